This design comes from an exercise in tuning for small area and a short achievable clock period on the open sky130 flow, not from production work.
Where RTL was checked, it was by simulation tests only, not by an equivalence proof against the original.
Runs are listed by start time; runs that overlapped did not see each other's results, and the first one shown may already differ from the original design.
Some runs may be left out. An edit can pass the tests and still lose a function that they never use.
No functional check of the RTL was part of runs 3, 4 and 8.
No activity file was given, so power comes from the tool's default toggle rates.

### design.v
package pe_array_pkg;
    localparam int NCOL   = 4;
    localparam int BW     = 16;
    localparam int ACC_BW = 24;
    localparam int OUT_BW = 8;
    typedef enum logic [1:0] {
        ST_IDLE  = 2'd0,
        ST_RUN   = 2'd1,
        ST_DRAIN = 2'd2,
        ST_DONE  = 2'd3
    } state_t;
    localparam logic signed [ACC_BW:0] SAT_HI = (ACC_BW+1)'(2**(OUT_BW-1) - 1);
    localparam logic signed [ACC_BW:0] SAT_LO = (ACC_BW+1)'(-(2**(OUT_BW-1)));
endpackage
module sync_fifo #(
    parameter int WIDTH = 32,
    parameter int DEPTH = 4
) (
    input  logic                         iCLK,
    input  logic                         iRSTn,
    input  logic                         wr_en,
    input  logic [WIDTH-1:0]             wr_data,
    input  logic                         rd_en,
    output logic [WIDTH-1:0]             rd_data,
    output logic                         full,
    output logic                         empty,
    output logic [$clog2(DEPTH+1)-1:0]   count
);
    localparam int AW = $clog2(DEPTH);
    localparam int CW = $clog2(DEPTH+1);
    logic [WIDTH-1:0] mem [DEPTH];
    logic [AW-1:0]    wr_ptr, rd_ptr;
    logic             wr_ok, rd_ok;
    assign empty   = (count == '0);
    assign full    = (count == CW'(DEPTH));
    assign wr_ok   = wr_en && (!full || rd_en);
    assign rd_ok   = rd_en && !empty;
    assign rd_data = empty ? '0 : mem[rd_ptr];
    function automatic logic [AW-1:0] ptr_inc(input logic [AW-1:0] p);
        ptr_inc = (p == AW'(DEPTH-1)) ? '0 : p + AW'(1);
    endfunction
    always_ff @(posedge iCLK or negedge iRSTn) begin
        if (!iRSTn) begin
            wr_ptr <= '0;
            rd_ptr <= '0;
            count  <= '0;
        end else begin
            if (wr_ok) wr_ptr <= ptr_inc(wr_ptr);
            if (rd_ok) rd_ptr <= ptr_inc(rd_ptr);
            case ({wr_ok, rd_ok})
                2'b10:   count <= count + CW'(1);
                2'b01:   count <= count - CW'(1);
                default: count <= count;
            endcase
        end
    end
    always_ff @(posedge iCLK) begin
        if (wr_ok) mem[wr_ptr] <= wr_data;
    end
endmodule
import pe_array_pkg::*;
module psum_drain
#(
    parameter int MAX_ROWS = 16,
    parameter int OFIFO_D  = 4,
    parameter int SHIFT    = 0,
    parameter int RELU     = 0
) (
    input  logic                        iCLK,
    input  logic                        iRSTn,
    input  logic                        iStart,
    input  logic [$clog2(MAX_ROWS):0]   iNumRows,
    input  logic [7:0]                  iNumPass,
    input  logic                        iPsumVld,
    input  logic [NCOL*BW-1:0]          iPsum,
    output logic [NCOL*OUT_BW-1:0]      oData,
    output logic                        oValid,
    input  logic                        iReady,
    output logic                        oBusy,
    output logic                        oDone,
    output logic                        oOvf
);
    localparam int RA = $clog2(MAX_ROWS);
    localparam int RW = RA + 1;
    logic [1:0]                  state, state_nxt;
    logic [RW-1:0]               num_rows_q, num_rows_in, row_cnt;
    logic [7:0]                  num_pass_q, num_pass_in, pass_cnt;
    logic [NCOL-1:0]             vld_sr;
    logic                        row_vld, take, last_row, last_pass;
    logic                        push, pop, drop, ovf_q;
    logic                        fifo_full, fifo_empty;
    logic [$clog2(OFIFO_D+1)-1:0] fifo_count;
    logic [BW-1:0]               col_al [NCOL];
    logic signed [ACC_BW-1:0]    acc_mem [MAX_ROWS][NCOL];
    logic signed [ACC_BW-1:0]    sum [NCOL];
    logic [NCOL*OUT_BW-1:0]      push_data;
    logic [RA-1:0]               row_idx;
    for (genvar c = 0; c < NCOL; c++) begin : g_col
        localparam int D = NCOL - c;
        logic [BW-1:0] sr [D];
        always_ff @(posedge iCLK or negedge iRSTn) begin
            if (!iRSTn) begin
                for (int i = 0; i < D; i++) sr[i] <= '0;
            end else begin
                sr[0] <= iPsum[c*BW +: BW];
                for (int i = 1; i < D; i++) sr[i] <= sr[i-1];
            end
        end
        assign col_al[c] = sr[D-1];
    end
    always_ff @(posedge iCLK or negedge iRSTn) begin
        if (!iRSTn) vld_sr <= '0;
        else        vld_sr <= {vld_sr[NCOL-2:0], iPsumVld};
    end
    assign row_vld   = vld_sr[NCOL-1];
    assign row_idx   = row_cnt[RA-1:0];
    assign last_row  = (row_cnt == num_rows_q - RW'(1));
    assign last_pass = (pass_cnt == num_pass_q - 8'd1);
    always_comb begin
        num_rows_in = iNumRows;
        if (iNumRows == '0)                num_rows_in = RW'(1);
        else if (iNumRows > RW'(MAX_ROWS)) num_rows_in = RW'(MAX_ROWS);
        num_pass_in = (iNumPass == 8'd0) ? 8'd1 : iNumPass;
    end
    logic signed [ACC_BW:0]      rq_v [NCOL];
    always_comb begin
        push_data = '0;
        for (int c = 0; c < NCOL; c++) begin
            sum[c] = {{(ACC_BW-BW){col_al[c][BW-1]}}, col_al[c]};
            if (pass_cnt != 8'd0)
                sum[c] = sum[c] + acc_mem[row_idx][c];
            rq_v[c] = {sum[c][ACC_BW-1], sum[c]};
            if (SHIFT > 0)
                rq_v[c] = rq_v[c] + ((ACC_BW+1)'(1) << (SHIFT - 1));
            rq_v[c] = rq_v[c] >>> SHIFT;
            if (RELU != 0 && rq_v[c][ACC_BW])
                rq_v[c] = '0;
            if (rq_v[c] > SAT_HI)
                push_data[c*OUT_BW +: OUT_BW] = SAT_HI[OUT_BW-1:0];
            else if (rq_v[c] < SAT_LO)
                push_data[c*OUT_BW +: OUT_BW] = SAT_LO[OUT_BW-1:0];
            else
                push_data[c*OUT_BW +: OUT_BW] = rq_v[c][OUT_BW-1:0];
        end
    end
    always_ff @(posedge iCLK) begin
        if (take)
            for (int c = 0; c < NCOL; c++) acc_mem[row_idx][c] <= sum[c];
    end
    always_ff @(posedge iCLK or negedge iRSTn) begin
        if (!iRSTn) state <= ST_IDLE;
        else        state <= state_nxt;
    end
    always_comb begin
        state_nxt = state;
        case (state)
            ST_IDLE:  if (iStart) state_nxt = ST_RUN;
            ST_RUN:   if (row_vld && last_row && last_pass) state_nxt = ST_DRAIN;
            ST_DRAIN: if (fifo_count == '0) state_nxt = ST_DONE;
            ST_DONE:  state_nxt = ST_IDLE;
            default:  state_nxt = ST_IDLE;
        endcase
    end
    always_comb begin
        oBusy = 1'b0;
        oDone = 1'b0;
        take  = 1'b0;
        case (state)
            ST_RUN:   begin oBusy = 1'b1; take = row_vld; end
            ST_DRAIN: oBusy = 1'b1;
            ST_DONE:  oDone = 1'b1;
            default:  ;
        endcase
    end
    always_ff @(posedge iCLK or negedge iRSTn) begin
        if (!iRSTn) begin
            num_rows_q <= '0;
            num_pass_q <= '0;
            row_cnt    <= '0;
            pass_cnt   <= '0;
            ovf_q      <= 1'b0;
        end else begin
            if (state == ST_IDLE && iStart) begin
                num_rows_q <= num_rows_in;
                num_pass_q <= num_pass_in;
                row_cnt    <= '0;
                pass_cnt   <= '0;
                ovf_q      <= 1'b0;
            end else if (take) begin
                if (last_row) begin
                    row_cnt  <= '0;
                    pass_cnt <= pass_cnt + 8'd1;
                end else begin
                    row_cnt  <= row_cnt + RW'(1);
                end
            end
            if (drop) ovf_q <= 1'b1;
        end
    end
    assign push   = take && last_pass;
    assign pop    = oValid && iReady;
    assign drop   = push && fifo_full && !pop;
    assign oValid = !fifo_empty;
    assign oOvf   = ovf_q;
    sync_fifo #(
        .WIDTH (NCOL*OUT_BW),
        .DEPTH (OFIFO_D)
    ) u_ofifo (
        .iCLK    (iCLK),
        .iRSTn   (iRSTn),
        .wr_en   (push),
        .wr_data (push_data),
        .rd_en   (pop),
        .rd_data (oData),
        .full    (fifo_full),
        .empty   (fifo_empty),
        .count   (fifo_count)
    );
endmodule
module psum_drain_top (
    input  logic        iCLK,
    input  logic        iRSTn,
    input  logic        iStart,
    input  logic [4:0]  iNumRows,
    input  logic [7:0]  iNumPass,
    input  logic        iPsumVld,
    input  logic [63:0] iPsum,
    output logic [31:0] oData,
    output logic        oValid,
    input  logic        iReady,
    output logic        oBusy,
    output logic        oDone,
    output logic        oOvf
);
    psum_drain #(
        .MAX_ROWS (16),
        .OFIFO_D  (8),
        .SHIFT    (2),
        .RELU     (1)
    ) u_drain (
        .iCLK     (iCLK),
        .iRSTn    (iRSTn),
        .iStart   (iStart),
        .iNumRows (iNumRows),
        .iNumPass (iNumPass),
        .iPsumVld (iPsumVld),
        .iPsum    (iPsum),
        .oData    (oData),
        .oValid   (oValid),
        .iReady   (iReady),
        .oBusy    (oBusy),
        .oDone    (oDone),
        .oOvf     (oOvf)
    );
endmodule
### run.sh
#!/bin/bash
# synth_recipe.tcl (not shown) runs the flow's synth.tcl, then flattens the netlist and writes it again
# the make line also repeats each setting of config.mk as NAME=value (left out here)
make -C /OpenROAD-flow-scripts/flow DESIGN_CONFIG=/design/flow/config.mk WORK_HOME=/design/flow/orfs CLKGATE_MAP_FILE= SYNTH_SCRIPT=/design/flow/synth_recipe.tcl finish
### config.mk
export PLATFORM = sky130hd
export DESIGN_NAME = psum_drain_top
export DESIGN_NICKNAME = psum_drain_top
export VERILOG_FILES = /design/flow/design.v
export SDC_FILE = /design/flow/constraint.sdc
export NUM_CORES = 4
export LEC_CHECK = 0
export CAP_MARGIN = 20
export CORE_MARGIN = 2
export CORE_UTILIZATION = 40
export SLEW_MARGIN = 20
### constraint.sdc
create_clock -name core_clock -period 7.5 [get_ports {iCLK}]
set_input_delay 1.5000 -clock core_clock [delete_from_list [all_inputs] [get_ports {iCLK}]]
set_output_delay 1.5000 -clock core_clock [all_outputs]
set_load 0.01 [all_outputs]
==> key figures, run 1 <==
Outcome
  – Outcome: finished clean

Synthesis
  – Number of instances in the synthesized netlist: 5336
  – Async set-or-reset flop fraction in the synthesized netlist: 0.102
  – Warnings, synthesis: 9
  – Syn_area_per_cell: 15.3 um2
  – Yosys cell types: about 100
  – Summed instance area of the synthesized netlist: 81600 um2
  – Count of flip-flops with a built-in enable after synthesis: 1792
  – Sequential share of the synthesized area: 0.722
  – Ys flop type: edfxtp_1
  – Number of flip-flops and latches in the synthesized netlist: ~2000

Power and ir drop
  – Part of the total power dissipated in combinational logic: 0.368
  – Share of power burned in the clock network: 0.248
  – Peak supply drop: 0.000261 V
  – Sequential share of power: 0.384
  – Leakage Power: roughly 32 nW
  – Final total power: 39.0 mW
  – Total power density per cell area: 417 nW/um2
  – Psw: 13.9 mW
  – Switching share of total power: 0.356
  – Internal power component: ~25 mW

Detailed routing
  – Drt pass-1 iters: 6
  – Detailed router's first-iteration violation count: around 4900
  – Via count: 48500
  – Antenna-violating nets left: 0
  – Wire length reported by the detailed router: approximately 210000 um
  – Average wire per standard cell: between 20 and 30 um
  – Vias per std cell: approximately 5.7
  – Remaining DRCs: 0

Timing
  – Setup repair after global routing missed its margin: true
  – Final Hold Vio Count: 0
  – Worst rel slew slack: 0.241
  – Fin Clk Skew: 0.0441 ns
  – Final critical-path required period: around 7 ns
  – Final Setup Violations: 0
  – Transition time at the pin with the least slew margin: 1.14 ns
  – Max-slew violation count: 0
  – Ratio of final minimum period to clock period: 0.946
  – Maximum operating frequency: between 100 and 150 MHz

Worst setup path
  – Minimum setup slack among reg-to-reg paths: just over 0.4 ns
  – Worst reg2reg path depth: 23
  – Required time worst endpoint: 7.99 ns
  – Worst Setup End Kind: flop
  – Slowest-stage cell, CP: a2111oi_1
  – Launching point of the worst reg2reg path: u_drain.row_cnt[3]$_DFFE_PN0P_
  – Classification of the worst setup path: flop to flop
  – Max Fanout on Critical Path: 31
  – Worst path max stage delay: ~0.58 ns
  – Reg-to-reg endpoint: u_drain.u_ofifo.mem[6][26]$_DFFE_PP_
  – Cell-by-cell trace of the critical path: buf_4, inv_1, nor3_2, buf_12, buf_4, a221o_1, o21ai_0, nand3_1, ha_1, inv_1, fa_1, and2b_1, o211ai_1, a2111oi_1, buf_4, nor2_1, xor2_1, o21ai_0, o2111a_1, nand4_1, or4_1, a21oi_4, a21oi_1
  – Most frequent cell on the critical path: buf_4
  – Arrival time at the worst endpoint: around 7.6 ns
  – Crit start category: flop

Global route
  – Tot GR Track Use: 0.201
  – Number of antenna violations at the first check in global routing: 9
  – Maximum number of pins on one net before global-route repair: 101
  – Global route total overflow: 0
  – Wire length of the first global-routing pass: roughly 320000 um
  – Vias in the first global route: 47600

Placement
  – RD Place Congestion: 0.880
  – HPWL after detailed placement: 120000 um
  – Buffers added on ports: 117

Floorplanning
  – Vertical die dimension: 456 um
  – Area enclosed by the die boundary: a little over 200000 um2
  – Cell Rows: 165
  – Die boundary width: 456 um
  – Core area: 202000 um2
  – Io pins: roughly 120
  – Starting utilization of the core area: 0.403

Clock tree
  – Maximum buffer depth of the clock tree: 3
  – Clock buffer count from CTS: 201
  – Number of H-tree branching levels: 4
  – TritonCTS Sinks: 1995
  – Root Buffer Master: clkbuf_16
  – Clock transition at the registers of the reported paths: 0.06 ns
  – Worst-Skew Late Latency: 0.85 ns
  – Clock tree from TritonCTS: built

Worst hold path
  – Hold path startpoint: u_drain.g_col[1].sr[0][13]$_DFF_PN0_
  – Cell depth of the worst hold path: 0
  – Classification of the worst-slack hold path: flop to flop
  – Worst Hold Endpoint: u_drain.g_col[1].sr[1][13]$_DFF_PN0_

Run
  – Max-capacitance violation count: 0

Cells and area
  – Commonest cells after routing, fill and taps aside: 1792 x edfxtp_1, 345 x mux2i_1, 316 x a21oi_1
  – Final #Nets: 5800
  – Multi-input logic area: 21800 um2
  – Fraction of final layout cells sized beyond drive strength 1: 0.113
  – Leading cell type in the layout, fill and taps excluded: edfxtp_1
  – Layout Area Growth over Synthesis: 14.8%
  – Sequential standard cell area: 58900 um2
  – Filler Cells Inserted: approximately 17000
  – Final Util: 0.463
-- flip-flops by register name, summed over array words and instances (netlist names), 2 cells and up --
signal,cells
u_drain.acc_mem,1536
u_drain.u_ofifo.mem,256
u_drain.g_col.sr,160
u_drain.num_pass_q,8
u_drain.pass_cnt,8
u_drain.num_rows_q,5
u_drain.row_cnt,5
u_drain.u_ofifo.count,4
u_drain.vld_sr,4
u_drain.u_ofifo.rd_ptr,3
u_drain.u_ofifo.wr_ptr,3
u_drain.state,2
-- layout make-up --
type                       instances  area share
sequential                      1995       0.629
multi-input combinational       3023       0.232
clock buffer                     265      0.0586
tap                             2672      0.0357
timing repair buffer             304      0.0312
clock inverter                   107     0.00969
inverter                          75     0.00301
antenna                            2   0.0000535
-- critical path, delay by kind of cell, from the launching register on --
family,cells,cell delay [ns]
compound gates,8,2.47
fa+ha+maj,2,0.68
buf+inv,6,1.29
xor+xnor,1,0.14
simple gates,6,1.61
flops,1,0.52
-- Yosys cell counts (48+ instances only) --
cell / n / area share
ha_1: 113 / 0.017
a22oi_1: 278 / 0.026
inv_1: 75 / 0.0035
a21o_1: 48 / 0.0044
edfxtp_1: 1792 / 0.66
nor2_1: 260 / 0.012
a221o_1: 49 / 0.0060
xnor2_1: 56 / 0.0060
mux2i_1: 345 / 0.042
o21ai_0: 185 / 0.011
dfrtp_1: 203 / 0.062
o22ai_1: 96 / 0.0074
buf_1: 51 / 0.0023
a22o_1: 59 / 0.0063
clkbuf_1: 209 / 0.0096
mux4_2: 66 / 0.018
nand2_1: 254 / 0.012
nor3_1: 65 / 0.0040
nand3_1: 239 / 0.015
a21oi_1: 325 / 0.020
-- metal layers --
layer	GRT usage	part of all wire
met1	0.289	0.45
met5	0	0
met3	0.0265	0.062
met2	0.325	0.47
met4	0.0493	0.019
-- worst max-delay path by stage --
stage	slack, ns	cells after the start	endpoint	from
floorplan	0.25	23	u_drain.u_ofifo.mem[0][1]$_DFFE_PP_	u_drain.row_cnt[0]$_DFFE_PN0P_
global placement	0.24	21	u_drain.u_ofifo.mem[0][0]$_DFFE_PP_	u_drain.row_cnt[2]$_DFFE_PN0P_
detailed placement	0.08	21	u_drain.u_ofifo.mem[7][1]$_DFFE_PP_	u_drain.row_cnt[2]$_DFFE_PN0P_
CTS	0.01	21	u_drain.u_ofifo.mem[4][0]$_DFFE_PP_	u_drain.row_cnt[2]$_DFFE_PN0P_
global route	-0.03	24	u_drain.u_ofifo.mem[6][14]$_DFFE_PP_	u_drain.row_cnt[1]$_DFFE_PN0P_
finish	0.40	23	u_drain.u_ofifo.mem[6][26]$_DFFE_PP_	u_drain.row_cnt[3]$_DFFE_PN0P_
-- cell families after synthesis --
kind of cell	count (synthesis)	synth area share
other	1	0.0000460
AO/OA/AOI/OAI	1281	0.106
multiplexers	419	0.0617
AND/OR/NAND/NOR	1070	0.0640
flip-flops	1995	0.722
adder cells (fa/ha/maj)	118	0.0186
buffers and inverters	349	0.0170
XOR/XNOR	103	0.0111
-- power by group through the flow --
stage | combinational, mW | sequential (mW) | clock (mW)
3_5_place_dp | 14.2 | 15.2 | 0
5_1_grt | 15.7 | 15.0 | 10.3
2_1_floorplan | 9.58 | 15.1 | 0
3_3_place_gp | 14.0 | 15.2 | 0
4_1_cts | 14.2 | 15.0 | 9.87
6_report | 14.4 | 15.0 | 9.68
-- per-stage QoR --
stage	area [um2]	cells	worst slack (ns)	setup TNS, ns	hold WS (ns)
finish	93600	8443	0.405	0	0.335
global route	93600	8443	-0.0321	-0.622	0.348
CTS	93500	8432	0.0104	0	0.338
detailed placement	87000	8060	0.0796	0	0.335
global placement	87000	8060	0.243	0	0.333
floorplan	81700	5367	0.250	0	0.331
-- repair_timing --
item / in CTS / in global routing
hold buffers: 0 / 0
endpoints found under the setup margin: 16 / 216
setup buffers: 0 / 7
pin swaps: 0 / 1
gates resized for setup: 2 / 13
endpoints found under the hold margin: 0 / 0
cloned: 0 / 0
==> run 2, diff against run 1 <==
==> design.v (replaced) <==
package pe_array_pkg;
    localparam int NCOL   = 4;
    localparam int BW     = 16;
    localparam int ACC_BW = 24;
    localparam int OUT_BW = 8;
endpackage
import pe_array_pkg::*;
module psum_drain
#(
    parameter int MAX_ROWS = 16,
    parameter int OFIFO_D  = 8,
    parameter int SHIFT    = 2,
    parameter int RELU     = 1
) (
    input  logic                        iCLK,
    input  logic                        iRSTn,
    input  logic                        iStart,
    input  logic [$clog2(MAX_ROWS):0]   iNumRows,
    input  logic [7:0]                  iNumPass,
    input  logic                        iPsumVld,
    input  logic [NCOL*BW-1:0]          iPsum,
    output logic [NCOL*OUT_BW-1:0]      oData,
    output logic                        oValid,
    input  logic                        iReady,
    output logic                        oBusy,
    output logic                        oDone,
    output logic                        oOvf
);
    localparam int RA = $clog2(MAX_ROWS);
    localparam int HOLD = OFIFO_D + 1;
    logic [NCOL*BW-1:0] lane_q;
    logic               vld_q;
    always_ff @(posedge iCLK) lane_q <= iPsum;
    always_ff @(posedge iCLK or negedge iRSTn)
        if (!iRSTn) vld_q <= 1'b0;
        else        vld_q <= iPsumVld;
    logic          busy, done_q, fin, first, ovf_q;
    logic [RA-1:0] rm1, row, wslot, rdp;
    logic [7:0]    left;
    logic [RA:0]   held, avail;
    logic          ov;
    logic          start, done_c, pop, load;
    assign start  = iStart && !busy && !done_q;
    assign done_c = busy && fin && (held == '0);
    logic                     take0, lst0, acc0;
    logic [NCOL-1:0]          s_wen, s_fst, s_lst;
    logic [NCOL-1:0][RA-1:0]  s_ra, s_wa;
    logic [NCOL-1:1]          r_wen, r_fst, r_lst;
    logic [NCOL-1:1][RA-1:0]  r_ra, r_wa;
    assign take0 = vld_q && busy && !fin;
    assign lst0  = (left == 8'd0);
    assign acc0  = (held < (RA+1)'(HOLD));
    always_comb begin
        s_wen[0] = take0 && (!lst0 || acc0);
        s_fst[0] = first;
        s_lst[0] = lst0;
        s_ra[0]  = row;
        s_wa[0]  = lst0 ? wslot : row;
        for (int k = 1; k < NCOL; k++) begin
            s_wen[k] = r_wen[k];
            s_fst[k] = r_fst[k];
            s_lst[k] = r_lst[k];
            s_ra[k]  = r_ra[k];
            s_wa[k]  = r_wa[k];
        end
    end
    always_ff @(posedge iCLK or negedge iRSTn) begin
        if (!iRSTn) r_wen <= '0;
        else        r_wen <= s_wen[NCOL-2:0];
    end
    always_ff @(posedge iCLK) begin
        r_fst <= s_fst[NCOL-2:0];
        r_lst <= s_lst[NCOL-2:0];
        r_ra  <= s_ra[NCOL-2:0];
        r_wa  <= s_wa[NCOL-2:0];
    end
    always_ff @(posedge iCLK or negedge iRSTn) begin
        if (!iRSTn) begin
            busy   <= 1'b0;
            done_q <= 1'b0;
            ovf_q  <= 1'b0;
            fin    <= 1'b0;
        end else begin
            done_q <= done_c;
            if (done_c) busy <= 1'b0;
            if (start) begin
                busy  <= 1'b1;
                ovf_q <= 1'b0;
                fin   <= 1'b0;
            end
            if (take0 && lst0 && !acc0) ovf_q <= 1'b1;
            if (take0 && lst0 && row == rm1) fin <= 1'b1;
        end
    end
    always_ff @(posedge iCLK) begin
        if (start) begin
            if (iNumRows == '0)                      rm1 <= '0;
            else if (iNumRows >= (RA+1)'(MAX_ROWS))   rm1 <= RA'(MAX_ROWS - 1);
            else                                     rm1 <= RA'(iNumRows - 1'b1);
            left  <= (iNumPass == 8'd0) ? 8'd0 : iNumPass - 8'd1;
            row   <= '0;
            first <= 1'b1;
            wslot <= '0;
        end else if (take0) begin
            if (row == rm1) begin
                row <= '0;
                if (!lst0) begin
                    left  <= left - 8'd1;
                    first <= 1'b0;
                end
            end else begin
                row <= row + 1'b1;
            end
            if (lst0 && acc0) wslot <= wslot + 1'b1;
        end
    end
    logic [ACC_BW-1:0] bank [NCOL][MAX_ROWS];
    for (genvar c = 0; c < NCOL; c++) begin : g_col
        logic signed [ACC_BW-1:0] x, a, s;
        logic [ACC_BW-1:0]        wd;
        assign x = {{(ACC_BW-BW){lane_q[c*BW+BW-1]}}, lane_q[c*BW +: BW]};
        assign a = s_fst[c] ? '0 : bank[c][s_ra[c]];
        assign s = x + a;
        always_comb begin
            wd = s;
            if (s_lst[c]) wd[9] = |s[ACC_BW-2:9];
        end
        always_ff @(posedge iCLK) begin
            if (s_wen[c]) bank[c][s_wa[c]] <= wd;
        end
    end
    logic [NCOL*OUT_BW-1:0] oq, rq;
    always_comb begin
        for (int c = 0; c < NCOL; c++) begin
            logic [ACC_BW-1:0] e;
            e = bank[c][rdp];
            if (e[ACC_BW-1])                 rq[c*OUT_BW +: OUT_BW] = 8'd0;
            else if (e[9] || (&e[8:1]))      rq[c*OUT_BW +: OUT_BW] = 8'd127;
            else                             rq[c*OUT_BW +: OUT_BW] = {1'b0, e[8:2] + {6'd0, e[1]}};
        end
    end
    assign pop  = ov && iReady;
    assign load = (avail != '0) && (!ov || iReady);
    always_ff @(posedge iCLK or negedge iRSTn) begin
        if (!iRSTn) begin
            oq    <= '0;
            ov    <= 1'b0;
            held  <= '0;
            avail <= '0;
        end else begin
            if (load) begin
                oq <= rq;
                ov <= 1'b1;
            end else if (pop) begin
                oq <= '0;
                ov <= 1'b0;
            end
            held  <= held + (RA+1)'(take0 && lst0 && acc0) - (RA+1)'(pop);
            avail <= avail + (RA+1)'(s_wen[NCOL-1] && s_lst[NCOL-1]) - (RA+1)'(load);
        end
    end
    always_ff @(posedge iCLK) begin
        if (start)     rdp <= '0;
        else if (load) rdp <= rdp + 1'b1;
    end
    assign oData  = oq;
    assign oValid = ov;
    assign oBusy  = busy;
    assign oDone  = done_q;
    assign oOvf   = ovf_q;
endmodule
module psum_drain_top (
    input  logic        iCLK,
    input  logic        iRSTn,
    input  logic        iStart,
    input  logic [4:0]  iNumRows,
    input  logic [7:0]  iNumPass,
    input  logic        iPsumVld,
    input  logic [63:0] iPsum,
    output logic [31:0] oData,
    output logic        oValid,
    input  logic        iReady,
    output logic        oBusy,
    output logic        oDone,
    output logic        oOvf
);
    psum_drain #(
        .MAX_ROWS (16),
        .OFIFO_D  (8),
        .SHIFT    (2),
        .RELU     (1)
    ) u_drain (
        .iCLK     (iCLK),
        .iRSTn    (iRSTn),
        .iStart   (iStart),
        .iNumRows (iNumRows),
        .iNumPass (iNumPass),
        .iPsumVld (iPsumVld),
        .iPsum    (iPsum),
        .oData    (oData),
        .oValid   (oValid),
        .iReady   (iReady),
        .oBusy    (oBusy),
        .oDone    (oDone),
        .oOvf     (oOvf)
    );
endmodule
==> run 2 against run 1 <==
Effect of this change:
- hold slack gained 0.062 ns
- combinational power decreased by 3%
- synthesized cell count shrank 29%
- critical path depth shrank 9
- clock skew increased by 0.016 ns
- core utilization rose by 0.59 points
- first-iteration DRC count fell by 28%
- sequential cell count down 285
==> key figures, run 2 <==
Floorplanning
  – Io pins: 118 (unchanged)
  – Die boundary width: 434 um (was 456 um)
  – Area enclosed by the die boundary: 189000 um2 (was 208000 um2)
  – Starting utilization of the core area: 0.404 (was 0.403)
  – Vertical die dimension: 434 um (was 456 um)
  – Core area: 183000 um2 (was 202000 um2)
  – Cell Rows: 157 (was 165)

Cells and area
  – Leading cell type in the layout, fill and taps excluded: edfxtp_1 (unchanged)
  – Fraction of final layout cells sized beyond drive strength 1: 0.295 (was 0.113)
  – Final #Nets: 4262 (was 5800)
  – Layout Area Growth over Synthesis: 16.0% (was 14.8%)
  – Commonest cells after routing, fill and taps aside: 1548 x edfxtp_1, 678 x mux4_2, 187 x clkbuf_16 (was 1792 x edfxtp_1, 345 x mux2i_1, 316 x a21oi_1)
  – Number of flip-flops in the largest register: 1536 (unchanged)
  – Final cell area excluding filler cells: 86000 um2 (was 93600 um2)

Worst setup path
  – Worst reg2reg path depth: 14 (was 23)
  – Worst Setup End Kind: flop (unchanged)
  – Crit start category: flop (unchanged)
  – Arrival time at the worst endpoint: 6.78 ns (was 7.59 ns)
  – Required time worst endpoint: 7.98 ns (was 7.99 ns)
  – Max Fanout on Critical Path: 30 (was 31)
  – Classification of the worst setup path: flop to flop (unchanged)
  – Minimum setup slack among reg-to-reg paths: 1.20 ns (was 0.40 ns)

Detailed routing
  – Detailed router's first-iteration violation count: 3480 (was 4863)
  – Routed wl met3: 9160 um (was 13200 um)
  – Vias per std cell: 5.69 (was 5.74)
  – Routed length on met2: 91900 um (was 101000 um)
  – Uppermost routed layer: met4 (unchanged)
  – Remaining DRCs: 0 (unchanged)
  – Wire length reported by the detailed router: 180000 um (was 213000 um)
  – Via count: 38000 (was 48500)
  – Average wire per standard cell: 27.0 um (was 25.2 um)
  – Antenna-violating nets left: 0 (unchanged)
  – Drt pass-1 iters: 5 (was 6)
  – Wire length on met1: 74800 um (was 95100 um)

Timing
  – Worst rel slew slack: 0.266 (was 0.241)
  – Setup repair after global routing missed its margin: false (was true)
  – Transition time at the pin with the least slew margin: 1.10 ns (was 1.14 ns)
  – Fin Clk Skew: 0.0600 ns (was 0.0441 ns)
  – Worst hold slack: 0.397 ns (was 0.335 ns)
  – Post-Route Setup TNS: 0 ns (unchanged)
  – Max-slew violation count: 0 (unchanged)
  – Final Hold Vio Count: 0 (unchanged)
  – Ratio of final minimum period to clock period: 0.840 (was 0.946)
  – Maximum operating frequency: 159 MHz (was 141 MHz)
  – Final Setup Violations: 0 (unchanged)
  – Final critical-path required period: 6.30 ns (was 7.10 ns)

Synthesis
  – Count of flip-flops with a built-in enable after synthesis: 1548 (was 1792)
  – Top cells by area in the synthesized netlist: edfxtp_1 63%, mux4_2 21%, dfxtp_1 3.1% (was edfxtp_1 66%, dfrtp_1 6.2%, mux2i_1 4.2%)
  – Warnings, synthesis: 1 (was 9)
  – Sequential share of the synthesized area: 0.674 (was 0.722)
  – Number of flip-flops and latches in the synthesized netlist: 1710 (was 1995)
  – Summed instance area of the synthesized netlist: 74100 um2 (was 81600 um2)
  – Number of instances in the synthesized netlist: 3800 (was 5336)
  – Synth top cells by count: 1548 x edfxtp_1, 678 x mux4_2, 155 x nor2_1 (was 1792 x edfxtp_1, 345 x mux2i_1, 325 x a21oi_1)
  – Ys flop type: edfxtp_1 (unchanged)
  – Library cell with the largest summed area after synthesis: edfxtp_1 (unchanged)
  – Portion of synthesized cell area occupied by the leading cell type: 0.627 (was 0.660)
  – Async set-or-reset flop fraction in the synthesized netlist: 0.0275 (was 0.102)
  – Top-count cell post-synth: edfxtp_1 (unchanged)
  – Yosys cell types: 75 (was 101)
  – Syn_area_per_cell: 19.5 um2 (was 15.3 um2)

Placement
  – HPWL after detailed placement: 104000 um (was 120000 um)
  – Buffers added on ports: 113 (was 117)
  – RD Place Congestion: 0.804 (was 0.880)
  – Standard cell area after detailed placement: 79200 um2 (was 87000 um2)

Outcome
  – Outcome: finished clean (unchanged)

Power and ir drop
  – Leakage Power: 27.9 nW (was 31.6 nW)
  – Total power density per cell area: 456 nW/um2 (was 417 nW/um2)
  – Peak supply drop: 0.000233 V (was 0.000261 V)
  – Switching share of total power: 0.329 (was 0.356)
  – Share of power burned in the clock network: 0.242 (was 0.248)
  – Part of the total power dissipated in combinational logic: 0.356 (was 0.368)
  – Sequential share of power: 0.401 (was 0.384)
  – Psw: 12.9 mW (was 13.9 mW)
  – Internal power component: 26.3 mW (was 25.1 mW)

Global route
  – Global route total overflow: 0 (unchanged)
  – Wire length of the first global-routing pass: 264000 um (was 316000 um)
  – Tot GR Track Use: 0.192 (was 0.201)
  – Vias in the first global route: 39000 (was 47600)
  – Maximum number of pins on one net before global-route repair: 61 (was 101)
  – Number of antenna violations at the first check in global routing: 2 (was 9)

Clock tree
  – Root Buffer Master: clkbuf_16 (unchanged)
  – Clock transition at the registers of the reported paths: 0.06 ns (about the same)
  – Clock buffer count from CTS: 184 (was 201)
  – Worst-Skew Late Latency: 0.85 ns (about the same)
  – Total of cells resized after clock tree synthesis: 0 (was 2)
  – Number of hold buffers added after CTS: 0 (unchanged)
  – Maximum buffer depth of the clock tree: 3 (unchanged)
  – Clock tree from TritonCTS: built (unchanged)
  – Post-CTS Setup Inserts: 0 (unchanged)
  – Number of H-tree branching levels: 4 (unchanged)
  – TritonCTS Sinks: 1710 (was 1995)

Worst hold path
  – Cell depth of the worst hold path: 0 (unchanged)
  – Classification of the worst-slack hold path: flop to flop (unchanged)

Run
  – Max-capacitance violation count: 0 (unchanged)
==> run 2: changes by cell type after synthesis, moves of 90 or more <==
cell | before | now
a22oi_1 | 278 | 0
nor2_1 | 260 | 155
clkbuf_1 | 209 | 104
edfxtp_1 | 1792 | 1548
mux4_2 | 66 | 678
mux2i_1 | 345 | 14
nand2_1 | 254 | 99
o21ai_0 | 185 | 72
a21oi_1 | 325 | 83
dfxtp_1 | 0 | 115
o22ai_1 | 96 | 6
nor2b_1 | 7 | 107
nand3_1 | 239 | 37
dfrtp_1 | 203 | 47
==> run 2: layout make-up <==
| class | count | area [um2] |
|---|---|---|
| multi-input combinational | 1831 | 23800 |
| fill | 15300 | 97500 |
| inverter | 76 | 285 |
| clock buffer | 226 | 4890 |
| clock inverter | 121 | 1530 |
| antenna | 1 | 2.50 |
| tap | 2464 | 3080 |
| sequential | 1710 | 50000 |
| timing repair buffer | 250 | 2310 |
==> run 2: final timing paths <==
path | endpoint | from
worst max-delay path | u_drain.bank[18][9]$_DFFE_PP_ | u_drain.r_ra[0]$_DFF_P_
worst min-delay path | u_drain.r_wa[4]$_DFF_P_ | u_drain.r_wa[0]$_DFF_P_
worst max register to register | u_drain.bank[18][9]$_DFFE_PP_ | u_drain.r_ra[0]$_DFF_P_
worst min register to register | u_drain.r_wa[4]$_DFF_P_ | u_drain.r_wa[0]$_DFF_P_
max in group asynchronous | u_drain.oq[18]$_DFFE_PN0P_ | iRSTn
min in group asynchronous | u_drain.oq[1]$_DFFE_PN0P_ | iRSTn
==> run 2: power groups by stage <==
stage / combinational [mW] / sequential [mW] / clock (mW)
CTS: 13.9 / 15.8 / 9.72
global placement: 13.6 / 16.0 / 0
finish: 14.0 / 15.7 / 9.50
global route: 15.2 / 15.9 / 10.1
floorplan: 10.2 / 14.9 / 0
detailed placement: 13.9 / 16.0 / 0
==> run 2: logic make-up (layout without fill, tap and decap cells) <==
logic type | count (synthesis) | after routing | synth area share
AOI/OAI and AO/OA | 344 | 344 | 0.0303
muxes | 694 | 694 | 0.208
xor gates and xnor gates | 113 | 113 | 0.0134
adders and majority gates | 127 | 127 | 0.0221
other | 1 | 5 | 0.0000506
and+or+nand+nor | 549 | 549 | 0.0374
DFF | 1710 | 1710 | 0.674
buffers and inverters | 262 | 673 | 0.0142
==> run 2: critical path: stages, from the launching register on <==
cell       delay, ns
dfxtp_4         0.80
mux4_2          0.58
mux4_2          0.46
nor2b_1         0.14
ha_1            0.23
fa_1            0.46
a211oi_1        0.38
nor4_1          0.09
or3_1           0.45
o21ai_0         0.32
xnor2_2         0.25
or4_1           0.55
a2111oi_0       0.41
nor4bb_1        0.47
a31oi_2         0.34
==> run 2: metal layers <==
metal  GRT usage  up-vias
met4      0.0569        0
met5           0        -
li1            -    16300
met1       0.257    20300
met2       0.327     1071
met3      0.0289      278
==> run 2: per-stage QoR <==
step                 util  setup slack, ns  std cells  power, mW
floorplan               -            0.778       3803       25.2
global placement    0.431             1.12       6326       29.6
detailed placement  0.432            0.993       6328       29.9
CTS                 0.467            0.946       6675       39.5
global route        0.468            0.627       6679       41.2
finish              0.468             1.20       6679       39.2
==> run 3, diff against run 2 <==
==> design.v (replaced) <==
package pe_array_pkg;
    localparam int NCOL   = 4;
    localparam int BW     = 16;
    localparam int ACC_BW = 24;
    localparam int OUT_BW = 8;
endpackage
import pe_array_pkg::*;
module psum_drain
#(
    parameter int MAX_ROWS = 16,
    parameter int OFIFO_D  = 8,
    parameter int SHIFT    = 2,
    parameter int RELU     = 1
) (
    input  logic                        iCLK,
    input  logic                        iRSTn,
    input  logic                        iStart,
    input  logic [$clog2(MAX_ROWS):0]   iNumRows,
    input  logic [7:0]                  iNumPass,
    input  logic                        iPsumVld,
    input  logic [NCOL*BW-1:0]          iPsum,
    output logic [NCOL*OUT_BW-1:0]      oData,
    output logic                        oValid,
    input  logic                        iReady,
    output logic                        oBusy,
    output logic                        oDone,
    output logic                        oOvf
);
    localparam int RA   = $clog2(MAX_ROWS);
    localparam int LO_W = 12;                  
    localparam int HI_W = ACC_BW - LO_W;       
    localparam int XH_W = BW - LO_W;           
    localparam int NST  = NCOL + 1;            
    localparam int SA   = $clog2(OFIFO_D);
    logic          busy, done_q, fin, first, ovf_q, ov;
    logic [RA-1:0] rm1, row;
    logic [SA-1:0] wslot, rdp;
    logic [7:0]    left;
    logic [RA:0]   held, avail;
    logic          start, done_c, pop, load;
    logic [RA-1:0] rm1_in;
    logic [7:0]    left_in;
    always_comb begin
        if (iNumRows == '0)                        rm1_in = '0;
        else if (iNumRows >= (RA+1)'(MAX_ROWS))     rm1_in = RA'(MAX_ROWS - 1);
        else                                       rm1_in = RA'(iNumRows - 1'b1);
        left_in = (iNumPass == 8'd0) ? 8'd0 : iNumPass - 8'd1;
    end
    assign start  = iStart && !busy && !done_q;
    assign done_c = busy && fin && (held == '0);
    logic          take0, fst0, lst0, acc0, wrap0;
    logic [RA-1:0] rm1_e;
    assign take0 = iPsumVld && !fin && (busy || start);
    assign fst0  = first;
    assign lst0  = start ? (left_in == 8'd0) : (left == 8'd0);
    assign rm1_e = start ? rm1_in : rm1;
    assign wrap0 = (row == rm1_e);
    assign acc0  = (held < (RA+1)'(OFIFO_D));
    logic [NST-1:0]          s_wen, s_fst, s_lst;
    logic [NST-1:0][RA-1:0]  s_ra, s_wa;
    logic [NST-1:1]          r_wen, r_fst, r_lst;
    logic [NST-1:1][RA-1:0]  r_ra, r_wa;
    always_comb begin
        s_wen[0] = take0 && (!lst0 || acc0);
        s_fst[0] = fst0;
        s_lst[0] = lst0;
        s_ra[0]  = row;
        s_wa[0]  = lst0 ? RA'(wslot) : row;
        for (int k = 1; k < NST; k++) begin
            s_wen[k] = r_wen[k];
            s_fst[k] = r_fst[k];
            s_lst[k] = r_lst[k];
            s_ra[k]  = r_ra[k];
            s_wa[k]  = r_wa[k];
        end
    end
    always_ff @(posedge iCLK or negedge iRSTn) begin
        if (!iRSTn) r_wen <= '0;
        else        r_wen <= s_wen[NST-2:0];
    end
    always_ff @(posedge iCLK) begin
        r_fst <= s_fst[NST-2:0];
        r_lst <= s_lst[NST-2:0];
        r_ra  <= s_ra[NST-2:0];
        r_wa  <= s_wa[NST-2:0];
    end
    logic [RA-1:0] row_nx;
    logic          first_nx;
    always_comb begin
        row_nx   = row;
        first_nx = first;
        if (take0) begin
            row_nx = wrap0 ? '0 : row + 1'b1;
            if (wrap0 && !lst0) first_nx = 1'b0;
        end
        if (done_c) first_nx = 1'b1;
    end
    always_ff @(posedge iCLK or negedge iRSTn) begin
        if (!iRSTn) begin
            busy   <= 1'b0;
            done_q <= 1'b0;
            ovf_q  <= 1'b0;
            fin    <= 1'b0;
            row    <= '0;
            wslot  <= '0;
            first  <= 1'b1;
        end else begin
            done_q <= done_c;
            row    <= row_nx;
            first  <= first_nx;
            if (done_c) begin
                busy  <= 1'b0;
                fin   <= 1'b0;
                wslot <= '0;
            end
            if (start) begin
                busy  <= 1'b1;
                ovf_q <= 1'b0;
            end
            if (take0 && lst0 && acc0) wslot <= wslot + 1'b1;
            if (take0 && lst0 && !acc0) ovf_q <= 1'b1;
            if (take0 && lst0 && wrap0) fin <= 1'b1;
        end
    end
    always_ff @(posedge iCLK) begin
        if (start) begin
            rm1   <= rm1_in;
            left  <= left_in;
        end
        if (take0 && wrap0 && !lst0) left <= (start ? left_in : left) - 8'd1;
    end
    logic [LO_W-1:0] bank_lo [NCOL][MAX_ROWS];
    logic [HI_W-1:0] bank_hi [NCOL][MAX_ROWS];
    logic [NCOL-1:0][MAX_ROWS-1:0] psel;      
    logic [MAX_ROWS-1:0]           nsel;      
    for (genvar i = 0; i < MAX_ROWS; i++) begin : g_row
        for (genvar k = 0; k < NCOL; k++) begin : g_sel
            assign psel[k][i] = (s_ra[k] == RA'(i));
        end
        assign nsel[i] = (row_nx == RA'(i));
    end
    for (genvar c = 0; c < NCOL; c++) begin : g_col
        logic [LO_W-1:0] p_lo, r_lo, n_lo;
        logic [LO_W:0]   s_lo;
        logic            cy_q, nz_q;
        logic [XH_W-1:0] xh_q;
        logic            f_lo, b_lo;
        always_comb begin
            r_lo = '0;
            for (int i = 0; i < MAX_ROWS; i++)
                if ((c == 0) ? nsel[i] : psel[(c == 0) ? 0 : c-1][i]) r_lo = r_lo | bank_lo[c][i];
        end
        if (c == 0) begin : g_f0
            assign f_lo = first_nx;
            assign b_lo = s_wen[0] && (s_wa[0] == row_nx);
        end else begin : g_fc
            assign f_lo = s_fst[c-1];
            assign b_lo = s_wen[c] && (s_wa[c] == s_ra[c-1]);
        end
        assign n_lo = f_lo ? '0 : (b_lo ? s_lo[LO_W-1:0] : r_lo);
        always_ff @(posedge iCLK) p_lo <= n_lo;
        ks_add #(.W(LO_W)) u_add_lo (
            .a  (iPsum[c*BW +: LO_W]),
            .b  (p_lo),
            .ci (1'b0),
            .s  (s_lo[LO_W-1:0]),
            .co (s_lo[LO_W])
        );
        always_ff @(posedge iCLK) begin
            if (s_wen[c]) bank_lo[c][s_wa[c]] <= s_lo[LO_W-1:0];
            cy_q <= s_lo[LO_W];
            nz_q <= |s_lo[LO_W-1:9];
            xh_q <= iPsum[c*BW+LO_W +: XH_W];
        end
        logic [HI_W-1:0] p_hi, r_hi, n_hi, b_hi, s_hi, wd_hi;
        logic            hz, co_hi, b_hb;
        always_comb begin
            r_hi = '0;
            for (int i = 0; i < MAX_ROWS; i++)
                if (psel[c][i]) r_hi = r_hi | bank_hi[c][i];
        end
        assign b_hb = s_wen[c+1] && (s_wa[c+1] == s_ra[c]);
        assign n_hi = s_fst[c] ? '0 : (b_hb ? wd_hi : r_hi);
        always_ff @(posedge iCLK) p_hi <= n_hi;
        assign b_hi = {{(HI_W-XH_W){xh_q[XH_W-1]}}, xh_q};
        ks_add #(.W(HI_W)) u_add_hi (
            .a  (p_hi),
            .b  (b_hi),
            .ci (cy_q),
            .s  (s_hi),
            .co (co_hi)
        );
        always_comb begin
            hz = ((p_hi[0] ^ b_hi[0]) == cy_q);
            for (int i = 1; i < HI_W-1; i++)
                hz = hz && ((p_hi[i] ^ b_hi[i]) == (p_hi[i-1] | b_hi[i-1]));
        end
        always_comb begin
            wd_hi = s_hi;
            if (s_lst[c+1]) wd_hi[0] = nz_q || !hz;
        end
        always_ff @(posedge iCLK) begin
            if (s_wen[c+1]) bank_hi[c][s_wa[c+1]] <= wd_hi;
        end
    end
    logic [NCOL*OUT_BW-1:0] oq, rq;
    always_comb begin
        for (int c = 0; c < NCOL; c++) begin
            logic [LO_W-1:0] el;
            logic [HI_W-1:0] eh;
            el = bank_lo[c][RA'(rdp)];
            eh = bank_hi[c][RA'(rdp)];
            if (eh[HI_W-1])                  rq[c*OUT_BW +: OUT_BW] = 8'd0;
            else if (eh[0] || (&el[8:1]))    rq[c*OUT_BW +: OUT_BW] = 8'd127;
            else                             rq[c*OUT_BW +: OUT_BW] = {1'b0, el[8:2] + {6'd0, el[1]}};
        end
    end
    assign pop  = ov && iReady;
    assign load = (avail != '0) && (!ov || iReady);
    always_ff @(posedge iCLK or negedge iRSTn) begin
        if (!iRSTn) begin
            oq    <= '0;
            ov    <= 1'b0;
            held  <= '0;
            avail <= '0;
        end else begin
            if (load) begin
                oq <= rq;
                ov <= 1'b1;
            end else if (pop) begin
                oq <= '0;
                ov <= 1'b0;
            end
            held  <= held + (RA+1)'(take0 && lst0 && acc0) - (RA+1)'(pop);
            avail <= avail + (RA+1)'(s_wen[NST-1] && s_lst[NST-1]) - (RA+1)'(load);
        end
    end
    always_ff @(posedge iCLK) begin
        if (start)     rdp <= '0;
        else if (load) rdp <= rdp + 1'b1;
    end
    assign oData  = oq;
    assign oValid = ov;
    assign oBusy  = busy;
    assign oDone  = done_q;
    assign oOvf   = ovf_q;
endmodule
module ks_add #(
    parameter int W = 12
) (
    input  logic [W-1:0] a,
    input  logic [W-1:0] b,
    input  logic         ci,
    output logic [W-1:0] s,
    output logic         co
);
    localparam int L = $clog2(W + 1);
    logic [W:0] g [L+1];
    logic [W:0] p [L+1];
    assign g[0] = {a & b, ci};
    assign p[0] = {a ^ b, 1'b0};
    for (genvar l = 0; l < L; l++) begin : g_lvl
        for (genvar i = 0; i <= W; i++) begin : g_bit
            if (i >= (1 << l)) begin : g_op
                assign g[l+1][i] = g[l][i] | (p[l][i] & g[l][i - (1 << l)]);
                assign p[l+1][i] = p[l][i] & p[l][i - (1 << l)];
            end else begin : g_pass
                assign g[l+1][i] = g[l][i];
                assign p[l+1][i] = p[l][i];
            end
        end
    end
    assign s  = p[0][W:1] ^ g[L][W-1:0];
    assign co = g[L][W];
endmodule
module psum_drain_top (
    input  logic        iCLK,
    input  logic        iRSTn,
    input  logic        iStart,
    input  logic [4:0]  iNumRows,
    input  logic [7:0]  iNumPass,
    input  logic        iPsumVld,
    input  logic [63:0] iPsum,
    output logic [31:0] oData,
    output logic        oValid,
    input  logic        iReady,
    output logic        oBusy,
    output logic        oDone,
    output logic        oOvf
);
    psum_drain #(
        .MAX_ROWS (16),
        .OFIFO_D  (8),
        .SHIFT    (2),
        .RELU     (1)
    ) u_drain (
        .iCLK     (iCLK),
        .iRSTn    (iRSTn),
        .iStart   (iStart),
        .iNumRows (iNumRows),
        .iNumPass (iNumPass),
        .iPsumVld (iPsumVld),
        .iPsum    (iPsum),
        .oData    (oData),
        .oValid   (oValid),
        .iReady   (iReady),
        .oBusy    (oBusy),
        .oDone    (oDone),
        .oOvf     (oOvf)
    );
endmodule
--- a/config.mk
+++ b/config.mk
@@ -10,2 +10,4 @@
 export CORE_UTILIZATION = 40
+export SETUP_SLACK_MARGIN = 4.3
 export SLEW_MARGIN = 20
+export TNS_END_PERCENT = 10
==> run 3 against run 2 <==
Effect of this change:
- maximum frequency up 71%
- final area about the same
- hold slack better by 0.0093 ns
- core utilization up 1.4 points
- clock skew down 0.0034 ns
- clock power down 4.1%
- sequential share of layout area up 1.2 points
- routed wire length up 19%
- still clean
- critical path depth unchanged
- setup slack better by 2.6 ns
==> key figures, run 3 <==
Global route
  – Global route total overflow: 0 (unchanged)
  – Vias in the first global route: 44400 (was 39000)
  – Maximum number of pins on one net before global-route repair: 49 (was 61)
  – Tot GR Track Use: 0.229 (was 0.192)
  – Number of antenna violations at the first check in global routing: 0 (was 2)
  – Wire length of the first global-routing pass: 305000 um (was 264000 um)

Clock tree
  – Number of hold buffers added after CTS: 0 (unchanged)
  – Maximum buffer depth of the clock tree: 3 (unchanged)
  – Clock tree from TritonCTS: built (unchanged)
  – Clock transition at the registers of the reported paths: 0.06 ns (about the same)
  – Number of H-tree branching levels: 4 (unchanged)
  – Clock buffer count from CTS: 180 (was 184)
  – Worst-Skew Late Latency: 0.83 ns (was 0.85 ns)
  – TritonCTS Sinks: 1764 (was 1710)
  – Root Buffer Master: clkbuf_16 (unchanged)

Timing
  – Fin Clk Skew: 0.0566 ns (was 0.0600 ns)
  – Final Setup Violations: 0 (unchanged)
  – Transition time at the pin with the least slew margin: 1.16 ns (was 1.10 ns)
  – Maximum operating frequency: 272 MHz (was 159 MHz)
  – Ratio of final minimum period to clock period: 0.490 (was 0.840)
  – Max-slew violation count: 0 (unchanged)
  – Post-Route Setup TNS: 0 ns (unchanged)
  – Worst rel slew slack: 0.228 (was 0.266)
  – Final Hold Vio Count: 0 (unchanged)
  – Final critical-path required period: 3.67 ns (was 6.30 ns)
  – Worst setup margin: 3.83 ns (was 1.20 ns)
  – Setup repair after global routing missed its margin: true (was false)

Floorplanning
  – Cell Rows: 155 (was 157)
  – Vertical die dimension: 427 um (was 434 um)
  – Area enclosed by the die boundary: 183000 um2 (was 189000 um2)
  – Starting utilization of the core area: 0.402 (was 0.404)
  – Io pins: 118 (unchanged)
  – Die boundary width: 427 um (was 434 um)
  – Core area: 178000 um2 (was 183000 um2)

Synthesis
  – Synth top cells by count: 1536 x edfxtp_1, 479 x a22oi_1, 306 x nor2_1 (was 1548 x edfxtp_1, 678 x mux4_2, 155 x nor2_1)
  – Count of flip-flops with a built-in enable after synthesis: 1536 (was 1548)
  – Portion of synthesized cell area occupied by the leading cell type: 0.643 (was 0.627)
  – Top-count cell post-synth: edfxtp_1 (unchanged)
  – Top cells by area in the synthesized netlist: edfxtp_1 64%, a22oi_1 5.0%, dfxtp_1 4.8% (was edfxtp_1 63%, mux4_2 21%, dfxtp_1 3.1%)
  – Summed instance area of the synthesized netlist: 71700 um2 (was 74100 um2)
  – Ys flop type: edfxtp_1 (unchanged)
  – Number of flip-flops and latches in the synthesized netlist: 1764 (was 1710)
  – Syn_area_per_cell: 15.1 um2 (was 19.5 um2)
  – Sequential share of the synthesized area: 0.711 (was 0.674)
  – Library cell with the largest summed area after synthesis: edfxtp_1 (unchanged)
  – Yosys cell types: 74 (was 75)
  – Number of instances in the synthesized netlist: 4746 (was 3800)
  – Warnings, synthesis: 4 (was 1)
  – Async set-or-reset flop fraction in the synthesized netlist: 0.0312 (was 0.0275)

Worst setup path
  – Worst reg2reg path depth: 11 (was 14)
  – Arrival time at the worst endpoint: 4.36 ns (was 6.78 ns)
  – Crit start category: input port (was flop)
  – Required time worst endpoint: 8.19 ns (was 7.98 ns)
  – Max Fanout on Critical Path: 6 (was 30)
  – Worst path max stage delay: 0.67 ns (was 0.80 ns)
  – Slowest-stage cell, CP: or4_4 (was dfxtp_4)
  – Worst Setup End Kind: flop (unchanged)
  – Cell-by-cell trace of the critical path: buf_8, inv_4, ha_4, nor4b_4, buf_4, a211oi_4, o32ai_4, a41oi_4, mux2_4, xnor2_2, nand2_2, or4_4, o21bai_1, a31oi_1 (was mux4_2, mux4_2, nor2b_1, ha_1, fa_1, a211oi_1, nor4_1, or3_1, o21ai_0, xnor2_2, or4_1, a2111oi_0, nor4bb_1, a31oi_2)
  – Classification of the worst setup path: input port to flop (was flop to flop)

Detailed routing
  – Via count: 45200 (was 38000)
  – Average wire per standard cell: 28.2 um (was 27.0 um)
  – Vias per std cell: 5.95 (was 5.69)
  – Antenna-violating nets left: 0 (unchanged)
  – Detailed router's first-iteration violation count: 5138 (was 3480)
  – Wire length reported by the detailed router: 214000 um (was 180000 um)
  – Remaining DRCs: 0 (unchanged)
  – Drt pass-1 iters: 8 (was 5)

Placement
  – HPWL after detailed placement: 122000 um (was 104000 um)
  – Standard cell area after detailed placement: 77000 um2 (was 79200 um2)
  – Worst-case setup slack after placement: 1.57 ns (was 0.993 ns)
  – Total instance count after detailed placement: 7129 (was 6328)
  – Buffers added on ports: 113 (unchanged)
  – RD Place Congestion: 0.896 (was 0.804)

Power and ir drop
  – Internal power component: 23.8 mW (was 26.3 mW)
  – Share of power burned in the clock network: 0.248 (was 0.242)
  – Sequential share of power: 0.408 (was 0.401)
  – Peak supply drop: 0.000318 V (was 0.000233 V)
  – Switching share of total power: 0.353 (was 0.329)
  – Leakage Power: 28.9 nW (was 27.9 nW)
  – Total power density per cell area: 428 nW/um2 (was 456 nW/um2)
  – Psw: 13.0 mW (was 12.9 mW)
  – Part of the total power dissipated in combinational logic: 0.344 (was 0.356)

Run
  – Max-capacitance violation count: 0 (unchanged)

Cells and area
  – Filler Cells Inserted: 15000 (was 15300)
  – Count of inserted antenna diode cells: 0 (was 1)
  – Commonest cells after routing, fill and taps aside: 1536 x edfxtp_1, 478 x a22oi_1, 242 x buf_4 (was 1548 x edfxtp_1, 678 x mux4_2, 187 x clkbuf_16)
  – Final #Nets: 5346 (was 4262)
  – Leading cell type in the layout, fill and taps excluded: edfxtp_1 (unchanged)
  – Final cell area excluding filler cells: 85900 um2 (was 86000 um2)
  – Fraction of final layout cells sized beyond drive strength 1: 0.203 (was 0.295)
  – Final standard cell count with taps included and fillers excluded: 7603 (was 6679)
  – Layout Area Growth over Synthesis: 19.8% (was 16.0%)

Outcome
  – Outcome: finished clean (unchanged)

Worst hold path
  – Cell depth of the worst hold path: 0 (unchanged)
  – Classification of the worst-slack hold path: flop to flop (unchanged)
run 3: cell types whose count changed after synthesis, moves of 83 or more:
cell | before | now
clkbuf_1 | 104 | 199
mux4_2 | 678 | 80
nor2b_1 | 107 | 24
a22o_1 | 7 | 117
nor2_1 | 155 | 306
nand3_1 | 37 | 150
a221oi_1 | 3 | 113
nor3_1 | 34 | 232
a22oi_1 | 0 | 479
run 3: per-stage QoR:
step,utilization,hold WS (ns),power [mW]
floorplan,-,0.325,21.8
global placement,0.431,0.429,26.0
detailed placement,0.432,0.422,26.3
CTS,0.474,0.417,36.0
global route,0.482,0.414,38.3
finish,0.482,0.407,36.7
run 3: worst max-delay path: cells and delay by family:
| family | cells | cell delay (ns) |
|---|---|---|
| and+or+nand+nor | 3 | 1.02 |
| AOI/OAI and AO/OA | 5 | 0.83 |
| muxes | 1 | 0.38 |
| buffers and inverters | 3 | 0.35 |
| xor gates and xnor gates | 1 | 0.14 |
| adders and majority gates | 1 | 0.12 |
run 3: power groups by stage:
| stage | clock network [mW] | registers [mW] | logic [mW] |
|---|---|---|---|
| after CTS | 9.23 | 15.0 | 11.8 |
| after detailed placement | 0 | 15.2 | 11.1 |
| after global routing | 9.63 | 15.1 | 13.6 |
| after global placement | 0 | 15.2 | 10.9 |
| final | 9.11 | 15.0 | 12.7 |
| after floorplan | 0 | 14.6 | 7.25 |
run 3: cells by family after synthesis:
kind of cell / share of synthesized area
other cells: 0.0000523
mux: 0.0340
flops: 0.711
simple gates: 0.0717
compound gates: 0.110
xor+xnor: 0.0208
fa+ha+maj: 0.0314
buf+inv: 0.0218
run 3: cell type report:
class,instances,area (um2),share of cell area
multi-input combinational,2598,21700,0.253
clock inverter,92,1070,0.0125
inverter,156,604,0.00703
tap,2355,2950,0.0343
timing repair buffer,390,3560,0.0415
sequential,1764,51000,0.594
clock buffer,248,5040,0.0587
run 3: metal layers:
metal  part of all wire  global-route usage
met5                  0                   0
met3              0.073              0.0352
met4              0.040              0.0891
met1               0.40               0.299
met2               0.49               0.384
run 3: final timing paths:
path                       slack (ns)                                  end                     start
min in group asynchronous        0.53           u_drain.oq[14]$_DFFE_PN0P_                     iRSTn
min reg2reg                      0.41             u_drain.r_lst[4]$_DFF_P_  u_drain.r_lst[3]$_DFF_P_
max reg2reg                      4.10  u_drain.g_col[0].p_lo[5]$_SDFF_PP0_  u_drain.row[1]$_DFF_PN0_
max in group asynchronous        5.76             u_drain.row[2]$_DFF_PN0_                     iRSTn
max                              3.83  u_drain.g_col[0].p_lo[5]$_SDFF_PP0_               iNumPass[0]
min                              0.41             u_drain.r_lst[4]$_DFF_P_  u_drain.r_lst[3]$_DFF_P_
run 3: repair_timing:
action	4_1_cts	5_1_grt
pin swaps	58	82
gates cloned	10	5
setup endpoints to repair	940	1003
setup buffers	56	62
gates resized for setup	229	159
==> run 4, diff against run 3 <==
--- a/config.mk
+++ b/config.mk
@@ -12,2 +12 @@
 export SLEW_MARGIN = 20
-export TNS_END_PERCENT = 10
==> run 4 against run 3 <==
Effect of this change:
- final cell count grew 0.38%
- sequential cell count is the same
- via count is essentially flat
- critical endpoint is now u_drain.g_col[0].p_lo[10]$_SDFF_PP0_
- largest power group unchanged
- largest cell class unchanged
- still clean on timing, DRC and antenna
==> key figures, run 4 <==
Synthesis
  – Top-count cell post-synth: edfxtp_1 (unchanged)
  – Syn_area_per_cell: 15.1 um2 (unchanged)
  – Number of flip-flops and latches in the synthesized netlist: 1764 (unchanged)
  – Yosys cell types: 74 (unchanged)
  – Summed instance area of the synthesized netlist: 71700 um2 (unchanged)
  – Library cell with the largest summed area after synthesis: edfxtp_1 (unchanged)
  – Number of instances in the synthesized netlist: 4746 (unchanged)
  – Portion of synthesized cell area occupied by the leading cell type: 0.643 (unchanged)
  – Warnings, synthesis: 4 (unchanged)
  – Synth top cells by count: 1536 x edfxtp_1, 479 x a22oi_1, 306 x nor2_1 (unchanged)
  – Sequential share of the synthesized area: 0.711 (unchanged)
  – Async set-or-reset flop fraction in the synthesized netlist: 0.0312 (unchanged)
  – Top cells by area in the synthesized netlist: edfxtp_1 64%, a22oi_1 5.0%, dfxtp_1 4.8% (unchanged)
  – Ys flop type: edfxtp_1 (unchanged)
  – Count of flip-flops with a built-in enable after synthesis: 1536 (unchanged)

Worst setup path
  – Arrival time at the worst endpoint: 4.46 ns (was 4.36 ns)
  – Classification of the worst setup path: input port to flop (unchanged)
  – Capture point of the critical path: u_drain.g_col[0].p_lo[10]$_SDFF_PP0_ (was u_drain.g_col[0].p_lo[5]$_SDFF_PP0_)
  – Launching point of the worst reg2reg path: u_drain.busy$_DFFE_PN0P_ (was u_drain.row[1]$_DFF_PN0_)
  – Max Fanout on Critical Path: 6 (unchanged)
  – Worst setup startpoint: iNumPass[1] (was iNumPass[0])
  – Crit start category: input port (unchanged)
  – Required time worst endpoint: 8.18 ns (was 8.19 ns)
  – Worst Setup End Kind: flop (unchanged)
  – Reg-to-reg endpoint: u_drain.g_col[0].p_lo[10]$_SDFF_PP0_ (was u_drain.g_col[0].p_lo[5]$_SDFF_PP0_)
  – Worst reg2reg path depth: 11 (unchanged)
  – Minimum setup slack among reg-to-reg paths: 4.15 ns (was 4.10 ns)

Detailed routing
  – Antenna-violating nets left: 0 (unchanged)
  – Drt pass-1 iters: 6 (was 8)
  – Vias per std cell: 5.93 (was 5.95)
  – Wire length on met1: 82900 um (was 85300 um)
  – Remaining DRCs: 0 (unchanged)
  – Routed wl met3: 16500 um (was 15600 um)
  – Detailed router's first-iteration violation count: 5608 (was 5138)
  – Via count: 45200 (about the same)
  – Routed length on met2: 103000 um (was 105000 um)
  – Average wire per standard cell: 27.6 um (was 28.2 um)
  – Uppermost routed layer: met5 (was met4)
  – Wire length reported by the detailed router: 211000 um (was 214000 um)

Power and ir drop
  – Final total power: 37.0 mW (was 36.7 mW)
  – Leakage Power: 29.3 nW (was 28.9 nW)
  – Total power density per cell area: 427 nW/um2 (was 428 nW/um2)
  – Peak supply drop: 0.000278 V (was 0.000318 V)

Clock tree
  – Clock tree from TritonCTS: built (unchanged)
  – Maximum buffer depth of the clock tree: 3 (unchanged)
  – Number of H-tree branching levels: 4 (unchanged)
  – Clock buffer count from CTS: 182 (was 180)
  – Clock transition at the registers of the reported paths: 0.06 ns (about the same)
  – Worst-Skew Late Latency: 0.81 ns (was 0.83 ns)
  – Number of hold buffers added after CTS: 0 (unchanged)
  – TritonCTS Sinks: 1764 (unchanged)
  – Root Buffer Master: clkbuf_16 (unchanged)

Cells and area
  – Layout Area Growth over Synthesis: 20.8% (was 19.8%)
  – Fraction of final layout cells sized beyond drive strength 1: 0.218 (was 0.203)
  – Filler Cells Inserted: 14900 (was 15000)
  – Final Util: 0.486 (was 0.482)
  – Final cell area excluding filler cells: 86600 um2 (was 85900 um2)
  – Leading cell type in the layout, fill and taps excluded: edfxtp_1 (unchanged)
  – Final standard cell count with taps included and fillers excluded: 7632 (was 7603)
  – Final #Nets: 5374 (was 5346)
  – Commonest cells after routing, fill and taps aside: 1536 x edfxtp_1, 477 x a22oi_1, 233 x buf_4 (was 1536 x edfxtp_1, 478 x a22oi_1, 242 x buf_4)

Timing
  – Post-Route Setup TNS: 0 ns (unchanged)
  – Ratio of final minimum period to clock period: 0.505 (was 0.490)
  – Maximum operating frequency: 264 MHz (was 272 MHz)
  – Worst setup margin: 3.72 ns (was 3.83 ns)
  – Worst hold slack: 0.416 ns (was 0.407 ns)
  – Final critical-path required period: 3.78 ns (was 3.67 ns)
  – Fin Clk Skew: 0.0311 ns (was 0.0566 ns)
  – Final Hold Vio Count: 0 (unchanged)
  – Transition time at the pin with the least slew margin: 1.16 ns (about the same)
  – Max-slew violation count: 0 (unchanged)
  – Final Setup Violations: 0 (unchanged)
  – Worst rel slew slack: 0.222 (was 0.228)
  – Setup repair after global routing missed its margin: true (unchanged)

Floorplanning
  – Io pins: 118 (unchanged)
  – Vertical die dimension: 427 um (unchanged)
  – Starting utilization of the core area: 0.402 (unchanged)
  – Cell Rows: 155 (unchanged)
  – Die boundary width: 427 um (unchanged)
  – Area enclosed by the die boundary: 183000 um2 (unchanged)
  – Core area: 178000 um2 (unchanged)

Placement
  – Buffers added on ports: 113 (unchanged)
  – Standard cell area after detailed placement: 77300 um2 (was 77000 um2)
  – RD Place Congestion: 0.877 (was 0.896)
  – HPWL after detailed placement: 117000 um (was 122000 um)
  – Worst-case setup slack after placement: 1.34 ns (was 1.57 ns)
  – Total instance count after detailed placement: 7107 (was 7129)

Outcome
  – Outcome: finished clean (unchanged)

Global route
  – Wire length of the first global-routing pass: 301000 um (was 305000 um)
  – Maximum number of pins on one net before global-route repair: 56 (was 49)
  – Global route total overflow: 0 (unchanged)
  – Tot GR Track Use: 0.225 (was 0.229)
  – Vias in the first global route: 44400 (about the same)
  – Number of antenna violations at the first check in global routing: 6 (was 0)

Worst hold path
  – Classification of the worst-slack hold path: flop to flop (unchanged)

Run
  – Max-capacitance violation count: 0 (unchanged)
[run 4: cell type report]
type	count	area, um2	area share
antenna	2	5.00	0.0000578
clock buffer	243	5020	0.0579
clock inverter	98	960	0.0111
inverter	156	617	0.00712
multi-input combinational	2594	22000	0.254
sequential	1764	51000	0.589
tap	2355	2950	0.0340
timing repair buffer	420	4090	0.0472
[run 4: worst min path at each step]
stage	startpoint	cells after the start	slack [ns]	to
after floorplan	u_drain.r_lst[1]$_DFF_P_	0	0.32	u_drain.r_lst[2]$_DFF_P_
after global placement	u_drain.r_wa[10]$_DFF_P_	0	0.41	u_drain.r_wa[14]$_DFF_P_
after detailed placement	u_drain.r_wa[10]$_DFF_P_	0	0.41	u_drain.r_wa[14]$_DFF_P_
after CTS	u_drain.r_wa[10]$_DFF_P_	0	0.41	u_drain.r_wa[14]$_DFF_P_
after global routing	u_drain.r_wa[11]$_DFF_P_	0	0.42	u_drain.r_wa[15]$_DFF_P_
final	u_drain.r_wa[10]$_DFF_P_	0	0.42	u_drain.r_wa[14]$_DFF_P_
[run 4: worst max-delay path, stage by stage]
cell and delay (ns):
buf_8 0.10, or3_4 0.41, nor3b_4 0.23, mux2i_2 0.32
a41oi_4 0.16, buf_12 0.18, mux2_4 0.34, xnor2_2 0.18
nand2_2 0.15, or4_4 0.58, o21bai_1 0.23, a31oi_1 0.07
[run 4: timing repair]
item,4_1_cts,5_1_grt
setup buffers,104,60
cloned,10,4
endpoints found under the setup margin,1017,783
resized for setup,293,170
pin swaps,117,106
[run 4: metal layers]
metal	up-vias	global-route usage
li1	19600	-
met1	23000	0.293
met2	2188	0.379
met3	449	0.0386
met4	6	0.0814
met5	-	0
[run 4: cells by family (layout without fill, tap and decap cells)]
| group | Yosys count | in the layout | synth area share |
|---|---|---|---|
| xor+xnor | 170 | 170 | 0.0208 |
| buf+inv | 399 | 917 | 0.0218 |
| other cells | 1 | 6 | 0.0000523 |
| mux | 141 | 141 | 0.0340 |
| compound gates | 1048 | 1050 | 0.110 |
| fa+ha+maj | 174 | 174 | 0.0314 |
| flops | 1764 | 1764 | 0.711 |
| simple gates | 1049 | 1055 | 0.0717 |
[run 4: power by group]
part / internal [mW] / switching [mW]
registers: 14.0 / 0.944
logic: 4.83 / 8.17
clock network: 5.16 / 3.85
==> run 5, diff against run 4 <==
--- a/design.v
+++ b/design.v
@@ -35,5 +35,7 @@
     logic          busy, done_q, fin, first, ovf_q, ov;
+    logic          lst_q;                      
+    logic          r1_q;                       
     logic [RA-1:0] rm1, row;
     logic [SA-1:0] wslot, rdp;
-    logic [7:0]    left;
+    logic [7:0]    left;                       
     logic [RA:0]   held, avail;
@@ -41,3 +43,3 @@
     logic [RA-1:0] rm1_in;
-    logic [7:0]    left_in;
+    logic          r1_in, p1_in, p2_in;
     always_comb begin
@@ -46,3 +48,5 @@
         else                                       rm1_in = RA'(iNumRows - 1'b1);
-        left_in = (iNumPass == 8'd0) ? 8'd0 : iNumPass - 8'd1;
+        r1_in = (iNumRows[RA:1] == '0);
+        p1_in = (iNumPass[7:1] == '0);                         
+        p2_in = (iNumPass[7:2] == '0) && !(&iNumPass[1:0]);    
     end
@@ -50,10 +54,9 @@
     assign done_c = busy && fin && (held == '0);
-    logic          take0, fst0, lst0, acc0, wrap0;
-    logic [RA-1:0] rm1_e;
+    logic take0, lst0, acc0, wrap0, r1_e, adv;
     assign take0 = iPsumVld && !fin && (busy || start);
-    assign fst0  = first;
-    assign lst0  = start ? (left_in == 8'd0) : (left == 8'd0);
-    assign rm1_e = start ? rm1_in : rm1;
-    assign wrap0 = (row == rm1_e);
+    assign lst0  = start ? p1_in : lst_q;
+    assign r1_e  = start ? r1_in : r1_q;
+    assign wrap0 = start ? r1_in : (row == rm1);
     assign acc0  = (held < (RA+1)'(OFIFO_D));
+    assign adv   = take0 && wrap0 && !lst0;           
     logic [NST-1:0]          s_wen, s_fst, s_lst;
@@ -63,7 +66,7 @@
     always_comb begin
-        s_wen[0] = take0 && (!lst0 || acc0);
-        s_fst[0] = fst0;
+        s_wen[0] = take0 && (!lst_q || acc0);
+        s_fst[0] = first;
         s_lst[0] = lst0;
         s_ra[0]  = row;
-        s_wa[0]  = lst0 ? RA'(wslot) : row;
+        s_wa[0]  = lst_q ? RA'(wslot) : row;
         for (int k = 1; k < NST; k++) begin
@@ -91,6 +94,4 @@
         first_nx = first;
-        if (take0) begin
-            row_nx = wrap0 ? '0 : row + 1'b1;
-            if (wrap0 && !lst0) first_nx = 1'b0;
-        end
+        if (take0) row_nx = wrap0 ? '0 : row + 1'b1;
+        if (adv)    first_nx = 1'b0;
         if (done_c) first_nx = 1'b1;
@@ -119,3 +120,3 @@
             end
-            if (take0 && lst0 && acc0) wslot <= wslot + 1'b1;
+            if (take0 && lst0 && acc0)  wslot <= wslot + 1'b1;
             if (take0 && lst0 && !acc0) ovf_q <= 1'b1;
@@ -127,5 +128,9 @@
             rm1   <= rm1_in;
-            left  <= left_in;
+            r1_q  <= r1_in;
+            left  <= adv ? iNumPass - 8'd2 : iNumPass - 8'd1;
+            lst_q <= adv ? p2_in : p1_in;
+        end else if (adv) begin
+            left  <= left - 8'd1;
+            lst_q <= (left == 8'd1);
         end
-        if (take0 && wrap0 && !lst0) left <= (start ? left_in : left) - 8'd1;
     end
@@ -141,4 +146,16 @@
     end
+    logic [NCOL-1:0][MAX_ROWS-1:0] lsel;      
+    logic [NCOL-1:0]               lfst, lfwd;
+    always_comb begin
+        lsel[0] = nsel;
+        lfst[0] = first_nx;
+        lfwd[0] = take0 && r1_e;
+        for (int c = 1; c < NCOL; c++) begin
+            lsel[c] = psel[c-1];
+            lfst[c] = s_fst[c-1];
+            lfwd[c] = s_wen[c] && r1_q;
+        end
+    end
     for (genvar c = 0; c < NCOL; c++) begin : g_col
-        logic [LO_W-1:0] p_lo, r_lo, n_lo;
+        logic [LO_W-1:0] p_lo, r_lo;
         logic [LO_W:0]   s_lo;
@@ -146,3 +163,2 @@
         logic [XH_W-1:0] xh_q;
-        logic            f_lo, b_lo;
         always_comb begin
@@ -150,13 +166,6 @@
             for (int i = 0; i < MAX_ROWS; i++)
-                if ((c == 0) ? nsel[i] : psel[(c == 0) ? 0 : c-1][i]) r_lo = r_lo | bank_lo[c][i];
-        end
-        if (c == 0) begin : g_f0
-            assign f_lo = first_nx;
-            assign b_lo = s_wen[0] && (s_wa[0] == row_nx);
-        end else begin : g_fc
-            assign f_lo = s_fst[c-1];
-            assign b_lo = s_wen[c] && (s_wa[c] == s_ra[c-1]);
+                if (lsel[c][i]) r_lo = r_lo | bank_lo[c][i];
         end
-        assign n_lo = f_lo ? '0 : (b_lo ? s_lo[LO_W-1:0] : r_lo);
-        always_ff @(posedge iCLK) p_lo <= n_lo;
+        always_ff @(posedge iCLK)
+            p_lo <= lfst[c] ? LO_W'(2) : (lfwd[c] ? s_lo[LO_W-1:0] : r_lo);
         ks_add #(.W(LO_W)) u_add_lo (
@@ -174,4 +183,4 @@
         end
-        logic [HI_W-1:0] p_hi, r_hi, n_hi, b_hi, s_hi, wd_hi;
-        logic            hz, co_hi, b_hb;
+        logic [HI_W-1:0] p_hi, r_hi, b_hi, s_hi, wd_hi;
+        logic            hz, co_hi;
         always_comb begin
@@ -181,5 +190,4 @@
         end
-        assign b_hb = s_wen[c+1] && (s_wa[c+1] == s_ra[c]);
-        assign n_hi = s_fst[c] ? '0 : (b_hb ? wd_hi : r_hi);
-        always_ff @(posedge iCLK) p_hi <= n_hi;
+        always_ff @(posedge iCLK)
+            p_hi <= s_fst[c] ? '0 : ((s_wen[c+1] && r1_q) ? wd_hi : r_hi);
         assign b_hi = {{(HI_W-XH_W){xh_q[XH_W-1]}}, xh_q};
@@ -212,5 +220,5 @@
             eh = bank_hi[c][RA'(rdp)];
-            if (eh[HI_W-1])                  rq[c*OUT_BW +: OUT_BW] = 8'd0;
-            else if (eh[0] || (&el[8:1]))    rq[c*OUT_BW +: OUT_BW] = 8'd127;
-            else                             rq[c*OUT_BW +: OUT_BW] = {1'b0, el[8:2] + {6'd0, el[1]}};
+            if (eh[HI_W-1])   rq[c*OUT_BW +: OUT_BW] = 8'd0;
+            else if (eh[0])   rq[c*OUT_BW +: OUT_BW] = 8'd127;
+            else              rq[c*OUT_BW +: OUT_BW] = {1'b0, el[8:2]};
         end
--- a/config.mk
+++ b/config.mk
@@ -10,3 +10,5 @@
 export CORE_UTILIZATION = 40
-export SETUP_SLACK_MARGIN = 4.3
+export CTS_BUF_LIST = sky130_fd_sc_hd__clkbuf_4 sky130_fd_sc_hd__clkbuf_8
+export SETUP_SLACK_MARGIN = 4.5
 export SLEW_MARGIN = 20
+export TNS_END_PERCENT = 10
==> run 5 against run 4 <==
Effect of this change:
- sequential power down 3%
- via count is 1.4% lower
- power shrank 6.7%
- hold slack worse by 0.025 ns
- critical path type is now flop to output pin
- synthesized area shrank 1.5%
- register-to-register slack improved by 0.17 ns
- core utilization decreased by 0.89 points
==> key figures, run 5 <==
Worst setup path
  – Number of buffer and inverter instances along the worst setup path: 1 (was 2)
  – Slowest-stage cell, CP: dfrtp_2 (was or4_4)
  – Required time worst endpoint: 6.00 ns (was 8.18 ns)
  – Max Fanout on Critical Path: 2 (was 6)
  – Worst Setup End Kind: output pin (was flop)
  – Cell-by-cell trace of the critical path: dlygate4sd2_1 (was buf_8, or3_4, nor3b_4, mux2i_2, a41oi_4, buf_12, mux2_4, xnor2_2, nand2_2, or4_4, o21bai_1, a31oi_1)
  – Worst path max stage delay: 0.47 ns (was 0.58 ns)
  – Crit start category: flop (was input port)
  – Classification of the worst setup path: flop to output pin (was input port to flop)
  – Arrival time at the worst endpoint: 1.80 ns (was 4.46 ns)
  – Top Family by Delay on Critical Path: flip-flops (was simple AND/OR/NAND/NOR gates)

Detailed routing
  – Detailed router's first-iteration violation count: 5913 (was 5608)
  – Average wire per standard cell: 28.7 um (was 27.6 um)
  – Via count: 44600 (was 45200)
  – Drt pass-1 iters: 8 (was 6)
  – Vias per std cell: 5.92 (was 5.93)
  – Antenna-violating nets left: 0 (unchanged)
  – Remaining DRCs: 0 (unchanged)
  – Wire length reported by the detailed router: 216000 um (was 211000 um)

Synthesis
  – Sequential share of the synthesized area: 0.724 (was 0.711)
  – Count of flip-flops with a built-in enable after synthesis: 1549 (was 1536)
  – Number of instances in the synthesized netlist: 4496 (was 4746)
  – Async set-or-reset flop fraction in the synthesized netlist: 0.0311 (was 0.0312)
  – Warnings, synthesis: 4 (unchanged)
  – Summed instance area of the synthesized netlist: 70600 um2 (was 71700 um2)
  – Top-count cell post-synth: edfxtp_1 (unchanged)
  – Number of flip-flops and latches in the synthesized netlist: 1766 (was 1764)
  – Synth top cells by count: 1549 x edfxtp_1, 293 x a22oi_1, 261 x nor2_1 (was 1536 x edfxtp_1, 479 x a22oi_1, 306 x nor2_1)
  – Top cells by area in the synthesized netlist: edfxtp_1 66%, dfxtp_1 4.6%, a22oi_1 3.1% (was edfxtp_1 64%, a22oi_1 5.0%, dfxtp_1 4.8%)
  – Syn_area_per_cell: 15.7 um2 (was 15.1 um2)
  – Portion of synthesized cell area occupied by the leading cell type: 0.659 (was 0.643)
  – Yosys cell types: 87 (was 74)
  – Ys flop type: edfxtp_1 (unchanged)
  – Library cell with the largest summed area after synthesis: edfxtp_1 (unchanged)

Cells and area
  – Multi-input logic area: 19900 um2 (was 22000 um2)
  – Filler Cells Inserted: 15000 (was 14900)
  – Final #Nets: 5208 (was 5374)
  – Commonest cells after routing, fill and taps aside: 1549 x edfxtp_1, 334 x clkbuf_8, 291 x a22oi_1 (was 1536 x edfxtp_1, 477 x a22oi_1, 233 x buf_4)
  – Sequential standard cell area: 51200 um2 (was 51000 um2)
  – Fraction of final layout cells sized beyond drive strength 1: 0.227 (was 0.218)
  – Final standard cell count with taps included and fillers excluded: 7527 (was 7632)
  – Leading cell type in the layout, fill and taps excluded: edfxtp_1 (unchanged)
  – Layout Area Growth over Synthesis: 18.8% (was 20.8%)

Global route
  – Vias in the first global route: 43700 (was 44400)
  – Global route total overflow: 0 (unchanged)
  – Tot GR Track Use: 0.234 (was 0.225)
  – Wire length of the first global-routing pass: 306000 um (was 301000 um)
  – Maximum number of pins on one net before global-route repair: 56 (unchanged)
  – Number of antenna violations at the first check in global routing: 2 (was 6)

Power and ir drop
  – Leakage Power: 28.4 nW (was 29.3 nW)
  – Total power density per cell area: 412 nW/um2 (was 427 nW/um2)
  – Peak supply drop: 0.000269 V (was 0.000278 V)

Clock tree
  – Clock tree from TritonCTS: built (unchanged)
  – Number of H-tree branching levels: 5 (was 4)
  – TritonCTS Sinks: 1766 (was 1764)
  – Worst-Skew Late Latency: 1.04 ns (was 0.81 ns)
  – Clock buffer count from CTS: 306 (was 182)
  – Maximum buffer depth of the clock tree: 4 (was 3)
  – Clock transition at the registers of the reported paths: 0.06 ns (about the same)
  – Number of hold buffers added after CTS: 0 (unchanged)
  – Root Buffer Master: clkbuf_8 (was clkbuf_16)

Timing
  – Final Setup Violations: 0 (unchanged)
  – Final Hold Vio Count: 0 (unchanged)
  – Post-Route Setup TNS: 0 ns (unchanged)
  – Transition time at the pin with the least slew margin: 1.18 ns (was 1.16 ns)
  – Setup repair after global routing missed its margin: true (unchanged)
  – Worst rel slew slack: 0.212 (was 0.222)
  – Final critical-path required period: 3.30 ns (was 3.78 ns)
  – Max-slew violation count: 0 (unchanged)
  – Maximum operating frequency: 303 MHz (was 264 MHz)
  – Ratio of final minimum period to clock period: 0.440 (was 0.505)
  – Fin Clk Skew: 0.0860 ns (was 0.0311 ns)

Worst hold path
  – Classification of the worst-slack hold path: flop to flop (unchanged)

Floorplanning
  – Area enclosed by the die boundary: 180000 um2 (was 183000 um2)
  – Core area: 176000 um2 (was 178000 um2)
  – Die boundary width: 424 um (was 427 um)
  – Starting utilization of the core area: 0.402 (about the same)
  – Io pins: 118 (unchanged)
  – Cell Rows: 154 (was 155)
  – Vertical die dimension: 424 um (was 427 um)

Run
  – Max-capacitance violation count: 0 (unchanged)

Placement
  – RD Place Congestion: 0.904 (was 0.877)
  – Total instance count after detailed placement: 6897 (was 7107)
  – Buffers added on ports: 113 (unchanged)
  – HPWL after detailed placement: 122000 um (was 117000 um)

Outcome
  – Outcome: finished clean (unchanged)
## run 5: final cells by class
class	count	area share
flip-flops and latches	1766	0.610
inverters	154	0.00740
well taps	2340	0.0349
multi-input cells	2369	0.237
clock inverters	87	0.00682
clock buffers	444	0.0647
repair inverters	4	0.000358
diodes	7	0.000209
repair buffers	356	0.0382
## run 5: cells by family (layout without fill, tap and decap cells)
logic type	Yosys count	count (layout)	share of synthesized area
multiplexers	116	116	0.0292
buffers and inverters	366	1045	0.0204
AND/OR/NAND/NOR	793	793	0.0547
AO/OA/AOI/OAI	1137	1139	0.122
flip-flops	1766	1766	0.724
adder cells (fa/ha/maj)	169	169	0.0310
other	1	11	0.0000531
XOR/XNOR	148	148	0.0185
## run 5: timing repair
| item | CTS | global route |
|---|---|---|
| pin swaps | 30 | 46 |
| setup endpoints to repair | 1058 | 916 |
| gates cloned | 2 | 5 |
| setup buffers | 54 | 29 |
| gates resized for setup | 201 | 103 |
## run 5: per-layer routing
metal  track usage  wire [um]
met1         0.308      84700
met2         0.385     105000
met3        0.0406      18700
met4        0.0942       8070
met5             0          0
## run 5: final timing paths
path,start,slack (ns),cells past startpoint,endpoint
setup / recovery,u_drain.oq[21]$_DFFE_PN0P_,4.20,1,oData[21]
setup reg to reg,u_drain.row[1]$_DFF_PN0_,4.32,12,u_drain.g_col[0].p_lo[2]$_SDFF_PP0_
min in group asynchronous,iRSTn,0.54,1,u_drain.oq[6]$_DFFE_PN0P_
hold / removal,u_drain.r_wa[0]$_DFF_P_,0.39,0,u_drain.r_wa[4]$_DFF_P_
hold reg to reg,u_drain.r_wa[0]$_DFF_P_,0.39,0,u_drain.r_wa[4]$_DFF_P_
max in group asynchronous,iRSTn,6.33,1,u_drain.row[0]$_DFF_PN0_
## run 5: metrics by stage
stage / total power, mW / setup WS [ns] / utilization / hold slack, ns / area (um2)
2_1_floorplan: 20.6 / 3.86 / - / 0.325 / 71100
3_3_place_gp: 24.7 / 2.41 / 0.432 / 0.409 / 75900
3_5_place_dp: 24.9 / 2.34 / 0.433 / 0.395 / 76000
4_1_cts: 34.1 / 4.12 / 0.472 / 0.401 / 83000
5_1_grt: 35.9 / 4.12 / 0.477 / 0.409 / 83900
6_report: 34.5 / 4.20 / 0.477 / 0.391 / 83900
## run 5: power by group
part,internal (mW),switching [mW],total [mW]
combinational,4.11,7.23,11.3
sequential,13.6,0.885,14.5
clock,4.84,3.87,8.71
==> run 6, diff against run 5 <==
--- a/config.mk
+++ b/config.mk
@@ -10,3 +10,2 @@
 export CORE_UTILIZATION = 40
-export CTS_BUF_LIST = sky130_fd_sc_hd__clkbuf_4 sky130_fd_sc_hd__clkbuf_8
 export SETUP_SLACK_MARGIN = 4.5
==> run 6 against run 5 <==
Effect of this change:
- power up 1.2%
- register-to-register slack better by 0.02 ns
- sequential cell count unchanged
- clock skew down 0.041 ns
- global-route usage about the same
- synthesized cell count unchanged
- final area up 0.12%
- clock power up 3.6%
- core utilization up 0.059 points
- largest cell class unchanged
==> key figures, run 6 <==
Worst setup path
  – Launching point of the worst reg2reg path: u_drain.rdp[0]$_SDFFE_PN0P_ (was u_drain.row[1]$_DFF_PN0_)
  – Required time worst endpoint: 8.01 ns (was 6.00 ns)
  – Minimum setup slack among reg-to-reg paths: 4.34 ns (was 4.32 ns)
  – Max Fanout on Critical Path: 8 (was 2)
  – Classification of the worst setup path: input port to flop (was flop to output pin)
  – Worst reg2reg path depth: 5 (was 12)
  – Worst setup startpoint: iPsum[56] (was u_drain.oq[21]$_DFFE_PN0P_)
  – Arrival time at the worst endpoint: 3.85 ns (was 1.80 ns)
  – Reg-to-reg endpoint: u_drain.oq[30]$_DFFE_PN0P_ (was u_drain.g_col[0].p_lo[2]$_SDFF_PP0_)
  – Worst Setup End Kind: flop (was output pin)
  – Crit start category: input port (was flop)

Clock tree
  – Root Buffer Master: clkbuf_16 (was clkbuf_8)
  – Maximum buffer depth of the clock tree: 3 (was 4)
  – Clock buffer count from CTS: 180 (was 306)
  – Number of H-tree branching levels: 4 (was 5)
  – Clock tree from TritonCTS: built (unchanged)
  – Worst-Skew Late Latency: 0.83 ns (was 1.04 ns)
  – Clock transition at the registers of the reported paths: 0.06 ns (about the same)
  – TritonCTS Sinks: 1766 (unchanged)

Synthesis
  – Portion of synthesized cell area occupied by the leading cell type: 0.659 (unchanged)
  – Library cell with the largest summed area after synthesis: edfxtp_1 (unchanged)
  – Number of instances in the synthesized netlist: 4496 (unchanged)
  – Syn_area_per_cell: 15.7 um2 (unchanged)
  – Synth top cells by count: 1549 x edfxtp_1, 293 x a22oi_1, 261 x nor2_1 (unchanged)
  – Count of flip-flops with a built-in enable after synthesis: 1549 (unchanged)
  – Ys flop type: edfxtp_1 (unchanged)
  – Async set-or-reset flop fraction in the synthesized netlist: 0.0311 (unchanged)
  – Yosys cell types: 87 (unchanged)
  – Number of flip-flops and latches in the synthesized netlist: 1766 (unchanged)
  – Top-count cell post-synth: edfxtp_1 (unchanged)
  – Top cells by area in the synthesized netlist: edfxtp_1 66%, dfxtp_1 4.6%, a22oi_1 3.1% (unchanged)
  – Warnings, synthesis: 4 (unchanged)
  – Sequential share of the synthesized area: 0.724 (unchanged)
  – Summed instance area of the synthesized netlist: 70600 um2 (unchanged)

Timing
  – Worst hold slack: 0.404 ns (was 0.391 ns)
  – Final Hold Vio Count: 0 (unchanged)
  – Maximum operating frequency: 300 MHz (was 303 MHz)
  – Transition time at the pin with the least slew margin: 1.15 ns (was 1.18 ns)
  – Final critical-path required period: 3.34 ns (was 3.30 ns)
  – Fin Clk Skew: 0.0448 ns (was 0.0860 ns)
  – Final Setup Violations: 0 (unchanged)
  – Setup repair after global routing missed its margin: true (unchanged)
  – Ratio of final minimum period to clock period: 0.445 (was 0.440)
  – Post-Route Setup TNS: 0 ns (unchanged)
  – Worst rel slew slack: 0.228 (was 0.212)
  – Max-slew violation count: 0 (unchanged)

Detailed routing
  – Via count: 43800 (was 44600)
  – Average wire per standard cell: 29.2 um (was 28.7 um)
  – Detailed router's first-iteration violation count: 5983 (was 5913)
  – Antenna-violating nets left: 0 (unchanged)
  – Drt pass-1 iters: 9 (was 8)
  – Remaining DRCs: 0 (unchanged)
  – Vias per std cell: 5.97 (was 5.92)
  – Wire length reported by the detailed router: 214000 um (was 216000 um)

Global route
  – Vias in the first global route: 42900 (was 43700)
  – Tot GR Track Use: 0.234 (about the same)
  – Wire length of the first global-routing pass: 305000 um (was 306000 um)
  – Maximum number of pins on one net before global-route repair: 56 (unchanged)
  – Number of antenna violations at the first check in global routing: 2 (unchanged)
  – Global route total overflow: 0 (unchanged)

Cells and area
  – Layout Area Growth over Synthesis: 18.9% (was 18.8%)
  – Final Util: 0.478 (was 0.477)
  – Final cell area excluding filler cells: 84000 um2 (was 83900 um2)
  – Final #Nets: 5090 (was 5208)
  – Count of inserted antenna diode cells: 0 (was 7)
  – Filler Cells Inserted: 14800 (was 15000)
  – Leading cell type in the layout, fill and taps excluded: edfxtp_1 (unchanged)
  – Fraction of final layout cells sized beyond drive strength 1: 0.193 (was 0.227)
  – Commonest cells after routing, fill and taps aside: 1549 x edfxtp_1, 292 x a22oi_1, 225 x buf_4 (was 1549 x edfxtp_1, 334 x clkbuf_8, 291 x a22oi_1)

Power and ir drop
  – Peak supply drop: 0.000259 V (was 0.000269 V)
  – Total power density per cell area: 416 nW/um2 (was 412 nW/um2)
  – Final total power: 35.0 mW (was 34.5 mW)
  – Leakage Power: 28.4 nW (about the same)

Worst hold path
  – Classification of the worst-slack hold path: flop to flop (unchanged)
  – Hold path startpoint: u_drain.r_wa[3]$_DFF_P_ (was u_drain.r_wa[0]$_DFF_P_)
  – Cell depth of the worst hold path: 0 (unchanged)
  – Worst Hold Endpoint: u_drain.r_wa[7]$_DFF_P_ (was u_drain.r_wa[4]$_DFF_P_)

Run
  – Max-capacitance violation count: 0 (unchanged)

Placement
  – Buffers added on ports: 113 (unchanged)
  – HPWL after detailed placement: 122000 um (unchanged)
  – Standard cell area after detailed placement: 76000 um2 (unchanged)
  – RD Place Congestion: 0.904 (unchanged)

Floorplanning
  – Cell Rows: 154 (unchanged)
  – Die boundary width: 424 um (unchanged)
  – Area enclosed by the die boundary: 180000 um2 (unchanged)
  – Vertical die dimension: 424 um (unchanged)
  – Io pins: 118 (unchanged)
  – Starting utilization of the core area: 0.402 (unchanged)
  – Core area: 176000 um2 (unchanged)

Outcome
  – Outcome: finished clean (unchanged)
## run 6: cell counts after synthesis
No cell type changed its count.
## run 6: critical path, stage by stage
cell,delay [ns]
clkdlybuf4s50_1,0.56
ha_2,0.36
nand3_1,0.09
nand2_1,0.05
a41o_1,0.27
o41a_1,0.51
xnor2_4,0.28
clkinvlp_4,0.22
## run 6: stage by stage
stage / instances / setup slack (ns)
2_1_floorplan: 4499 / 3.86
3_3_place_gp: 6893 / 2.41
3_5_place_dp: 6897 / 2.34
4_1_cts: 7309 / 4.10
5_1_grt: 7335 / 4.09
6_report: 7335 / 4.16
## run 6: logic make-up after synthesis
family          share of synthesized area
xor+xnor                           0.0185
mux                                0.0292
compound gates                      0.122
buf+inv                            0.0204
fa+ha+maj                          0.0310
flops                               0.724
other cells                     0.0000531
simple gates                       0.0547
## run 6: final cells by class
class | instances | area [um2] | share of cell area
Sequential cell | 1766 | 51200 | 0.610
Multi-Input combinational cell | 2369 | 20000 | 0.238
Clock buffer | 271 | 5190 | 0.0618
Timing Repair Buffer | 363 | 3250 | 0.0387
Tap cell | 2340 | 2930 | 0.0349
Clock inverter | 67 | 792 | 0.00943
Inverter | 154 | 621 | 0.00739
Timing Repair inverter | 5 | 35.0 | 0.000417
## run 6: how the worst max path moves through the flow
stage | endpoint | slack, ns | depth (start not counted)
after detailed placement | u_drain.g_col[0].p_lo[5]$_SDFF_PP0_ | 2.34 | 9
after global placement | u_drain.g_col[0].p_lo[5]$_SDFF_PP0_ | 2.41 | 10
after CTS | oData[26] | 4.10 | 1
after global routing | u_drain.g_col[2].p_hi[9]$_SDFF_PP0_ | 4.09 | 11
final | u_drain.bank_lo[55][11]$_DFFE_PP_ | 4.16 | 8
after floorplan | u_drain.bank_lo[16][11]$_DFFE_PP_ | 3.86 | 10
## run 6: metal layers
layer  up-vias  track usage  wire [um]
met5         -            0          0
met1     22400        0.312      85000
li1      18800            -          -
met2      2267        0.386     104000
met3       350       0.0364      17700
met4         0       0.0856       7990
## run 6: what timing repair did
item,CTS,global route
setup buffers,68,23
resized for setup,179,109
endpoints found under the setup margin,1116,979
pin swaps,62,49
cloned,6,2
hold buffers,0,0
## run 6: power by group
| part | switching (mW) | internal, mW |
|---|---|---|
| combinational | 7.30 | 4.19 |
| clock | 3.82 | 5.20 |
| sequential | 0.854 | 13.6 |
==> run 7, diff against run 6 <==
--- a/design.v
+++ b/design.v
@@ -38,3 +38,4 @@
     logic [RA-1:0] rm1, row;
-    logic [SA-1:0] wslot, rdp;
+    logic [SA-1:0] wslot;
+    logic [OFIFO_D-1:0] rdp;                   
     logic [7:0]    left;                       
@@ -218,4 +219,9 @@
             logic [HI_W-1:0] eh;
-            el = bank_lo[c][RA'(rdp)];
-            eh = bank_hi[c][RA'(rdp)];
+            el = '0;
+            eh = '0;
+            for (int i = 0; i < OFIFO_D; i++)
+                if (rdp[i]) begin
+                    el = el | bank_lo[c][i];
+                    eh = eh | bank_hi[c][i];
+                end
             if (eh[HI_W-1])   rq[c*OUT_BW +: OUT_BW] = 8'd0;
@@ -246,4 +252,4 @@
     always_ff @(posedge iCLK) begin
-        if (start)     rdp <= '0;
-        else if (load) rdp <= rdp + 1'b1;
+        if (start)     rdp <= OFIFO_D'(1);
+        else if (load) rdp <= {rdp[OFIFO_D-2:0], rdp[OFIFO_D-1]};
     end
==> flow/run.sh (new file) <==
#!/bin/bash
# The standard layout (standard.sh, standard synthesis unchanged), with
# the port buffers made from sky130_fd_sc_hd__buf_2 instead of the default
# delay-cell buffer. Every input and output port is still buffered.
set -euo pipefail
bash standard.sh "BUFFER_PORTS_ARGS=-buffer_cell sky130_fd_sc_hd__buf_2" finish > standard_flow.log 2>&1
==> standard.sh (new file) <==
#!/bin/bash
# synth_recipe.tcl (not shown) runs the flow's synth.tcl, then flattens the netlist and writes it again
# the make line also repeats each setting of config.mk as NAME=value (left out here)
make -C /OpenROAD-flow-scripts/flow DESIGN_CONFIG=/design/flow/config.mk WORK_HOME=/design/flow/orfs CLKGATE_MAP_FILE= SYNTH_SCRIPT=/design/flow/synth_recipe.tcl "${@:-finish}"
removed: run.sh
==> run 7 against run 6 <==
Effect of this change:
- sequential power barely moved
- final area is 1.4% lower
- critical endpoint is now u_drain.g_col[0].p_lo[10]$_SDFF_PP0_
- hold slack worse by 0.0075 ns
- clock-buffer cell count shrank 15
- global-route usage is 0.060 points lower
- combinational power about the same
- die area about the same
- largest cell class unchanged
==> key figures, run 7 <==
Detailed routing
  – Antenna-violating nets left: 0 (unchanged)
  – Wire length reported by the detailed router: 215000 um (was 214000 um)
  – Vias per std cell: 6.08 (was 5.97)
  – Drt pass-1 iters: 6 (was 9)
  – Average wire per standard cell: 28.7 um (was 29.2 um)
  – Via count: 45500 (was 43800)
  – Remaining DRCs: 0 (unchanged)
  – Detailed router's first-iteration violation count: 6140 (was 5983)

Synthesis
  – Sequential share of the synthesized area: 0.724 (about the same)
  – Library cell with the largest summed area after synthesis: edfxtp_1 (unchanged)
  – Syn_area_per_cell: 15.1 um2 (was 15.7 um2)
  – Top cells by area in the synthesized netlist: edfxtp_1 66%, dfxtp_1 4.6%, a22oi_1 3.0% (was edfxtp_1 66%, dfxtp_1 4.6%, a22oi_1 3.1%)
  – Ys flop type: edfxtp_1 (unchanged)
  – Count of flip-flops with a built-in enable after synthesis: 1549 (unchanged)
  – Top-count cell post-synth: edfxtp_1 (unchanged)
  – Synth top cells by count: 1549 x edfxtp_1, 281 x a22oi_1, 271 x nor2_1 (was 1549 x edfxtp_1, 293 x a22oi_1, 261 x nor2_1)
  – Yosys cell types: 88 (was 87)
  – Warnings, synthesis: 4 (unchanged)
  – Async set-or-reset flop fraction in the synthesized netlist: 0.0311 (about the same)
  – Number of instances in the synthesized netlist: 4686 (was 4496)
  – Number of flip-flops and latches in the synthesized netlist: 1768 (was 1766)
  – Portion of synthesized cell area occupied by the leading cell type: 0.658 (was 0.659)
  – Summed instance area of the synthesized netlist: 70700 um2 (was 70600 um2)

Clock tree
  – Number of hold buffers added after CTS: 0 (unchanged)
  – Clock tree from TritonCTS: built (unchanged)
  – Clock buffer count from CTS: 178 (was 180)
  – Root Buffer Master: clkbuf_16 (unchanged)
  – Maximum buffer depth of the clock tree: 3 (unchanged)
  – Clock transition at the registers of the reported paths: 0.06 ns (about the same)
  – Number of H-tree branching levels: 4 (unchanged)
  – TritonCTS Sinks: 1768 (was 1766)
  – Worst-Skew Late Latency: 0.83 ns (about the same)

Timing
  – Worst rel slew slack: 0.249 (was 0.228)
  – Maximum operating frequency: 315 MHz (was 300 MHz)
  – Final Hold Vio Count: 0 (unchanged)
  – Setup repair after global routing missed its margin: true (unchanged)
  – Fin Clk Skew: 0.0330 ns (was 0.0448 ns)
  – Post-Route Setup TNS: 0 ns (unchanged)
  – Final critical-path required period: 3.18 ns (was 3.34 ns)
  – Final Setup Violations: 0 (unchanged)
  – Transition time at the pin with the least slew margin: 1.12 ns (was 1.15 ns)
  – Ratio of final minimum period to clock period: 0.424 (was 0.445)
  – Max-slew violation count: 0 (unchanged)

Worst setup path
  – Top Family by Delay on Critical Path: compound AO/OA/AOI/OAI gates (was buffers and inverters)
  – Critical path depth: 11 (was 8)
  – Worst Setup End Kind: flop (unchanged)
  – Worst setup startpoint: iStart (was iPsum[56])
  – Worst reg2reg path depth: 10 (was 5)
  – Most frequent cell on the critical path: buf_4
  – Arrival time at the worst endpoint: 3.89 ns (was 3.85 ns)
  – Slowest-stage cell, CP: a2111oi_4 (was clkdlybuf4s50_1)
  – Required time worst endpoint: 8.21 ns (was 8.01 ns)
  – Crit start category: input port (unchanged)
  – Cell-by-cell trace of the critical path: buf_8, buf_4, nand2b_1, a2111oi_4, o211ai_1, buf_4, nor3b_2, a222oi_1, nor2_1, or3_1, o211a_1 (was clkdlybuf4s50_1, ha_2, nand3_1, nand2_1, a41o_1, o41a_1, xnor2_4, clkinvlp_4)
  – Reg-to-reg endpoint: u_drain.g_col[1].p_lo[7]$_SDFF_PP0_ (was u_drain.oq[30]$_DFFE_PN0P_)
  – Classification of the worst setup path: input port to flop (unchanged)
  – Worst path max stage delay: 0.41 ns (was 0.56 ns)
  – Number of buffer and inverter instances along the worst setup path: 3 (was 2)
  – Launching point of the worst reg2reg path: u_drain.row[0]$_DFF_PN0_ (was u_drain.rdp[0]$_SDFFE_PN0P_)
  – Max Fanout on Critical Path: 7 (was 8)
  – Capture point of the critical path: u_drain.g_col[0].p_lo[10]$_SDFF_PP0_ (was u_drain.bank_lo[55][11]$_DFFE_PP_)
  – Minimum setup slack among reg-to-reg paths: 4.34 ns (about the same)

Cells and area
  – Leading cell type in the layout, fill and taps excluded: edfxtp_1 (unchanged)
  – Filler Cells Inserted: 15000 (was 14800)
  – Final Util: 0.471 (was 0.478)
  – Final #Nets: 5234 (was 5090)
  – Commonest cells after routing, fill and taps aside: 1549 x edfxtp_1, 279 x a22oi_1, 218 x a22o_1 (was 1549 x edfxtp_1, 292 x a22oi_1, 225 x buf_4)
  – Fraction of final layout cells sized beyond drive strength 1: 0.177 (was 0.193)
  – Layout Area Growth over Synthesis: 17.2% (was 18.9%)

Power and ir drop
  – Psw: 12.2 mW (was 12.0 mW)
  – Total power density per cell area: 423 nW/um2 (was 416 nW/um2)
  – Share of power burned in the clock network: 0.258 (about the same)
  – Leakage Power: 27.8 nW (was 28.4 nW)
  – Switching share of total power: 0.349 (was 0.343)
  – Peak supply drop: 0.000335 V (was 0.000259 V)
  – Internal power component: 22.8 mW (was 23.0 mW)
  – Part of the total power dissipated in combinational logic: 0.326 (was 0.329)
  – Sequential share of power: 0.416 (was 0.413)

Floorplanning
  – Vertical die dimension: 424 um (about the same)
  – Area enclosed by the die boundary: 180000 um2 (about the same)
  – Cell Rows: 154 (unchanged)
  – Die boundary width: 424 um (about the same)
  – Core area: 176000 um2 (about the same)
  – Starting utilization of the core area: 0.402 (about the same)
  – Io pins: 118 (unchanged)

Global route
  – Tot GR Track Use: 0.233 (was 0.234)
  – Wire length of the first global-routing pass: 308000 um (was 305000 um)
  – Maximum number of pins on one net before global-route repair: 56 (unchanged)
  – Global route total overflow: 0 (unchanged)
  – Vias in the first global route: 44400 (was 42900)
  – Number of antenna violations at the first check in global routing: 9 (was 2)

Placement
  – RD Place Congestion: 0.894 (was 0.904)
  – Buffers added on ports: 113 (unchanged)
  – HPWL after detailed placement: 120000 um (was 122000 um)

Worst hold path
  – Classification of the worst-slack hold path: flop to flop (unchanged)
  – Hold path startpoint: u_drain.r_lst[3]$_DFF_P_ (was u_drain.r_wa[3]$_DFF_P_)

Run
  – Max-capacitance violation count: 0 (unchanged)

Outcome
  – Outcome: finished clean (unchanged)
run 7: cell families after synthesis:
| logic type | after synthesis | synth area share |
|---|---|---|
| flops | 1768 | 0.724 |
| compound gates | 1256 | 0.136 |
| simple gates | 941 | 0.0652 |
| buf+inv | 380 | 0.0212 |
| fa+ha+maj | 168 | 0.0308 |
| xor+xnor | 141 | 0.0175 |
| mux | 31 | 0.00464 |
| other cells | 1 | 0.0000531 |
run 7: area by class of cell:
cell class / instances / area [um2] / area share
Sequential cell: 1768 / 51200 / 0.618
Multi-Input combinational cell: 2546 / 19700 / 0.238
Clock buffer: 256 / 5050 / 0.0610
Tap cell: 2340 / 2930 / 0.0354
Timing Repair Buffer: 337 / 2410 / 0.0291
Clock inverter: 78 / 923 / 0.0112
Inverter: 153 / 592 / 0.00715
Antenna cell: 7 / 17.5 / 0.000212
run 7: worst min-delay path by stage:
stage                                     to  slack [ns]  depth (start not counted)
floorplan           u_drain.r_lst[2]$_DFF_P_        0.32                          0
global placement    u_drain.r_lst[4]$_DFF_P_        0.38                          0
detailed placement  u_drain.r_lst[4]$_DFF_P_        0.39                          0
CTS                 u_drain.r_lst[4]$_DFF_P_        0.40                          0
global route        u_drain.r_lst[4]$_DFF_P_        0.39                          0
finish              u_drain.r_lst[4]$_DFF_P_        0.40                          0
run 7: layer usage:
metal	up-vias	track usage	wire, um
met5	-	0	30
met4	4	0.0948	8460
met3	458	0.0421	20800
met2	2667	0.367	99700
met1	23000	0.319	86000
li1	19400	-	-
run 7: power by group through the flow:
stage / clock network, mW / logic, mW / registers (mW)
3_3_place_gp: 0 / 10.3 / 14.8
4_1_cts: 9.14 / 11.0 / 14.6
6_report: 9.05 / 11.4 / 14.6
3_5_place_dp: 0 / 10.5 / 14.8
5_1_grt: 9.52 / 12.3 / 14.6
2_1_floorplan: 0 / 6.66 / 14.3
run 7: repair_timing:
action | 4_1_cts | 5_1_grt
pin swaps | 20 | 16
setup buffers | 40 | 16
cloned | 3 | 2
resized for setup | 77 | 54
endpoints found under the setup margin | 726 | 682
endpoints found under the hold margin | 0 | 0
run 7: stage by stage:
| stage | hold slack [ns] | std cells | power [mW] | worst slack, ns | area (um2) |
|---|---|---|---|---|---|
| 2_1_floorplan | 0.325 | 4689 | 21.0 | 3.83 | 71000 |
| 3_3_place_gp | 0.384 | 7077 | 25.1 | 3.00 | 75300 |
| 3_5_place_dp | 0.389 | 7081 | 25.3 | 2.81 | 75400 |
| 4_1_cts | 0.397 | 7458 | 34.7 | 4.15 | 82100 |
| 5_1_grt | 0.392 | 7483 | 36.4 | 4.26 | 82800 |
| 6_report | 0.396 | 7485 | 35.0 | 4.32 | 82800 |
==> run 8, diff against run 7 <==
--- a/design.v
+++ b/design.v
@@ -29,5 +29,6 @@
     localparam int RA   = $clog2(MAX_ROWS);
-    localparam int LO_W = 12;                  
+    localparam int LO_W = 8;                   
     localparam int HI_W = ACC_BW - LO_W;       
     localparam int XH_W = BW - LO_W;           
+    localparam int UP_W = HI_W - XH_W;         
     localparam int NST  = NCOL + 1;            
@@ -62,6 +63,9 @@
     assign adv   = take0 && wrap0 && !lst0;           
-    logic [NST-1:0]          s_wen, s_fst, s_lst;
-    logic [NST-1:0][RA-1:0]  s_ra, s_wa;
-    logic [NST-1:1]          r_wen, r_fst, r_lst;
-    logic [NST-1:1][RA-1:0]  r_ra, r_wa;
+    logic [NST-1:0]               s_wen, s_fst, s_lst;
+    logic [NST-1:0][RA-1:0]       s_wa;
+    logic [NCOL-1:0][MAX_ROWS-1:0] rsel;
+    logic [NST-1:1]               r_wen, r_fst, r_lst;
+    logic [NST-1:1][RA-1:0]       r_wa;
+    logic [NCOL-1:1][MAX_ROWS-1:0] r_sel;
+    logic [MAX_ROWS-1:0]          row_oh, nsel;    
     always_comb begin
@@ -70,4 +74,4 @@
         s_lst[0] = lst0;
-        s_ra[0]  = row;
         s_wa[0]  = lst_q ? RA'(wslot) : row;
+        rsel[0]  = row_oh;
         for (int k = 1; k < NST; k++) begin
@@ -76,5 +80,5 @@
             s_lst[k] = r_lst[k];
-            s_ra[k]  = r_ra[k];
             s_wa[k]  = r_wa[k];
         end
+        for (int k = 1; k < NCOL; k++) rsel[k] = r_sel[k];
     end
@@ -87,4 +91,4 @@
         r_lst <= s_lst[NST-2:0];
-        r_ra  <= s_ra[NST-2:0];
         r_wa  <= s_wa[NST-2:0];
+        r_sel <= rsel[NCOL-2:0];
     end
@@ -94,4 +98,8 @@
         row_nx   = row;
+        nsel     = row_oh;
         first_nx = first;
-        if (take0) row_nx = wrap0 ? '0 : row + 1'b1;
+        if (take0) begin
+            row_nx = wrap0 ? '0 : row + 1'b1;
+            nsel   = wrap0 ? MAX_ROWS'(1) : {row_oh[MAX_ROWS-2:0], 1'b0};
+        end
         if (adv)    first_nx = 1'b0;
@@ -106,2 +114,3 @@
             row    <= '0;
+            row_oh <= MAX_ROWS'(1);
             wslot  <= '0;
@@ -111,2 +120,3 @@
             row    <= row_nx;
+            row_oh <= nsel;
             first  <= first_nx;
@@ -139,10 +149,2 @@
     logic [HI_W-1:0] bank_hi [NCOL][MAX_ROWS];
-    logic [NCOL-1:0][MAX_ROWS-1:0] psel;      
-    logic [MAX_ROWS-1:0]           nsel;      
-    for (genvar i = 0; i < MAX_ROWS; i++) begin : g_row
-        for (genvar k = 0; k < NCOL; k++) begin : g_sel
-            assign psel[k][i] = (s_ra[k] == RA'(i));
-        end
-        assign nsel[i] = (row_nx == RA'(i));
-    end
     logic [NCOL-1:0][MAX_ROWS-1:0] lsel;      
@@ -154,3 +156,3 @@
         for (int c = 1; c < NCOL; c++) begin
-            lsel[c] = psel[c-1];
+            lsel[c] = rsel[c-1];
             lfst[c] = s_fst[c-1];
@@ -162,3 +164,3 @@
         logic [LO_W:0]   s_lo;
-        logic            cy_q, nz_q;
+        logic            cy_q;
         logic [XH_W-1:0] xh_q;
@@ -171,9 +173,3 @@
             p_lo <= lfst[c] ? LO_W'(2) : (lfwd[c] ? s_lo[LO_W-1:0] : r_lo);
-        ks_add #(.W(LO_W)) u_add_lo (
-            .a  (iPsum[c*BW +: LO_W]),
-            .b  (p_lo),
-            .ci (1'b0),
-            .s  (s_lo[LO_W-1:0]),
-            .co (s_lo[LO_W])
-        );
+        assign s_lo = {1'b0, iPsum[c*BW +: LO_W]} + {1'b0, p_lo};
         always_ff @(posedge iCLK) begin
@@ -181,7 +177,5 @@
             cy_q <= s_lo[LO_W];
-            nz_q <= |s_lo[LO_W-1:9];
             xh_q <= iPsum[c*BW+LO_W +: XH_W];
         end
-        logic [HI_W-1:0] p_hi, r_hi, b_hi, s_hi, wd_hi;
-        logic            hz, co_hi;
+        logic [HI_W-1:0] p_hi, r_hi, s_hi, wd_hi;
         always_comb begin
@@ -189,3 +183,3 @@
             for (int i = 0; i < MAX_ROWS; i++)
-                if (psel[c][i]) r_hi = r_hi | bank_hi[c][i];
+                if (rsel[c][i]) r_hi = r_hi | bank_hi[c][i];
         end
@@ -193,14 +187,25 @@
             p_hi <= s_fst[c] ? '0 : ((s_wen[c+1] && r1_q) ? wd_hi : r_hi);
-        assign b_hi = {{(HI_W-XH_W){xh_q[XH_W-1]}}, xh_q};
-        ks_add #(.W(HI_W)) u_add_hi (
-            .a  (p_hi),
-            .b  (b_hi),
-            .ci (cy_q),
-            .s  (s_hi),
-            .co (co_hi)
-        );
+        logic [XH_W:0]   s_dn;
+        logic [UP_W-1:0] p_up, up_inc, up_dec;
+        logic            cx, sg, nz, z_up, z_inc, z_dec, zu;
+        assign s_dn   = {1'b0, p_hi[XH_W-1:0]} + {1'b0, xh_q} + (XH_W+1)'(cy_q);
+        assign cx     = s_dn[XH_W];
+        assign sg     = xh_q[XH_W-1];
+        assign p_up   = p_hi[HI_W-1:XH_W];
+        assign up_inc = p_up + 1'b1;
+        assign up_dec = p_up - 1'b1;
+        always_comb begin
+            s_hi[XH_W-1:0] = s_dn[XH_W-1:0];
+            if (cx && !sg)      s_hi[HI_W-1:XH_W] = up_inc;
+            else if (!cx && sg) s_hi[HI_W-1:XH_W] = up_dec;
+            else                s_hi[HI_W-1:XH_W] = p_up;
+        end
+        assign z_up  = (p_up[UP_W-2:0] == '0);
+        assign z_inc = (&p_up[UP_W-2:0]);
+        assign z_dec = (p_up[UP_W-2:0] == (UP_W-1)'(1));
         always_comb begin
-            hz = ((p_hi[0] ^ b_hi[0]) == cy_q);
-            for (int i = 1; i < HI_W-1; i++)
-                hz = hz && ((p_hi[i] ^ b_hi[i]) == (p_hi[i-1] | b_hi[i-1]));
+            if (cx && !sg)      zu = z_inc;
+            else if (!cx && sg) zu = z_dec;
+            else                zu = z_up;
+            nz = (|s_dn[XH_W-1:1]) || !zu;
         end
@@ -208,3 +213,3 @@
             wd_hi = s_hi;
-            if (s_lst[c+1]) wd_hi[0] = nz_q || !hz;
+            if (s_lst[c+1]) wd_hi[1] = nz;
         end
@@ -227,4 +232,4 @@
             if (eh[HI_W-1])   rq[c*OUT_BW +: OUT_BW] = 8'd0;
-            else if (eh[0])   rq[c*OUT_BW +: OUT_BW] = 8'd127;
-            else              rq[c*OUT_BW +: OUT_BW] = {1'b0, el[8:2]};
+            else if (eh[1])   rq[c*OUT_BW +: OUT_BW] = 8'd127;
+            else              rq[c*OUT_BW +: OUT_BW] = {1'b0, eh[0], el[7:2]};
         end
@@ -261,30 +266,2 @@
 endmodule
-module ks_add #(
-    parameter int W = 12
-) (
-    input  logic [W-1:0] a,
-    input  logic [W-1:0] b,
-    input  logic         ci,
-    output logic [W-1:0] s,
-    output logic         co
-);
-    localparam int L = $clog2(W + 1);
-    logic [W:0] g [L+1];
-    logic [W:0] p [L+1];
-    assign g[0] = {a & b, ci};
-    assign p[0] = {a ^ b, 1'b0};
-    for (genvar l = 0; l < L; l++) begin : g_lvl
-        for (genvar i = 0; i <= W; i++) begin : g_bit
-            if (i >= (1 << l)) begin : g_op
-                assign g[l+1][i] = g[l][i] | (p[l][i] & g[l][i - (1 << l)]);
-                assign p[l+1][i] = p[l][i] & p[l][i - (1 << l)];
-            end else begin : g_pass
-                assign g[l+1][i] = g[l][i];
-                assign p[l+1][i] = p[l][i];
-            end
-        end
-    end
-    assign s  = p[0][W:1] ^ g[L][W-1:0];
-    assign co = g[L][W];
-endmodule
 module psum_drain_top (
--- a/config.mk
+++ b/config.mk
@@ -10,2 +10,4 @@
 export CORE_UTILIZATION = 40
+export CTS_CLUSTER_DIAMETER = 150
+export CTS_CLUSTER_SIZE = 30
 export SETUP_SLACK_MARGIN = 4.5
==> run 8 against run 7 <==
Effect of this change:
- power decreased by 11%
- maximum frequency decreased by 3.1%
- largest cell class unchanged
- non-clock buffer count decreased by 13
- combinational power about the same
- sequential power increased by 3%
- hold slack improved by 0.014 ns
- clock skew increased by 0.0056 ns
- critical path depth unchanged
- global-route usage increased by 0.53 points
- register-to-register slack got worse by 0.09 ns
==> key figures, run 8 <==
Outcome
  – Outcome: finished clean (unchanged)

Worst setup path
  – Classification of the worst setup path: input port to flop (unchanged)
  – Worst Setup End Kind: flop (unchanged)
  – Arrival time at the worst endpoint: 3.99 ns (was 3.89 ns)
  – Minimum setup slack among reg-to-reg paths: 4.25 ns (was 4.34 ns)
  – Crit start category: input port (unchanged)
  – Required time worst endpoint: 8.21 ns (about the same)
  – Max Fanout on Critical Path: 17 (was 7)

Clock tree
  – Number of H-tree branching levels: 3 (was 4)
  – Clock buffer count from CTS: 71 (was 178)
  – Worst-Skew Late Latency: 0.76 ns (was 0.83 ns)
  – Root Buffer Master: clkbuf_16 (unchanged)
  – TritonCTS Sinks: 1832 (was 1768)
  – Number of hold buffers added after CTS: 0 (unchanged)
  – Clock transition at the registers of the reported paths: 0.12 ns (was 0.06 ns)
  – Clock tree from TritonCTS: built (unchanged)
  – Maximum buffer depth of the clock tree: 3 (unchanged)

Cells and area
  – Final #Nets: 4856 (was 5234)
  – Fraction of final layout cells sized beyond drive strength 1: 0.141 (was 0.177)
  – Sequential standard cell area: 52600 um2 (was 51200 um2)
  – Number of flip-flops in the largest register: 1024
  – Commonest cells after routing, fill and taps aside: 1549 x edfxtp_1, 547 x a22oi_1, 201 x dfxtp_1 (was 1549 x edfxtp_1, 279 x a22oi_1, 218 x a22o_1)
  – Multi-input logic area: 17800 um2 (was 19700 um2)
  – Layout Area Growth over Synthesis: 11.3% (was 17.2%)
  – Count of inserted antenna diode cells: 0 (was 7)
  – Filler Cells Inserted: 15300 (was 15000)
  – Leading cell type in the layout, fill and taps excluded: edfxtp_1 (unchanged)
  – Final Util: 0.449 (was 0.471)

Synthesis
  – Top-count cell post-synth: edfxtp_1 (unchanged)
  – Count of flip-flops with a built-in enable after synthesis: 1549 (unchanged)
  – Ys flop type: edfxtp_1 (unchanged)
  – Sequential share of the synthesized area: 0.748 (was 0.724)
  – Warnings, synthesis: 1 (was 4)
  – Library cell with the largest summed area after synthesis: edfxtp_1 (unchanged)
  – Async set-or-reset flop fraction in the synthesized netlist: 0.0388 (was 0.0311)
  – Number of flip-flops and latches in the synthesized netlist: 1832 (was 1768)
  – Syn_area_per_cell: 15.6 um2 (was 15.1 um2)
  – Portion of synthesized cell area occupied by the leading cell type: 0.662 (was 0.658)
  – Summed instance area of the synthesized netlist: 70200 um2 (was 70700 um2)
  – Number of instances in the synthesized netlist: 4501 (was 4686)
  – Yosys cell types: 87 (was 88)
  – Synth top cells by count: 1549 x edfxtp_1, 547 x a22oi_1, 215 x nor2_1 (was 1549 x edfxtp_1, 281 x a22oi_1, 271 x nor2_1)
  – Top cells by area in the synthesized netlist: edfxtp_1 66%, dfxtp_1 6.0%, a22oi_1 5.8% (was edfxtp_1 66%, dfxtp_1 4.6%, a22oi_1 3.0%)

Power and ir drop
  – Psw: 11.7 mW (was 12.2 mW)
  – Total power density per cell area: 398 nW/um2 (was 423 nW/um2)
  – Part of the total power dissipated in combinational logic: 0.356 (was 0.326)
  – Leakage Power: 25.2 nW (was 27.8 nW)
  – Sequential share of power: 0.484 (was 0.416)
  – Share of power burned in the clock network: 0.160 (was 0.258)
  – Switching share of total power: 0.374 (was 0.349)
  – Internal power component: 19.5 mW (was 22.8 mW)
  – Peak supply drop: 0.000263 V (was 0.000335 V)

Timing
  – Maximum operating frequency: 305 MHz (was 315 MHz)
  – Worst hold slack: 0.410 ns (was 0.396 ns)
  – Final critical-path required period: 3.28 ns (was 3.18 ns)
  – Final Hold Vio Count: 0 (unchanged)
  – Worst setup margin: 4.22 ns (was 4.32 ns)
  – Worst rel slew slack: 0.192 (was 0.249)
  – Fin Clk Skew: 0.0386 ns (was 0.0330 ns)
  – Final Setup Violations: 0 (unchanged)
  – Max-slew violation count: 0 (unchanged)
  – Ratio of final minimum period to clock period: 0.437 (was 0.424)
  – Post-Route Setup TNS: 0 ns (unchanged)
  – Transition time at the pin with the least slew margin: 1.21 ns (was 1.12 ns)
  – Setup repair after global routing missed its margin: true (unchanged)

Detailed routing
  – Vias per std cell: 6.29 (was 6.08)
  – Detailed router's first-iteration violation count: 6784 (was 6140)
  – Via count: 44300 (was 45500)
  – Average wire per standard cell: 31.4 um (was 28.7 um)
  – Wire length reported by the detailed router: 221000 um (was 215000 um)
  – Drt pass-1 iters: 8 (was 6)
  – Antenna-violating nets left: 0 (unchanged)
  – Remaining DRCs: 0 (unchanged)

Floorplanning
  – Io pins: 118 (unchanged)
  – Area enclosed by the die boundary: 179000 um2 (was 180000 um2)
  – Starting utilization of the core area: 0.403 (was 0.402)
  – Cell Rows: 153 (was 154)
  – Core area: 174000 um2 (was 176000 um2)
  – Vertical die dimension: 423 um (was 424 um)
  – Die boundary width: 423 um (was 424 um)

Placement
  – Buffers added on ports: 113 (unchanged)
  – HPWL after detailed placement: 117000 um (was 120000 um)
  – RD Place Congestion: 0.864 (was 0.894)
  – Worst-case setup slack after placement: 3.00 ns (was 2.81 ns)

Global route
  – Global route total overflow: 0 (unchanged)
  – Maximum number of pins on one net before global-route repair: 68 (was 56)
  – Tot GR Track Use: 0.238 (was 0.233)
  – Number of antenna violations at the first check in global routing: 1 (was 9)
  – Vias in the first global route: 42900 (was 44400)
  – Wire length of the first global-routing pass: 310000 um (was 308000 um)

Run
  – Max-capacitance violation count: 0 (unchanged)

Worst hold path
  – Classification of the worst-slack hold path: flop to flop (unchanged)
==> run 8: cell count changes in the layout (fill, tap and decap cells not counted), sizes merged, moves of 49 or more <==
| cell | before | now |
|---|---|---|
| a221oi | 201 | 115 |
| clkbuf | 256 | 122 |
| a22o | 218 | 110 |
| ha | 158 | 99 |
| xnor2 | 102 | 53 |
| a22oi | 281 | 547 |
| nor3 | 118 | 68 |
| nor2 | 271 | 216 |
==> run 8: repair_timing <==
item                       CTS  global route
gates resized for setup     78            69
pin swaps                   19            23
gates cloned                 2             4
setup endpoints to repair  771           827
setup buffers               15            26
==> run 8: cell type report <==
cell class | count | area share
clock buffer | 122 | 0.0252
timing repair buffer | 324 | 0.0304
inverter | 108 | 0.00583
clock inverter | 10 | 0.00154
multi-input combinational | 2324 | 0.227
tap | 2325 | 0.0372
sequential | 1832 | 0.673
==> run 8: cell families after synthesis <==
group | count (synthesis) | share of synthesized area
buffers and inverters | 353 | 0.0194
adder cells (fa/ha/maj) | 113 | 0.0216
AO/OA/AOI/OAI | 1303 | 0.142
flip-flops | 1832 | 0.748
other | 1 | 0.0000534
XOR/XNOR | 91 | 0.0113
multiplexers | 22 | 0.00321
AND/OR/NAND/NOR | 786 | 0.0545
==> run 8: metal layers <==
metal  part of all wire  track usage  routed length [um]  up-vias
li1                   -            -                   -    18600
met1               0.38        0.310               83500    22700
met2               0.49        0.405              109000     2631
met3              0.089       0.0319               19700      472
met4              0.040       0.0926                8850        2
met5           0.000045            0                  10        -
==> run 8: final timing paths <==
path,end,cells past startpoint,start
worst max register to register,u_drain.bank_hi[7][1]$_DFFE_PP_,12,u_drain.g_col[0].xh_q[0]$_DFF_P_
max in group asynchronous,u_drain.row_oh[5]$_DFF_PN0_,2,iRSTn
worst min-delay path,u_drain.r_wa[4]$_DFF_P_,0,u_drain.r_wa[0]$_DFF_P_
min in group asynchronous,u_drain.oq[6]$_DFFE_PN0P_,1,iRSTn
worst min register to register,u_drain.r_wa[4]$_DFF_P_,0,u_drain.r_wa[0]$_DFF_P_
worst max-delay path,u_drain.g_col[1].p_lo[6]$_SDFF_PP0_,11,iPsum[16]
==> run 8: power by group through the flow <==
stage / clock (mW) / combinational (mW) / sequential [mW]
global route: 5.36 / 11.8 / 15.1
CTS: 5.03 / 10.5 / 15.0
finish: 4.97 / 11.1 / 15.1
floorplan: 0 / 6.19 / 14.9
detailed placement: 0 / 10.2 / 15.3
global placement: 0 / 10.0 / 15.3
==> run 8: critical path, cell delays in order <==
cell and delay [ns]:
buf_2 0.11, ha_1 0.29, inv_1 0.09, fa_1 0.43
nor2b_1 0.13, o21ai_0 0.11, a21boi_1 0.32, o21ai_0 0.14
nand2b_1 0.21, xor2_4 0.40, o221a_2 0.26
==> run 8: metrics by stage <==
step | area, um2 | total power [mW] | std cells
floorplan | 70500 | 21.0 | 4504
global placement | 74600 | 25.3 | 6861
detailed placement | 74700 | 25.5 | 6866
CTS | 77400 | 30.6 | 7015
global route | 78200 | 32.3 | 7045
finish | 78200 | 31.1 | 7045
==> run 9, diff against run 8 <==
--- a/design.v
+++ b/design.v
@@ -61,3 +61,3 @@
     assign wrap0 = start ? r1_in : (row == rm1);
-    assign acc0  = (held < (RA+1)'(OFIFO_D));
+    assign acc0  = (held[RA:SA] == '0);                
     assign adv   = take0 && wrap0 && !lst0;           
@@ -236,2 +236,10 @@
     end
+    logic          h_inc, a_inc;
+    logic [RA:0]   held_p1, held_m1, avail_p1, avail_m1;
+    assign h_inc    = take0 && lst0 && acc0;
+    assign a_inc    = s_wen[NST-1] && s_lst[NST-1];
+    assign held_p1  = held + 1'b1;
+    assign held_m1  = held - 1'b1;
+    assign avail_p1 = avail + 1'b1;
+    assign avail_m1 = avail - 1'b1;
     assign pop  = ov && iReady;
@@ -252,4 +260,4 @@
             end
-            held  <= held + (RA+1)'(take0 && lst0 && acc0) - (RA+1)'(pop);
-            avail <= avail + (RA+1)'(s_wen[NST-1] && s_lst[NST-1]) - (RA+1)'(load);
+            held  <= h_inc ? (pop ? held : held_p1) : (pop ? held_m1 : held);
+            avail <= a_inc ? (load ? avail : avail_p1) : (load ? avail_m1 : avail);
         end
--- a/config.mk
+++ b/config.mk
@@ -10,4 +10,4 @@
 export CORE_UTILIZATION = 40
-export CTS_CLUSTER_DIAMETER = 150
-export CTS_CLUSTER_SIZE = 30
+export CTS_CLUSTER_DIAMETER = 100
+export CTS_CLUSTER_SIZE = 25
 export SETUP_SLACK_MARGIN = 4.5
==> run 9 against run 8 <==
Effect of this change:
- sequential cell count unchanged
- largest power group unchanged
- maximum frequency down 1.7%
- sequential share of layout area down 0.74 points
==> key figures, run 9 <==
Global route
  – Number of antenna violations at the first check in global routing: 6 (was 1)
  – Met3 global-route usage: 0.0421 (was 0.0319)
  – GR Layer Usage met2: 0.382 (was 0.405)
  – Global route total overflow: 0 (unchanged)
  – Vias in the first global route: 43100 (was 42900)
  – Met1 Use GR: 0.327 (was 0.310)
  – Wire length of the first global-routing pass: 310000 um (about the same)
  – Tot GR Track Use: 0.238 (about the same)
  – Maximum number of pins on one net before global-route repair: 63 (was 68)
  – GRT busiest layer: met2 (unchanged)

Synthesis
  – Async set-or-reset flop fraction in the synthesized netlist: 0.0388 (unchanged)
  – Yosys cell types: 86 (was 87)
  – Syn_area_per_cell: 15.6 um2 (about the same)
  – Top-count cell post-synth: edfxtp_1 (unchanged)
  – Summed instance area of the synthesized netlist: 70300 um2 (was 70200 um2)
  – Sequential share of the synthesized area: 0.748 (about the same)
  – Portion of synthesized cell area occupied by the leading cell type: 0.662 (about the same)
  – Synth top cells by count: 1549 x edfxtp_1, 531 x a22oi_1, 217 x nor2_1 (was 1549 x edfxtp_1, 547 x a22oi_1, 215 x nor2_1)
  – Top cells by area in the synthesized netlist: edfxtp_1 66%, dfxtp_1 6.0%, a22oi_1 5.7% (was edfxtp_1 66%, dfxtp_1 6.0%, a22oi_1 5.8%)
  – Warnings, synthesis: 1 (unchanged)
  – Count of flip-flops with a built-in enable after synthesis: 1549 (unchanged)
  – Library cell with the largest summed area after synthesis: edfxtp_1 (unchanged)
  – Number of instances in the synthesized netlist: 4501 (unchanged)
  – Number of flip-flops and latches in the synthesized netlist: 1832 (unchanged)
  – Ys flop type: edfxtp_1 (unchanged)

Timing
  – Maximum operating frequency: 300 MHz (was 305 MHz)
  – Fin Clk Skew: 0.0543 ns (was 0.0386 ns)
  – Max-slew violation count: 0 (unchanged)
  – Transition time at the pin with the least slew margin: 1.17 ns (was 1.21 ns)
  – Ratio of final minimum period to clock period: 0.445 (was 0.437)
  – Final Setup Violations: 0 (unchanged)
  – Final critical-path required period: 3.34 ns (was 3.28 ns)
  – Setup repair after global routing missed its margin: true (unchanged)
  – Worst rel slew slack: 0.218 (was 0.192)
  – Final Hold Vio Count: 0 (unchanged)
  – Post-Route Setup TNS: 0 ns (unchanged)

Worst setup path
  – Arrival time at the worst endpoint: 3.96 ns (was 3.99 ns)
  – Worst reg2reg path depth: 12 (unchanged)
  – Crit start category: input port (unchanged)
  – Worst Setup End Kind: flop (unchanged)
  – Required time worst endpoint: 8.12 ns (was 8.21 ns)
  – Max Fanout on Critical Path: 5 (was 17)
  – Classification of the worst setup path: input port to flop (unchanged)

Floorplanning
  – Vertical die dimension: 423 um (about the same)
  – Io pins: 118 (unchanged)
  – Cell Rows: 153 (unchanged)
  – Starting utilization of the core area: 0.403 (about the same)
  – Die boundary width: 423 um (about the same)
  – Area enclosed by the die boundary: 179000 um2 (about the same)
  – Core area: 174000 um2 (unchanged)

Power and ir drop
  – Leakage Power: 25.6 nW (was 25.2 nW)
  – Final total power: 32.9 mW (was 31.1 mW)
  – Total power density per cell area: 417 nW/um2 (was 398 nW/um2)
  – Psw: 12.4 mW (was 11.7 mW)
  – Internal power component: 20.5 mW (was 19.5 mW)
  – Peak supply drop: 0.000251 V (was 0.000263 V)
  – Switching share of total power: 0.378 (was 0.374)
  – Sequential share of power: 0.469 (was 0.484)
  – Part of the total power dissipated in combinational logic: 0.366 (was 0.356)
  – Share of power burned in the clock network: 0.165 (was 0.160)

Detailed routing
  – Vias per std cell: 6.32 (was 6.29)
  – Wire length reported by the detailed router: 221000 um (about the same)
  – Drt pass-1 iters: 9 (was 8)
  – Remaining DRCs: 0 (unchanged)
  – Antenna-violating nets left: 0 (unchanged)
  – Detailed router's first-iteration violation count: 7402 (was 6784)
  – Via count: 44900 (was 44300)
  – Average wire per standard cell: 31.1 um (was 31.4 um)

Clock tree
  – Number of hold buffers added after CTS: 0 (unchanged)
  – Root Buffer Master: clkbuf_16 (unchanged)
  – Clock tree from TritonCTS: built (unchanged)
  – Clock transition at the registers of the reported paths: 0.10 ns (was 0.12 ns)
  – TritonCTS Sinks: 1832 (unchanged)
  – Number of H-tree branching levels: 3 (unchanged)
  – Clock buffer count from CTS: 85 (was 71)
  – Worst-Skew Late Latency: 0.76 ns (about the same)
  – Maximum buffer depth of the clock tree: 3 (unchanged)

Placement
  – RD Place Congestion: 0.859 (was 0.864)
  – HPWL after detailed placement: 115000 um (was 117000 um)
  – Buffers added on ports: 113 (unchanged)

Outcome
  – Outcome: finished clean (unchanged)

Cells and area
  – Layout Area Growth over Synthesis: 12.5% (was 11.3%)
  – Leading cell type in the layout, fill and taps excluded: edfxtp_1 (unchanged)
  – Fraction of final layout cells sized beyond drive strength 1: 0.156 (was 0.141)
  – Number of flip-flops in the largest register: 1024 (unchanged)
  – Final #Nets: 4899 (was 4856)
  – Commonest cells after routing, fill and taps aside: 1549 x edfxtp_1, 531 x a22oi_1, 226 x buf_4 (was 1549 x edfxtp_1, 547 x a22oi_1, 201 x dfxtp_1)

Worst hold path
  – Cell depth of the worst hold path: 0 (unchanged)
  – Classification of the worst-slack hold path: flop to flop (unchanged)

Run
  – Max-capacitance violation count: 0 (unchanged)
run 9: cell count changes in the layout (fill, tap and decap cells not counted), sizes merged, moves of 16 or more:
cell    before  now
a22oi      547  531
nand3      143  159
inv        114   85
a21oi      126  107
clkbuf     122  149
nand4      116   92
nand2      142  164
buf        324  360
run 9: cells by family (layout without fill, tap and decap cells):
family,Yosys count,in the layout,share of synthesized area
fa+ha+maj,106,106,0.0204
other cells,1,7,0.0000534
buf+inv,326,600,0.0178
mux,30,30,0.00440
xor+xnor,90,90,0.0115
flops,1832,1832,0.748
compound gates,1286,1287,0.140
simple gates,830,833,0.0579
run 9: worst max-delay path, cell delays in order:
cell and delay (ns):
buf_6 0.09, or3_4 0.38, or3_4 0.35, o21a_1 0.21, inv_2 0.09, nand2_4 0.06, nor2_4 0.15, inv_4 0.06
fa_2 0.39, a21o_1 0.17, a21oi_2 0.16, nand3_1 0.11, o311ai_1 0.24
run 9: area by class of cell:
cell class | instances | area, um2
antenna | 3 | 7.51
clock buffer | 147 | 2390
clock inverter | 11 | 131
fill | 15200 | 95200
inverter | 79 | 303
multi-input combinational | 2350 | 18000
sequential | 1832 | 52600
tap | 2325 | 2910
timing repair buffer | 362 | 2690
timing repair inverter | 1 | 5.00
run 9: power by group through the flow:
stage / logic, mW / registers (mW) / clock network, mW
after floorplan: 6.68 / 15.0 / 0
after global placement: 10.7 / 15.6 / 0
after detailed placement: 10.9 / 15.6 / 0
after CTS: 11.3 / 15.4 / 5.49
after global routing: 12.8 / 15.5 / 5.82
final: 12.1 / 15.4 / 5.44
run 9: worst paths after layout:
check                      slack [ns]                          start                                to
setup / recovery                 4.16                    iNumPass[5]       u_drain.held[4]$_DFFE_PN0P_
hold / removal                   0.40        u_drain.r_wa[3]$_DFF_P_           u_drain.r_wa[7]$_DFF_P_
setup reg to reg                 4.26  u_drain.g_col[2].cy_q$_DFF_P_  u_drain.bank_hi[32][1]$_DFFE_PP_
hold reg to reg                  0.40        u_drain.r_wa[3]$_DFF_P_           u_drain.r_wa[7]$_DFF_P_
max in group asynchronous        5.62                          iRSTn       u_drain.row_oh[7]$_DFF_PN0_
min in group asynchronous        0.58                          iRSTn        u_drain.oq[12]$_DFFE_PN0P_
run 9: layer usage:
metal  wire [um]  vias to the layer above
li1            -                    18700
met1       86700                    23000
met2      104000                     2772
met3       22600                      472
met4        8140                        4
met5          15                        -
run 9: per-stage QoR:
| stage | instances | utilization | worst slack [ns] | hold WS, ns | instance area (um2) |
|---|---|---|---|---|---|
| after floorplan | 4504 | - | 3.60 | 0.329 | 70500 |
| after global placement | 6867 | 0.429 | 2.62 | 0.377 | 74800 |
| after detailed placement | 6867 | 0.429 | 2.63 | 0.386 | 74800 |
| after CTS | 7064 | 0.449 | 4.17 | 0.394 | 78100 |
| after global routing | 7108 | 0.454 | 4.12 | 0.427 | 79000 |
| final | 7110 | 0.454 | 4.16 | 0.398 | 79000 |
run 9: repair_timing:
item                                    4_1_cts  5_1_grt
gates cloned                                  3        5
endpoints found under the setup margin      791      704
resized for setup                            85       74
setup buffers                                36       32
pin swaps                                    26       41
==> run 10, diff against run 9 <==
--- a/design.v
+++ b/design.v
@@ -205,2 +205,11 @@
         assign z_dec = (p_up[UP_W-2:0] == (UP_W-1)'(1));
+        logic [XH_W-1:0] da, db;
+        logic            zl;
+        assign da = p_hi[XH_W-1:0];
+        assign db = xh_q;
+        always_comb begin
+            zl = ((da[1] ^ db[1]) == ((da[0] & db[0]) | (da[0] & cy_q) | (db[0] & cy_q)));
+            for (int k = 2; k < XH_W; k++)
+                zl = zl && ((da[k] ^ db[k]) == (da[k-1] | db[k-1]));
+        end
         always_comb begin
@@ -209,3 +218,3 @@
             else                zu = z_up;
-            nz = (|s_dn[XH_W-1:1]) || !zu;
+            nz = !zl || !zu;
         end
==> flow/run.sh (replaced) <==
#!/bin/bash
# The standard layout (standard.sh, with the standard flow's synthesis script) with
# three changes:
#  * abc maps the combinational logic with a delay-driven script
#    (flow/abc_speed.script, "map" against ABC_CLOCK_PERIOD_IN_PS) instead of
#    ORFS's default; flip-flop mapping is untouched, so the registers are the
#    standard synthesis's;
#  * adders are left to abc instead of being pre-mapped to full/half-adder cells
#    (ADDER_MAP_FILE empty);
#  * the port buffers are sky130_fd_sc_hd__buf_2 instead of the default
#    delay-cell buffer; every input and output port is still buffered.
# ORFS's scripts are copied into the work folder so that only the abc script
# differs; all tool output goes to standard_flow.log and ORFS's own logs.
set -euo pipefail
rm -rf scripts_mod
cp -r "$FLOW_HOME/scripts" scripts_mod
cp flow/abc_speed.script scripts_mod/abc_speed.script
bash standard.sh "SCRIPTS_DIR=$PWD/scripts_mod" "ADDER_MAP_FILE=" \
    "BUFFER_PORTS_ARGS=-buffer_cell sky130_fd_sc_hd__buf_2" finish > standard_flow.log 2>&1
==> flow/abc_speed.script (new file) <==
strash
dch -f
map {D}
buffer -c
topo
upsize {D}
dnsize {D}
--- a/config.mk
+++ b/config.mk
@@ -7,2 +7,3 @@
 export LEC_CHECK = 0
+export ABC_CLOCK_PERIOD_IN_PS = 2000
 export CAP_MARGIN = 20
==> run 10 against run 9 <==
Effect of this change:
- setup slack improved by 0.16 ns
- combinational power fell by 16%
- highest routed layer is now met4
- hold slack got worse by 0.022 ns
- sequential cell count did not move
- sequential power fell by 5%
- global-route usage rose by 0.60 points
- sequential share of layout area rose by 0.84 points
- register-to-register slack improved by 0.06 ns
- core utilization fell by 1.0 points
- synthesized cell count rose by 14%
- critical endpoint is now u_drain.oq[28]$_DFFE_PN0P_
- clock-buffer cell count fell by 7
- non-clock buffer count fell by 100
- still clean on timing, DRC and antenna
==> key figures, run 10 <==
Outcome
  – Outcome: finished clean (unchanged)

Power and ir drop
  – Total power density per cell area: 392 nW/um2 (was 417 nW/um2)
  – Leakage Power: 26.3 nW (was 25.6 nW)
  – Peak supply drop: 0.000233 V (was 0.000251 V)

Synthesis
  – Count of flip-flops with a built-in enable after synthesis: 1549 (unchanged)
  – Portion of synthesized cell area occupied by the leading cell type: 0.657 (was 0.662)
  – Library cell with the largest summed area after synthesis: edfxtp_1 (unchanged)
  – Summed instance area of the synthesized netlist: 70800 um2 (was 70300 um2)
  – Ys flop type: edfxtp_1 (unchanged)
  – Top-count cell post-synth: edfxtp_1 (unchanged)
  – Sequential share of the synthesized area: 0.742 (was 0.748)
  – Syn_area_per_cell: 13.7 um2 (was 15.6 um2)
  – Number of instances in the synthesized netlist: 5152 (was 4501)
  – Async set-or-reset flop fraction in the synthesized netlist: 0.0388 (unchanged)
  – Synth top cells by count: 1549 x edfxtp_1, 693 x a22oi_1, 548 x nand2_1 (was 1549 x edfxtp_1, 531 x a22oi_1, 217 x nor2_1)
  – Top cells by area in the synthesized netlist: edfxtp_1 66%, a22oi_1 7.4%, dfxtp_1 6.0% (was edfxtp_1 66%, dfxtp_1 6.0%, a22oi_1 5.7%)
  – Yosys cell types: 70 (was 86)
  – Number of flip-flops and latches in the synthesized netlist: 1832 (unchanged)
  – Warnings, synthesis: 1 (unchanged)

Global route
  – Number of antenna violations at the first check in global routing: 4 (was 6)
  – Global route total overflow: 0 (unchanged)
  – Tot GR Track Use: 0.244 (was 0.238)
  – Wire length of the first global-routing pass: 319000 um (was 310000 um)
  – Vias in the first global route: 44800 (was 43100)
  – Maximum number of pins on one net before global-route repair: 50 (was 63)

Cells and area
  – Final Util: 0.443 (was 0.454)
  – Commonest cells after routing, fill and taps aside: 1549 x edfxtp_1, 693 x a22oi_1, 542 x nand2_1 (was 1549 x edfxtp_1, 531 x a22oi_1, 226 x buf_4)
  – Fraction of final layout cells sized beyond drive strength 1: 0.103 (was 0.156)
  – Layout Area Growth over Synthesis: 10.2% (was 12.5%)
  – Final #Nets: 5364 (was 4899)
  – Leading cell type in the layout, fill and taps excluded: edfxtp_1 (unchanged)
  – Number of flip-flops in the largest register: 1024 (unchanged)

Clock tree
  – Clock transition at the registers of the reported paths: 0.11 ns (was 0.10 ns)
  – Number of H-tree branching levels: 3 (unchanged)
  – TritonCTS Sinks: 1832 (unchanged)
  – Clock tree from TritonCTS: built (unchanged)
  – Maximum buffer depth of the clock tree: 3 (unchanged)
  – Number of hold buffers added after CTS: 0 (unchanged)
  – Clock buffer count from CTS: 88 (was 85)
  – Worst-Skew Late Latency: 0.76 ns (about the same)
  – Root Buffer Master: clkbuf_16 (unchanged)

Worst setup path
  – Slowest-stage cell, CP: a2111oi_0 (was fa_2)
  – Crit start category: flop (was input port)
  – Top Family by Delay on Critical Path: compound AO/OA/AOI/OAI gates (was simple AND/OR/NAND/NOR gates)
  – Cell-by-cell trace of the critical path: buf_4, a22oi_1, nand4_1, a2111oi_0, o21ai_0 (was buf_6, or3_4, or3_4, o21a_1, inv_2, nand2_4, nor2_4, inv_4, fa_2, a21o_1, a21oi_2, nand3_1, o311ai_1)
  – Required time worst endpoint: 8.10 ns (was 8.12 ns)
  – Classification of the worst setup path: flop to flop (was input port to flop)
  – Arrival time at the worst endpoint: 3.78 ns (was 3.96 ns)
  – Worst path max stage delay: 1.08 ns (was 0.39 ns)
  – Number of buffer and inverter instances along the worst setup path: 1 (was 3)
  – Worst Setup End Kind: flop (unchanged)
  – Max Fanout on Critical Path: 25 (was 5)

Floorplanning
  – Die boundary width: 425 um (was 423 um)
  – Core area: 176000 um2 (was 174000 um2)
  – Area enclosed by the die boundary: 180000 um2 (was 179000 um2)
  – Cell Rows: 154 (was 153)
  – Starting utilization of the core area: 0.402 (was 0.403)
  – Io pins: 118 (unchanged)
  – Vertical die dimension: 425 um (was 423 um)

Detailed routing
  – Remaining DRCs: 0 (unchanged)
  – Drt pass-1 iters: 6 (was 9)
  – Vias per std cell: 6.02 (was 6.32)
  – Detailed router's first-iteration violation count: 6007 (was 7402)
  – Average wire per standard cell: 29.2 um (was 31.1 um)
  – Via count: 46300 (was 44900)
  – Wire length reported by the detailed router: 225000 um (was 221000 um)
  – Antenna-violating nets left: 0 (unchanged)

Timing
  – Ratio of final minimum period to clock period: 0.424 (was 0.445)
  – Final Setup Violations: 0 (unchanged)
  – Post-Route Setup TNS: 0 ns (unchanged)
  – Max-slew violation count: 0 (unchanged)
  – Worst rel slew slack: 0.189 (was 0.218)
  – Fin Clk Skew: 0.0365 ns (was 0.0543 ns)
  – Final critical-path required period: 3.18 ns (was 3.34 ns)
  – Transition time at the pin with the least slew margin: 1.22 ns (was 1.17 ns)
  – Setup repair after global routing missed its margin: true (unchanged)
  – Maximum operating frequency: 315 MHz (was 300 MHz)
  – Final Hold Vio Count: 0 (unchanged)

Run
  – Max-capacitance violation count: 0 (unchanged)

Worst hold path
  – Classification of the worst-slack hold path: flop to flop (unchanged)

Placement
  – RD Place Congestion: 0.905 (was 0.859)
  – HPWL after detailed placement: 126000 um (was 115000 um)
  – Buffers added on ports: 113 (unchanged)
run 10: final cells by class:
| cell class | instances | area (um2) |
|---|---|---|
| diodes | 2 | 5.00 |
| well taps | 2340 | 2930 |
| repair buffers | 262 | 1800 |
| clock inverters | 22 | 243 |
| inverters | 282 | 1060 |
| multi-input cells | 2816 | 17000 |
| fillers | 15700 | 97900 |
| flip-flops and latches | 1832 | 52600 |
| clock buffers | 140 | 2420 |
run 10: report_power, final:
| group | switching [mW] | internal (mW) |
|---|---|---|
| clock | 3.27 | 2.33 |
| sequential | 0.979 | 13.8 |
| combinational | 7.54 | 2.67 |
| total | 11.8 | 18.8 |
run 10: final timing paths:
| check | end | from | depth (start not counted) | slack [ns] |
|---|---|---|---|---|
| worst max-delay path | u_drain.oq[28]$_DFFE_PN0P_ | u_drain.rdp[4]$_SDFFE_PN0P_ | 5 | 4.32 |
| worst max register to register | u_drain.oq[28]$_DFFE_PN0P_ | u_drain.rdp[4]$_SDFFE_PN0P_ | 5 | 4.32 |
| min in group asynchronous | u_drain.oq[3]$_DFFE_PN0P_ | iRSTn | 1 | 0.64 |
| worst min-delay path | u_drain.r_wa[15]$_DFF_P_ | u_drain.r_wa[11]$_DFF_P_ | 0 | 0.38 |
| worst min register to register | u_drain.r_wa[15]$_DFF_P_ | u_drain.r_wa[11]$_DFF_P_ | 0 | 0.38 |
| max in group asynchronous | u_drain.row_oh[7]$_DFF_PN0_ | iRSTn | 2 | 5.71 |
run 10: cell families after synthesis:
kind of cell	share of synthesized area
compound gates	0.133
simple gates	0.0869
other cells	0.0000530
buf+inv	0.0273
xor+xnor	0.0101
fa+ha+maj	0.000566
flops	0.742
run 10: routing by layer:
metal / vias to the layer above / routed length (um) / track usage / part of all wire
li1: 20000 / - / - / -
met1: 23500 / 89700 / 0.327 / 0.40
met2: 2403 / 107000 / 0.399 / 0.47
met3: 430 / 19100 / 0.0378 / 0.085
met4: 0 / 9350 / 0.0936 / 0.042
met5: - / 0 / 0 / 0
run 10: repair_timing:
| item | CTS | global route |
|---|---|---|
| cloned | 0 | 0 |
| pin swaps | 2 | 0 |
| setup buffers | 4 | 0 |
| gates resized for setup | 9 | 17 |
| setup endpoints to repair | 218 | 609 |
run 10: per-stage QoR:
stage / setup WS (ns) / power (mW) / hold slack, ns / cell area [um2] / std cells
finish: 4.32 / 30.5 / 0.376 / 78000 / 7696
CTS: 4.25 / 30.3 / 0.377 / 77800 / 7691
floorplan: 4.34 / 20.3 / 0.344 / 70800 / 5155
detailed placement: 2.62 / 24.8 / 0.367 / 75000 / 7525
global route: 4.21 / 31.7 / 0.384 / 78000 / 7695
global placement: 2.78 / 24.7 / 0.361 / 74900 / 7520
==> run 11, diff against run 10 <==
--- a/design.v
+++ b/design.v
@@ -205,11 +205,2 @@
         assign z_dec = (p_up[UP_W-2:0] == (UP_W-1)'(1));
-        logic [XH_W-1:0] da, db;
-        logic            zl;
-        assign da = p_hi[XH_W-1:0];
-        assign db = xh_q;
-        always_comb begin
-            zl = ((da[1] ^ db[1]) == ((da[0] & db[0]) | (da[0] & cy_q) | (db[0] & cy_q)));
-            for (int k = 2; k < XH_W; k++)
-                zl = zl && ((da[k] ^ db[k]) == (da[k-1] | db[k-1]));
-        end
         always_comb begin
@@ -218,3 +209,3 @@
             else                zu = z_up;
-            nz = !zl || !zu;
+            nz = (|s_dn[XH_W-1:1]) || !zu;
         end
==> run 11 against run 10 <==
Effect of this change:
- sequential share of layout area is essentially flat
- global-route usage is 0.32 points lower
- hold slack worse by 0.0070 ns
- first-iteration DRC count increased by 4.4%
- maximum frequency rose by 1.6%
- core utilization decreased by 0.051 points
- via count barely moved
- power down 2.6%
- final area about the same
- die area is 0.19% higher
- final cell count decreased by 0.42%
- clock-buffer cell count grew 8
- critical endpoint is now u_drain.bank_lo[17][6]$_DFFE_PP_
- largest power group unchanged
==> key figures, run 11 <==
Synthesis
  – Library cell with the largest summed area after synthesis: edfxtp_1 (unchanged)
  – Top-count cell post-synth: edfxtp_1 (unchanged)
  – Warnings, synthesis: 1 (unchanged)
  – Synth top cells by count: 1549 x edfxtp_1, 674 x a22oi_1, 502 x nand2_1 (was 1549 x edfxtp_1, 693 x a22oi_1, 548 x nand2_1)
  – Simple-gate area share of the yosys netlist: 0.0836 (was 0.0869)
  – Number of instances in the synthesized netlist: 5131 (was 5152)
  – Main combinational cell family by area after synthesis: compound AO/OA/AOI/OAI gates (unchanged)
  – Count of flip-flops with a built-in enable after synthesis: 1549 (unchanged)
  – Summed instance area of the synthesized netlist: 70900 um2 (was 70800 um2)
  – Async set-or-reset flop fraction in the synthesized netlist: 0.0388 (unchanged)
  – Ys flop type: edfxtp_1 (unchanged)
  – Number of flip-flops and latches in the synthesized netlist: 1832 (unchanged)
  – Post-synthesis adder-cell area fraction: 0.000141 (was 0.000566)
  – Portion of synthesized cell area occupied by the leading cell type: 0.656 (was 0.657)
  – Yosys cell types: 76 (was 70)
  – Post-synthesis share of cell area spent on xor and xnor gates: 0.00937 (was 0.0101)
  – Multiplexer area fraction after synthesis: 0 (unchanged)
  – Sequential share of the synthesized area: 0.741 (was 0.742)
  – Top cells by area in the synthesized netlist: edfxtp_1 66%, a22oi_1 7.1%, dfxtp_1 6.0% (was edfxtp_1 66%, a22oi_1 7.4%, dfxtp_1 6.0%)
  – Syn_area_per_cell: 13.8 um2 (was 13.7 um2)
  – Complex-gate fraction of the synthesized area: 0.139 (was 0.133)

Power and ir drop
  – Sequential share of power: 0.501 (was 0.482)
  – Internal power component: 18.5 mW (was 18.8 mW)
  – Leakage Power: 25.8 nW (was 26.3 nW)
  – Peak supply drop: 0.000212 V (was 0.000233 V)
  – Switching share of total power: 0.378 (was 0.386)
  – Share of power burned in the clock network: 0.182 (was 0.183)
  – Total power density per cell area: 382 nW/um2 (was 392 nW/um2)
  – Psw: 11.3 mW (was 11.8 mW)
  – Part of the total power dissipated in combinational logic: 0.317 (was 0.334)

Cells and area
  – Final cell area excluding filler cells: 78000 um2 (about the same)
  – Sequential standard cell area: 52600 um2 (about the same)
  – Fraction of final layout cells sized beyond drive strength 1: 0.104 (was 0.103)
  – Layout Area Growth over Synthesis: 10.0% (was 10.2%)
  – Leading cell type in the layout, fill and taps excluded: edfxtp_1 (unchanged)
  – Number of flip-flops in the largest register: 1024 (unchanged)
  – Commonest cells after routing, fill and taps aside: 1549 x edfxtp_1, 674 x a22oi_1, 491 x nand2_1 (was 1549 x edfxtp_1, 693 x a22oi_1, 542 x nand2_1)
  – Final #Nets: 5328 (was 5364)
  – Filler Cells Inserted: 15700 (about the same)
  – Multi-input logic area: 17200 um2 (was 17000 um2)

Global route
  – Tot GR Track Use: 0.240 (was 0.244)
  – Maximum number of pins on one net before global-route repair: 43 (was 50)
  – Number of antenna violations at the first check in global routing: 4 (unchanged)
  – Vias in the first global route: 44100 (was 44800)
  – Wire length of the first global-routing pass: 316000 um (was 319000 um)
  – Global route total overflow: 0 (unchanged)

Worst hold path
  – Classification of the worst-slack hold path: flop to flop (unchanged)
  – Cell depth of the worst hold path: 0 (unchanged)

Run
  – Max-capacitance violation count: 0 (unchanged)

Worst setup path
  – Critical path depth: 9 (was 5)
  – Crit start category: input port (was flop)
  – Max Fanout on Critical Path: 16 (was 25)
  – Top Family by Delay on Critical Path: compound AO/OA/AOI/OAI gates (unchanged)
  – Number of buffer and inverter instances along the worst setup path: 1 (unchanged)
  – Slowest-stage cell, CP: nand2_1 (was a2111oi_0)
  – Arrival time at the worst endpoint: 3.59 ns (was 3.78 ns)
  – Required time worst endpoint: 7.96 ns (was 8.10 ns)
  – Classification of the worst setup path: input port to flop (was flop to flop)
  – Worst Setup End Kind: flop (unchanged)
  – Cell-by-cell trace of the critical path: buf_2, nand2_1, o21ai_0, a21oi_2, nor3_1, a21oi_1, o21ai_0, or2_2, nand2_1 (was buf_4, a22oi_1, nand4_1, a2111oi_0, o21ai_0)
  – Worst reg2reg path depth: 12 (was 5)
  – Worst path max stage delay: 0.45 ns (was 1.08 ns)

Detailed routing
  – Remaining DRCs: 0 (unchanged)
  – Drt pass-1 iters: 6 (unchanged)
  – Wire length reported by the detailed router: 224000 um (was 225000 um)
  – Average wire per standard cell: 29.2 um (about the same)
  – Antenna-violating nets left: 0 (unchanged)
  – Via count: 46300 (about the same)
  – Detailed router's first-iteration violation count: 6271 (was 6007)
  – Vias per std cell: 6.04 (was 6.02)

Clock tree
  – Clock buffer count from CTS: 84 (was 88)
  – TritonCTS Sinks: 1832 (unchanged)
  – Worst-Skew Late Latency: 0.75 ns (was 0.76 ns)
  – Maximum buffer depth of the clock tree: 3 (unchanged)
  – Number of H-tree branching levels: 3 (unchanged)
  – Root Buffer Master: clkbuf_16 (unchanged)
  – Clock tree from TritonCTS: built (unchanged)
  – Clock transition at the registers of the reported paths: 0.10 ns (was 0.11 ns)

Timing
  – Worst setup margin: 4.37 ns (was 4.32 ns)
  – Final Hold Vio Count: 0 (unchanged)
  – Maximum operating frequency: 320 MHz (was 315 MHz)
  – Final Setup Violations: 0 (unchanged)
  – Fin Clk Skew: 0.0411 ns (was 0.0365 ns)
  – Post-Route Setup TNS: 0 ns (unchanged)
  – Final critical-path required period: 3.13 ns (was 3.18 ns)
  – Max-slew violation count: 0 (unchanged)
  – Setup repair after global routing missed its margin: true (unchanged)
  – Ratio of final minimum period to clock period: 0.417 (was 0.424)
  – Transition time at the pin with the least slew margin: 1.18 ns (was 1.22 ns)
  – Worst rel slew slack: 0.208 (was 0.189)

Floorplanning
  – Core area: 176000 um2 (about the same)
  – Die boundary width: 425 um (about the same)
  – Starting utilization of the core area: 0.403 (was 0.402)
  – Vertical die dimension: 425 um (about the same)
  – Area enclosed by the die boundary: 181000 um2 (was 180000 um2)
  – Io pins: 118 (unchanged)
  – Cell Rows: 154 (unchanged)

Outcome
  – Outcome: finished clean (unchanged)

Placement
  – Buffers added on ports: 113 (unchanged)
  – RD Place Congestion: 0.916 (was 0.905)
  – Worst-case setup slack after placement: 3.21 ns (was 2.62 ns)
  – Standard cell area after detailed placement: 75000 um2 (about the same)
  – HPWL after detailed placement: 124000 um (was 126000 um)
run 11: cell count changes in the layout (fill, tap and decap cells not counted), moves of 14 or more:
cell,change
a22o_1,+15
a22oi_1,-19
a31oi_1,-14
nand2_1,-51
nand3_1,-27
nor2_2,+15
o21a_1,+14
o21ai_0,+14
run 11: layout make-up:
cell class / instances / share of cell area
sequential: 1832 / 0.674
clock inverter: 6 / 0.000738
clock buffer: 148 / 0.0311
timing repair buffer: 253 / 0.0227
multi-input combinational: 2803 / 0.221
antenna: 10 / 0.000321
inverter: 272 / 0.0132
tap: 2340 / 0.0375
run 11: power by group through the flow:
stage | logic (mW) | clock network (mW) | registers, mW
after floorplan | 5.62 | 0 | 14.4
after global placement | 8.87 | 0 | 15.1
after detailed placement | 9.03 | 0 | 15.1
after CTS | 9.16 | 5.47 | 14.9
after global routing | 10.1 | 5.81 | 15.0
final | 9.44 | 5.40 | 14.9
run 11: through the flow:
| stage | power, mW | utilization | instances | hold WS [ns] |
|---|---|---|---|---|
| 3_5_place_dp | 24.1 | 0.426 | 7490 | 0.357 |
| 2_1_floorplan | 20.0 | - | 5134 | 0.329 |
| 4_1_cts | 29.5 | 0.441 | 7651 | 0.371 |
| 3_3_place_gp | 24.0 | 0.425 | 7484 | 0.359 |
| 6_report | 29.8 | 0.443 | 7664 | 0.369 |
| 5_1_grt | 30.9 | 0.443 | 7663 | 0.379 |
run 11: cell families after synthesis:
family | after synthesis
and+or+nand+nor | 1318
other | 1
buffers and inverters | 499
AOI/OAI and AO/OA | 1405
adders and majority gates | 1
DFF | 1832
xor gates and xnor gates | 75
run 11: final timing paths:
| check | startpoint | endpoint | slack [ns] |
|---|---|---|---|
| setup / recovery | iPsum[16] | u_drain.bank_lo[17][6]$_DFFE_PP_ | 4.37 |
| hold / removal | u_drain.r_wa[3]$_DFF_P_ | u_drain.r_wa[7]$_DFF_P_ | 0.37 |
| setup reg to reg | u_drain.avail[2]$_DFFE_PN0P_ | u_drain.avail[2]$_DFFE_PN0P_ | 4.40 |
| hold reg to reg | u_drain.r_wa[3]$_DFF_P_ | u_drain.r_wa[7]$_DFF_P_ | 0.37 |
| max in group asynchronous | iRSTn | u_drain.row_oh[1]$_DFF_PN0_ | 5.77 |
| min in group asynchronous | iRSTn | u_drain.oq[0]$_DFFE_PN0P_ | 0.74 |
run 11: layer usage:
layer  up-vias  routed length [um]  GRT usage
li1      20000                   -          -
met1     23400               89400      0.328
met2      2412              106000      0.393
met3       450               18800     0.0319
met4         4                9300     0.0898
met5         -                  23          0
run 11: what timing repair did:
item                                    CTS  global route
resized for setup                        22            24
endpoints found under the setup margin  278           707
hold buffers                              0             0
pin swaps                                 2             2
setup buffers                             7             2
==> run 12, diff against run 11 <==
--- a/design.v
+++ b/design.v
@@ -205,2 +205,11 @@
         assign z_dec = (p_up[UP_W-2:0] == (UP_W-1)'(1));
+        logic [XH_W-1:0] da, db;
+        logic            zl;
+        assign da = p_hi[XH_W-1:0];
+        assign db = xh_q;
+        always_comb begin
+            zl = ((da[1] ^ db[1]) == ((da[0] & db[0]) | (da[0] & cy_q) | (db[0] & cy_q)));
+            for (int k = 2; k < XH_W; k++)
+                zl = zl && ((da[k] ^ db[k]) == (da[k-1] | db[k-1]));
+        end
         always_comb begin
@@ -209,3 +218,3 @@
             else                zu = z_up;
-            nz = (|s_dn[XH_W-1:1]) || !zu;
+            nz = !zl || !zu;
         end
--- a/config.mk
+++ b/config.mk
@@ -7,3 +7,3 @@
 export LEC_CHECK = 0
-export ABC_CLOCK_PERIOD_IN_PS = 2000
+export ABC_CLOCK_PERIOD_IN_PS = 1500
 export CAP_MARGIN = 20
==> run 12 against run 11 <==
Effect of this change:
- sequential cell count did not move
- synthesized cell count rose by 0.41%
- combinational power rose by 8%
- first-iteration DRC count fell by 4.2%
- power rose by 2.6%
- die area fell by 0.19%
- final cell count rose by 0.42%
- global-route usage rose by 0.32 points
- maximum frequency fell by 1.6%
- critical path depth fell by 4
- largest cell class unchanged
==> key figures, run 12 <==
Synthesis
  – Portion of synthesized cell area occupied by the leading cell type: 0.657 (was 0.656)
  – Async set-or-reset flop fraction in the synthesized netlist: 0.0388 (unchanged)
  – Yosys cell types: 70 (was 76)
  – Number of flip-flops and latches in the synthesized netlist: 1832 (unchanged)
  – Number of instances in the synthesized netlist: 5152 (was 5131)
  – Warnings, synthesis: 1 (unchanged)
  – Syn_area_per_cell: 13.7 um2 (was 13.8 um2)
  – Top cells by area in the synthesized netlist: edfxtp_1 66%, a22oi_1 7.4%, dfxtp_1 6.0% (was edfxtp_1 66%, a22oi_1 7.1%, dfxtp_1 6.0%)
  – Synth top cells by count: 1549 x edfxtp_1, 693 x a22oi_1, 548 x nand2_1 (was 1549 x edfxtp_1, 674 x a22oi_1, 502 x nand2_1)
  – Top-count cell post-synth: edfxtp_1 (unchanged)
  – Count of flip-flops with a built-in enable after synthesis: 1549 (unchanged)
  – Ys flop type: edfxtp_1 (unchanged)
  – Library cell with the largest summed area after synthesis: edfxtp_1 (unchanged)
  – Summed instance area of the synthesized netlist: 70800 um2 (was 70900 um2)
  – Sequential share of the synthesized area: 0.742 (was 0.741)

Detailed routing
  – Detailed router's first-iteration violation count: 6007 (was 6271)
  – Vias per std cell: 6.02 (was 6.04)
  – Via count: 46300 (about the same)
  – Antenna-violating nets left: 0 (unchanged)
  – Wire length reported by the detailed router: 225000 um (was 224000 um)
  – Drt pass-1 iters: 6 (unchanged)
  – Average wire per standard cell: 29.2 um (about the same)
  – Remaining DRCs: 0 (unchanged)

Cells and area
  – Final #Nets: 5364 (was 5328)
  – Fraction of final layout cells sized beyond drive strength 1: 0.103 (was 0.104)
  – Commonest cells after routing, fill and taps aside: 1549 x edfxtp_1, 693 x a22oi_1, 542 x nand2_1 (was 1549 x edfxtp_1, 674 x a22oi_1, 491 x nand2_1)
  – Leading cell type in the layout, fill and taps excluded: edfxtp_1 (unchanged)
  – Number of flip-flops in the largest register: 1024 (unchanged)
  – Filler Cells Inserted: 15700 (about the same)
  – Layout Area Growth over Synthesis: 10.2% (was 10.0%)

Worst setup path
  – Crit start category: flop (was input port)
  – Launching point of the worst reg2reg path: u_drain.rdp[4]$_SDFFE_PN0P_ (was u_drain.avail[2]$_DFFE_PN0P_)
  – Arrival time at the worst endpoint: 3.78 ns (was 3.59 ns)
  – Worst setup startpoint: u_drain.rdp[4]$_SDFFE_PN0P_ (was iPsum[16])
  – Classification of the worst setup path: flop to flop (was input port to flop)
  – Required time worst endpoint: 8.10 ns (was 7.96 ns)
  – Worst Setup End Kind: flop (unchanged)
  – Max Fanout on Critical Path: 25 (was 16)

Power and ir drop
  – Total power density per cell area: 392 nW/um2 (was 382 nW/um2)
  – Peak supply drop: 0.000233 V (was 0.000212 V)
  – Leakage Power: 26.3 nW (was 25.8 nW)
  – Final total power: 30.5 mW (was 29.8 mW)

Timing
  – Max-slew violation count: 0 (unchanged)
  – Ratio of final minimum period to clock period: 0.424 (was 0.417)
  – Final Hold Vio Count: 0 (unchanged)
  – Transition time at the pin with the least slew margin: 1.22 ns (was 1.18 ns)
  – Setup repair after global routing missed its margin: true (unchanged)
  – Maximum operating frequency: 315 MHz (was 320 MHz)
  – Post-Route Setup TNS: 0 ns (unchanged)
  – Worst rel slew slack: 0.189 (was 0.208)
  – Fin Clk Skew: 0.0365 ns (was 0.0411 ns)
  – Final critical-path required period: 3.18 ns (was 3.13 ns)
  – Final Setup Violations: 0 (unchanged)

Floorplanning
  – Core area: 176000 um2 (about the same)
  – Area enclosed by the die boundary: 180000 um2 (was 181000 um2)
  – Vertical die dimension: 425 um (about the same)
  – Die boundary width: 425 um (about the same)
  – Io pins: 118 (unchanged)
  – Cell Rows: 154 (unchanged)
  – Starting utilization of the core area: 0.402 (was 0.403)

Global route
  – Vias in the first global route: 44800 (was 44100)
  – Wire length of the first global-routing pass: 319000 um (was 316000 um)
  – Tot GR Track Use: 0.244 (was 0.240)
  – Maximum number of pins on one net before global-route repair: 50 (was 43)
  – Number of antenna violations at the first check in global routing: 4 (unchanged)
  – Global route total overflow: 0 (unchanged)

Clock tree
  – Maximum buffer depth of the clock tree: 3 (unchanged)
  – Clock transition at the registers of the reported paths: 0.11 ns (was 0.10 ns)
  – Worst-Skew Late Latency: 0.76 ns (was 0.75 ns)
  – Clock buffer count from CTS: 88 (was 84)
  – Number of H-tree branching levels: 3 (unchanged)
  – TritonCTS Sinks: 1832 (unchanged)
  – Clock tree from TritonCTS: built (unchanged)
  – Root Buffer Master: clkbuf_16 (unchanged)

Worst hold path
  – Hold path startpoint: u_drain.r_wa[11]$_DFF_P_ (was u_drain.r_wa[3]$_DFF_P_)
  – Classification of the worst-slack hold path: flop to flop (unchanged)

Placement
  – Buffers added on ports: 113 (unchanged)
  – HPWL after detailed placement: 126000 um (was 124000 um)
  – RD Place Congestion: 0.905 (was 0.916)

Run
  – Max-capacitance violation count: 0 (unchanged)

Outcome
  – Outcome: finished clean (unchanged)
run 12: power by group:
part | switching, mW | leakage, nW | internal, mW | total (mW)
logic | 7.54 | 8.33 | 2.67 | 10.2
clock network | 3.27 | 1.28 | 2.33 | 5.60
registers | 0.979 | 16.7 | 13.8 | 14.7
run 12: repair_timing:
action | 4_1_cts | 5_1_grt
endpoints found under the setup margin | 218 | 609
hold buffers | 0 | 0
pin swaps | 2 | 0
resized for setup | 9 | 17
setup buffers | 4 | 0
run 12: kinds of logic (layout without fill, tap and decap cells):
group,count (synthesis),count (layout),share of synthesized area
DFF,1832,1832,0.742
and+or+nand+nor,1378,1378,0.0869
AOI/OAI and AO/OA,1349,1349,0.133
other,1,6,0.0000530
buffers and inverters,507,706,0.0273
xor gates and xnor gates,81,81,0.0101
adders and majority gates,4,4,0.000566
run 12: cell type report:
class                           count  area, um2  share of cell area
Tap cell                         2340       2930              0.0375
Clock buffer                      140       2420              0.0310
Inverter                          282       1060              0.0136
Timing Repair Buffer              262       1800              0.0231
Clock inverter                     22        243             0.00311
Multi-Input combinational cell   2816      17000               0.218
Antenna cell                        2       5.00           0.0000641
Sequential cell                  1832      52600               0.674
run 12: per-stage QoR:
stage / hold WS [ns] / cell area, um2 / utilization / setup WS (ns) / cells
floorplan: 0.344 / 70800 / - / 4.34 / 5155
global placement: 0.361 / 74900 / 0.426 / 2.78 / 7520
detailed placement: 0.367 / 75000 / 0.427 / 2.62 / 7525
CTS: 0.377 / 77800 / 0.442 / 4.25 / 7691
global route: 0.384 / 78000 / 0.443 / 4.21 / 7695
finish: 0.376 / 78000 / 0.443 / 4.32 / 7696
run 12: worst paths after layout:
check	slack [ns]	to	cells past startpoint
max	4.32	u_drain.oq[28]$_DFFE_PN0P_	5
min	0.38	u_drain.r_wa[15]$_DFF_P_	0
max reg2reg	4.32	u_drain.oq[28]$_DFFE_PN0P_	5
min reg2reg	0.38	u_drain.r_wa[15]$_DFF_P_	0
max in group asynchronous	5.71	u_drain.row_oh[7]$_DFF_PN0_	2
min in group asynchronous	0.64	u_drain.oq[3]$_DFFE_PN0P_	1
run 12: layer usage:
metal  vias up  global-route usage  share of wire
li1      20000                   -              -
met1     23500               0.327           0.40
met2      2403               0.399           0.47
met3       430              0.0378          0.085
met4         0              0.0936          0.042
met5         -                   0              0
run 12: worst max-delay path, cell delays in order (launching register included):
cell and delay (ns):
dfxtp_2 0.50, buf_4 0.39, a22oi_1 0.24, nand4_1 0.54
a2111oi_0 1.08, o21ai_0 0.23
==> run 13, diff against run 12 <==
--- a/config.mk
+++ b/config.mk
@@ -7,3 +7,3 @@
 export LEC_CHECK = 0
-export ABC_CLOCK_PERIOD_IN_PS = 1500
+export ABC_CLOCK_PERIOD_IN_PS = 2000
 export CAP_MARGIN = 20
@@ -13,4 +13,4 @@
 export CTS_CLUSTER_SIZE = 25
-export SETUP_SLACK_MARGIN = 4.5
+export SETUP_SLACK_MARGIN = 4.6
 export SLEW_MARGIN = 20
-export TNS_END_PERCENT = 10
+export TNS_END_PERCENT = 30
==> run 13 against run 12 <==
Effect of this change:
- sequential share of layout area decreased by 0.10 points
- clock skew increased by 0.0066 ns
- clock-buffer cell count increased by 11
- final cell count about the same
- largest power group unchanged
- highest routed layer unchanged
==> key figures, run 13 <==
Outcome
  – Outcome: finished clean (unchanged)

Synthesis
  – Syn_area_per_cell: 13.7 um2 (unchanged)
  – Top cells by area in the synthesized netlist: edfxtp_1 66%, a22oi_1 7.4%, dfxtp_1 6.0% (unchanged)
  – Synth top cells by count: 1549 x edfxtp_1, 693 x a22oi_1, 548 x nand2_1 (unchanged)
  – Async set-or-reset flop fraction in the synthesized netlist: 0.0388 (unchanged)
  – Warnings, synthesis: 1 (unchanged)
  – Number of instances in the synthesized netlist: 5152 (unchanged)
  – Portion of synthesized cell area occupied by the leading cell type: 0.657 (unchanged)
  – Count of flip-flops with a built-in enable after synthesis: 1549 (unchanged)
  – Top-count cell post-synth: edfxtp_1 (unchanged)
  – Summed instance area of the synthesized netlist: 70800 um2 (unchanged)
  – Library cell with the largest summed area after synthesis: edfxtp_1 (unchanged)
  – Yosys cell types: 70 (unchanged)
  – Sequential share of the synthesized area: 0.742 (unchanged)
  – Number of flip-flops and latches in the synthesized netlist: 1832 (unchanged)
  – Ys flop type: edfxtp_1 (unchanged)

Detailed routing
  – Antenna-violating nets left: 0 (unchanged)
  – Drt pass-1 iters: 8 (was 6)
  – Detailed router's first-iteration violation count: 5977 (was 6007)
  – Via count: 46300 (about the same)
  – Average wire per standard cell: 28.8 um (was 29.2 um)
  – Remaining DRCs: 0 (unchanged)
  – Wire length reported by the detailed router: 221000 um (was 225000 um)
  – Vias per std cell: 6.02 (about the same)

Floorplanning
  – Area enclosed by the die boundary: 180000 um2 (unchanged)
  – Vertical die dimension: 425 um (unchanged)
  – Io pins: 118 (unchanged)
  – Core area: 176000 um2 (unchanged)
  – Cell Rows: 154 (unchanged)
  – Die boundary width: 425 um (unchanged)
  – Starting utilization of the core area: 0.402 (unchanged)

Cells and area
  – Leading cell type in the layout, fill and taps excluded: edfxtp_1 (unchanged)
  – Final Util: 0.444 (was 0.443)
  – Layout Area Growth over Synthesis: 10.4% (was 10.2%)
  – Number of flip-flops in the largest register: 1024 (unchanged)
  – Final standard cell count with taps included and fillers excluded: 7693 (was 7696)
  – Fraction of final layout cells sized beyond drive strength 1: 0.109 (was 0.103)
  – Final cell area excluding filler cells: 78200 um2 (was 78000 um2)
  – Count of inserted antenna diode cells: 0 (was 2)
  – Final #Nets: 5362 (was 5364)
  – Commonest cells after routing, fill and taps aside: 1549 x edfxtp_1, 693 x a22oi_1, 528 x nand2_1 (was 1549 x edfxtp_1, 693 x a22oi_1, 542 x nand2_1)

Timing
  – Max-slew violation count: 0 (unchanged)
  – Final Setup Violations: 0 (unchanged)
  – Final Hold Vio Count: 0 (unchanged)
  – Fin Clk Skew: 0.0431 ns (was 0.0365 ns)
  – Worst setup margin: 4.45 ns (was 4.32 ns)
  – Final critical-path required period: 3.05 ns (was 3.18 ns)
  – Worst hold slack: 0.402 ns (was 0.376 ns)
  – Transition time at the pin with the least slew margin: 1.20 ns (was 1.22 ns)
  – Worst rel slew slack: 0.200 (was 0.189)
  – Maximum operating frequency: 328 MHz (was 315 MHz)
  – Setup repair after global routing missed its margin: true (unchanged)
  – Ratio of final minimum period to clock period: 0.407 (was 0.424)
  – Post-Route Setup TNS: 0 ns (unchanged)

Clock tree
  – TritonCTS Sinks: 1832 (unchanged)
  – Clock tree from TritonCTS: built (unchanged)
  – Worst-Skew Late Latency: 0.75 ns (was 0.76 ns)
  – Clock transition at the registers of the reported paths: 0.11 ns (about the same)
  – Root Buffer Master: clkbuf_16 (unchanged)
  – Maximum buffer depth of the clock tree: 3 (unchanged)
  – Number of H-tree branching levels: 3 (unchanged)
  – Clock buffer count from CTS: 85 (was 88)
  – Number of hold buffers added after CTS: 0 (unchanged)

Placement
  – HPWL after detailed placement: 126000 um (about the same)
  – RD Place Congestion: 0.927 (was 0.905)
  – Buffers added on ports: 113 (unchanged)
  – Worst-case setup slack after placement: 3.25 ns (was 2.62 ns)
  – Total instance count after detailed placement: 7523 (was 7525)
  – Standard cell area after detailed placement: 75100 um2 (was 75000 um2)

Global route
  – Vias in the first global route: 44200 (was 44800)
  – Number of antenna violations at the first check in global routing: 7 (was 4)
  – Global route total overflow: 0 (unchanged)
  – Wire length of the first global-routing pass: 313000 um (was 319000 um)
  – Maximum number of pins on one net before global-route repair: 72 (was 50)
  – Tot GR Track Use: 0.238 (was 0.244)

Worst setup path
  – Arrival time at the worst endpoint: 3.65 ns (was 3.78 ns)
  – Max Fanout on Critical Path: 17 (was 25)
  – Classification of the worst setup path: flop to flop (unchanged)
  – Required time worst endpoint: 8.10 ns (about the same)
  – Crit start category: flop (unchanged)
  – Worst Setup End Kind: flop (unchanged)

Worst hold path
  – Classification of the worst-slack hold path: flop to flop (unchanged)

Power and ir drop
  – Leakage Power: 26.2 nW (was 26.3 nW)
  – Final total power: 30.5 mW (about the same)
  – Total power density per cell area: 390 nW/um2 (was 392 nW/um2)
  – Peak supply drop: 0.000242 V (was 0.000233 V)

Run
  – Max-capacitance violation count: 0 (unchanged)
==> run 13: cell families after synthesis <==
family,synth area share
xor+xnor,0.0101
simple gates,0.0869
fa+ha+maj,0.000566
flops,0.742
buf+inv,0.0273
other cells,0.0000530
compound gates,0.133
==> run 13: power by group <==
part           leakage, nW  internal, mW  switching [mW]
sequential            16.7          13.8           0.948
combinational         8.35          2.71            7.57
clock                 1.22          2.27            3.20
total                 26.2          18.7            11.7
==> run 13: final timing paths <==
| path | startpoint | to | slack (ns) | depth (start not counted) |
|---|---|---|---|---|
| setup reg to reg | u_drain.rdp[0]$_SDFFE_PN1P_ | u_drain.oq[30]$_DFFE_PN0P_ | 4.45 | 5 |
| hold reg to reg | u_drain.r_wa[3]$_DFF_P_ | u_drain.r_wa[7]$_DFF_P_ | 0.40 | 0 |
| max in group asynchronous | iRSTn | u_drain.first$_DFF_PN1_ | 6.27 | 2 |
| min in group asynchronous | iRSTn | u_drain.busy$_DFFE_PN0P_ | 0.63 | 1 |
| setup / recovery | u_drain.rdp[0]$_SDFFE_PN1P_ | u_drain.oq[30]$_DFFE_PN0P_ | 4.45 | 5 |
| hold / removal | u_drain.r_wa[3]$_DFF_P_ | u_drain.r_wa[7]$_DFF_P_ | 0.40 | 0 |
==> run 13: area by class of cell <==
type | instances | area (um2)
clock buffers | 151 | 2440
clock inverters | 9 | 125
fillers | 15600 | 97800
inverters | 282 | 1060
multi-input cells | 2816 | 17100
flip-flops and latches | 1832 | 52600
well taps | 2340 | 2930
repair buffers | 263 | 1910
==> run 13: per-layer routing <==
metal  GRT usage  share of wire  up-vias
li1            -              -    20000
met3      0.0335          0.083      453
met5           0              0        -
met2       0.399           0.48     2336
met4      0.0921          0.042        0
met1       0.314           0.39    23500
==> run 13: timing repair <==
action                     4_1_cts  5_1_grt
setup endpoints to repair      391      765
gates resized for setup         30       24
pin swaps                        3        1
setup buffers                    7        1
gates cloned                     0        0
==> run 13: critical path: stages (launching register included) <==
cell,delay (ns)
dfxtp_2,0.52
buf_4,0.35
a22oi_1,0.18
nand4_1,0.62
a211oi_1,0.98
o21ai_0,0.21
==> run 14, diff against run 13 <==
--- a/config.mk
+++ b/config.mk
@@ -13,4 +13,4 @@
 export CTS_CLUSTER_SIZE = 25
-export SETUP_SLACK_MARGIN = 4.6
+export SETUP_SLACK_MARGIN = 4.8
 export SLEW_MARGIN = 20
-export TNS_END_PERCENT = 30
+export TNS_END_PERCENT = 50
==> run 14 against run 13 <==
Effect of this change:
- final area grew 1.5%
- still clean on timing, DRC and antenna
- core utilization grew 0.68 points
- sequential share of layout area shrank 0.99 points
- register-to-register slack gained 0.28 ns
- largest power group unchanged
- largest cell class unchanged
- first-iteration DRC count down 2.0%
- maximum frequency increased by 3.0%
- via count decreased by 0.19%
- routed wire length down 0.12%
- clock-buffer cell count fell by 4
==> key figures, run 14 <==
Outcome
  – Outcome: finished clean (unchanged)

Detailed routing
  – Remaining DRCs: 0 (unchanged)
  – Antenna-violating nets left: 0 (unchanged)
  – Detailed router's first-iteration violation count: 5856 (was 5977)
  – Wire length reported by the detailed router: 221000 um (about the same)
  – Average wire per standard cell: 28.6 um (was 28.8 um)
  – Via count: 46200 (was 46300)
  – Drt pass-1 iters: 8 (unchanged)
  – Vias per std cell: 5.98 (was 6.02)

Worst setup path
  – Cell-by-cell trace of the critical path: buf_6 (was buf_4, a22oi_1, nand4_1, a211oi_1, o21ai_0)
  – Arrival time at the worst endpoint: 1.47 ns (was 3.65 ns)
  – Max Fanout on Critical Path: 2 (was 17)
  – Slowest-stage cell, CP: dfrtp_2 (was a211oi_1)
  – Worst path max stage delay: 0.53 ns (was 0.98 ns)
  – Crit start category: flop (unchanged)
  – Classification of the worst setup path: flop to output pin (was flop to flop)
  – Minimum setup slack among reg-to-reg paths: 4.73 ns (was 4.45 ns)
  – Number of buffer and inverter instances along the worst setup path: 1 (unchanged)
  – Top Family by Delay on Critical Path: flip-flops (was compound AO/OA/AOI/OAI gates)
  – Required time worst endpoint: 6.00 ns (was 8.10 ns)
  – Worst Setup End Kind: output pin (was flop)

Cells and area
  – Final #Nets: 5384 (was 5362)
  – Filler Cells Inserted: 15500 (was 15600)
  – Leading cell type in the layout, fill and taps excluded: edfxtp_1 (unchanged)
  – Number of flip-flops in the largest register: 1024 (unchanged)
  – Multi-input logic area: 17700 um2 (was 17100 um2)
  – Commonest cells after routing, fill and taps aside: 1549 x edfxtp_1, 693 x a22oi_1, 504 x nand2_1 (was 1549 x edfxtp_1, 693 x a22oi_1, 528 x nand2_1)
  – Fraction of final layout cells sized beyond drive strength 1: 0.133 (was 0.109)
  – Layout Area Growth over Synthesis: 12.1% (was 10.4%)
  – Sequential standard cell area: 52600 um2 (about the same)
  – Final standard cell count with taps included and fillers excluded: 7718 (was 7693)
  – Final cell area excluding filler cells: 79300 um2 (was 78200 um2)

Timing
  – Fin Clk Skew: 0.0502 ns (was 0.0431 ns)
  – Maximum operating frequency: 337 MHz (was 328 MHz)
  – Setup repair after global routing missed its margin: true (unchanged)
  – Max-slew violation count: 0 (unchanged)
  – Final critical-path required period: 2.97 ns (was 3.05 ns)
  – Transition time at the pin with the least slew margin: 1.18 ns (was 1.20 ns)
  – Final Setup Violations: 0 (unchanged)
  – Ratio of final minimum period to clock period: 0.395 (was 0.407)
  – Final Hold Vio Count: 0 (unchanged)
  – Worst rel slew slack: 0.211 (was 0.200)
  – Post-Route Setup TNS: 0 ns (unchanged)

Floorplanning
  – Io pins: 118 (unchanged)
  – Starting utilization of the core area: 0.402 (unchanged)
  – Core area: 176000 um2 (unchanged)
  – Area enclosed by the die boundary: 180000 um2 (unchanged)
  – Cell Rows: 154 (unchanged)
  – Die boundary width: 425 um (unchanged)
  – Vertical die dimension: 425 um (unchanged)

Synthesis
  – Portion of synthesized cell area occupied by the leading cell type: 0.657 (unchanged)
  – Warnings, synthesis: 1 (unchanged)
  – Synth top cells by count: 1549 x edfxtp_1, 693 x a22oi_1, 548 x nand2_1 (unchanged)
  – Syn_area_per_cell: 13.7 um2 (unchanged)
  – Count of flip-flops with a built-in enable after synthesis: 1549 (unchanged)
  – Sequential share of the synthesized area: 0.742 (unchanged)
  – Number of flip-flops and latches in the synthesized netlist: 1832 (unchanged)
  – Number of instances in the synthesized netlist: 5152 (unchanged)
  – Ys flop type: edfxtp_1 (unchanged)
  – Library cell with the largest summed area after synthesis: edfxtp_1 (unchanged)
  – Top cells by area in the synthesized netlist: edfxtp_1 66%, a22oi_1 7.4%, dfxtp_1 6.0% (unchanged)
  – Yosys cell types: 70 (unchanged)
  – Top-count cell post-synth: edfxtp_1 (unchanged)
  – Async set-or-reset flop fraction in the synthesized netlist: 0.0388 (unchanged)
  – Summed instance area of the synthesized netlist: 70800 um2 (unchanged)

Power and ir drop
  – Leakage Power: 26.6 nW (was 26.2 nW)
  – Internal power component: 19.1 mW (was 18.7 mW)
  – Sequential share of power: 0.478 (was 0.483)
  – Switching share of total power: 0.386 (was 0.385)
  – Total power density per cell area: 392 nW/um2 (was 390 nW/um2)
  – Share of power burned in the clock network: 0.183 (was 0.180)
  – Part of the total power dissipated in combinational logic: 0.339 (was 0.338)
  – Psw: 12.0 mW (was 11.7 mW)
  – Peak supply drop: 0.000236 V (was 0.000242 V)

Clock tree
  – TritonCTS Sinks: 1832 (unchanged)
  – Clock buffer count from CTS: 87 (was 85)
  – Clock tree from TritonCTS: built (unchanged)
  – Number of hold buffers added after CTS: 0 (unchanged)
  – Worst-Skew Late Latency: 0.78 ns (was 0.75 ns)
  – Maximum buffer depth of the clock tree: 3 (unchanged)
  – Root Buffer Master: clkbuf_16 (unchanged)
  – Clock transition at the registers of the reported paths: 0.10 ns (was 0.11 ns)
  – Number of H-tree branching levels: 3 (unchanged)

Placement
  – RD Place Congestion: 0.869 (was 0.927)
  – Standard cell area after detailed placement: 75500 um2 (was 75100 um2)
  – Total instance count after detailed placement: 7511 (was 7523)
  – Buffers added on ports: 113 (unchanged)
  – HPWL after detailed placement: 125000 um (was 126000 um)

Global route
  – Tot GR Track Use: 0.239 (was 0.238)
  – Number of antenna violations at the first check in global routing: 7 (unchanged)
  – Vias in the first global route: 44600 (was 44200)
  – Global route total overflow: 0 (unchanged)
  – Maximum number of pins on one net before global-route repair: 66 (was 72)
  – Wire length of the first global-routing pass: 315000 um (was 313000 um)

Run
  – Max-capacitance violation count: 0 (unchanged)

Worst hold path
  – Classification of the worst-slack hold path: flop to flop (unchanged)
[run 14: path summary, 6_finish.rpt]
| path | startpoint | end | depth (start not counted) |
|---|---|---|---|
| max reg2reg | u_drain.r_fst[2]$_DFF_P_ | u_drain.g_col[3].p_lo[4]$_SDFF_PP0_ | 3 |
| min | u_drain.r_wa[7]$_DFF_P_ | u_drain.r_wa[11]$_DFF_P_ | 0 |
| max in group asynchronous | iRSTn | u_drain.oq[11]$_DFFE_PN0P_ | 2 |
| min in group asynchronous | iRSTn | u_drain.oq[29]$_DFFE_PN0P_ | 1 |
| max | u_drain.oq[26]$_DFFE_PN0P_ | oData[26] | 1 |
| min reg2reg | u_drain.r_wa[7]$_DFF_P_ | u_drain.r_wa[11]$_DFF_P_ | 0 |
[run 14: logic make-up (layout without fill, tap and decap cells)]
group | after synthesis | count (layout) | share of synthesized area
buf+inv | 507 | 722 | 0.0273
xor+xnor | 81 | 81 | 0.0101
flops | 1832 | 1832 | 0.742
simple gates | 1378 | 1384 | 0.0869
other cells | 1 | 6 | 0.0000530
fa+ha+maj | 4 | 4 | 0.000566
compound gates | 1349 | 1349 | 0.133
[run 14: power groups by stage]
stage / sequential, mW / combinational [mW] / clock, mW
3_3_place_gp: 15.0 / 9.74 / 0
5_1_grt: 14.9 / 11.3 / 6.09
4_1_cts: 14.8 / 10.1 / 5.75
3_5_place_dp: 15.1 / 9.93 / 0
2_1_floorplan: 14.4 / 6.13 / 0
6_report: 14.9 / 10.5 / 5.69
[run 14: final cells by class]
cell class	count	area share
antenna	2	0.0000631
sequential	1832	0.663
clock buffer	147	0.0311
multi-input combinational	2822	0.223
timing repair buffer	275	0.0290
inverter	282	0.0138
timing repair inverter	2	0.000189
tap	2340	0.0369
clock inverter	16	0.00348
[run 14: through the flow]
step,hold WS [ns],total power [mW],utilization,setup WS [ns]
4_1_cts,0.378,30.7,0.447,4.49
3_3_place_gp,0.368,24.8,0.427,3.26
6_report,0.381,31.1,0.451,4.53
2_1_floorplan,0.344,20.5,-,4.50
5_1_grt,0.390,32.3,0.451,4.53
3_5_place_dp,0.369,25.0,0.429,3.15
[run 14: layer usage]
metal,wire (um),share of wire,vias up,global-route usage
met2,106000,0.48,2327,0.399
li1,-,-,20100,-
met1,87300,0.40,23400,0.315
met3,18400,0.083,409,0.0349
met5,13,0.000059,-,0
met4,9000,0.041,2,0.0919
[run 14: what timing repair did]
| action | 4_1_cts | 5_1_grt |
|---|---|---|
| resized for setup | 79 | 75 |
| endpoints found under the setup margin | 656 | 733 |
| pin swaps | 6 | 15 |
| setup buffers | 15 | 13 |
| cloned | 1 | 7 |
| endpoints found under the hold margin | 0 | 0 |
==> run 15, diff against run 14 <==
--- a/config.mk
+++ b/config.mk
@@ -13,4 +13,4 @@
 export CTS_CLUSTER_SIZE = 25
-export SETUP_SLACK_MARGIN = 4.8
+export SETUP_SLACK_MARGIN = 5.0
 export SLEW_MARGIN = 20
-export TNS_END_PERCENT = 50
+export TNS_END_PERCENT = 100
==> run 15 against run 14 <==
Effect of this change:
- synthesized cell count did not move
- hold slack improved by 0.00067 ns
- largest cell class unchanged
- largest power group unchanged
- via count rose by 3.1%
- still clean
- first-iteration DRC count rose by 13%
- sequential power barely moved
- sequential share of layout area fell by 1.6 points
- clock-buffer cell count rose by 1
- die area did not move
==> key figures, run 15 <==
Floorplanning
  – Starting utilization of the core area: 0.402 (unchanged)
  – Area enclosed by the die boundary: 180000 um2 (unchanged)
  – Die boundary width: 425 um (unchanged)
  – Io pins: 118 (unchanged)
  – Vertical die dimension: 425 um (unchanged)
  – Core area: 176000 um2 (unchanged)
  – Cell Rows: 154 (unchanged)

Cells and area
  – Leading cell type in the layout, fill and taps excluded: edfxtp_1 (unchanged)
  – Final cell area excluding filler cells: 81300 um2 (was 79300 um2)
  – Filler Cells Inserted: 15300 (was 15500)
  – Commonest cells after routing, fill and taps aside: 1549 x edfxtp_1, 672 x a22oi_1, 479 x nand2_1 (was 1549 x edfxtp_1, 693 x a22oi_1, 504 x nand2_1)
  – Sequential standard cell area: 52600 um2 (about the same)
  – Final #Nets: 5492 (was 5384)
  – Final standard cell count with taps included and fillers excluded: 7826 (was 7718)
  – Fraction of final layout cells sized beyond drive strength 1: 0.177 (was 0.133)
  – Number of flip-flops in the largest register: 1024 (unchanged)
  – Layout Area Growth over Synthesis: 14.9% (was 12.1%)
  – Multi-input logic area: 18800 um2 (was 17700 um2)

Synthesis
  – Number of instances in the synthesized netlist: 5152 (unchanged)
  – Number of flip-flops and latches in the synthesized netlist: 1832 (unchanged)
  – Library cell with the largest summed area after synthesis: edfxtp_1 (unchanged)
  – Yosys cell types: 70 (unchanged)
  – Async set-or-reset flop fraction in the synthesized netlist: 0.0388 (unchanged)
  – Summed instance area of the synthesized netlist: 70800 um2 (unchanged)
  – Warnings, synthesis: 1 (unchanged)
  – Count of flip-flops with a built-in enable after synthesis: 1549 (unchanged)
  – Post-synthesis share of cell area spent on xor and xnor gates: 0.0101 (unchanged)
  – Sequential share of the synthesized area: 0.742 (unchanged)
  – Post-synthesis adder-cell area fraction: 0.000566 (unchanged)
  – Syn_area_per_cell: 13.7 um2 (unchanged)
  – Main combinational cell family by area after synthesis: compound AO/OA/AOI/OAI gates (unchanged)
  – Multiplexer area fraction after synthesis: 0 (unchanged)
  – Top-count cell post-synth: edfxtp_1 (unchanged)
  – Complex-gate fraction of the synthesized area: 0.133 (unchanged)
  – Ys flop type: edfxtp_1 (unchanged)
  – Synth top cells by count: 1549 x edfxtp_1, 693 x a22oi_1, 548 x nand2_1 (unchanged)
  – Top cells by area in the synthesized netlist: edfxtp_1 66%, a22oi_1 7.4%, dfxtp_1 6.0% (unchanged)
  – Simple-gate area share of the yosys netlist: 0.0869 (unchanged)
  – Portion of synthesized cell area occupied by the leading cell type: 0.657 (unchanged)

Worst setup path
  – Required time worst endpoint: 6.00 ns (about the same)
  – Crit start category: flop (unchanged)
  – Slowest-stage cell, CP: dfrtp_2 (unchanged)
  – Worst setup startpoint: u_drain.oq[27]$_DFFE_PN0P_ (was u_drain.oq[26]$_DFFE_PN0P_)
  – Worst path max stage delay: 0.53 ns (about the same)
  – Worst reg2reg path depth: 6 (was 3)
  – Cell-by-cell trace of the critical path: buf_6 (unchanged)
  – Number of buffer and inverter instances along the worst setup path: 1 (unchanged)
  – Worst Setup End Kind: output pin (unchanged)
  – Launching point of the worst reg2reg path: u_drain.row_oh[7]$_DFF_PN0_ (was u_drain.r_fst[2]$_DFF_P_)
  – Reg-to-reg endpoint: u_drain.g_col[0].p_lo[1]$_SDFF_PP1_ (was u_drain.g_col[3].p_lo[4]$_SDFF_PP0_)
  – Classification of the worst setup path: flop to output pin (unchanged)
  – Arrival time at the worst endpoint: 1.47 ns (about the same)
  – Max Fanout on Critical Path: 2 (unchanged)
  – Top Family by Delay on Critical Path: flip-flops (unchanged)
  – Minimum setup slack among reg-to-reg paths: 4.89 ns (was 4.73 ns)

Timing
  – Ratio of final minimum period to clock period: 0.397 (was 0.395)
  – Fin Clk Skew: 0.0435 ns (was 0.0502 ns)
  – Worst setup margin: 4.53 ns (about the same)
  – Worst rel slew slack: 0.207 (was 0.211)
  – Final critical-path required period: 2.97 ns (about the same)
  – Final Setup Violations: 0 (unchanged)
  – Post-Route Setup TNS: 0 ns (unchanged)
  – Transition time at the pin with the least slew margin: 1.19 ns (was 1.18 ns)
  – Max-slew violation count: 0 (unchanged)
  – Final Hold Vio Count: 0 (unchanged)
  – Setup repair after global routing missed its margin: true (unchanged)
  – Maximum operating frequency: 336 MHz (was 337 MHz)

Detailed routing
  – Wire length reported by the detailed router: 229000 um (was 221000 um)
  – Drt pass-1 iters: 8 (unchanged)
  – Via count: 47600 (was 46200)
  – Remaining DRCs: 0 (unchanged)
  – Antenna-violating nets left: 0 (unchanged)
  – Average wire per standard cell: 29.2 um (was 28.6 um)
  – Detailed router's first-iteration violation count: 6605 (was 5856)
  – Vias per std cell: 6.08 (was 5.98)

Power and ir drop
  – Leakage Power: 27.3 nW (was 26.6 nW)
  – Peak supply drop: 0.000258 V (was 0.000236 V)
  – Total power density per cell area: 390 nW/um2 (was 392 nW/um2)

Clock tree
  – Root Buffer Master: clkbuf_16 (unchanged)
  – Number of H-tree branching levels: 3 (unchanged)
  – Worst-Skew Late Latency: 0.78 ns (about the same)
  – Clock buffer count from CTS: 85 (was 87)
  – Number of hold buffers added after CTS: 0 (unchanged)
  – Clock tree from TritonCTS: built (unchanged)
  – Maximum buffer depth of the clock tree: 3 (unchanged)
  – TritonCTS Sinks: 1832 (unchanged)
  – Clock transition at the registers of the reported paths: 0.10 ns (about the same)

Placement
  – Buffers added on ports: 113 (unchanged)
  – HPWL after detailed placement: 127000 um (was 125000 um)
  – Worst-case setup slack after placement: 3.24 ns (was 3.15 ns)
  – Total instance count after detailed placement: 7522 (was 7511)
  – Standard cell area after detailed placement: 75900 um2 (was 75500 um2)
  – RD Place Congestion: 0.873 (was 0.869)

Worst hold path
  – Hold path startpoint: u_drain.r_wa[11]$_DFF_P_ (was u_drain.r_wa[7]$_DFF_P_)
  – Cell depth of the worst hold path: 0 (unchanged)
  – Classification of the worst-slack hold path: flop to flop (unchanged)
  – Worst Hold Endpoint: u_drain.r_wa[15]$_DFF_P_ (was u_drain.r_wa[11]$_DFF_P_)

Global route
  – Number of antenna violations at the first check in global routing: 1 (was 7)
  – Wire length of the first global-routing pass: 320000 um (was 315000 um)
  – Maximum number of pins on one net before global-route repair: 53 (was 66)
  – Tot GR Track Use: 0.244 (was 0.239)
  – Global route total overflow: 0 (unchanged)
  – Vias in the first global route: 45200 (was 44600)

Outcome
  – Outcome: finished clean (unchanged)

Run
  – Max-capacitance violation count: 0 (unchanged)
## run 15: changes by cell type in the layout (fill, tap and decap cells not counted), moves of 20 or more
cell	before	now
a22oi_1	693	672
nor2_4	69	89
o21ai_0	131	110
buf_6	17	41
nor2_1	222	197
a22oi_2	0	21
buf_4	136	205
nand2_1	504	479
## run 15: per-layer routing
layer	vias to the layer above	global-route usage	wire length [um]
met1	24200	0.319	88100
met4	0	0.0955	10300
met3	532	0.0381	19700
li1	20300	-	-
met2	2612	0.408	111000
met5	-	0	0
## run 15: logic make-up (layout without fill, tap and decap cells)
kind of cell | after synthesis | after routing
buffers and inverters | 507 | 812
adder cells (fa/ha/maj) | 4 | 4
flip-flops | 1832 | 1832
XOR/XNOR | 81 | 81
AND/OR/NAND/NOR | 1378 | 1397
other | 1 | 7
AO/OA/AOI/OAI | 1349 | 1353
## run 15: timing repair
item,in CTS,in global routing
setup buffers,48,57
resized for setup,198,172
hold endpoints to repair,0,0
cloned,13,17
endpoints found under the setup margin,864,911
pin swaps,35,84
## run 15: area by class of cell
cell class / instances / area share
inverter: 282 / 0.0138
clock buffer: 148 / 0.0293
timing repair inverter: 3 / 0.000277
tap: 2340 / 0.0360
multi-input combinational: 2839 / 0.232
timing repair buffer: 367 / 0.0397
clock inverter: 12 / 0.00212
antenna: 3 / 0.0000923
sequential: 1832 / 0.647
## run 15: where the power goes
part	internal [mW]	total [mW]	leakage (nW)	switching [mW]
clock network	2.24	5.49	1.22	3.25
registers	13.7	14.7	16.6	0.951
logic	3.36	11.5	9.42	8.17
## run 15: worst max-delay path by stage
stage                                                endpoint  cells after the start
final                                               oData[27]                      1
after global routing                                oData[27]                      1
after CTS                                           oData[27]                      1
after detailed placement  u_drain.g_col[0].p_lo[6]$_SDFF_PP0_                      9
after global placement    u_drain.g_col[0].p_lo[6]$_SDFF_PP0_                      9
after floorplan                   u_drain.held[2]$_DFFE_PN0P_                      8
## run 15: per-stage QoR
| step | power [mW] | utilization | hold WS, ns |
|---|---|---|---|
| 2_1_floorplan | 20.6 | - | 0.344 |
| 3_3_place_gp | 24.9 | 0.430 | 0.364 |
| 3_5_place_dp | 25.1 | 0.432 | 0.356 |
| 4_1_cts | 31.0 | 0.454 | 0.390 |
| 5_1_grt | 32.9 | 0.462 | 0.372 |
| 6_report | 31.7 | 0.462 | 0.382 |

-- what the ideal ports hide --
In the flow no input, the clock included, has a driving cell. The finished layouts below were timed again as built, in two steps.
Step 1: set_driving_cell puts a clkbuf_16 on iCLK and a buf_2 on each other input, an assumption about the parent block.
Step 2 times the ports against the registers' clock, not the clock port: input delays grow and output delays shrink by t, the midpoint of the rising clock arrivals with the driver on.
a / b / c = ideal ports / drivers / drivers and shift; a / b = the first two.
run | shift t [ns] | setup WS [ns] | hold WS [ns] | latest minus earliest clock arrival (ns) | slew at the worst register clock pin (ns)
run 1 | 0.927 | 0.405 / 0.405 / 0.405 | 0.335 / 0.335 / 0.335 | 0.045 / 0.045 | 0.07 / 0.07
run 2 | 0.895 | 1.202 / 1.202 / 1.202 | 0.397 / 0.397 / 0.397 | 0.061 / 0.061 | 0.07 / 0.07
run 3 | 0.893 | 3.826 / 3.872 / 2.980 | 0.407 / 0.407 / 0.407 | 0.061 / 0.061 | 0.07 / 0.07
run 4 | 0.876 | 3.716 / 3.751 / 2.875 | 0.416 / 0.416 / 0.416 | 0.038 / 0.038 | 0.06 / 0.06
run 5 | 1.068 | 4.198 / 4.128 / 3.178 | 0.391 / 0.391 / 0.391 | 0.092 / 0.092 | 0.07 / 0.07
run 6 | 0.893 | 4.163 / 4.089 / 3.332 | 0.404 / 0.404 / 0.404 | 0.055 / 0.054 | 0.07 / 0.07
run 7 | 0.897 | 4.321 / 4.292 / 3.422 | 0.396 / 0.396 / 0.396 | 0.038 / 0.038 | 0.07 / 0.07
run 8 | 0.821 | 4.219 / 4.251 / 3.460 | 0.410 / 0.410 / 0.410 | 0.052 / 0.051 | 0.12 / 0.12
run 9 | 0.819 | 4.162 / 4.213 / 3.394 | 0.398 / 0.398 / 0.398 | 0.059 / 0.060 | 0.11 / 0.11
run 10 | 0.821 | 4.323 / 4.323 / 3.584 | 0.376 / 0.376 / 0.376 | 0.045 / 0.045 | 0.11 / 0.11
run 11 | 0.811 | 4.375 / 4.402 / 3.628 | 0.369 / 0.369 / 0.369 | 0.041 / 0.041 | 0.11 / 0.11
run 12 | 0.821 | 4.323 / 4.323 / 3.584 | 0.376 / 0.376 / 0.376 | 0.045 / 0.045 | 0.11 / 0.11
run 13 | 0.823 | 4.447 / 4.420 / 3.722 | 0.402 / 0.402 / 0.402 | 0.049 / 0.049 | 0.11 / 0.11
run 14 | 0.841 | 4.535 / 4.450 / 3.955 | 0.381 / 0.381 / 0.381 | 0.055 / 0.056 | 0.11 / 0.11
run 15 | 0.844 | 4.526 / 4.437 / 4.135 | 0.382 / 0.382 / 0.382 | 0.044 / 0.044 | 0.11 / 0.11
After both steps every run listed still meets setup and hold. For run 5, which loses most, drivers alone change the setup slack by -0.070 ns; drivers and shift together by -1.020 ns.
